Background: an optimization exercise with open tools, aiming at a short achievable clock period and few clock cycles. Do not read the settings as production practice. At most, simulation tests tie the RTL to the original design; equivalence was not proved. Runs are listed by start time; runs that overlapped did not see each other's results, and the first one shown may already differ from the original design. The series may have gaps, and a smaller design here may also do less where the tests do not look. No functional check of the RTL was part of runs 1, 2, 6, 8 and 11. The clock cells of runs 4 to 14 come from the design's own scripts or RTL, not from TritonCTS. The flow treats the clock pin as an ideal source. Dropping or thinning the clock tree relies on that and would not hold on a real chip. Power figures rest on the tool's default switching activity, not on a simulated workload.

### flow/run.sh
#!/bin/bash
# synth_recipe.tcl (not shown) runs the flow's synth.tcl, then flattens the netlist and writes it again
# the make line also repeats each setting of config.mk as NAME=value (left out here)
make -C /OpenROAD-flow-scripts/flow DESIGN_CONFIG=/design/flow/config.mk WORK_HOME=/design/flow/orfs CLKGATE_MAP_FILE= SYNTH_SCRIPT=/design/flow/synth_recipe.tcl finish
### flow/config.mk
export PLATFORM = sky130hd
export DESIGN_NAME = out_ctrl_top
export DESIGN_NICKNAME = out_ctrl_top
export VERILOG_FILES = /design/flow/design.v
export SDC_FILE = /design/flow/constraint.sdc
export NUM_CORES = 4
export LEC_CHECK = 0
export ABC_CLOCK_PERIOD_IN_PS = 1800
export CAP_MARGIN = 20
export CORE_MARGIN = 2
export CORE_UTILIZATION = 40
export SETUP_SLACK_MARGIN = 3.0
export SLEW_MARGIN = 20
### flow/constraint.sdc
create_clock -name core_clock -period 5.0 [get_ports {aclk}]
set_input_delay 1.0000 -clock core_clock [delete_from_list [all_inputs] [get_ports {aclk}]]
set_output_delay 1.0000 -clock core_clock [all_outputs]
set_load 0.01 [all_outputs]
### flow/design.v
`timescale 1ns/1ps
package out_ctrl_pkg;
    typedef logic [24-1:0] pixel_t;
    typedef logic [4*4*24-1:0] tile_t;
    typedef logic [4*24-1:0] tile_row_t;
    typedef logic [32-1:0] axi_word_t;
    typedef logic [31:0]           axi_addr_t;
    typedef logic [7:0] tile_cnt_t;
    typedef enum logic [2:0] {
        S_IDLE  = 3'd0,
        S_PASS  = 3'd1,
        S_STORE = 3'd2,
        S_WRITE = 3'd3,
        S_NEXT  = 3'd4
    } seq_state_t;
endpackage
`timescale 1ns/1ps
module out_ctrl_top (
    input  logic                     aclk,
    input  logic                     aresetn,
    input  logic                     start,
    input  logic [31:0]              dst_addr,
    input  logic [383:0]             result,
    input  logic                     result_valid,
    output logic                     busy,
    output logic                     finish_irq,
    output logic [31:0]              m_axi_awaddr,
    output logic                     m_axi_awvalid,
    input  logic                     m_axi_awready,
    output logic [7:0]               m_axi_awlen,
    output logic [31:0]              m_axi_wdata,
    output logic [3:0]               m_axi_wstrb,
    output logic                     m_axi_wlast,
    output logic                     m_axi_wvalid,
    input  logic                     m_axi_wready
);
    assign m_axi_awlen = 8'(3 - 1);
    assign m_axi_wstrb = 4'hF;
    logic         start_q;
    logic         running;       
    logic         in_pass;       
    logic         in_store;      
    logic [3:0]   pass_cnt;
    logic [2:0]   tiles_in;
    logic         frame_start;
    logic         take;
    logic         take_tile;
    logic         fin_now;
    assign frame_start = start && !start_q && !running;
    assign take        = result_valid && !busy;
    assign take_tile   = take && in_store;
    logic [383:0] slot;
    logic         slot_full;
    logic [3:0]   rw;            
    logic [2:0]   tiles_out;     
    logic         wfin;          
    logic         ld;
    logic         slot_last;
    logic         w_hs;
    assign w_hs      = m_axi_wvalid && m_axi_wready;
    assign ld        = (!m_axi_wvalid || m_axi_wready) && (slot_full || take_tile);
    assign slot_last = (rw == 4'd11);
    logic         in_pass_n;
    logic         in_store_n;
    logic         slot_full_n;
    always_comb begin
        in_pass_n  = in_pass;
        in_store_n = in_store;
        if (frame_start) begin
            in_pass_n = 1'b1;
        end else if (in_pass && take && pass_cnt == 4'd15) begin
            in_pass_n  = 1'b0;
            in_store_n = 1'b1;
        end else if (take_tile && tiles_in == 3'd7) begin
            in_store_n = 1'b0;
        end
        slot_full_n = slot_full;
        if (take_tile) begin
            slot_full_n = 1'b1;
        end else if (ld && slot_last) begin
            slot_full_n = 1'b0;
        end
    end
    always_ff @(posedge aclk or negedge aresetn) begin
        if (!aresetn) begin
            start_q   <= 1'b0;
            running   <= 1'b0;
            in_pass   <= 1'b0;
            in_store  <= 1'b0;
            pass_cnt  <= '0;
            tiles_in  <= '0;
            busy      <= 1'b1;
            slot_full <= 1'b0;
            rw        <= '0;
            tiles_out <= '0;
        end else begin
            start_q  <= start;
            if (frame_start) begin
                running <= 1'b1;
            end else if (fin_now) begin
                running <= 1'b0;
            end
            in_pass  <= in_pass_n;
            in_store <= in_store_n;
            busy     <= !(in_pass_n || (in_store_n && !slot_full_n));
            if (frame_start) begin
                pass_cnt <= '0;
            end else if (in_pass && take) begin
                pass_cnt <= pass_cnt + 1'b1;
            end
            if (frame_start) begin
                tiles_in <= '0;
            end else if (take_tile) begin
                tiles_in <= tiles_in + 1'b1;
            end
            slot_full <= slot_full_n;
            if (ld && slot_full) begin
                rw <= slot_last ? 4'd0 : rw + 1'b1;
                if (slot_last) begin
                    tiles_out <= tiles_out + 1'b1;
                end
            end else if (ld) begin
                rw <= 4'd1;
            end
        end
    end
    always_ff @(posedge aclk) begin
        if (!slot_full) begin
            slot <= result;
        end
    end
    logic [31:0] slot_word;
    always_comb begin
        slot_word = slot[31:0];
        for (int k = 0; k < 12; k++) begin
            if (rw == 4'(k)) slot_word = slot[32*k +: 32];
        end
    end
    always_ff @(posedge aclk or negedge aresetn) begin
        if (!aresetn) begin
            m_axi_wvalid <= 1'b0;
            m_axi_wlast  <= 1'b0;
            wfin         <= 1'b0;
        end else begin
            if (ld) begin
                m_axi_wvalid <= 1'b1;
                m_axi_wlast  <= slot_full && (rw == 4'd2 || rw == 4'd5 || rw == 4'd8 || rw == 4'd11);
                wfin         <= slot_full && slot_last && (tiles_out == 3'd7);
            end else if (w_hs) begin
                m_axi_wvalid <= 1'b0;
            end
        end
    end
    always_ff @(posedge aclk) begin
        if (ld) begin
            m_axi_wdata <= slot_full ? slot_word : result[31:0];
        end
    end
    logic [31:0] base;
    logic [22:0] base_hi_p1;
    logic        fs_q;
    logic        aw_act;
    logic [4:0]  aw_idx;
    logic        aw_fin;
    logic        ld_aw;
    logic [8:0]  aw_off;
    logic [9:0]  aw_lo;
    always_ff @(posedge aclk) begin
        if (frame_start) begin
            base <= dst_addr;
        end
        base_hi_p1 <= base[31:9] + 1'b1;
    end
    always_comb begin
        aw_off = 9'(aw_idx[4] * 192 + aw_idx[1:0] * 48 + aw_idx[3:2] * 12);
    end
    assign aw_lo = {1'b0, base[8:0]} + {1'b0, aw_off};
    assign ld_aw = aw_act && (!m_axi_awvalid || m_axi_awready);
    always_ff @(posedge aclk or negedge aresetn) begin
        if (!aresetn) begin
            fs_q          <= 1'b0;
            aw_act        <= 1'b0;
            aw_idx        <= '0;
            aw_fin        <= 1'b0;
            m_axi_awvalid <= 1'b0;
        end else begin
            fs_q <= frame_start;
            if (fs_q) begin
                aw_act <= 1'b1;
            end else if (ld_aw && aw_idx == 5'd31) begin
                aw_act <= 1'b0;
            end
            if (ld_aw) begin
                aw_idx        <= aw_idx + 1'b1;
                aw_fin        <= (aw_idx == 5'd31);
                m_axi_awvalid <= 1'b1;
            end else if (m_axi_awready) begin
                m_axi_awvalid <= 1'b0;
            end
        end
    end
    always_ff @(posedge aclk) begin
        if (ld_aw) begin
            m_axi_awaddr <= {aw_lo[9] ? base_hi_p1 : base[31:9], aw_lo[8:0]};
        end
    end
    logic       aw_done;
    logic       w_done;
    logic       aw_fin_hs;
    logic       w_fin_hs;
    logic [1:0] irq_cnt;
    assign aw_fin_hs = m_axi_awvalid && m_axi_awready && aw_fin;
    assign w_fin_hs  = w_hs && wfin;
    assign fin_now   = (aw_done || aw_fin_hs) && (w_done || w_fin_hs);
    always_ff @(posedge aclk or negedge aresetn) begin
        if (!aresetn) begin
            aw_done    <= 1'b0;
            w_done     <= 1'b0;
            finish_irq <= 1'b0;
            irq_cnt    <= '0;
        end else begin
            if (fin_now) begin
                aw_done <= 1'b0;
                w_done  <= 1'b0;
            end else begin
                if (aw_fin_hs) aw_done <= 1'b1;
                if (w_fin_hs)  w_done  <= 1'b1;
            end
            if (fin_now) begin
                finish_irq <= 1'b1;
                irq_cnt    <= 2'd3;
            end else if (finish_irq) begin
                if (irq_cnt == 2'd0) begin
                    finish_irq <= 1'b0;
                end else begin
                    irq_cnt <= irq_cnt - 1'b1;
                end
            end
        end
    end
endmodule
==> qor.yml, run 1 <==
wire_per_inst_um: 29.3
yosys_warnings: 1
place_hpwl_mm: 48.2
synth_edf_count: 480
grt_antenna_before_repair: 18
die-height_um: 240
status: "no timing/DRC/antenna violations"
dieArea_um2: 57500
rsz0062_at_grt: "true"
synth_area_leaders: "edfxtp_1 (65%), dfrtp_1 (4.1%), o22ai_1 (2.5%), a221oi_1 (2.2%), dfxtp_1 (2.1%)"
cts_tree: "done"
cts.sinks: 540
cts.clk_slew.worst_paths_ns: 0.06
r2r_slack_ns: 2.07
fmax_mhz: 341
min_period_ns: 2.93
cpLargestDelayFamily: "adder cells"
arrival_ns: 3.29
drv_slew: 0
firstDrtPassIters: 6
ant_nets: 0
grt_pass1_wl_mm: 121
synthFlopType: "edfxtp_1"
hold-path-endpoint: "m_axi_awaddr[1]"
totalNegativeSetupSlack_ns: 0
worstPathRequired_ns: 5.36
ios: 503
nets: 2638
hold_depth: 0
clock-root-buffer: "clkbuf_16"
grt_pass1_vias: 17600
cts-buffers-inserted: 57
syn_to_final_growth_pct: 51.6
min_period_over_period_pct: 58.6
skew_ns: 0.0118
async_flop_share_pct: 6.85
synth_xor_area_share_pct: 1.46
viasPerCell: 5.80
crit_fanout: 6
rr_worst_depth: 11
overflow: 0
drc: 0
vdd_drop_max_mv: 0.430
critPathKind: "register to register"
ys_ff_latch: 540
setup_viol: 0
slowest_stage: "dfrtp_1"
drtIter0Drc: 2190
worstSetupEndpointType: "register"
dpl.cell_count: 2668
synth_top_area_cell: "edfxtp_1"
hold_viol_final: 0
core_area_um2: 55000
cp-start-kind: "register"
cp_num_buf_inv: 2
synth-compound-area-share_pct: 14.5
worstMarginPinSlew_ns: 1.08
wl_met1_mm: 33.2
gp_congestion: 0.853
hold_class: "register to register"
die_x_um: 240
synth_area_um2: 22200
synth_top_area_share_pct: 64.9
met3_length_mm: 8.07
clk_path_buf_depth: 3
grt_max_degree: 112
synth.avg_cell_area_um2: 14.6
synth_comb_area_leader: "compound AO/OA/AOI/OAI gates"
yosys.area_share.adder_pct: 1.76
drive_gt1_share_pct: 26.4
slowest_delay_ns: 0.41
p_per_area_nw_per_um2: 676
clkLatencyLatePin_ns: 0.62
track_usage_pct: 29.8
wirelength_mm: 87.8
maxUsedRoutingLayer: "met5"
wl_met2_mm: 43.0
reg2reg_from: "aw_idx[1]"
start_util_pct: 40.4
port_buffers: 490
htree_levels: 2
worst_r2r_endpoint: "m_axi_awaddr[15]"
relSlewSlack_pct: 28.1
instances_no_fill: 2995
crit_chain: "ha_4 -> inv_4 -> fa_2 -> a21o_1 -> a21o_1 -> ha_4 -> o21ai_4 -> a21oi_2 -> buf_6 -> nand2_8 -> mux2_4"
synthSimpleGateAreaFrac_pct: 6.57
hp-start: "base[1]"
vias: 17400
ys_types: 71
yosysSeqAreaShare_pct: 71.1
power_leakage_nw: 12.2
cap_violations: 0
netlist_instances: 1517
fp-row-count: 86
synth.area.mux_share_pct: 1.67
[flip-flops by register name, indices dropped and copies added (netlist names), 2 cells and up]
register      cells
m_axi_wdata      32
aw_idx            5
base             32
rw                4
tiles_in          3
m_axi_awaddr     32
slot            384
base_hi_p1       23
irq_cnt           2
pass_cnt          4
tiles_out         3
[metal layers]
layer	track usage, %	vias up
li1	-	7410
met1	38.3	8680
met2	49.4	1050
met3	5.92	227
met4	12.7	8
met5	0	-
[synthesized netlist by cell type (6+ instances only)]
cell and count:
a2111oi_0 14, nand2b_1 32, buf_1 8, dfxtp_1 23, nand3_1 16, buf_2 27
xnor2_1 31, inv_1 22, edfxtp_1 480, nor2b_1 7, o21a_1 19, and2_1 6
o21ai_0 81, o221ai_1 20, clkbuf_1 61, a222oi_1 19, o22ai_1 88, nand4_1 10
a2111oi_2 8, a211o_1 19, a221oi_1 56, a21oi_1 61, and3_1 24, mux2_2 25
nand3b_1 6, xor2_1 6, mux2i_1 9, o211ai_1 10, o2111ai_1 10, a22oi_1 10
nor2_1 79, dfrtp_1 36, buf_4 13, a21o_1 12, ha_1 28, nand2_1 59
nor3b_1 20
[cells in the final DEF (no fill, tap or decap), types with 23 or more instances in the layout]
master | Yosys | layout
a21oi_1 | 61 | 44
a221oi_1 | 56 | 43
and3_1 | 24 | 23
buf_12 | 0 | 45
buf_2 | 27 | 58
buf_4 | 13 | 88
buf_6 | 3 | 49
clkbuf_16 | 0 | 61
clkdlybuf4s50_1 | 0 | 419
dfrtp_1 | 36 | 31
dfxtp_1 | 23 | 23
edfxtp_1 | 480 | 480
mux2_4 | 0 | 23
nand2_1 | 59 | 51
nand2b_1 | 32 | 28
nor2_1 | 79 | 73
o21ai_0 | 81 | 53
o22ai_1 | 88 | 65
xnor2_1 | 31 | 31
[per-stage QoR]
stage | utilization (%) | setup WS [ns] | area [um2] | hold WS [ns] | power (mW)
finish | 61.3 | 2.07 | 33700 | 0.424 | 22.8
global route | 61.3 | 1.99 | 33700 | 0.454 | 23.6
CTS | 59.7 | 2.09 | 32800 | 0.425 | 21.8
detailed placement | 50.9 | 1.43 | 28000 | 0.419 | 14.3
global placement | 50.8 | 1.53 | 27900 | 0.406 | 14.1
floorplan | - | 2.17 | 22600 | 0.400 | 11.7
[cell families after synthesis]
logic type                 after synthesis
AOI/OAI and AO/OA                      455
xor gates and xnor gates                37
adders and majority gates               30
buffers and inverters                  139
DFF                                    540
muxes                                   34
other                                    2
and+or+nand+nor                        280
[how the worst max path moves through the flow]
stage,from,to,cells after the start
final,aw_idx[1],m_axi_awaddr[15],11
after global routing,aw_idx[0],m_axi_awaddr[15],14
after CTS,aw_idx[2],m_axi_awaddr[17],12
after detailed placement,rw[1],m_axi_wdata[14],7
after global placement,rw[1],m_axi_wdata[14],7
after floorplan,aw_idx[2],m_axi_awaddr[11],11
[area by class of cell]
cell class	instances	area [um2]
repair buffers	694	7410
inverters	25	155
clock buffers	77	1600
flip-flops and latches	540	15800
fillers	4179	21300
diodes	15	37.5
repair inverters	3	25.0
multi-input cells	865	7430
clock inverters	28	277
well taps	748	936
[where the power goes]
group | switching [mW] | internal, mW
Combinational | 5.95 | 5.09
Clock | 1.79 | 2.50
Sequential | 0.667 | 6.78
[timing repair]
action,4_1_cts,5_1_grt
hold buffers,0,0
endpoints found under the setup margin,375,167
gates cloned,34,3
setup buffers,134,36
resized for setup,594,94
pin swaps,108,69
endpoints found under the hold margin,0,0
==> run 2: changes to the inputs <==
--- a/flow/design.v
+++ b/flow/design.v
@@ -38,4 +38,5 @@
     assign m_axi_wstrb = 4'hF;
     logic         start_q;
+    logic         nbusy;         
     logic         running;       
     logic         in_pass;       
@@ -48,5 +49,6 @@
     logic         fin_now;
     assign frame_start = start && !start_q && !running;
-    assign take        = result_valid && !busy;
+    assign busy        = !nbusy;
+    assign take        = result_valid && nbusy;
     assign take_tile   = take && in_store;
     logic [383:0] slot;
@@ -90,5 +92,5 @@
             pass_cnt  <= '0;
             tiles_in  <= '0;
-            busy      <= 1'b1;
+            nbusy     <= 1'b0;
             slot_full <= 1'b0;
             rw        <= '0;
@@ -103,5 +105,5 @@
             in_pass  <= in_pass_n;
             in_store <= in_store_n;
-            busy     <= !(in_pass_n || (in_store_n && !slot_full_n));
+            nbusy    <= in_pass_n || (in_store_n && !slot_full_n);
             if (frame_start) begin
                 pass_cnt <= '0;
@@ -152,6 +154,8 @@
         end
     end
-    always_ff @(posedge aclk) begin
-        if (ld) begin
+    always_ff @(posedge aclk or negedge aresetn) begin
+        if (!aresetn) begin
+            m_axi_wdata <= '0;
+        end else if (ld) begin
             m_axi_wdata <= slot_full ? slot_word : result[31:0];
         end
@@ -162,8 +166,11 @@
     logic        aw_act;
     logic [4:0]  aw_idx;
+    logic        s1_v;
+    logic        s1_fin;
+    logic [7:0]  s1_lo;
     logic        aw_fin;
     logic        ld_aw;
-    logic [8:0]  aw_off;
-    logic [9:0]  aw_lo;
+    logic        ld_s1;
+    logic [6:0]  aw_off4;
     always_ff @(posedge aclk) begin
         if (frame_start) begin
@@ -173,8 +180,8 @@
     end
     always_comb begin
-        aw_off = 9'(aw_idx[4] * 192 + aw_idx[1:0] * 48 + aw_idx[3:2] * 12);
-    end
-    assign aw_lo = {1'b0, base[8:0]} + {1'b0, aw_off};
-    assign ld_aw = aw_act && (!m_axi_awvalid || m_axi_awready);
+        aw_off4 = 7'(aw_idx[4] * 48 + aw_idx[1:0] * 12 + aw_idx[3:2] * 3);
+    end
+    assign ld_aw = s1_v && (!m_axi_awvalid || m_axi_awready);
+    assign ld_s1 = aw_act && (!s1_v || ld_aw);
     always_ff @(posedge aclk or negedge aresetn) begin
         if (!aresetn) begin
@@ -182,25 +189,32 @@
             aw_act        <= 1'b0;
             aw_idx        <= '0;
+            s1_v          <= 1'b0;
+            s1_fin        <= 1'b0;
+            s1_lo         <= '0;
             aw_fin        <= 1'b0;
             m_axi_awvalid <= 1'b0;
+            m_axi_awaddr  <= '0;
         end else begin
             fs_q <= frame_start;
             if (fs_q) begin
                 aw_act <= 1'b1;
-            end else if (ld_aw && aw_idx == 5'd31) begin
+            end else if (ld_s1 && aw_idx == 5'd31) begin
                 aw_act <= 1'b0;
             end
+            if (ld_s1) begin
+                aw_idx <= aw_idx + 1'b1;
+                s1_v   <= 1'b1;
+                s1_fin <= (aw_idx == 5'd31);
+                s1_lo  <= {1'b0, base[8:2]} + {1'b0, aw_off4};
+            end else if (ld_aw) begin
+                s1_v   <= 1'b0;
+            end
             if (ld_aw) begin
-                aw_idx        <= aw_idx + 1'b1;
-                aw_fin        <= (aw_idx == 5'd31);
+                aw_fin        <= s1_fin;
                 m_axi_awvalid <= 1'b1;
+                m_axi_awaddr  <= {s1_lo[7] ? base_hi_p1 : base[31:9], s1_lo[6:0], base[1:0]};
             end else if (m_axi_awready) begin
                 m_axi_awvalid <= 1'b0;
             end
-        end
-    end
-    always_ff @(posedge aclk) begin
-        if (ld_aw) begin
-            m_axi_awaddr <= {aw_lo[9] ? base_hi_p1 : base[31:9], aw_lo[8:0]};
         end
     end
--- a/flow/config.mk
+++ b/flow/config.mk
@@ -6,8 +6,8 @@
 export NUM_CORES = 4
 export LEC_CHECK = 0
-export ABC_CLOCK_PERIOD_IN_PS = 1800
+export ABC_CLOCK_PERIOD_IN_PS = 1500
 export CAP_MARGIN = 20
 export CORE_MARGIN = 2
 export CORE_UTILIZATION = 40
-export SETUP_SLACK_MARGIN = 3.0
+export SETUP_SLACK_MARGIN = 3.2
 export SLEW_MARGIN = 20
==> qor.yml, run 2 <==
cts-buffers-inserted: 59  # +3.5%
core_area_um2: 56700  # +3.1%
ys_types: 78  # +9.9%
rsz0062_at_grt: "true"
syn_to_final_growth_pct: 50.9
worstMarginPinSlew_ns: 0.896  # -0.183 ns
hold_viol_final: 0  # unchanged
top_register: "slot"
totalNegativeSetupSlack_ns: 0  # unchanged
status: "no timing/DRC/antenna violations"
wire_per_inst_um: 28.2  # -3.8%
dieArea_um2: 59600  # +3.7%
yosys_warnings: 1  # unchanged
seq_power_share_pct: 32.0  # -0.7 points
skew_ns: 0.0325  # +0.0207 ns
min_period_over_period_pct: 51.9  # -6.8 points
worst_r2r_endpoint: "s1_lo[7]"
async_flop_share_pct: 20.2  # +13 points
cts_tree: "done"
drtIter0Drc: 2473  # +13%
overflow: 0  # unchanged
arrival_ns: 3.09  # -0.20 ns
fp-row-count: 87  # +1.2%
finalPower_mw: 23.1  # +1.5%
critPathKind: "register to register"
crit_fanout: 4  # -2
synth.avg_cell_area_um2: 13.7  # -6.7%
grt_pass1_wl_mm: 125  # +3.3%
yosysSeqAreaShare_pct: 68.2  # -2.9 points
track_usage_pct: 28.9  # -0.94 points
cts.sinks: 550  # +1.9%
synth_top_area_cell: "edfxtp_1"
clockPowerShare_pct: 19.2  # +0.4 points
firstDrtPassIters: 10  # +4
ant_nets: 0  # unchanged
relSlewSlack_pct: 40.3  # +12 points
grt_pass1_vias: 18700  # +6.8%
place_hpwl_mm: 54.2  # +12%
crit_start: "aw_idx[0]"
r2r_slack_ns: 2.41  # +0.34 ns
ys_ff_latch: 550  # +1.9%
largest_reg_flops: 384  # unchanged
ios: 503  # unchanged
cts.clk_slew.worst_paths_ns: 0.06  # about the same
post-place-ws_ns: 1.58  # +0.151 ns
synth_edf_count: 416  # -13%
nets: 2817  # +6.8%
p_per_area_nw_per_um2: 664  # -1.7%
drv_slew: 0  # unchanged
clock-root-buffer: "clkbuf_16"
yosysMostFrequentCell: "edfxtp_1"
netlist_instances: 1686  # +11%
die_x_um: 244  # +1.8%
htree_levels: 2  # unchanged
cellInternalPower_mw: 14.3  # -0.16%
clk_path_buf_depth: 3  # unchanged
fmax_mhz: 385  # +13%
port_buffers: 490  # unchanged
die-height_um: 244  # +1.8%
synth_common_cells: "edfxtp_1 (416), dfrtp_1 (111), a21oi_1 (108), nand2_1 (87), o21ai_0 (80)"
cp-start-kind: "register"
p_sw_mw: 8.77  # +4.3%
start_util_pct: 40.7  # +0.24 points
min_period_ns: 2.59  # -0.338 ns
worstSetupEndpointType: "register"
p_comb_share_pct: 48.8  # +0.3 points
mostFrequentLayoutCells: "clkdlybuf4s50_1 (418), edfxtp_1 (416), buf_4 (126)"
gp_congestion: 0.897  # +5.2%
stdcell_area_um2: 34800  # +3.3%
rr_worst_depth: 9  # -2
viasPerCell: 5.86  # +1.1%
clkLatencyLatePin_ns: 0.65  # +0.03 ns
power_leakage_nw: 12.9  # +5.7%
whs_ns: 0.400  # -0.0236 ns
synth_top_area_share_pct: 54.2  # -11 points
hold_class: "input pin to async pin"
fin_ws_ns: 2.41  # +0.338 ns
vdd_drop_max_mv: 0.442  # +2.8%
synthFlopType: "edfxtp_1"
drive_gt1_share_pct: 28.1  # +1.7 points
cap_violations: 0  # unchanged
worstPathRequired_ns: 5.50  # +0.14 ns
final_common_cell: "clkdlybuf4s50_1"
vias: 18700  # +7.6%
switching_share_pct: 37.9  # +1.0 points
reg2reg_from: "aw_idx[0]"
setup_viol: 0  # unchanged
wirelength_mm: 90.0  # +2.5%
dpl-instance-area_um2: 28800  # +2.9%
synth_area_leaders: "edfxtp_1 (54%), dfrtp_1 (12%), a21oi_1 (2.3%), dfxtp_1 (2.0%), o22ai_1 (1.9%)"
grt_antenna_before_repair: 23  # +5
grt_max_degree: 91  # -19%
endpoint: "s1_lo[7]"
synth_area_um2: 23100  # +3.7%
drc: 0  # unchanged
-- run 2: per-stage QoR --
stage                     utilization [%]  cells
after floorplan                         -   1696
after global placement               50.8   2829
after detailed placement             50.8   2829
after CTS                            59.3   3134
after global routing                 61.3   3187
final                                61.3   3190
-- run 2: worst min path at each step --
stage          startpoint          endpoint  depth (start not counted)
6_report          aresetn  m_axi_awaddr[30]                          1
4_1_cts           aresetn  m_axi_awaddr[30]                          1
5_1_grt           aresetn  m_axi_awaddr[29]                          1
2_1_floorplan        fs_q            aw_act                          1
3_5_place_dp         fs_q            aw_act                          1
3_3_place_gp         fs_q            aw_act                          1
-- run 2: critical path: stages (launching register included) --
cell and delay [ns]:
dfrtp_1 0.42, inv_2 0.07, ha_4 0.27, inv_2 0.04
ha_4 0.21, ha_4 0.16, fa_2 0.54, ha_4 0.22
o211a_1 0.24, o41a_1 0.30
-- run 2: cell families after synthesis --
family,after synthesis,share of synthesized area (%)
buffers and inverters,174,3.74
AO/OA/AOI/OAI,529,15.8
other,2,0.0326
adder cells (fa/ha/maj),32,1.80
flip-flops,550,68.2
XOR/XNOR,35,1.33
multiplexers,40,1.80
AND/OR/NAND/NOR,324,7.26
-- run 2: timing repair --
item	4_1_cts	5_1_grt
pin swaps	87	96
setup buffers	161	30
hold buffers	0	0
endpoints found under the setup margin	403	251
gates resized for setup	587	157
gates cloned	33	5
-- run 2: power groups by stage --
| stage | clock network [mW] | registers, mW | logic [mW] |
|---|---|---|---|
| 6_report | 4.43 | 7.40 | 11.3 |
| 5_1_grt | 4.68 | 7.50 | 11.8 |
| 4_1_cts | 4.49 | 7.33 | 9.96 |
| 3_5_place_dp | 0 | 7.40 | 7.17 |
| 3_3_place_gp | 0 | 7.39 | 7.01 |
| 2_1_floorplan | 0 | 7.21 | 4.76 |
-- run 2: area by class of cell --
| cell class | instances | area (um2) |
|---|---|---|
| fillers | 4280 | 21900 |
| flip-flops and latches | 550 | 15800 |
| well taps | 756 | 946 |
| inverters | 42 | 253 |
| clock buffers | 77 | 1650 |
| repair inverters | 5 | 51.3 |
| multi-input cells | 988 | 8290 |
| repair buffers | 717 | 7480 |
| clock inverters | 34 | 313 |
| diodes | 21 | 52.6 |
-- run 2: routing by layer --
layer | global-route usage (%) | part of all wire [%] | up-vias | wire [um]
met5 | 0 | 0.067 | - | 60
met3 | 6.18 | 9.6 | 262 | 8680
met2 | 47.5 | 49 | 1274 | 43800
met4 | 13.2 | 4.7 | 8 | 4250
met1 | 36.7 | 37 | 9217 | 33200
li1 | - | - | 7940 | -
==> run 3: changes to the inputs <==
--- a/flow/design.v
+++ b/flow/design.v
@@ -55,4 +55,5 @@
     logic         slot_full;
     logic [3:0]   rw;            
+    logic [11:0]  rw_oh;         
     logic [2:0]   tiles_out;     
     logic         wfin;          
@@ -95,4 +96,5 @@
             slot_full <= 1'b0;
             rw        <= '0;
+            rw_oh     <= 12'd1;
             tiles_out <= '0;
         end else begin
@@ -118,10 +120,12 @@
             slot_full <= slot_full_n;
             if (ld && slot_full) begin
-                rw <= slot_last ? 4'd0 : rw + 1'b1;
+                rw    <= slot_last ? 4'd0 : rw + 1'b1;
+                rw_oh <= {rw_oh[10:0], rw_oh[11]};
                 if (slot_last) begin
                     tiles_out <= tiles_out + 1'b1;
                 end
             end else if (ld) begin
-                rw <= 4'd1;
+                rw    <= 4'd1;
+                rw_oh <= 12'd2;
             end
         end
@@ -134,7 +138,7 @@
     logic [31:0] slot_word;
     always_comb begin
-        slot_word = slot[31:0];
+        slot_word = '0;
         for (int k = 0; k < 12; k++) begin
-            if (rw == 4'(k)) slot_word = slot[32*k +: 32];
+            slot_word = slot_word | ({32{rw_oh[k]}} & slot[32*k +: 32]);
         end
     end
@@ -168,8 +172,12 @@
     logic        s1_v;
     logic        s1_fin;
-    logic [7:0]  s1_lo;
+    logic [6:0]  s1_off;
+    logic        s2_v;
+    logic        s2_fin;
+    logic [7:0]  s2_lo;
     logic        aw_fin;
     logic        ld_aw;
     logic        ld_s1;
+    logic        ld_s2;
     logic [6:0]  aw_off4;
     always_ff @(posedge aclk) begin
@@ -180,8 +188,15 @@
     end
     always_comb begin
-        aw_off4 = 7'(aw_idx[4] * 48 + aw_idx[1:0] * 12 + aw_idx[3:2] * 3);
-    end
-    assign ld_aw = s1_v && (!m_axi_awvalid || m_axi_awready);
-    assign ld_s1 = aw_act && (!s1_v || ld_aw);
+        case (aw_idx[1:0])
+            2'd0: aw_off4 = 7'd0;
+            2'd1: aw_off4 = 7'd12;
+            2'd2: aw_off4 = 7'd24;
+            default: aw_off4 = 7'd36;
+        endcase
+        aw_off4 = aw_off4 + (aw_idx[4] ? 7'd48 : 7'd0) + 7'(aw_idx[3:2] * 3);
+    end
+    assign ld_aw = s2_v && (!m_axi_awvalid || m_axi_awready);
+    assign ld_s2 = s1_v && (!s2_v || ld_aw);
+    assign ld_s1 = aw_act && (!s1_v || ld_s2);
     always_ff @(posedge aclk or negedge aresetn) begin
         if (!aresetn) begin
@@ -191,5 +206,8 @@
             s1_v          <= 1'b0;
             s1_fin        <= 1'b0;
-            s1_lo         <= '0;
+            s1_off        <= '0;
+            s2_v          <= 1'b0;
+            s2_fin        <= 1'b0;
+            s2_lo         <= '0;
             aw_fin        <= 1'b0;
             m_axi_awvalid <= 1'b0;
@@ -206,12 +224,19 @@
                 s1_v   <= 1'b1;
                 s1_fin <= (aw_idx == 5'd31);
-                s1_lo  <= {1'b0, base[8:2]} + {1'b0, aw_off4};
+                s1_off <= aw_off4;
+            end else if (ld_s2) begin
+                s1_v   <= 1'b0;
+            end
+            if (ld_s2) begin
+                s2_v   <= 1'b1;
+                s2_fin <= s1_fin;
+                s2_lo  <= {1'b0, base[8:2]} + {1'b0, s1_off};
             end else if (ld_aw) begin
-                s1_v   <= 1'b0;
+                s2_v   <= 1'b0;
             end
             if (ld_aw) begin
-                aw_fin        <= s1_fin;
+                aw_fin        <= s2_fin;
                 m_axi_awvalid <= 1'b1;
-                m_axi_awaddr  <= {s1_lo[7] ? base_hi_p1 : base[31:9], s1_lo[6:0], base[1:0]};
+                m_axi_awaddr  <= {s2_lo[7] ? base_hi_p1 : base[31:9], s2_lo[6:0], base[1:0]};
             end else if (m_axi_awready) begin
                 m_axi_awvalid <= 1'b0;
==> qor.yml, run 3 <==
post-place-ws_ns: 1.95  # +0.370 ns
htree_levels: 2  # unchanged
largest_reg_flops: 384  # unchanged
totalNegativeSetupSlack_ns: 0  # unchanged
fmax_mhz: 462  # +20%
maxUsedRoutingLayer: "met5"
ys_ff_latch: 571  # +3.8%
port_buffers: 490  # unchanged
netlist_instances: 1380  # -18%
ant_nets: 0  # unchanged
min_period_ns: 2.17  # -0.429 ns
synth_edf_count: 416  # unchanged
finalPower_mw: 17.4  # -25%
min_period_over_period_pct: 43.3  # -8.6 points
p_per_area_nw_per_um2: 574  # -14%
die-height_um: 235  # -3.5%
cts-buffers-inserted: 58  # -1.7%
slowest_stage: "dfrtp_1"
vdd_drop_max_mv: 0.349  # -21%
power_leakage_nw: 11.3  # -12%
gp_congestion: 0.843  # -6.0%
wl_met1_mm: 27.4  # -17%
wirelength_mm: 70.8  # -21%
drtIter0Drc: 1271  # -49%
hold_viol_final: 0  # unchanged
yosysSeqAreaShare_pct: 75.8  # +7.6 points
relSlewSlack_pct: 41.4  # +1.1 points
mostFrequentLayoutCells: "clkdlybuf4s50_1 (417), edfxtp_1 (416), nand2_1 (128)"
skew_ns: 0.0149  # -0.0176 ns
clock-root-buffer: "clkbuf_16"
place_hpwl_mm: 44.2  # -19%
nets: 2413  # -14%
clkLatencyLatePin_ns: 0.61  # -0.04 ns
crit_chain: "buf_6"
grt_antenna_before_repair: 29  # +26%
cts.clk_slew.worst_paths_ns: 0.06  # about the same
overflow: 0  # unchanged
viasPerCell: 5.32  # -9.3%
met3_length_mm: 5.96  # -31%
die_x_um: 235  # -3.5%
grt_max_degree: 107  # +18%
worstPathRequired_ns: 4.00  # -1.50 ns
clk_path_buf_depth: 3  # unchanged
worstMarginPinSlew_ns: 0.879  # -0.0170 ns
dpl.cell_count: 2489  # -12%
cts.sinks: 571  # +3.8%
synth_area_um2: 21400  # -7.0%
setup_viol: 0  # unchanged
critPathKind: "register to primary output"
yosysMostFrequentCell: "edfxtp_1"
track_usage_pct: 24.4  # -4.5 points
cp-start-kind: "register"
synth_top_area_share_pct: 58.3  # +4.1 points
status: "no timing/DRC/antenna violations"
arrival_ns: 1.17  # -1.92 ns
cap_violations: 0  # unchanged
async_flop_share_pct: 23.1  # +2.9 points
dpl-instance-area_um2: 27100  # -6.0%
hold_class: "register to register"
synth.avg_cell_area_um2: 15.5  # +14%
synthFlopType: "edfxtp_1"
drc: 0  # unchanged
core_area_um2: 52800  # -7.0%
wire_per_inst_um: 26.1  # -7.6%
final_common_cell: "clkdlybuf4s50_1"
slowest_delay_ns: 0.40  # -0.14 ns
instances_no_fill: 2716  # -15%
ys_types: 55  # -29%
synth_common_cells: "edfxtp_1 (416), dfrtp_1 (131), nand2_1 (131), a22oi_1 (128), o21ai_0 (69)"
fin_ws_ns: 2.83  # +0.429 ns
worstSetupEndpointType: "primary output"
crit_start: "m_axi_wdata[21]"
ios: 503  # unchanged
cts-hold-fix-buffers: 0  # unchanged
synth_area_leaders: "edfxtp_1 (58%), dfrtp_1 (15%), a22oi_1 (4.5%), nand2_1 (2.3%), dfxtp_1 (2.1%)"
reg2reg_from: "aw_idx[0]"
nFillCells: 4260  # -0.47%
stdcell_area_um2: 30300  # -13%
top_register: "slot"
cpLargestDelayFamily: "flip-flops"
wl_met2_mm: 35.6  # -19%
hp-start: "fs_q"
cp_num_buf_inv: 1  # -1
cts_tree: "done"
fp-row-count: 84  # -3.4%
synth_top_area_cell: "edfxtp_1"
firstDrtPassIters: 6  # -4
yosys_warnings: 1  # unchanged
grt_pass1_wl_mm: 98.5  # -21%
rsz0062_at_grt: "true"
vias: 14400  # -23%
grt_pass1_vias: 14900  # -21%
syn_to_final_growth_pct: 41.2
drv_slew: 0  # unchanged
dieArea_um2: 55500  # -6.9%
drive_gt1_share_pct: 16.8  # -11 points
start_util_pct: 40.6  # about the same
crit_fanout: 2  # -2
[run 3: final cells by class]
cell class	instances	area, um2	area share [%]
antenna	21	52.6	0.174
clock buffer	72	1600	5.28
clock inverter	37	304	1.00
inverter	22	86.3	0.285
multi-input combinational	707	4950	16.4
sequential	571	16300	53.9
tap	688	861	2.84
timing repair buffer	598	6100	20.2
[run 3: worst register-to-register path, stage by stage, from the launching register on]
cell and delay (ns):
dfrtp_1 0.40, ha_2 0.20, or2_4 0.25, ha_4 0.16
ha_4 0.27, ha_4 0.12, inv_2 0.03, fa_2 0.50
o21ai_1 0.05
[run 3: timing repair]
item,4_1_cts,5_1_grt
pin swaps,13,7
setup endpoints to repair,589,354
setup buffers,45,40
gates cloned,11,1
hold endpoints to repair,0,0
resized for setup,393,34
[run 3: cell families (layout without fill, tap and decap cells)]
family / after synthesis / count (layout) / share of synthesized area [%]
flops: 571 / 571 / 75.8
compound gates: 312 / 312 / 10.3
simple gates: 275 / 277 / 6.21
buf+inv: 114 / 729 / 2.38
mux: 38 / 38 / 1.84
xor+xnor: 35 / 35 / 1.43
fa+ha+maj: 33 / 33 / 2.00
other cells: 2 / 33 / 0.0350
[run 3: through the flow]
| step | hold WS [ns] | util [%] |
|---|---|---|
| 2_1_floorplan | 0.404 | - |
| 3_3_place_gp | 0.453 | 51.3 |
| 3_5_place_dp | 0.446 | 51.3 |
| 4_1_cts | 0.463 | 56.3 |
| 5_1_grt | 0.472 | 57.3 |
| 6_report | 0.451 | 57.4 |
[run 3: where the power goes]
part | switching, mW | internal (mW)
Combinational | 2.99 | 2.43
Clock | 1.84 | 2.47
Sequential | 0.840 | 6.80
[run 3: final timing paths]
kind                               endpoint  slack (ns)  depth (start not counted)
max                         m_axi_wdata[21]        2.83                          1
max in group asynchronous   m_axi_wdata[10]        3.55                          2
min in group asynchronous  m_axi_awaddr[17]        0.49                          1
max reg2reg                       s1_off[4]        2.88                          8
min reg2reg                          aw_act        0.45                          1
min                                  aw_act        0.45                          1
[run 3: routing by layer]
| layer | vias to the layer above | GRT usage [%] |
|---|---|---|
| li1 | 6524 | - |
| met2 | 545 | 41.8 |
| met3 | 114 | 7.35 |
| met1 | 7242 | 29.7 |
| met5 | - | 0 |
| met4 | 18 | 7.39 |
Testbench counts for the RTL of run 3, summed over its fixed seeds: cycles 24,592.
==> run 4: changes to the inputs <==
==> flow/flow/run.sh (new file) <==
#!/bin/bash
# Standard ORFS layout, except that the clock tree is built by pre_cts.tcl.
# Each tool's full output stays in orfs/logs; make's own output in make.log.
set -euo pipefail
HERE=$(cd "$(dirname "${BASH_SOURCE[0]}")" && pwd)
export PRE_CTS_TCL="$HERE/pre_cts.tcl"
bash ./standard.sh finish > make.log 2>&1
==> flow/flow/pre_cts.tcl (new file) <==
# Sourced by ORFS's cts.tcl before it runs clock_tree_synthesis (PRE_CTS_TCL).
# Replaces TritonCTS's tree with a balanced two-level tree of clkbuf_16
# (see tree.tcl); the rest of the CTS step (legalisation, timing repair) is
# ORFS's own.
source [file join [file dirname [info script]] tree.tcl]

proc clock_tree_synthesis {args} {
  # 2x2 root buffers, each driving 2x3 leaf buffers of about 24 flip-flops
  build_clock_tree aclk 2 2 2 3 sky130_fd_sc_hd__clkbuf_16
  set_propagated_clock [all_clocks]
}
==> flow/flow/tree.tcl (new file) <==
# Balanced two-level clock tree, built in place of TritonCTS.
# The clock port drives NROOT root buffers; each root drives a group of leaf
# buffers; each leaf drives a cluster of flip-flop clock pins. Clusters come
# from splitting the sinks into equal-count tiles by x, then by y, so every
# leaf has about the same load and every sink the same number of buffers.

proc tree_split {items key n} {
  # split items (lists {iterm x y}) into n groups of near-equal size along key (1 = x, 2 = y)
  set sorted [lsort -real -index $key $items]
  set len [llength $sorted]
  set groups {}
  for {set i 0} {$i < $n} {incr i} {
    set a [expr {($i * $len) / $n}]
    set b [expr {(($i + 1) * $len) / $n - 1}]
    lappend groups [lrange $sorted $a $b]
  }
  return $groups
}

proc tree_centroid {items} {
  set sx 0.0
  set sy 0.0
  foreach it $items {
    set sx [expr {$sx + [lindex $it 1]}]
    set sy [expr {$sy + [lindex $it 2]}]
  }
  set n [llength $items]
  return [list [expr {int($sx / $n)}] [expr {int($sy / $n)}]]
}

proc tree_buffer {block master name x y in_net out_net} {
  set inst [odb::dbInst_create $block $master $name]
  $inst setLocation $x $y
  $inst setPlacementStatus PLACED
  [$inst findITerm A] connect $in_net
  [$inst findITerm X] connect $out_net
  return $inst
}

proc build_clock_tree {clk_port nroot_x nroot_y nleaf_x nleaf_y bufname} {
  set db [ord::get_db]
  set block [ord::get_db_block]
  set master [$db findMaster $bufname]
  set clk_net [[$block findBTerm $clk_port] getNet]

  set sinks {}
  foreach it [$clk_net getITerms] {
    set xy [$it getAvgXY]
    if {[lindex $xy 0] == 0} {
      set loc [[$it getInst] getLocation]
      set xy [list 1 [lindex $loc 0] [lindex $loc 1]]
    }
    lappend sinks [list $it [lindex $xy 1] [lindex $xy 2]]
  }
  puts "clock tree: [llength $sinks] sinks on [$clk_net getName]"

  set r 0
  set l 0
  foreach rcol [tree_split $sinks 1 $nroot_x] {
    foreach rgrp [tree_split $rcol 2 $nroot_y] {
      set rnet [odb::dbNet_create $block "clknet_root_$r"]
      $rnet setSigType CLOCK
      set rc [tree_centroid $rgrp]
      set leaves {}
      foreach lcol [tree_split $rgrp 1 $nleaf_x] {
        foreach lgrp [tree_split $lcol 2 $nleaf_y] {
          set lnet [odb::dbNet_create $block "clknet_leaf_$l"]
          $lnet setSigType CLOCK
          foreach s $lgrp {
            set it [lindex $s 0]
            $it disconnect
            $it connect $lnet
          }
          set lc [tree_centroid $lgrp]
          tree_buffer $block $master "clkbuf_leaf_$l" [lindex $lc 0] [lindex $lc 1] $rnet $lnet
          incr l
        }
      }
      tree_buffer $block $master "clkbuf_root_$r" [lindex $rc 0] [lindex $rc 1] $clk_net $rnet
      incr r
    }
  }
  puts "clock tree: $r root and $l leaf buffers"
}
==> flow/standard.sh (new file) <==
#!/bin/bash
# synth_recipe.tcl (not shown) runs the flow's synth.tcl, then flattens the netlist and writes it again
# the make line also repeats each setting of config.mk as NAME=value (left out here)
make -C /OpenROAD-flow-scripts/flow DESIGN_CONFIG=/design/flow/config.mk WORK_HOME=/design/flow/orfs CLKGATE_MAP_FILE= SYNTH_SCRIPT=/design/flow/synth_recipe.tcl "${@:-finish}"
removed: flow/run.sh
==> qor.yml, run 4 <==
status: "no timing/DRC/antenna violations"
async_flop_share_pct: 23.1  # unchanged
viasPerCell: 5.41  # +1.7%
skew_ns: 0.0263  # +0.0114 ns
core_area_um2: 52800  # unchanged
overflow: 0  # unchanged
vdd_drop_max_mv: 0.295  # -15%
reg2reg_from: "aw_idx[0]"
drive_gt1_share_pct: 14.9  # -1.9 points
synth_edf_count: 416  # unchanged
ant_nets: 0  # unchanged
cp_common_cell: "ha_4"
min_period_ns: 2.13  # -0.0400 ns
drv_slew: 0  # unchanged
cp-start-kind: "register"
ys_types: 55  # unchanged
worst_r2r_endpoint: "s1_off[4]"
slowest_delay_ns: 0.51  # +0.11 ns
fmax_mhz: 470  # +1.9%
cpLargestDelayFamily: "adder cells"
vias: 14200  # -1.4%
fin_util_pct: 55.1  # -2.2 points
clkLatencyLatePin_ns: 0.36  # -0.25 ns
rsz0062_at_grt: "true"
grt_max_degree: 134  # +25%
synth_top_area_share_pct: 58.3  # unchanged
min_period_over_period_pct: 42.5  # -0.80 points
synth.area.mux_share_pct: 1.84  # unchanged
path_depth: 8  # +7
yosys.area_share.adder_pct: 2.00  # unchanged
largest_reg_flops: 384  # unchanged
cts-hold-fix-buffers: 0  # unchanged
synth.avg_cell_area_um2: 15.5  # unchanged
setup_viol: 0  # unchanged
synth_common_cells: "edfxtp_1 (416), dfrtp_1 (131), nand2_1 (131), a22oi_1 (128), o21ai_0 (69)"
nets: 2385  # -1.2%
slowest_stage: "fa_2"
arrival_ns: 2.38  # +1.21 ns
grt_pass1_wl_mm: 97.0  # -1.6%
whs_ns: 0.458  # +0.00701 ns
worstPathRequired_ns: 5.25  # +1.25 ns
ios: 503  # unchanged
gp_congestion: 0.843  # unchanged
wirelength_mm: 69.6  # -1.7%
crit_fanout: 3  # +1
relSlewSlack_pct: 42.1  # +0.71 points
port_buffers: 490  # unchanged
fp-row-count: 84  # unchanged
instances_no_fill: 2633  # -3.1%
drtIter0Drc: 1299  # +2.2%
p_per_area_nw_per_um2: 529  # -7.8%
yosys_warnings: 1  # unchanged
drc: 0  # unchanged
yosysSeqAreaShare_pct: 75.8  # unchanged
synth_area_leaders: "edfxtp_1 (58%), dfrtp_1 (15%), a22oi_1 (4.5%), nand2_1 (2.3%), dfxtp_1 (2.1%)"
place_hpwl_mm: 44.2  # unchanged
cp_num_buf_inv: 1  # unchanged
rr_worst_depth: 8  # unchanged
power_leakage_nw: 10.7  # -5.5%
track_usage_pct: 23.7  # -0.74 points
worstSetupEndpointType: "register"
wire_per_inst_um: 26.4  # +1.4%
mostFrequentLayoutCells: "edfxtp_1 (416), clkdlybuf4s50_1 (416), a22oi_1 (127)"
totalNegativeSetupSlack_ns: 0  # unchanged
hold_viol_final: 0  # unchanged
dpl.cell_count: 2489  # unchanged
crit_chain: "ha_2 -> or2_4 -> ha_4 -> ha_4 -> ha_4 -> inv_2 -> fa_2 -> o21ai_1"
worstMarginPinSlew_ns: 0.868  # -0.0106 ns
dieArea_um2: 55500  # unchanged
hold_class: "register to register"
cap_violations: 0  # unchanged
grt_antenna_before_repair: 24  # -17%
critPathKind: "register to register"
top_register: "slot"
synth_xor_area_share_pct: 1.43  # unchanged
crit_start: "aw_idx[0]"
die_x_um: 235  # unchanged
r2r_slack_ns: 2.87  # about the same
hp-start: "fs_q"
synthFlopType: "edfxtp_1"
start_util_pct: 40.6  # unchanged
die-height_um: 235  # unchanged
yosysMostFrequentCell: "edfxtp_1"
cts.clk_slew.worst_paths_ns: 0.10  # +0.04 ns
ys_ff_latch: 571  # unchanged
synth_top_area_cell: "edfxtp_1"
synth_comb_area_leader: "compound AO/OA/AOI/OAI gates"
grt_pass1_vias: 14500  # -2.8%
netlist_instances: 1380  # unchanged
syn_to_final_growth_pct: 35.7
synthSimpleGateAreaFrac_pct: 6.21  # unchanged
synth-compound-area-share_pct: 10.3  # unchanged
synth_area_um2: 21400  # unchanged
endpoint: "s1_off[4]"
firstDrtPassIters: 6  # unchanged
[run 4: timing repair]
action                                  4_1_cts  5_1_grt
cloned                                        7        4
pin swaps                                    20       11
endpoints found under the hold margin         0        0
setup buffers                                54       34
resized for setup                           423       21
endpoints found under the setup margin      606      172
[run 4: worst reg2reg max path, cell delays in order, from the launching register on]
cell and delay [ns]:
dfrtp_1 0.42, ha_2 0.20, or2_4 0.25, ha_4 0.16, ha_4 0.27, ha_4 0.12
inv_2 0.03, fa_2 0.51, o21ai_1 0.05
[run 4: area by class of cell]
cell class	count	area [um2]
Antenna cell	17	42.5
Buffer	28	701
Fill cell	4367	23700
Inverter	22	86.3
Multi-Input combinational cell	708	5000
Sequential cell	571	16300
Tap cell	688	861
Timing Repair Buffer	599	6080
[run 4: worst min-delay path by stage]
| stage | end | depth (start not counted) |
|---|---|---|
| CTS | aw_act | 1 |
| global placement | aw_act | 1 |
| floorplan | aw_act | 1 |
| finish | aw_act | 1 |
| detailed placement | aw_act | 1 |
| global route | aw_act | 1 |
[run 4: per-stage QoR]
step	cell area, um2	setup slack [ns]	total power [mW]
3_3_place_gp	27100	1.99	12.0
4_1_cts	28500	2.87	15.1
3_5_place_dp	27100	1.95	12.1
2_1_floorplan	21700	-1.79	10.2
6_report	29100	2.87	15.4
5_1_grt	29100	2.80	16.1
[run 4: logic make-up (layout without fill, tap and decap cells)]
kind of cell | Yosys count | in the layout
flops | 571 | 571
compound gates | 312 | 312
simple gates | 275 | 278
buf+inv | 114 | 649
mux | 38 | 38
xor+xnor | 35 | 35
fa+ha+maj | 33 | 33
other cells | 2 | 29
[run 4: per-layer routing]
layer / vias to the layer above / global-route usage [%] / routed length [um]
met3: 90 / 5.53 / 5710
met4: 22 / 4.86 / 1490
met1: 7194 / 30.2 / 27200
met2: 522 / 41.3 / 35000
li1: 6411 / - / -
met5: - / 0 / 134
[run 4: where the power goes]
group | internal [mW] | total [mW] | switching (mW)
Combinational | 2.39 | 5.36 | 2.97
Sequential | 6.80 | 7.64 | 0.840
Clock | 1.01 | 2.39 | 1.37
Total | 10.2 | 15.4 | 5.18
==> run 5: changes to the inputs <==
==> flow/flow/run.sh (replaced) <==
#!/bin/bash
# Standard ORFS layout with three changes: the clock tree is built by
# pre_cts.tcl, the port buffers are buf_4 instead of the smallest buffer, and
# timing repair may change a cell's footprint (MATCH_CELL_FOOTPRINT=0).
# Each tool's full output stays in orfs/logs; make's own output in make.log.
set -euo pipefail
HERE=$(cd "$(dirname "${BASH_SOURCE[0]}")" && pwd)
export PRE_CTS_TCL="$HERE/pre_cts.tcl"
export MATCH_CELL_FOOTPRINT=0
export BUFFER_PORTS_ARGS="-buffer_cell sky130_fd_sc_hd__buf_4"
bash ./standard.sh MATCH_CELL_FOOTPRINT=0 "BUFFER_PORTS_ARGS=-buffer_cell sky130_fd_sc_hd__buf_4" finish > make.log 2>&1
==> qor.yml, run 5 <==
status: "no timing/DRC/antenna violations"
synth_comb_area_leader: "compound AO/OA/AOI/OAI gates"
synthSimpleGateAreaFrac_pct: 6.21  # unchanged
critPathKind: "register to register"
netlist_instances: 1380  # unchanged
vias: 14100  # -0.66%
hold_depth: 1  # unchanged
fp-row-count: 84  # unchanged
synth.avg_cell_area_um2: 15.5  # unchanged
dieArea_um2: 55500  # unchanged
top_register: "slot"
gp_congestion: 0.842  # -0.21%
synth_edf_count: 416  # unchanged
async_flop_share_pct: 23.1  # unchanged
dpl.cell_count: 2491  # +0.080%
skew_ns: 0.0127  # -0.0136 ns
worstPathRequired_ns: 5.23  # -0.02 ns
synth_area_um2: 21400  # unchanged
drive_gt1_share_pct: 35.3  # +20 points
stdcell_area_um2: 28000  # -3.8%
path_depth: 8  # unchanged
ys_types: 55  # unchanged
whs_ns: 0.445  # -0.0129 ns
rsz0062_at_grt: "true"
firstDrtPassIters: 5  # -1
nets: 2367  # -0.75%
instances_no_fill: 2611  # -0.84%
grt_antenna_before_repair: 19  # -21%
synth_xor_area_share_pct: 1.43  # unchanged
wirelength_mm: 68.4  # -1.7%
synthFlopType: "edfxtp_1"
synth-compound-area-share_pct: 10.3  # unchanged
drc: 0  # unchanged
place_hpwl_mm: 43.5  # -1.4%
start_util_pct: 40.6  # unchanged
yosysSeqAreaShare_pct: 75.8  # unchanged
cap_violations: 0  # unchanged
crit_fanout: 4  # +1
hold_viol_final: 0  # unchanged
hold_class: "register to register"
cp_num_buf_inv: 1  # unchanged
power_leakage_nw: 11.0  # +2.7%
synth_area_leaders: "edfxtp_1 (58%), dfrtp_1 (15%), a22oi_1 (4.5%), nand2_1 (2.3%), dfxtp_1 (2.1%)"
ys_ff_latch: 571  # unchanged
ant_nets: 0  # unchanged
track_usage_pct: 23.3  # -0.38 points
fin_ws_ns: 2.84  # -0.0309 ns
fmax_mhz: 464  # -1.4%
rr_worst_depth: 8  # unchanged
vdd_drop_max_mv: 0.373  # +26%
port_buffers: 490  # unchanged
cp_common_cell: "ha_4"
final_common_cell: "buf_4"
synth_top_area_cell: "edfxtp_1"
mostFrequentLayoutCells: "buf_4 (478), edfxtp_1 (416), nand2_1 (129)"
min_period_over_period_pct: 43.1  # +0.62 points
grt_max_degree: 98  # -27%
reg2reg_from: "aw_idx[0]"
worstMarginPinSlew_ns: 0.626  # -0.243 ns
post-place-ws_ns: 2.30  # +0.345 ns
synth_common_cells: "edfxtp_1 (416), dfrtp_1 (131), nand2_1 (131), a22oi_1 (128), o21ai_0 (69)"
core_area_um2: 52800  # unchanged
synth.area.mux_share_pct: 1.84  # unchanged
cts-hold-fix-buffers: 0  # unchanged
cpLargestDelayFamily: "adder cells"
grt_pass1_vias: 14400  # -0.87%
ios: 503  # unchanged
viasPerCell: 5.42  # +0.18%
overflow: 0  # unchanged
cts.clk_slew.worst_paths_ns: 0.10  # about the same
crit_start: "aw_idx[0]"
syn_to_final_growth_pct: 30.4
drtIter0Drc: 1218  # -6.2%
die-height_um: 235  # unchanged
min_period_ns: 2.16  # +0.0309 ns
nFillCells: 4419  # +1.2%
synth_top_area_share_pct: 58.3  # unchanged
die_x_um: 235  # unchanged
cp-start-kind: "register"
arrival_ns: 2.39  # about the same
crit_chain: "ha_2 -> or2_4 -> ha_4 -> ha_4 -> ha_4 -> inv_2 -> fa_2 -> o21ai_1"
drv_slew: 0  # unchanged
slowest_delay_ns: 0.51  # about the same
worstSetupEndpointType: "register"
grt_pass1_wl_mm: 95.0  # -2.1%
hp-start: "fs_q"
clkLatencyLatePin_ns: 0.36  # about the same
fin_util_pct: 53.0  # -2.1 points
wire_per_inst_um: 26.2  # -0.86%
largest_reg_flops: 384  # unchanged
dpl-instance-area_um2: 25900  # -4.5%
yosys.area_share.adder_pct: 2.00  # unchanged
yosysMostFrequentCell: "edfxtp_1"
setup_viol: 0  # unchanged
slowest_stage: "fa_2"
p_per_area_nw_per_um2: 548  # +3.6%
relSlewSlack_pct: 58.3  # +16 points
yosys_warnings: 1  # unchanged
## run 5: cell counts after synthesis
No cell type changed its count.
## run 5: final timing paths
path / end / slack (ns)
setup / recovery: s1_off[4] / 2.84
min in group asynchronous: m_axi_awaddr[12] / 0.58
setup reg to reg: s1_off[4] / 2.84
max in group asynchronous: m_axi_awvalid / 3.44
hold / removal: aw_act / 0.45
hold reg to reg: aw_act / 0.45
## run 5: logic make-up (layout without fill, tap and decap cells)
family          count (synthesis)  in the layout
simple gates                  275            275
buf+inv                       114            634
fa+ha+maj                      33             33
xor+xnor                       35             35
compound gates                312            312
other cells                     2             25
mux                            38             38
flops                         571            571
## run 5: repair_timing
item	in CTS	in global routing
cloned	9	5
pin swaps	16	16
endpoints found under the setup margin	581	249
gates resized for setup	115	27
setup buffers	34	31
## run 5: worst register-to-register path, delay by kind of cell (launching register included)
kind | cells | cell delay (ns)
AO/OA/AOI/OAI | 1 | 0.05
buffers and inverters | 1 | 0.03
flip-flops | 1 | 0.43
adder cells (fa/ha/maj) | 5 | 1.26
AND/OR/NAND/NOR | 1 | 0.25
## run 5: cell type report
class / count / area [um2] / share of cell area [%]
Buffer: 28 / 701 / 2.51
Sequential cell: 571 / 16300 / 58.3
Tap cell: 688 / 861 / 3.08
Timing Repair inverter: 1 / 7.51 / 0.0269
Inverter: 22 / 86.3 / 0.309
Timing Repair Buffer: 583 / 5060 / 18.1
Antenna cell: 13 / 32.5 / 0.116
Multi-Input combinational cell: 705 / 4910 / 17.6
## run 5: metrics by stage
stage / setup TNS [ns] / power (mW)
finish: 0 / 15.3
global route: 0 / 16.1
CTS: 0 / 15.1
detailed placement: 0 / 11.9
global placement: 0 / 11.8
floorplan: -676.20 / 10.2
## run 5: power breakdown
group	internal, mW	switching (mW)	total [mW]
Clock	1.01	1.37	2.38
Sequential	6.78	0.853	7.64
Combinational	2.34	2.96	5.30
Total	10.1	5.19	15.3
## run 5: layer usage
layer	part of all wire (%)	GRT usage [%]	wire, um
met4	3.1	6.23	2110
met5	0.13	0	90
met1	39	29.2	26600
met2	50	40.4	34000
met3	8.1	5.52	5560
==> run 6: changes to the inputs <==
--- a/flow/design.v
+++ b/flow/design.v
@@ -39,4 +39,5 @@
     logic         start_q;
     logic         nbusy;         
+    logic         busy_i;        
     logic         running;       
     logic         in_pass;       
@@ -50,5 +51,5 @@
     assign frame_start = start && !start_q && !running;
     assign busy        = !nbusy;
-    assign take        = result_valid && nbusy;
+    assign take        = result_valid && !busy_i;
     assign take_tile   = take && in_store;
     logic [383:0] slot;
@@ -57,10 +58,13 @@
     logic [11:0]  rw_oh;         
     logic [2:0]   tiles_out;     
+    logic         wv_n;
+    logic [31:0]  wcur;
+    logic         wl_cur;
     logic         wfin;          
     logic         ld;
     logic         slot_last;
     logic         w_hs;
-    assign w_hs      = m_axi_wvalid && m_axi_wready;
-    assign ld        = (!m_axi_wvalid || m_axi_wready) && (slot_full || take_tile);
+    assign w_hs      = !wv_n && m_axi_wready;
+    assign ld        = (wv_n || m_axi_wready) && (slot_full || take_tile);
     assign slot_last = (rw == 4'd11);
     logic         in_pass_n;
@@ -94,4 +98,5 @@
             tiles_in  <= '0;
             nbusy     <= 1'b0;
+            busy_i    <= 1'b1;
             slot_full <= 1'b0;
             rw        <= '0;
@@ -108,4 +113,5 @@
             in_store <= in_store_n;
             nbusy    <= in_pass_n || (in_store_n && !slot_full_n);
+            busy_i   <= !(in_pass_n || (in_store_n && !slot_full_n));
             if (frame_start) begin
                 pass_cnt <= '0;
@@ -143,25 +149,31 @@
         end
     end
+    logic [31:0] w_word;
+    logic        w_last;
+    assign w_word = slot_full ? slot_word : result[31:0];
+    assign w_last = slot_full && (rw == 4'd2 || rw == 4'd5 || rw == 4'd8 || rw == 4'd11);
     always_ff @(posedge aclk or negedge aresetn) begin
         if (!aresetn) begin
             m_axi_wvalid <= 1'b0;
-            m_axi_wlast  <= 1'b0;
+            wv_n         <= 1'b1;
+            wl_cur       <= 1'b0;
             wfin         <= 1'b0;
+            wcur         <= '0;
         end else begin
             if (ld) begin
                 m_axi_wvalid <= 1'b1;
-                m_axi_wlast  <= slot_full && (rw == 4'd2 || rw == 4'd5 || rw == 4'd8 || rw == 4'd11);
+                wv_n         <= 1'b0;
+                wl_cur       <= w_last;
                 wfin         <= slot_full && slot_last && (tiles_out == 3'd7);
+                wcur         <= w_word;
             end else if (w_hs) begin
                 m_axi_wvalid <= 1'b0;
+                wv_n         <= 1'b1;
             end
         end
     end
-    always_ff @(posedge aclk or negedge aresetn) begin
-        if (!aresetn) begin
-            m_axi_wdata <= '0;
-        end else if (ld) begin
-            m_axi_wdata <= slot_full ? slot_word : result[31:0];
-        end
+    always_ff @(posedge aclk) begin
+        m_axi_wdata <= ld ? w_word : wcur;
+        m_axi_wlast <= ld ? w_last : wl_cur;
     end
     logic [31:0] base;
@@ -177,4 +189,7 @@
     logic [7:0]  s2_lo;
     logic        aw_fin;
+    logic        awv_n;          
+    logic [31:0] acur;           
+    logic [31:0] a_next;
     logic        ld_aw;
     logic        ld_s1;
@@ -188,13 +203,41 @@
     end
     always_comb begin
-        case (aw_idx[1:0])
-            2'd0: aw_off4 = 7'd0;
-            2'd1: aw_off4 = 7'd12;
-            2'd2: aw_off4 = 7'd24;
-            default: aw_off4 = 7'd36;
+        case (aw_idx)
+            5'd0: aw_off4 = 7'd0;
+            5'd1: aw_off4 = 7'd12;
+            5'd2: aw_off4 = 7'd24;
+            5'd3: aw_off4 = 7'd36;
+            5'd4: aw_off4 = 7'd3;
+            5'd5: aw_off4 = 7'd15;
+            5'd6: aw_off4 = 7'd27;
+            5'd7: aw_off4 = 7'd39;
+            5'd8: aw_off4 = 7'd6;
+            5'd9: aw_off4 = 7'd18;
+            5'd10: aw_off4 = 7'd30;
+            5'd11: aw_off4 = 7'd42;
+            5'd12: aw_off4 = 7'd9;
+            5'd13: aw_off4 = 7'd21;
+            5'd14: aw_off4 = 7'd33;
+            5'd15: aw_off4 = 7'd45;
+            5'd16: aw_off4 = 7'd48;
+            5'd17: aw_off4 = 7'd60;
+            5'd18: aw_off4 = 7'd72;
+            5'd19: aw_off4 = 7'd84;
+            5'd20: aw_off4 = 7'd51;
+            5'd21: aw_off4 = 7'd63;
+            5'd22: aw_off4 = 7'd75;
+            5'd23: aw_off4 = 7'd87;
+            5'd24: aw_off4 = 7'd54;
+            5'd25: aw_off4 = 7'd66;
+            5'd26: aw_off4 = 7'd78;
+            5'd27: aw_off4 = 7'd90;
+            5'd28: aw_off4 = 7'd57;
+            5'd29: aw_off4 = 7'd69;
+            5'd30: aw_off4 = 7'd81;
+            default: aw_off4 = 7'd93;
         endcase
-        aw_off4 = aw_off4 + (aw_idx[4] ? 7'd48 : 7'd0) + 7'(aw_idx[3:2] * 3);
     end
-    assign ld_aw = s2_v && (!m_axi_awvalid || m_axi_awready);
+    assign ld_aw  = s2_v && (awv_n || m_axi_awready);
+    assign a_next = {s2_lo[7] ? base_hi_p1 : base[31:9], s2_lo[6:0], base[1:0]};
     assign ld_s2 = s1_v && (!s2_v || ld_aw);
     assign ld_s1 = aw_act && (!s1_v || ld_s2);
@@ -212,5 +255,6 @@
             aw_fin        <= 1'b0;
             m_axi_awvalid <= 1'b0;
-            m_axi_awaddr  <= '0;
+            awv_n         <= 1'b1;
+            acur          <= '0;
         end else begin
             fs_q <= frame_start;
@@ -238,18 +282,25 @@
                 aw_fin        <= s2_fin;
                 m_axi_awvalid <= 1'b1;
-                m_axi_awaddr  <= {s2_lo[7] ? base_hi_p1 : base[31:9], s2_lo[6:0], base[1:0]};
+                awv_n         <= 1'b0;
+                acur          <= a_next;
             end else if (m_axi_awready) begin
                 m_axi_awvalid <= 1'b0;
+                awv_n         <= 1'b1;
             end
         end
     end
+    always_ff @(posedge aclk) begin
+        m_axi_awaddr <= ld_aw ? a_next : acur;
+    end
     logic       aw_done;
     logic       w_done;
     logic       aw_fin_hs;
     logic       w_fin_hs;
-    logic [1:0] irq_cnt;
-    assign aw_fin_hs = m_axi_awvalid && m_axi_awready && aw_fin;
+    logic [2:0] irq_cnt;         
+    logic [2:0] irq_cnt_n;
+    assign aw_fin_hs = !awv_n && m_axi_awready && aw_fin;
     assign w_fin_hs  = w_hs && wfin;
     assign fin_now   = (aw_done || aw_fin_hs) && (w_done || w_fin_hs);
+    assign irq_cnt_n = fin_now ? 3'd4 : (irq_cnt == 3'd0 ? 3'd0 : irq_cnt - 1'b1);
     always_ff @(posedge aclk or negedge aresetn) begin
         if (!aresetn) begin
@@ -266,14 +317,6 @@
                 if (w_fin_hs)  w_done  <= 1'b1;
             end
-            if (fin_now) begin
-                finish_irq <= 1'b1;
-                irq_cnt    <= 2'd3;
-            end else if (finish_irq) begin
-                if (irq_cnt == 2'd0) begin
-                    finish_irq <= 1'b0;
-                end else begin
-                    irq_cnt <= irq_cnt - 1'b1;
-                end
-            end
+            irq_cnt    <= irq_cnt_n;
+            finish_irq <= (irq_cnt_n != 3'd0);
         end
     end
==> qor.yml, run 6 <==
clkLatencyLatePin_ns: 0.37  # about the same
netlist_instances: 1460  # +5.8%
synth_top_area_cell: "edfxtp_1"
start_util_pct: 40.6  # -0.068 points
yosys.area_share.adder_pct: 1.62  # -0.38 points
synth_top_area_share_pct: 54.5  # -3.8 points
yosys_warnings: 1  # unchanged
die_x_um: 243  # +3.3%
cap_violations: 0  # unchanged
grt_max_degree: 107  # +9.2%
synth_comb_area_leader: "compound AO/OA/AOI/OAI gates"
worst_r2r_endpoint: "wcur[10]"
final_common_cell: "buf_4"
p_comb_share_pct: 33.3  # -1.3 points
slowest_delay_ns: 0.42  # -0.09 ns
gp_congestion: 0.830  # -1.4%
synth_area_um2: 22900  # +6.9%
cp_num_buf_inv: 1  # unchanged
reg2reg_from: "rw_oh[8]"
yosysMostFrequentCell: "edfxtp_1"
critPathKind: "register to primary output"
yosysSeqAreaShare_pct: 77.1  # +1.2 points
syn_to_final_growth_pct: 28.9
cellInternalPower_mw: 11.0  # +8.3%
track_usage_pct: 23.2  # -0.10 points
hold-path-endpoint: "m_axi_wdata[0]"
ys_types: 62  # +13%
crit_fanout: 1  # -3
ant_nets: 0  # unchanged
core_area_um2: 56500  # +7.1%
seq_power_share_pct: 51.3  # +1.5 points
mostFrequentLayoutCells: "buf_4 (454), edfxtp_1 (416), a22oi_1 (127)"
drv_slew: 0  # unchanged
p_sw_mw: 5.41  # +4.3%
rr_worst_depth: 6  # -2
min_period_ns: 1.93  # -0.231 ns
setup_viol: 0  # unchanged
post-place-ws_ns: 2.00  # -0.300 ns
cts.clk_slew.worst_paths_ns: 0.11  # about the same
vias: 14600  # +3.4%
drc: 0  # unchanged
multi_input_comb_area_um2: 4990  # +1.6%
status: "no timing/DRC/antenna violations"
hold_viol_final: 0  # unchanged
vdd_drop_max_mv: 0.311  # -17%
worstPathRequired_ns: 4.00  # -1.23 ns
drtIter0Drc: 1159  # -4.8%
synth_common_cells: "edfxtp_1 (416), dfrtp_1 (132), a22oi_1 (129), nand2_1 (125), dfxtp_1 (88)"
instances_no_fill: 2729  # +4.5%
synth.avg_cell_area_um2: 15.7  # +1.0%
firstDrtPassIters: 6  # +1
skew_ns: 0.0207  # +0.00795 ns
rsz0062_at_grt: "true"
nets: 2422  # +2.3%
r2r_slack_ns: 3.17  # +0.33 ns
dieArea_um2: 59200  # +6.8%
grt_pass1_wl_mm: 101  # +6.5%
synth-compound-area-share_pct: 9.98  # -0.29 points
nFillCells: 4667  # +5.6%
drive_gt1_share_pct: 37.3  # +2.0 points
cp-start-kind: "register"
wire_per_inst_um: 26.1  # -0.47%
viasPerCell: 5.36  # -1.1%
cpLargestDelayFamily: "flip-flops"
port_buffers: 490  # unchanged
min_period_over_period_pct: 38.5  # -4.6 points
grt_pass1_vias: 15000  # +4.7%
relSlewSlack_pct: 53.2  # -5.1 points
p_per_area_nw_per_um2: 555  # +1.2%
async_flop_share_pct: 21.3  # -1.9 points
fin_ws_ns: 3.07  # +0.231 ns
overflow: 0  # unchanged
synth.area.mux_share_pct: 2.06  # +0.21 points
worstSetupEndpointType: "primary output"
slowest_stage: "dfrtp_1"
synth_edf_count: 416  # unchanged
arrival_ns: 0.93  # -1.46 ns
grt_antenna_before_repair: 11  # -8
die-height_um: 243  # +3.3%
ys_ff_latch: 640  # +12%
synth_xor_area_share_pct: 1.26  # -0.17 points
place_hpwl_mm: 45.1  # +3.7%
fp-row-count: 87  # +3.6%
clockPowerShare_pct: 15.4  # about the same
power_leakage_nw: 11.5  # +5.2%
wirelength_mm: 71.2  # +4.0%
ios: 503  # unchanged
cts-hold-fix-buffers: 0  # unchanged
seq_area_um2: 17800  # +9.1%
hold_depth: 2  # +1
crit_chain: "buf_6"
switching_share_pct: 33.0  # -0.83 points
fmax_mhz: 519  # +12%
hp-start: "wcur[0]"
synthSimpleGateAreaFrac_pct: 5.74  # -0.46 points
top_register: "slot"
synth_area_leaders: "edfxtp_1 (55%), dfrtp_1 (14%), dfxtp_1 (7.7%), a22oi_1 (4.2%), nand2_1 (2.0%)"
hold_class: "register to register"
synthFlopType: "edfxtp_1"
worstMarginPinSlew_ns: 0.702  # +0.0767 ns
largest_reg_flops: 384  # unchanged
dpl.cell_count: 2639  # +5.9%
## run 6: routing by layer
metal	vias up	track usage, %	wire, um
li1	6573	-	-
met1	7358	30.6	28600
met2	589	39.9	35200
met3	85	5.01	5930
met4	14	3.90	1410
met5	-	0	87
## run 6: timing repair
action / 4_1_cts / 5_1_grt
gates resized for setup: 179 / 38
setup buffers: 33 / 11
pin swaps: 14 / 24
setup endpoints to repair: 681 / 268
gates cloned: 11 / 3
## run 6: how the worst max path moves through the flow
stage | startpoint | to | slack, ns | depth (start not counted)
6_report | finish_irq | finish_irq | 3.07 | 1
5_1_grt | nbusy | busy | 3.03 | 2
4_1_cts | finish_irq | finish_irq | 3.04 | 1
3_5_place_dp | slot_full | slot[74] | 2.00 | 3
3_3_place_gp | slot_full | slot[202] | 2.10 | 3
2_1_floorplan | slot_full | slot[0] | -1.71 | 3
## run 6: per-stage QoR
stage                     total power, mW  hold slack (ns)  instance area, um2  setup TNS [ns]  util, %
after floorplan                      11.0            0.392               23000         -658.24        -
after global placement               12.7            0.457               27400               0     48.5
after detailed placement             12.9            0.454               27400               0     48.5
after CTS                            16.2            0.489               29200               0     51.7
after global routing                 17.2            0.486               29500               0     52.3
final                                16.4            0.472               29500               0     52.3
## run 6: area by class of cell
| class | instances | share of cell area [%] |
|---|---|---|
| sequential | 640 | 60.2 |
| timing repair buffer | 566 | 17.0 |
| multi-input combinational | 714 | 16.9 |
| tap | 756 | 3.20 |
| buffer | 28 | 2.37 |
| inverter | 21 | 0.280 |
| antenna | 4 | 0.0339 |
## run 6: power groups by stage
| stage | logic (mW) | clock network (mW) | registers (mW) |
|---|---|---|---|
| 2_1_floorplan | 2.58 | 0 | 8.45 |
| 4_1_cts | 5.25 | 2.58 | 8.41 |
| 6_report | 5.45 | 2.53 | 8.40 |
| 3_5_place_dp | 4.26 | 0 | 8.60 |
| 3_3_place_gp | 4.16 | 0 | 8.55 |
| 5_1_grt | 5.90 | 2.76 | 8.56 |
## run 6: worst register-to-register path, stage by stage (launching register included)
cell and delay, ns:
dfrtp_4 0.54, buf_12 0.15, buf_12 0.13, a22oi_1 0.19, nand4_1 0.33, o22ai_2 0.21, o21ai_0 0.13
## run 6: kinds of logic (layout without fill, tap and decap cells)
| group | after synthesis | in the layout |
|---|---|---|
| xor gates and xnor gates | 33 | 33 |
| adders and majority gates | 29 | 29 |
| buffers and inverters | 116 | 615 |
| DFF | 640 | 640 |
| AOI/OAI and AO/OA | 325 | 325 |
| other | 2 | 16 |
| and+or+nand+nor | 271 | 271 |
| muxes | 44 | 44 |
==> run 7: changes to the inputs <==
--- a/flow/design.v
+++ b/flow/design.v
@@ -39,5 +39,4 @@
     logic         start_q;
     logic         nbusy;         
-    logic         busy_i;        
     logic         running;       
     logic         in_pass;       
@@ -51,5 +50,5 @@
     assign frame_start = start && !start_q && !running;
     assign busy        = !nbusy;
-    assign take        = result_valid && !busy_i;
+    assign take        = result_valid && nbusy;
     assign take_tile   = take && in_store;
     logic [383:0] slot;
@@ -58,13 +57,10 @@
     logic [11:0]  rw_oh;         
     logic [2:0]   tiles_out;     
-    logic         wv_n;
-    logic [31:0]  wcur;
-    logic         wl_cur;
     logic         wfin;          
     logic         ld;
     logic         slot_last;
     logic         w_hs;
-    assign w_hs      = !wv_n && m_axi_wready;
-    assign ld        = (wv_n || m_axi_wready) && (slot_full || take_tile);
+    assign w_hs      = m_axi_wvalid && m_axi_wready;
+    assign ld        = (!m_axi_wvalid || m_axi_wready) && (slot_full || take_tile);
     assign slot_last = (rw == 4'd11);
     logic         in_pass_n;
@@ -98,5 +94,4 @@
             tiles_in  <= '0;
             nbusy     <= 1'b0;
-            busy_i    <= 1'b1;
             slot_full <= 1'b0;
             rw        <= '0;
@@ -113,5 +108,4 @@
             in_store <= in_store_n;
             nbusy    <= in_pass_n || (in_store_n && !slot_full_n);
-            busy_i   <= !(in_pass_n || (in_store_n && !slot_full_n));
             if (frame_start) begin
                 pass_cnt <= '0;
@@ -149,31 +143,25 @@
         end
     end
-    logic [31:0] w_word;
-    logic        w_last;
-    assign w_word = slot_full ? slot_word : result[31:0];
-    assign w_last = slot_full && (rw == 4'd2 || rw == 4'd5 || rw == 4'd8 || rw == 4'd11);
     always_ff @(posedge aclk or negedge aresetn) begin
         if (!aresetn) begin
             m_axi_wvalid <= 1'b0;
-            wv_n         <= 1'b1;
-            wl_cur       <= 1'b0;
+            m_axi_wlast  <= 1'b0;
             wfin         <= 1'b0;
-            wcur         <= '0;
         end else begin
             if (ld) begin
                 m_axi_wvalid <= 1'b1;
-                wv_n         <= 1'b0;
-                wl_cur       <= w_last;
+                m_axi_wlast  <= slot_full && (rw == 4'd2 || rw == 4'd5 || rw == 4'd8 || rw == 4'd11);
                 wfin         <= slot_full && slot_last && (tiles_out == 3'd7);
-                wcur         <= w_word;
             end else if (w_hs) begin
                 m_axi_wvalid <= 1'b0;
-                wv_n         <= 1'b1;
             end
         end
     end
-    always_ff @(posedge aclk) begin
-        m_axi_wdata <= ld ? w_word : wcur;
-        m_axi_wlast <= ld ? w_last : wl_cur;
+    always_ff @(posedge aclk or negedge aresetn) begin
+        if (!aresetn) begin
+            m_axi_wdata <= '0;
+        end else if (ld) begin
+            m_axi_wdata <= slot_full ? slot_word : result[31:0];
+        end
     end
     logic [31:0] base;
@@ -189,7 +177,4 @@
     logic [7:0]  s2_lo;
     logic        aw_fin;
-    logic        awv_n;          
-    logic [31:0] acur;           
-    logic [31:0] a_next;
     logic        ld_aw;
     logic        ld_s1;
@@ -238,6 +223,5 @@
         endcase
     end
-    assign ld_aw  = s2_v && (awv_n || m_axi_awready);
-    assign a_next = {s2_lo[7] ? base_hi_p1 : base[31:9], s2_lo[6:0], base[1:0]};
+    assign ld_aw = s2_v && (!m_axi_awvalid || m_axi_awready);
     assign ld_s2 = s1_v && (!s2_v || ld_aw);
     assign ld_s1 = aw_act && (!s1_v || ld_s2);
@@ -255,6 +239,5 @@
             aw_fin        <= 1'b0;
             m_axi_awvalid <= 1'b0;
-            awv_n         <= 1'b1;
-            acur          <= '0;
+            m_axi_awaddr  <= '0;
         end else begin
             fs_q <= frame_start;
@@ -282,25 +265,18 @@
                 aw_fin        <= s2_fin;
                 m_axi_awvalid <= 1'b1;
-                awv_n         <= 1'b0;
-                acur          <= a_next;
+                m_axi_awaddr  <= {s2_lo[7] ? base_hi_p1 : base[31:9], s2_lo[6:0], base[1:0]};
             end else if (m_axi_awready) begin
                 m_axi_awvalid <= 1'b0;
-                awv_n         <= 1'b1;
             end
         end
     end
-    always_ff @(posedge aclk) begin
-        m_axi_awaddr <= ld_aw ? a_next : acur;
-    end
     logic       aw_done;
     logic       w_done;
     logic       aw_fin_hs;
     logic       w_fin_hs;
-    logic [2:0] irq_cnt;         
-    logic [2:0] irq_cnt_n;
-    assign aw_fin_hs = !awv_n && m_axi_awready && aw_fin;
+    logic [1:0] irq_cnt;
+    assign aw_fin_hs = m_axi_awvalid && m_axi_awready && aw_fin;
     assign w_fin_hs  = w_hs && wfin;
     assign fin_now   = (aw_done || aw_fin_hs) && (w_done || w_fin_hs);
-    assign irq_cnt_n = fin_now ? 3'd4 : (irq_cnt == 3'd0 ? 3'd0 : irq_cnt - 1'b1);
     always_ff @(posedge aclk or negedge aresetn) begin
         if (!aresetn) begin
@@ -317,6 +293,14 @@
                 if (w_fin_hs)  w_done  <= 1'b1;
             end
-            irq_cnt    <= irq_cnt_n;
-            finish_irq <= (irq_cnt_n != 3'd0);
+            if (fin_now) begin
+                finish_irq <= 1'b1;
+                irq_cnt    <= 2'd3;
+            end else if (finish_irq) begin
+                if (irq_cnt == 2'd0) begin
+                    finish_irq <= 1'b0;
+                end else begin
+                    irq_cnt <= irq_cnt - 1'b1;
+                end
+            end
         end
     end
==> qor.yml, run 7 <==
status: "no timing/DRC/antenna violations"
drc: 0  # unchanged
grt_pass1_wl_mm: 94.2  # -6.8%
track_usage_pct: 22.9  # -0.31 points
worstPathRequired_ns: 4.00  # about the same
nets: 2365  # -2.4%
synthSimpleGateAreaFrac_pct: 6.03  # +0.29 points
slowest_stage: "dfrtp_1"
totalNegativeSetupSlack_ns: 0  # unchanged
crit_fanout: 2  # +1
dpl-instance-area_um2: 25900  # -5.6%
cp-start-kind: "register"
min_period_over_period_pct: 39.2  # +0.68 points
ys_ff_latch: 571  # -11%
grt_pass1_vias: 14400  # -3.9%
synth_top_area_cell: "edfxtp_1"
drive_gt1_share_pct: 35.9  # -1.4 points
hold_viol_final: 0  # unchanged
synth_common_cells: "edfxtp_1 (416), dfrtp_1 (131), a22oi_1 (129), nand2_1 (129), o21ai_0 (73)"
skew_ns: 0.0139  # -0.00678 ns
slowest_delay_ns: 0.45  # +0.03 ns
crit_chain: "buf_6"
clkLatencyLatePin_ns: 0.36  # about the same
vias: 14000  # -4.2%
yosysSeqAreaShare_pct: 75.7  # -1.4 points
arrival_ns: 0.96  # +0.03 ns
synth_edf_count: 416  # unchanged
gp_congestion: 0.819  # -1.3%
cts.clk_slew.worst_paths_ns: 0.10  # about the same
hold_class: "register to register"
finalPower_mw: 15.1  # -8.0%
relSlewSlack_pct: 57.2  # +4.0 points
netlist_instances: 1377  # -5.7%
yosys.area_share.adder_pct: 1.67  # +0.050 points
cp_num_buf_inv: 1  # unchanged
viasPerCell: 5.38  # +0.41%
whs_ns: 0.448  # -0.0240 ns
largest_reg_flops: 384  # unchanged
fmax_mhz: 510  # -1.7%
synth_comb_area_leader: "compound AO/OA/AOI/OAI gates"
vdd_drop_max_mv: 0.287  # -7.7%
min_period_ns: 1.96  # +0.0340 ns
drtIter0Drc: 1281  # +11%
dpl.cell_count: 2489  # -5.7%
drv_slew: 0  # unchanged
fp-row-count: 84  # -3.4%
synth.avg_cell_area_um2: 15.6  # -0.65%
setup_viol: 0  # unchanged
grt_antenna_before_repair: 8  # -3
die-height_um: 236  # -3.1%
dieArea_um2: 55500  # -6.2%
synth_xor_area_share_pct: 1.35  # +0.085 points
overflow: 0  # unchanged
mostFrequentLayoutCells: "buf_4 (492), edfxtp_1 (416), a22oi_1 (128)"
grt_max_degree: 71  # -34%
die_x_um: 236  # -3.1%
synth-compound-area-share_pct: 10.4  # +0.46 points
ios: 503  # unchanged
yosys_warnings: 1  # unchanged
syn_to_final_growth_pct: 30.0
firstDrtPassIters: 5  # -1
synth_area_leaders: "edfxtp_1 (58%), dfrtp_1 (15%), a22oi_1 (4.5%), nand2_1 (2.3%), dfxtp_1 (2.1%)"
synth_top_area_share_pct: 58.2  # +3.7 points
start_util_pct: 40.7  # +0.13 points
p_per_area_nw_per_um2: 540  # -2.6%
cap_violations: 0  # unchanged
port_buffers: 490  # unchanged
top_register: "slot"
cpLargestDelayFamily: "flip-flops"
stdcell_area_um2: 27900  # -5.5%
worstMarginPinSlew_ns: 0.642  # -0.0598 ns
ys_types: 60  # -3.2%
wire_per_inst_um: 25.8  # -1.3%
async_flop_share_pct: 23.1  # +1.9 points
instances_no_fill: 2603  # -4.6%
synthFlopType: "edfxtp_1"
place_hpwl_mm: 44.4  # -1.6%
wirelength_mm: 67.0  # -5.8%
worstSetupEndpointType: "primary output"
ant_nets: 0  # unchanged
final_common_cell: "buf_4"
synth_area_um2: 21500  # -6.3%
critPathKind: "register to primary output"
yosysMostFrequentCell: "edfxtp_1"
synth.area.mux_share_pct: 2.27  # +0.21 points
rsz0062_at_grt: "true"
core_area_um2: 52800  # -6.6%
power_leakage_nw: 11.0  # -4.5%
## run 7: cell types whose count changed after synthesis, moves of 4 or more
cell      before  now
dfxtp_1       88   23
buf_2         17   34
clkbuf_1      64   48
a21oi_1       11    5
nor2_1        27   22
nor3_1         6    1
nand2_1      125  129
nor2b_1        5    1
o21ai_0       77   73
## run 7: report_power, final
part	leakage [nW]	internal [mW]	switching [mW]
registers	5.76	6.76	0.712
clock network	0.345	1.01	1.37
logic	4.90	2.27	2.95
## run 7: kinds of logic (layout without fill, tap and decap cells)
| family | after synthesis | in the layout |
|---|---|---|
| mux | 45 | 45 |
| fa+ha+maj | 28 | 28 |
| compound gates | 316 | 316 |
| buf+inv | 117 | 643 |
| other cells | 2 | 14 |
| flops | 571 | 571 |
| simple gates | 265 | 265 |
| xor+xnor | 33 | 33 |
## run 7: what timing repair did
action,in CTS,in global routing
hold buffers,0,0
gates resized for setup,130,11
pin swaps,6,6
setup endpoints to repair,629,225
gates cloned,8,2
setup buffers,39,35
## run 7: area by class of cell
| type | instances | area, um2 |
|---|---|---|
| Inverter | 21 | 82.6 |
| Tap cell | 688 | 861 |
| Antenna cell | 2 | 5.00 |
| Sequential cell | 571 | 16300 |
| Fill cell | 4427 | 24900 |
| Buffer | 28 | 701 |
| Timing Repair Buffer | 594 | 5080 |
| Multi-Input combinational cell | 699 | 4870 |
## run 7: worst paths after layout
path	startpoint	endpoint	slack (ns)	depth (start not counted)
max reg2reg	s1_off[0]	s2_lo[6]	3.12	7
max in group asynchronous	aresetn	slot_full	3.39	2
max	m_axi_wdata[10]	m_axi_wdata[10]	3.04	1
min reg2reg	fs_q	aw_act	0.45	1
min in group asynchronous	aresetn	m_axi_awaddr[17]	0.67	1
min	fs_q	aw_act	0.45	1
## run 7: stage by stage
stage               setup WS, ns  utilization (%)
detailed placement          2.23             49.0
finish                      3.04             52.9
floorplan                  -1.71                -
CTS                         3.03             52.1
global route                3.02             52.9
global placement            2.32             49.0
## run 7: per-layer routing
metal / vias up / track usage, % / wire length (um)
li1: 6367 / - / -
met1: 6959 / 28.4 / 25700
met2: 569 / 41.0 / 34400
met3: 94 / 4.36 / 4910
met4: 12 / 5.94 / 1990
met5: - / 0 / 72
Testbench counts for the RTL of run 7, summed over its fixed seeds: cycles 24,592.
==> run 8: changes to the inputs <==
--- a/flow/design.v
+++ b/flow/design.v
@@ -39,4 +39,5 @@
     logic         start_q;
     logic         nbusy;         
+    logic         busy_i;        
     logic         running;       
     logic         in_pass;       
@@ -50,5 +51,5 @@
     assign frame_start = start && !start_q && !running;
     assign busy        = !nbusy;
-    assign take        = result_valid && nbusy;
+    assign take        = result_valid && !busy_i;
     assign take_tile   = take && in_store;
     logic [383:0] slot;
@@ -57,10 +58,13 @@
     logic [11:0]  rw_oh;         
     logic [2:0]   tiles_out;     
+    logic         wv_n;
+    logic [31:0]  wcur;
+    logic         wl_cur;
     logic         wfin;          
     logic         ld;
     logic         slot_last;
     logic         w_hs;
-    assign w_hs      = m_axi_wvalid && m_axi_wready;
-    assign ld        = (!m_axi_wvalid || m_axi_wready) && (slot_full || take_tile);
+    assign w_hs      = !wv_n && m_axi_wready;
+    assign ld        = (wv_n || m_axi_wready) && (slot_full || take_tile);
     assign slot_last = (rw == 4'd11);
     logic         in_pass_n;
@@ -94,4 +98,5 @@
             tiles_in  <= '0;
             nbusy     <= 1'b0;
+            busy_i    <= 1'b1;
             slot_full <= 1'b0;
             rw        <= '0;
@@ -108,4 +113,5 @@
             in_store <= in_store_n;
             nbusy    <= in_pass_n || (in_store_n && !slot_full_n);
+            busy_i   <= !(in_pass_n || (in_store_n && !slot_full_n));
             if (frame_start) begin
                 pass_cnt <= '0;
@@ -143,25 +149,31 @@
         end
     end
+    logic [31:0] w_word;
+    logic        w_last;
+    assign w_word = slot_full ? slot_word : result[31:0];
+    assign w_last = slot_full && (rw == 4'd2 || rw == 4'd5 || rw == 4'd8 || rw == 4'd11);
     always_ff @(posedge aclk or negedge aresetn) begin
         if (!aresetn) begin
             m_axi_wvalid <= 1'b0;
-            m_axi_wlast  <= 1'b0;
+            wv_n         <= 1'b1;
+            wl_cur       <= 1'b0;
             wfin         <= 1'b0;
+            wcur         <= '0;
         end else begin
             if (ld) begin
                 m_axi_wvalid <= 1'b1;
-                m_axi_wlast  <= slot_full && (rw == 4'd2 || rw == 4'd5 || rw == 4'd8 || rw == 4'd11);
+                wv_n         <= 1'b0;
+                wl_cur       <= w_last;
                 wfin         <= slot_full && slot_last && (tiles_out == 3'd7);
+                wcur         <= w_word;
             end else if (w_hs) begin
                 m_axi_wvalid <= 1'b0;
+                wv_n         <= 1'b1;
             end
         end
     end
-    always_ff @(posedge aclk or negedge aresetn) begin
-        if (!aresetn) begin
-            m_axi_wdata <= '0;
-        end else if (ld) begin
-            m_axi_wdata <= slot_full ? slot_word : result[31:0];
-        end
+    always_ff @(posedge aclk) begin
+        m_axi_wdata <= ld ? w_word : wcur;
+        m_axi_wlast <= ld ? w_last : wl_cur;
     end
     logic [31:0] base;
@@ -177,4 +189,7 @@
     logic [7:0]  s2_lo;
     logic        aw_fin;
+    logic        awv_n;          
+    logic [31:0] acur;           
+    logic [31:0] a_next;
     logic        ld_aw;
     logic        ld_s1;
@@ -223,5 +238,21 @@
         endcase
     end
-    assign ld_aw = s2_v && (!m_axi_awvalid || m_axi_awready);
+    logic [7:0] s2_sum;
+    always_comb begin
+        logic [6:0] g, p, gg, pp;
+        g  = base[8:2] & s1_off;
+        p  = base[8:2] ^ s1_off;
+        gg = g;
+        pp = p;
+        for (int d = 1; d < 7; d = d * 2) begin
+            for (int i = 6; i >= d; i--) begin
+                gg[i] = gg[i] | (pp[i] & gg[i-d]);
+                pp[i] = pp[i] & pp[i-d];
+            end
+        end
+        s2_sum = {gg[6], p ^ {gg[5:0], 1'b0}};
+    end
+    assign ld_aw  = s2_v && (awv_n || m_axi_awready);
+    assign a_next = {s2_lo[7] ? base_hi_p1 : base[31:9], s2_lo[6:0], base[1:0]};
     assign ld_s2 = s1_v && (!s2_v || ld_aw);
     assign ld_s1 = aw_act && (!s1_v || ld_s2);
@@ -239,5 +270,6 @@
             aw_fin        <= 1'b0;
             m_axi_awvalid <= 1'b0;
-            m_axi_awaddr  <= '0;
+            awv_n         <= 1'b1;
+            acur          <= '0;
         end else begin
             fs_q <= frame_start;
@@ -258,5 +290,5 @@
                 s2_v   <= 1'b1;
                 s2_fin <= s1_fin;
-                s2_lo  <= {1'b0, base[8:2]} + {1'b0, s1_off};
+                s2_lo  <= s2_sum;
             end else if (ld_aw) begin
                 s2_v   <= 1'b0;
@@ -265,18 +297,25 @@
                 aw_fin        <= s2_fin;
                 m_axi_awvalid <= 1'b1;
-                m_axi_awaddr  <= {s2_lo[7] ? base_hi_p1 : base[31:9], s2_lo[6:0], base[1:0]};
+                awv_n         <= 1'b0;
+                acur          <= a_next;
             end else if (m_axi_awready) begin
                 m_axi_awvalid <= 1'b0;
+                awv_n         <= 1'b1;
             end
         end
     end
+    always_ff @(posedge aclk) begin
+        m_axi_awaddr <= ld_aw ? a_next : acur;
+    end
     logic       aw_done;
     logic       w_done;
     logic       aw_fin_hs;
     logic       w_fin_hs;
-    logic [1:0] irq_cnt;
-    assign aw_fin_hs = m_axi_awvalid && m_axi_awready && aw_fin;
+    logic [2:0] irq_cnt;         
+    logic [2:0] irq_cnt_n;
+    assign aw_fin_hs = !awv_n && m_axi_awready && aw_fin;
     assign w_fin_hs  = w_hs && wfin;
     assign fin_now   = (aw_done || aw_fin_hs) && (w_done || w_fin_hs);
+    assign irq_cnt_n = fin_now ? 3'd4 : (irq_cnt == 3'd0 ? 3'd0 : irq_cnt - 1'b1);
     always_ff @(posedge aclk or negedge aresetn) begin
         if (!aresetn) begin
@@ -293,14 +332,6 @@
                 if (w_fin_hs)  w_done  <= 1'b1;
             end
-            if (fin_now) begin
-                finish_irq <= 1'b1;
-                irq_cnt    <= 2'd3;
-            end else if (finish_irq) begin
-                if (irq_cnt == 2'd0) begin
-                    finish_irq <= 1'b0;
-                end else begin
-                    irq_cnt <= irq_cnt - 1'b1;
-                end
-            end
+            irq_cnt    <= irq_cnt_n;
+            finish_irq <= (irq_cnt_n != 3'd0);
         end
     end
==> qor.yml, run 8 <==
status: "no timing/DRC/antenna violations"
crit_chain: "buf_6"
synth_top_area_cell: "edfxtp_1"
synth_edf_count: 416  # unchanged
synth_xor_area_share_pct: 1.26  # -0.085 points
track_usage_pct: 21.2  # -1.6 points
clockPowerShare_pct: 15.8  # about the same
multi_input_comb_area_um2: 5040  # +3.5%
yosys.area_share.adder_pct: 1.62  # -0.050 points
yosysMostFrequentCell: "edfxtp_1"
cpLargestDelayFamily: "flip-flops"
cts-hold-fix-buffers: 0  # unchanged
hold_class: "register to register"
synth_area_um2: 22900  # +6.7%
viasPerCell: 5.26  # -2.2%
seq_power_share_pct: 51.8  # +2.2 points
synthFlopType: "edfxtp_1"
netlist_instances: 1461  # +6.1%
wirelength_mm: 66.2  # -1.2%
relSlewSlack_pct: 54.0  # -3.1 points
mostFrequentLayoutCells: "buf_4 (458), edfxtp_1 (416), a22oi_1 (127)"
setup_viol: 0  # unchanged
crit_fanout: 1  # -1
synth_top_area_share_pct: 54.5  # -3.7 points
yosysSeqAreaShare_pct: 77.1  # +1.4 points
die-height_um: 243  # +3.2%
ant_nets: 0  # unchanged
min_period_ns: 1.93  # -0.0263 ns
hold_viol_final: 0  # unchanged
cellInternalPower_mw: 10.8  # +7.5%
yosys_warnings: 1  # unchanged
synth_common_cells: "edfxtp_1 (416), dfrtp_1 (132), a22oi_1 (128), nand2_1 (125), dfxtp_1 (88)"
vias: 14300  # +2.5%
reg2reg_from: "rw_oh[1]"
worst_r2r_endpoint: "wcur[28]"
p_per_area_nw_per_um2: 543  # +0.45%
place_hpwl_mm: 43.9  # -1.1%
synthSimpleGateAreaFrac_pct: 5.76  # -0.27 points
worstPathRequired_ns: 4.00  # about the same
p_sw_mw: 5.15  # +2.3%
rr_worst_depth: 6  # -1
nFillCells: 4762  # +7.6%
syn_to_final_growth_pct: 28.2
drv_slew: 0  # unchanged
synth-compound-area-share_pct: 9.87  # -0.57 points
die_x_um: 243  # +3.2%
gp_congestion: 0.808  # -1.3%
async_flop_share_pct: 21.3  # -1.9 points
drc: 0  # unchanged
wire_per_inst_um: 24.3  # -5.7%
worstMarginPinSlew_ns: 0.690  # +0.0471 ns
final_common_cell: "buf_4"
hp-start: "fs_q"
drtIter0Drc: 1070  # -16%
start_util_pct: 40.5  # -0.14 points
drive_gt1_share_pct: 37.5  # +1.6 points
slowest_stage: "dfrtp_1"
nets: 2416  # +2.2%
core_area_um2: 56500  # +7.1%
grt_max_degree: 119  # +68%
hold_depth: 1  # unchanged
fmax_mhz: 517  # +1.4%
firstDrtPassIters: 7  # +2
synth_area_leaders: "edfxtp_1 (55%), dfrtp_1 (14%), dfxtp_1 (7.7%), a22oi_1 (4.2%), nand2_1 (2.0%)"
ys_ff_latch: 640  # +12%
finalPower_mw: 15.9  # +5.7%
seq_area_um2: 17800  # +9.0%
cap_violations: 0  # unchanged
critPathKind: "register to primary output"
vdd_drop_max_mv: 0.303  # +5.7%
totalNegativeSetupSlack_ns: 0  # unchanged
arrival_ns: 0.93  # -0.03 ns
rsz0062_at_grt: "true"
switching_share_pct: 32.3  # -1.1 points
synth.avg_cell_area_um2: 15.7  # +0.57%
cp-start-kind: "register"
clkLatencyLatePin_ns: 0.37  # about the same
grt_antenna_before_repair: 10  # +2
r2r_slack_ns: 3.17  # +0.05 ns
p_comb_share_pct: 32.5  # -2.1 points
ios: 503  # unchanged
power_leakage_nw: 11.5  # +4.1%
dieArea_um2: 59200  # +6.6%
min_period_over_period_pct: 38.7  # -0.53 points
grt_pass1_wl_mm: 94.0  # -0.23%
worstSetupEndpointType: "primary output"
grt_pass1_vias: 14900  # +3.4%
cp_num_buf_inv: 1  # unchanged
top_register: "slot"
overflow: 0  # unchanged
fp-row-count: 87  # +3.6%
port_buffers: 490  # unchanged
synth_comb_area_leader: "compound AO/OA/AOI/OAI gates"
synth.area.mux_share_pct: 2.11  # -0.15 points
cts.clk_slew.worst_paths_ns: 0.10  # about the same
ys_types: 64  # +6.7%
hold-path-endpoint: "aw_act"
skew_ns: 0.0153  # +0.00141 ns
slowest_delay_ns: 0.43  # -0.02 ns
largest_reg_flops: 384  # unchanged
run 8: cell types whose count changed in the layout (fill, tap and decap cells not counted), sizes merged, moves of 4 or more:
cell   change
dfxtp     +65
buf       -33
o21ai      +8
diode      +6
inv        +4
nand2      -4
nor2       +4
run 8: timing repair:
item                       CTS  global route
gates resized for setup    183            59
cloned                       0             5
setup endpoints to repair  667           156
pin swaps                   10            29
setup buffers               25            16
run 8: how the worst max path moves through the flow:
stage | to | slack [ns] | start | cells past startpoint
finish | finish_irq | 3.07 | finish_irq | 1
global route | finish_irq | 3.03 | finish_irq | 1
CTS | finish_irq | 3.05 | finish_irq | 1
detailed placement | wcur[19] | 2.20 | result_valid | 5
global placement | wcur[30] | 2.26 | result_valid | 5
floorplan | slot[0] | -1.71 | slot_full | 3
run 8: cell type report:
cell class              count  area share, %
repair buffers            558           16.3
plain buffers              28           2.39
inverters                  25          0.332
diodes                      8         0.0682
flip-flops and latches    640           60.5
multi-input cells         712           17.2
well taps                 756           3.22
run 8: metal layers:
| metal | GRT usage [%] | up-vias | wire length, um |
|---|---|---|---|
| met2 | 36.6 | 484 | 32900 |
| met5 | 0 | - | 38 |
| met3 | 4.74 | 103 | 4960 |
| met4 | 6.46 | 6 | 2280 |
| met1 | 26.7 | 7192 | 26100 |
| li1 | - | 6560 | - |
run 8: per-stage QoR:
| step | utilization (%) | worst slack [ns] | instances | hold WS, ns | cell area, um2 |
|---|---|---|---|---|---|
| after detailed placement | 48.5 | 2.20 | 2645 | 0.466 | 27400 |
| final | 52.0 | 3.07 | 2727 | 0.469 | 29400 |
| after global routing | 52.0 | 3.03 | 2726 | 0.496 | 29400 |
| after global placement | 48.5 | 2.26 | 2645 | 0.457 | 27400 |
| after CTS | 51.1 | 3.05 | 2698 | 0.490 | 28900 |
| after floorplan | - | -1.71 | 1471 | 0.390 | 23000 |
run 8: logic make-up (layout without fill, tap and decap cells):
group	after synthesis	in the layout
DFF	640	640
AOI/OAI and AO/OA	322	323
and+or+nand+nor	270	270
buffers and inverters	120	611
muxes	45	45
xor gates and xnor gates	33	33
adders and majority gates	29	29
other	2	20
run 8: power by group through the flow:
stage / logic (mW) / registers, mW / clock network [mW]
2_1_floorplan: 2.54 / 8.43 / 0
3_3_place_gp: 4.24 / 8.34 / 0
3_5_place_dp: 4.33 / 8.38 / 0
4_1_cts: 4.89 / 8.25 / 2.56
5_1_grt: 5.61 / 8.41 / 2.72
6_report: 5.17 / 8.26 / 2.51
==> run 9: changes to the inputs <==
--- a/flow/design.v
+++ b/flow/design.v
@@ -161,6 +161,6 @@
             wcur         <= '0;
         end else begin
+            m_axi_wvalid <= ld || (!wv_n && !m_axi_wready);
             if (ld) begin
-                m_axi_wvalid <= 1'b1;
                 wv_n         <= 1'b0;
                 wl_cur       <= w_last;
@@ -168,5 +168,4 @@
                 wcur         <= w_word;
             end else if (w_hs) begin
-                m_axi_wvalid <= 1'b0;
                 wv_n         <= 1'b1;
             end
@@ -294,11 +293,10 @@
                 s2_v   <= 1'b0;
             end
+            m_axi_awvalid <= ld_aw || (!awv_n && !m_axi_awready);
             if (ld_aw) begin
                 aw_fin        <= s2_fin;
-                m_axi_awvalid <= 1'b1;
                 awv_n         <= 1'b0;
                 acur          <= a_next;
             end else if (m_axi_awready) begin
-                m_axi_awvalid <= 1'b0;
                 awv_n         <= 1'b1;
             end
==> qor.yml, run 9 <==
largest_reg_flops: 384  # unchanged
crit_fanout: 1  # unchanged
worstSetupEndpointType: "primary output"
synthFlopType: "edfxtp_1"
clkLatencyLatePin_ns: 0.36  # about the same
crit_chain: "inv_2 -> buf_6"
synth_top_area_share_pct: 54.5  # about the same
wire_per_inst_um: 25.1  # +3.3%
overflow: 0  # unchanged
drtIter0Drc: 1101  # +2.9%
grt_max_degree: 71  # -40%
path_depth: 2  # +1
p_sw_mw: 3.98  # -23%
hold-path-endpoint: "aw_act"
firstDrtPassIters: 5  # -2
grt_pass1_wl_mm: 95.7  # +1.8%
top_register: "slot"
hold_depth: 1  # unchanged
place_hpwl_mm: 43.0  # -1.9%
setup_viol: 0  # unchanged
ant_nets: 0  # unchanged
critPathKind: "register to primary output"
cap_violations: 0  # unchanged
gp_congestion: 0.791  # -2.1%
synth_common_cells: "edfxtp_1 (416), dfrtp_1 (132), a22oi_1 (128), nand2_1 (123), dfxtp_1 (88)"
grt_pass1_vias: 14700  # -1.6%
mostFrequentLayoutCells: "buf_4 (448), edfxtp_1 (416), a22oi_1 (125)"
seq_area_um2: 17800  # +0.12%
async_flop_share_pct: 21.3  # unchanged
die_x_um: 243  # about the same
cts.clk_slew.worst_paths_ns: 0.10  # about the same
synth_area_um2: 22900  # about the same
viasPerCell: 5.23  # -0.57%
r2r_slack_ns: 3.17  # about the same
fp-row-count: 87  # unchanged
slowest_stage: "dfrtp_1"
reg2reg_from: "s1_off[0]"
dpl-instance-area_um2: 27400  # about the same
fin_ws_ns: 3.07  # +0.00523 ns
rsz0062_at_grt: "true"
final_common_cell: "buf_4"
slowest_delay_ns: 0.39  # -0.04 ns
syn_to_final_growth_pct: 28.7
cpLargestDelayFamily: "flip-flops"
arrival_ns: 0.93  # about the same
min_period_ns: 1.93  # -0.00523 ns
drive_gt1_share_pct: 37.1  # -0.47 points
synth_edf_count: 416  # unchanged
core_area_um2: 56500  # unchanged
port_buffers: 490  # unchanged
synth_top_area_cell: "edfxtp_1"
hold_viol_final: 0  # unchanged
hold_class: "register to register"
post-place-ws_ns: 1.82  # -0.382 ns
start_util_pct: 40.5  # about the same
worstPathRequired_ns: 4.00  # about the same
whs_ns: 0.452  # -0.0172 ns
drv_slew: 0  # unchanged
fmax_mhz: 519  # +0.27%
dieArea_um2: 59200  # about the same
status: "no timing/DRC/antenna violations"
die-height_um: 243  # about the same
grt_antenna_before_repair: 13  # +3
min_period_over_period_pct: 38.6  # -0.10 points
vias: 14300  # -0.64%
netlist_instances: 1456  # -0.34%
yosys_warnings: 1  # unchanged
cellInternalPower_mw: 9.75  # -9.7%
vdd_drop_max_mv: 0.280  # -7.6%
relSlewSlack_pct: 55.1  # +1.1 points
hp-start: "fs_q"
track_usage_pct: 21.7  # +0.46 points
power_leakage_nw: 11.8  # +3.3%
yosysMostFrequentCell: "edfxtp_1"
multi_input_comb_area_um2: 4950  # -1.8%
skew_ns: 0.0131  # -0.00216 ns
nets: 2414  # -0.083%
synth_area_leaders: "edfxtp_1 (55%), dfrtp_1 (14%), dfxtp_1 (7.7%), a22oi_1 (4.2%), nand2_1 (2.0%)"
wirelength_mm: 68.4  # +3.2%
switching_share_pct: 29.0  # -3.3 points
yosysSeqAreaShare_pct: 77.1  # about the same
ys_ff_latch: 640  # unchanged
ios: 503  # unchanged
nFillCells: 4712  # -1.0%
seq_power_share_pct: 54.7  # +2.9 points
p_per_area_nw_per_um2: 465  # -14%
cp-start-kind: "register"
worstMarginPinSlew_ns: 0.673  # -0.0165 ns
clockPowerShare_pct: 18.3  # +2.5 points
stdcell_area_um2: 29500  # +0.38%
synth.avg_cell_area_um2: 15.7  # +0.32%
ys_types: 62  # -3.1%
finalPower_mw: 13.7  # -14%
rr_worst_depth: 7  # +1
p_comb_share_pct: 27.0  # -5.5 points
cp_num_buf_inv: 2  # +1
worst_r2r_endpoint: "s2_lo[6]"
drc: 0  # unchanged
-- run 9: metal layers --
layer / routed length [um] / track usage [%] / up-vias
met5: 72 / 0 / -
met4: 1420 / 3.83 / 10
met1: 27000 / 27.7 / 7109
li1: - / - / 6557
met3: 5620 / 5.19 / 84
met2: 34300 / 38.0 / 493
-- run 9: layout make-up --
| cell class | instances | share of cell area (%) |
|---|---|---|
| Antenna cell | 8 | 0.0679 |
| Buffer | 28 | 2.38 |
| Inverter | 25 | 0.339 |
| Multi-Input combinational cell | 707 | 16.8 |
| Sequential cell | 640 | 60.3 |
| Tap cell | 756 | 3.21 |
| Timing Repair Buffer | 561 | 16.9 |
-- run 9: worst max path at each step --
stage	startpoint	endpoint
finish	nbusy	busy
global route	nbusy	busy
CTS	nbusy	busy
detailed placement	result_valid	wcur[8]
global placement	result_valid	wcur[11]
floorplan	slot_full	slot[0]
-- run 9: timing repair --
| action | CTS | global route |
|---|---|---|
| gates resized for setup | 174 | 50 |
| hold buffers | 0 | 0 |
| pin swaps | 4 | 21 |
| setup buffers | 25 | 16 |
| gates cloned | 10 | 5 |
| setup endpoints to repair | 551 | 546 |
-- run 9: power by group through the flow --
| stage | Combinational [mW] | Clock (mW) | Sequential [mW] |
|---|---|---|---|
| finish | 3.70 | 2.51 | 7.51 |
| global placement | 2.78 | 0 | 7.67 |
| global route | 4.03 | 2.75 | 7.62 |
| detailed placement | 2.85 | 0 | 7.70 |
| CTS | 3.47 | 2.57 | 7.57 |
| floorplan | 1.74 | 0 | 7.61 |
-- run 9: kinds of logic after synthesis --
family                   Yosys count  share of synthesized area (%)
AO/OA/AOI/OAI                    322                           9.90
other                              2                         0.0328
AND/OR/NAND/NOR                  266                           5.67
multiplexers                      44                           2.07
XOR/XNOR                          33                           1.26
flip-flops                       640                           77.1
adder cells (fa/ha/maj)           29                           1.62
buffers and inverters            120                           2.33
-- run 9: per-stage QoR --
step | instances | util (%) | setup TNS [ns]
final | 2725 | 52.2 | 0
after global routing | 2723 | 52.2 | 0
after CTS | 2696 | 51.4 | 0
after detailed placement | 2633 | 48.5 | 0
after global placement | 2633 | 48.5 | 0
after floorplan | 1466 | - | -701.44
Testbench counts for the RTL of run 9, summed over its fixed seeds: cycles 24,592.
==> run 10: changes to the inputs <==
--- a/flow/config.mk
+++ b/flow/config.mk
@@ -9,5 +9,5 @@
 export CAP_MARGIN = 20
 export CORE_MARGIN = 2
-export CORE_UTILIZATION = 40
+export CORE_UTILIZATION = 55
 export SETUP_SLACK_MARGIN = 3.2
 export SLEW_MARGIN = 20
==> qor.yml, run 10 <==
synth_top_area_cell: "edfxtp_1"
cap_violations: 0  # unchanged
final_common_cell: "buf_4"
synth_top_area_share_pct: 54.5  # unchanged
crit_fanout: 1  # unchanged
wirelength_mm: 65.0  # -4.9%
min_period_ns: 1.92  # -0.00875 ns
whs_ns: 0.465  # +0.0133 ns
nFillCells: 2754  # -42%
synth_edf_count: 416  # unchanged
cts.clk_slew.worst_paths_ns: 0.09  # about the same
synth.avg_cell_area_um2: 15.7  # unchanged
fmax_mhz: 521  # +0.46%
fp-row-count: 74  # -15%
multi_input_comb_area_um2: 4930  # -0.50%
clkLatencyLatePin_ns: 0.36  # about the same
grt_pass1_wl_mm: 91.3  # -4.6%
power_leakage_nw: 11.7  # -1.5%
core_area_um2: 40900  # -28%
die-height_um: 208  # -14%
netlist_instances: 1456  # unchanged
top_register: "slot"
setup_viol: 0  # unchanged
worstPathRequired_ns: 4.00  # about the same
worstMarginPinSlew_ns: 0.731  # +0.0579 ns
yosysMostFrequentCell: "edfxtp_1"
yosysSeqAreaShare_pct: 77.1  # unchanged
drive_gt1_share_pct: 36.1  # -0.93 points
seq_area_um2: 17800  # about the same
rsz0062_at_grt: "true"
status: "no timing/DRC/antenna violations"
ant_nets: 0  # unchanged
p_per_area_nw_per_um2: 470  # +0.98%
gp_congestion: 0.838  # +5.9%
grt_pass1_vias: 14700  # +0.24%
grt_antenna_before_repair: 36  # +23
drv_slew: 0  # unchanged
drtIter0Drc: 1282  # +16%
critPathKind: "register to primary output"
hold_viol_final: 0  # unchanged
synth_area_leaders: "edfxtp_1 (55%), dfrtp_1 (14%), dfxtp_1 (7.7%), a22oi_1 (4.2%), nand2_1 (2.0%)"
synth_common_cells: "edfxtp_1 (416), dfrtp_1 (132), a22oi_1 (128), nand2_1 (123), dfxtp_1 (88)"
synthFlopType: "edfxtp_1"
vias: 14300  # +0.30%
r2r_slack_ns: 3.15  # -0.02 ns
firstDrtPassIters: 5  # unchanged
worstSetupEndpointType: "primary output"
dieArea_um2: 43300  # -27%
ys_types: 62  # unchanged
totalNegativeSetupSlack_ns: 0  # unchanged
wire_per_inst_um: 26.0  # +3.8%
place_hpwl_mm: 40.7  # -5.4%
track_usage_pct: 28.5  # +6.8 points
drc: 0  # unchanged
dpl-instance-area_um2: 27100  # -1.2%
syn_to_final_growth_pct: 26.2
hold_class: "register to register"
die_x_um: 208  # -14%
nets: 2390  # -0.99%
skew_ns: 0.0159  # +0.00276 ns
mostFrequentLayoutCells: "buf_4 (440), edfxtp_1 (416), a22oi_1 (128)"
vdd_drop_max_mv: 0.291  # +3.7%
viasPerCell: 5.73  # +9.5%
stdcell_area_um2: 28900  # -2.0%
start_util_pct: 56.0  # +15 points
min_period_over_period_pct: 38.4  # -0.18 points
overflow: 0  # unchanged
port_buffers: 490  # unchanged
synth_area_um2: 22900  # unchanged
cp-start-kind: "register"
ios: 503  # unchanged
relSlewSlack_pct: 51.3  # -3.9 points
ys_ff_latch: 640  # unchanged
cts-hold-fix-buffers: 0  # unchanged
yosys_warnings: 1  # unchanged
async_flop_share_pct: 21.3  # unchanged
arrival_ns: 0.92  # about the same
largest_reg_flops: 384  # unchanged
grt_max_degree: 103  # +45%
-- run 10: cell counts after synthesis --
Identical to the previous run, type by type.
-- run 10: per-stage QoR --
step	power, mW	setup slack (ns)	utilization [%]	cells
after CTS	13.4	3.06	69.7	2457
after global routing	14.2	3.04	70.6	2490
after global placement	10.4	2.35	66.1	2403
after floorplan	9.35	-1.83	-	1466
after detailed placement	10.5	2.25	66.1	2403
final	13.6	3.08	70.6	2496
-- run 10: timing repair --
action | 4_1_cts | 5_1_grt
endpoints found under the setup margin | 623 | 161
resized for setup | 147 | 40
pin swaps | 5 | 12
cloned | 6 | 4
setup buffers | 20 | 8
-- run 10: worst paths after layout --
path                            from  endpoint  depth (start not counted)
min in group asynchronous    aresetn  acur[29]                          1
setup reg to reg           s1_off[0]  s2_lo[6]                          7
hold / removal                  fs_q    aw_act                          1
max in group asynchronous    aresetn     awv_n                          2
hold reg to reg                 fs_q    aw_act                          1
setup / recovery               nbusy      busy                          2
-- run 10: kinds of logic (layout without fill, tap and decap cells) --
logic type / Yosys count / after routing / synth area share, %
AOI/OAI and AO/OA: 322 / 322 / 9.90
xor gates and xnor gates: 33 / 33 / 1.26
adders and majority gates: 29 / 29 / 1.62
buffers and inverters: 120 / 591 / 2.33
DFF: 640 / 640 / 77.1
muxes: 44 / 44 / 2.07
other: 2 / 39 / 0.0328
and+or+nand+nor: 266 / 266 / 5.67
-- run 10: area by class of cell --
class	instances	area share (%)
sequential	640	61.6
multi-input combinational	706	17.1
timing repair buffer	538	16.1
inverter	25	0.338
tap	532	2.30
antenna	27	0.234
buffer	28	2.42
-- run 10: where the power goes --
| part | total [mW] | switching, mW | internal, mW |
|---|---|---|---|
| clock | 2.48 | 1.47 | 1.02 |
| sequential | 7.54 | 0.550 | 6.99 |
| combinational | 3.55 | 1.90 | 1.66 |
-- run 10: critical path, cell delays in order (launching register included) --
cell and delay (ns):
dfrtp_1 0.39, inv_2 0.07, buf_6 0.11
-- run 10: routing by layer --
layer | GRT usage [%] | wire [um] | vias up | part of all wire, %
li1 | - | - | 6529 | -
met1 | 34.2 | 23700 | 7024 | 36
met2 | 48.3 | 32300 | 592 | 50
met3 | 8.11 | 5860 | 131 | 9.0
met4 | 12.5 | 2990 | 20 | 4.6
met5 | 0 | 148 | - | 0.23
==> run 11: changes to the inputs <==
--- a/flow/design.v
+++ b/flow/design.v
@@ -56,5 +56,4 @@
     logic         slot_full;
     logic [3:0]   rw;            
-    logic [11:0]  rw_oh;         
     logic [2:0]   tiles_out;     
     logic         wv_n;
@@ -101,5 +100,4 @@
             slot_full <= 1'b0;
             rw        <= '0;
-            rw_oh     <= 12'd1;
             tiles_out <= '0;
         end else begin
@@ -127,5 +125,4 @@
             if (ld && slot_full) begin
                 rw    <= slot_last ? 4'd0 : rw + 1'b1;
-                rw_oh <= {rw_oh[10:0], rw_oh[11]};
                 if (slot_last) begin
                     tiles_out <= tiles_out + 1'b1;
@@ -133,5 +130,4 @@
             end else if (ld) begin
                 rw    <= 4'd1;
-                rw_oh <= 12'd2;
             end
         end
@@ -139,17 +135,12 @@
     always_ff @(posedge aclk) begin
         if (!slot_full) begin
-            slot <= result;
-        end
-    end
-    logic [31:0] slot_word;
-    always_comb begin
-        slot_word = '0;
-        for (int k = 0; k < 12; k++) begin
-            slot_word = slot_word | ({32{rw_oh[k]}} & slot[32*k +: 32]);
+            slot <= ld ? {32'd0, result[383:32]} : result;
+        end else if (ld) begin
+            slot <= {32'd0, slot[383:32]};
         end
     end
     logic [31:0] w_word;
     logic        w_last;
-    assign w_word = slot_full ? slot_word : result[31:0];
+    assign w_word = slot_full ? slot[31:0] : result[31:0];
     assign w_last = slot_full && (rw == 4'd2 || rw == 4'd5 || rw == 4'd8 || rw == 4'd11);
     always_ff @(posedge aclk or negedge aresetn) begin
==> flow/flow/pre_cts.tcl (replaced) <==
# Sourced by ORFS's cts.tcl before it runs clock_tree_synthesis (PRE_CTS_TCL).
# Replaces TritonCTS's tree with a balanced two-level tree: buf_16 roots,
# buf_12 leaves (see tree.tcl); the rest of the CTS step (legalisation, timing repair) is
# ORFS's own.
source [file join [file dirname [info script]] tree.tcl]

proc clock_tree_synthesis {args} {
  # 2x2 root buffers, each driving 2x4 leaf buffers of about 20 flip-flops
  build_clock_tree aclk 2 2 2 4 sky130_fd_sc_hd__buf_12 sky130_fd_sc_hd__buf_16
  set_propagated_clock [all_clocks]
}
--- a/flow/flow/tree.tcl
+++ b/flow/flow/tree.tcl
@@ -1,3 +1,4 @@
-# Balanced two-level clock tree, built in place of TritonCTS.
+# Balanced two-level clock tree, built in place of TritonCTS (bufname for the
+# leaves, rootname, if given, for the roots).
 # The clock port drives NROOT root buffers; each root drives a group of leaf
 # buffers; each leaf drives a cluster of flip-flop clock pins. Clusters come
@@ -38,8 +39,10 @@
 }
 
-proc build_clock_tree {clk_port nroot_x nroot_y nleaf_x nleaf_y bufname} {
+proc build_clock_tree {clk_port nroot_x nroot_y nleaf_x nleaf_y bufname {rootname ""}} {
   set db [ord::get_db]
   set block [ord::get_db_block]
   set master [$db findMaster $bufname]
+  if {$rootname eq ""} { set rootname $bufname }
+  set rmaster [$db findMaster $rootname]
   set clk_net [[$block findBTerm $clk_port] getNet]
 
@@ -77,5 +80,5 @@
         }
       }
-      tree_buffer $block $master "clkbuf_root_$r" [lindex $rc 0] [lindex $rc 1] $clk_net $rnet
+      tree_buffer $block $rmaster "clkbuf_root_$r" [lindex $rc 0] [lindex $rc 1] $clk_net $rnet
       incr r
     }
--- a/flow/config.mk
+++ b/flow/config.mk
@@ -9,5 +9,5 @@
 export CAP_MARGIN = 20
 export CORE_MARGIN = 2
-export CORE_UTILIZATION = 55
+export CORE_UTILIZATION = 40
 export SETUP_SLACK_MARGIN = 3.2
 export SLEW_MARGIN = 20
==> qor.yml, run 11 <==
fp-row-count: 97  # +31%
nets: 3285  # +37%
rsz0062_at_grt: "true"
top_register: "slot"
wire_per_inst_um: 21.7  # -17%
clkLatencyLatePin_ns: 0.34  # -0.02 ns
worst_r2r_endpoint: "wcur[22]"
seq_power_share_pct: 42.6  # -13 points
synth.avg_cell_area_um2: 12.1  # -23%
yosysMostFrequentCell: "nand2_1"
p_per_area_nw_per_um2: 619  # +32%
place_hpwl_mm: 49.3  # +21%
grt_busiest_layer: "met2"
whs_ns: 0.419  # -0.0461 ns
synth_edf_count: 416  # unchanged
status: "no timing/DRC/antenna violations"
cellInternalPower_mw: 14.6  # +51%
cts.clk_slew.worst_paths_ns: 0.09  # about the same
r2r_slack_ns: 2.83  # -0.32 ns
finalPower_mw: 22.4  # +65%
switching_share_pct: 34.9  # +6.0 points
cp-start-kind: "input pin"
crit_chain: "buf_6 -> and3b_2 -> o22ai_4 -> buf_4 -> buf_12 -> buf_12 -> buf_4 -> buf_6 -> mux2i_1 -> o21ai_1"
grt_max_degree: 116  # +13%
worstMarginPinSlew_ns: 0.895  # +0.164 ns
instances_no_fill: 3794  # +52%
crit_fanout: 6  # +5
overflow: 0  # unchanged
clockPowerShare_pct: 12.5  # -5.8 points
synth_area_um2: 28300  # +24%
async_flop_share_pct: 19.7  # -1.5 points
drv_slew: 0  # unchanged
stdcell_area_um2: 36200  # +25%
skew_ns: 0.0174  # +0.00153 ns
synth_area_leaders: "edfxtp_1 (44%), mux2i_1 (15%), dfrtp_1 (11%), o21ai_1 (6.2%), dfxtp_1 (6.2%)"
worstPathRequired_ns: 5.06  # +1.06 ns
drc: 0  # unchanged
rr_worst_depth: 10  # +3
min_period_ns: 2.35  # +0.433 ns
fmax_mhz: 425  # -18%
largest_reg_flops: 384  # unchanged
power_leakage_nw: 16.0  # +37%
ios: 503  # unchanged
dpl.cell_count: 3629  # +51%
synthFlopType: "edfxtp_1"
final_common_cell: "buf_4"
cap_violations: 0  # unchanged
yosys_warnings: 1  # unchanged
setup_viol: 0  # unchanged
synth_common_cells: "nand2_1 (458), edfxtp_1 (416), mux2i_1 (412), o21ai_1 (353), dfrtp_1 (121)"
synth_top_area_share_pct: 44.1  # -10 points
vdd_drop_max_mv: 0.324  # +11%
die_x_um: 270  # +30%
cts-hold-fix-buffers: 0  # unchanged
track_usage_pct: 20.8  # -7.8 points
vias: 19400  # +36%
slowest_stage: "and3b_2"
drtIter0Drc: 1370  # +6.9%
dpl-instance-area_um2: 32500  # +20%
yosysSeqAreaShare_pct: 61.3  # -16 points
start_util_pct: 40.4  # -16 points
grt_use_met1_pct: 29.8  # -4.4 points
firstDrtPassIters: 7  # +2
dieArea_um2: 72900  # +69%
drive_gt1_share_pct: 28.7  # -7.4 points
synth_top_area_cell: "edfxtp_1"
port_buffers: 490  # unchanged
wirelength_mm: 82.3  # +27%
hold_viol_final: 0  # unchanged
worstSetupEndpointType: "register"
arrival_ns: 2.41  # +1.49 ns
grt_pass1_vias: 18900  # +28%
syn_to_final_growth_pct: 27.7
grtUsageMet3_pct: 2.05  # -6.1 points
ant_nets: 0  # unchanged
totalNegativeSetupSlack_ns: 0  # unchanged
reg2reg_from: "slot_full"
mostFrequentLayoutCells: "buf_4 (478), nand2_1 (425), edfxtp_1 (416)"
crit_start: "result_valid"
p_comb_share_pct: 44.9  # +19 points
core_area_um2: 70000  # +71%
grt_antenna_before_repair: 21  # -42%
min_period_over_period_pct: 47.0  # +8.7 points
netlist_instances: 2331  # +60%
gp_congestion: 0.833  # -0.57%
endpoint: "slot[295]"
grt_pass1_wl_mm: 118  # +29%
slowest_delay_ns: 0.22  # -0.17 ns
hold_class: "register to register"
ys_ff_latch: 628  # -1.9%
p_sw_mw: 7.81  # +100%
viasPerCell: 5.12  # -11%
relSlewSlack_pct: 40.3  # -11 points
critPathKind: "input pin to register"
use_met2_pct: 33.4  # -15 points
ys_types: 57  # -8.1%
die-height_um: 270  # +30%
-- run 11: worst max-delay path: cells and delay by family --
| kind | cells | cell delay, ns |
|---|---|---|
| multiplexers | 1 | 0.20 |
| AND/OR/NAND/NOR | 1 | 0.22 |
| AO/OA/AOI/OAI | 2 | 0.20 |
| buffers and inverters | 6 | 0.76 |
-- run 11: cell type report --
| type | count | area (um2) |
|---|---|---|
| Buffer | 36 | 751 |
| Tap cell | 940 | 1180 |
| Sequential cell | 628 | 17400 |
| Timing Repair Buffer | 617 | 6220 |
| Inverter | 19 | 71.3 |
| Fill cell | 6143 | 33900 |
| Antenna cell | 20 | 50.0 |
| Multi-Input combinational cell | 1534 | 10500 |
-- run 11: power by group through the flow --
stage	registers (mW)	clock network (mW)	logic, mW
finish	9.55	2.81	10.1
global route	9.76	3.03	10.9
CTS	9.49	2.87	9.07
detailed placement	9.63	0	7.16
global placement	9.56	0	6.92
floorplan	9.44	0	5.82
-- run 11: worst min-delay path by stage --
| stage | cells past startpoint | endpoint | slack (ns) | start |
|---|---|---|---|---|
| detailed placement | 1 | aw_act | 0.41 | fs_q |
| finish | 1 | aw_act | 0.42 | fs_q |
| global placement | 1 | aw_act | 0.42 | fs_q |
| global route | 1 | aw_act | 0.43 | fs_q |
| floorplan | 1 | aw_act | 0.40 | fs_q |
| CTS | 1 | aw_act | 0.42 | fs_q |
-- run 11: layer usage --
layer / wire length, um / up-vias
met2: 39000 / 593
li1: - / 9355
met1: 36900 / 9392
met4: 2140 / 2
met5: 12 / -
met3: 4190 / 94
-- run 11: cell families after synthesis --
group / synth area share (%)
adders and majority gates: 1.22
other: 0.0265
muxes: 15.3
and+or+nand+nor: 8.11
buffers and inverters: 4.30
AOI/OAI and AO/OA: 8.68
xor gates and xnor gates: 1.05
DFF: 61.3
-- run 11: timing repair --
item,in CTS,in global routing
resized for setup,154,137
cloned,44,20
pin swaps,14,15
endpoints found under the setup margin,963,887
setup buffers,31,14
hold endpoints to repair,0,0
-- run 11: metrics by stage --
| step | setup WS, ns | util [%] |
|---|---|---|
| final | 2.65 | 51.7 |
| after global routing | 2.58 | 51.7 |
| after CTS | 2.67 | 50.0 |
| after detailed placement | 1.78 | 46.4 |
| after global placement | 1.84 | 46.4 |
| after floorplan | 2.01 | - |
==> run 12: changes to the inputs <==
--- a/flow/design.v
+++ b/flow/design.v
@@ -56,4 +56,5 @@
     logic         slot_full;
     logic [3:0]   rw;            
+    logic [11:0]  rw_oh;         
     logic [2:0]   tiles_out;     
     logic         wv_n;
@@ -100,4 +101,5 @@
             slot_full <= 1'b0;
             rw        <= '0;
+            rw_oh     <= 12'd1;
             tiles_out <= '0;
         end else begin
@@ -125,4 +127,5 @@
             if (ld && slot_full) begin
                 rw    <= slot_last ? 4'd0 : rw + 1'b1;
+                rw_oh <= {rw_oh[10:0], rw_oh[11]};
                 if (slot_last) begin
                     tiles_out <= tiles_out + 1'b1;
@@ -130,4 +133,5 @@
             end else if (ld) begin
                 rw    <= 4'd1;
+                rw_oh <= 12'd2;
             end
         end
@@ -135,12 +139,17 @@
     always_ff @(posedge aclk) begin
         if (!slot_full) begin
-            slot <= ld ? {32'd0, result[383:32]} : result;
-        end else if (ld) begin
-            slot <= {32'd0, slot[383:32]};
+            slot <= result;
+        end
+    end
+    logic [31:0] slot_word;
+    always_comb begin
+        slot_word = '0;
+        for (int k = 0; k < 12; k++) begin
+            slot_word = slot_word | ({32{rw_oh[k]}} & slot[32*k +: 32]);
         end
     end
     logic [31:0] w_word;
     logic        w_last;
-    assign w_word = slot_full ? slot[31:0] : result[31:0];
+    assign w_word = slot_full ? slot_word : result[31:0];
     assign w_last = slot_full && (rw == 4'd2 || rw == 4'd5 || rw == 4'd8 || rw == 4'd11);
     always_ff @(posedge aclk or negedge aresetn) begin
==> qor.yml, run 12 <==
clkLatencyLatePin_ns: 0.33  # about the same
synth_top_area_cell: "edfxtp_1"
dieArea_um2: 59200  # -19%
synth.avg_cell_area_um2: 15.7  # +29%
whs_ns: 0.448  # +0.0290 ns
grt_pass1_vias: 14700  # -22%
cts.clk_slew.worst_paths_ns: 0.08  # about the same
skew_ns: 0.0126  # -0.00484 ns
grt_max_degree: 71  # -39%
fin_util_pct: 52.2  # +0.55 points
status: "no timing/DRC/antenna violations"
ios: 503  # unchanged
die-height_um: 243  # -9.9%
slowest_delay_ns: 0.39  # +0.17 ns
nets: 2425  # -26%
grt_antenna_before_repair: 13  # -38%
seq_area_um2: 17700  # +2.0%
wirelength_mm: 68.8  # -16%
worstPathRequired_ns: 4.00  # -1.06 ns
largest_reg_flops: 384  # unchanged
arrival_ns: 0.89  # -1.52 ns
syn_to_final_growth_pct: 28.8
drv_slew: 0  # unchanged
worstSetupEndpointType: "primary output"
start_util_pct: 40.5  # +0.096 points
hold_class: "register to register"
cp-start-kind: "register"
gp_congestion: 0.791  # -5.1%
rsz0062_at_grt: "true"
top_register: "slot"
yosysSeqAreaShare_pct: 77.1  # +16 points
min_period_ns: 1.89  # -0.467 ns
synth_common_cells: "edfxtp_1 (416), dfrtp_1 (132), a22oi_1 (128), nand2_1 (123), dfxtp_1 (88)"
final_common_cell: "buf_4"
track_usage_pct: 21.6  # +0.83 points
crit_start: "nbusy"
relSlewSlack_pct: 54.2  # +14 points
viasPerCell: 5.28  # +3.0%
synthFlopType: "edfxtp_1"
worstMarginPinSlew_ns: 0.686  # -0.209 ns
cellInternalPower_mw: 9.85  # -33%
fp-row-count: 87  # -10%
ys_types: 62  # +8.8%
synth_edf_count: 416  # unchanged
synth_area_um2: 22900  # -19%
cp_num_buf_inv: 2  # -4
vias: 14400  # -26%
p_per_area_nw_per_um2: 472  # -24%
switching_share_pct: 29.2  # -5.6 points
drive_gt1_share_pct: 35.8  # +7.0 points
place_hpwl_mm: 43.0  # -13%
crit_fanout: 1  # -5
power_leakage_nw: 11.9  # -26%
slowest_stage: "dfrtp_1"
yosys_warnings: 1  # unchanged
yosysMostFrequentCell: "edfxtp_1"
hold_viol_final: 0  # unchanged
nFillCells: 4729  # -23%
ys_ff_latch: 640  # +1.9%
drtIter0Drc: 1024  # -25%
finalPower_mw: 13.9  # -38%
setup_viol: 0  # unchanged
multi_input_comb_area_um2: 4990  # -52%
netlist_instances: 1456  # -38%
drc: 0  # unchanged
mostFrequentLayoutCells: "buf_4 (480), edfxtp_1 (416), a22oi_1 (127)"
min_period_over_period_pct: 37.7  # -9.3 points
reg2reg_from: "s1_off[0]"
critPathKind: "register to primary output"
core_area_um2: 56500  # -19%
hp-start: "fs_q"
fin_ws_ns: 3.11  # +0.467 ns
stdcell_area_um2: 29500  # -18%
port_buffers: 490  # unchanged
synth_area_leaders: "edfxtp_1 (55%), dfrtp_1 (14%), dfxtp_1 (7.7%), a22oi_1 (4.2%), nand2_1 (2.0%)"
p_sw_mw: 4.07  # -48%
dpl-instance-area_um2: 27400  # -16%
seq_power_share_pct: 53.6  # +11 points
clockPowerShare_pct: 19.9  # +7.4 points
async_flop_share_pct: 21.3  # +1.5 points
crit_chain: "inv_2 -> buf_6"
cap_violations: 0  # unchanged
firstDrtPassIters: 7  # unchanged
overflow: 0  # unchanged
p_comb_share_pct: 26.5  # -18 points
post-place-ws_ns: 1.82  # +0.0420 ns
grt_pass1_wl_mm: 95.4  # -19%
fmax_mhz: 530  # +25%
cpLargestDelayFamily: "flip-flops"
wire_per_inst_um: 25.2  # +16%
vdd_drop_max_mv: 0.251  # -22%
ant_nets: 0  # unchanged
synth_top_area_share_pct: 54.5  # +10 points
die_x_um: 243  # -9.9%
## run 12: cell count changes after synthesis, sizes merged, moves of 32 or more
cell    change
a222oi     +32
a22oi     +127
buf        -42
mux2i     -385
nand2     -335
nand3      +40
nand4      +33
o21ai     -352
## run 12: path summary, 6_finish.rpt
kind	to	slack (ns)	cells past startpoint
hold reg to reg	aw_act	0.45	1
setup / recovery	busy	3.11	2
min in group asynchronous	acur[30]	0.65	1
hold / removal	aw_act	0.45	1
setup reg to reg	s2_lo[6]	3.18	7
max in group asynchronous	awv_n	3.44	2
## run 12: what timing repair did
item | in CTS | in global routing
pin swaps | 6 | 14
endpoints found under the setup margin | 593 | 449
setup buffers | 25 | 18
gates resized for setup | 77 | 102
hold endpoints to repair | 0 | 0
gates cloned | 7 | 9
hold buffers | 0 | 0
## run 12: power groups by stage
stage               Combinational, mW  Sequential, mW  Clock (mW)
floorplan                        1.74            7.61           0
global placement                 2.78            7.67           0
detailed placement               2.85            7.70           0
CTS                              3.32            7.51        2.83
global route                     4.02            7.57        3.02
finish                           3.69            7.46        2.77
## run 12: cell families (layout without fill, tap and decap cells)
logic type / after synthesis / after routing / synth area share (%)
flops: 640 / 640 / 77.1
compound gates: 322 / 323 / 9.90
simple gates: 266 / 266 / 5.67
buf+inv: 120 / 625 / 2.33
mux: 44 / 44 / 2.07
xor+xnor: 33 / 33 / 1.26
fa+ha+maj: 29 / 29 / 1.62
other cells: 2 / 20 / 0.0328
## run 12: cell type report
type / count / share of cell area, %
antenna: 8 / 0.0679
buffer: 36 / 2.55
inverter: 25 / 0.339
multi-input combinational: 707 / 16.9
sequential: 640 / 60.2
tap: 756 / 3.21
timing repair buffer: 564 / 16.8
## run 12: layer usage
metal	global-route usage [%]	part of all wire, %	up-vias
met4	4.35	2.4	10
li1	-	-	6586
met2	37.6	50	544
met5	0	0.10	-
met3	5.25	7.9	98
met1	27.5	39	7205
## run 12: stage by stage
stage | TNS, ns | std cells
finish | 0 | 2736
global route | 0 | 2735
CTS | 0 | 2701
detailed placement | 0 | 2633
global placement | 0 | 2633
floorplan | -701.44 | 1466
Testbench counts for the RTL of run 12, summed over its fixed seeds: cycles 24,592.
==> run 13: changes to the inputs <==
--- a/flow/config.mk
+++ b/flow/config.mk
@@ -9,5 +9,5 @@
 export CAP_MARGIN = 20
 export CORE_MARGIN = 2
-export CORE_UTILIZATION = 40
+export CORE_UTILIZATION = 55
 export SETUP_SLACK_MARGIN = 3.2
 export SLEW_MARGIN = 20
==> qor.yml, run 13 <==
status: "no timing/DRC/antenna violations"
gp_congestion: 0.838  # +5.9%
instances_no_fill: 2497  # -8.7%
hold_viol_final: 0  # unchanged
viasPerCell: 5.76  # +9.2%
cp-start-kind: "register"
port_buffers: 490  # unchanged
die_x_um: 208  # -14%
worstSetupEndpointType: "primary output"
cpLargestDelayFamily: "flip-flops"
ant_nets: 0  # unchanged
cts.clk_slew.worst_paths_ns: 0.08  # about the same
totalNegativeSetupSlack_ns: 0  # unchanged
crit_fanout: 1  # unchanged
async_flop_share_pct: 21.3  # unchanged
grt_max_degree: 103  # +45%
nets: 2395  # -1.2%
clkLatencyLatePin_ns: 0.32  # about the same
setup_viol: 0  # unchanged
min_period_over_period_pct: 37.6  # -0.075 points
crit_chain: "inv_2 -> buf_6"
mostFrequentLayoutCells: "buf_4 (485), edfxtp_1 (416), a22oi_1 (128)"
drc: 0  # unchanged
p_per_area_nw_per_um2: 478  # +1.3%
synthFlopType: "edfxtp_1"
min_period_ns: 1.88  # -0.00376 ns
synth.avg_cell_area_um2: 15.7  # unchanged
ys_types: 62  # unchanged
skew_ns: 0.0142  # +0.00165 ns
worstPathRequired_ns: 4.00  # about the same
critPathKind: "register to primary output"
place_hpwl_mm: 40.7  # -5.4%
start_util_pct: 56.0  # +15 points
synth_top_area_cell: "edfxtp_1"
fmax_mhz: 531  # +0.20%
synth_area_um2: 22900  # unchanged
power_leakage_nw: 11.7  # -1.8%
overflow: 0  # unchanged
drtIter0Drc: 1118  # +9.2%
rsz0062_at_grt: "true"
worstMarginPinSlew_ns: 0.637  # -0.0496 ns
yosysSeqAreaShare_pct: 77.1  # unchanged
firstDrtPassIters: 8  # +1
fin_util_pct: 70.5  # +18 points
synth_area_leaders: "edfxtp_1 (55%), dfrtp_1 (14%), dfxtp_1 (7.7%), a22oi_1 (4.2%), nand2_1 (2.0%)"
syn_to_final_growth_pct: 25.9
dpl.cell_count: 2403  # -8.7%
synth_top_area_share_pct: 54.5  # unchanged
core_area_um2: 40900  # -28%
stdcell_area_um2: 28800  # -2.2%
slowest_delay_ns: 0.38  # about the same
drv_slew: 0  # unchanged
dieArea_um2: 43300  # -27%
drive_gt1_share_pct: 35.2  # -0.58 points
ios: 503  # unchanged
synth_edf_count: 416  # unchanged
grt_pass1_vias: 14800  # +0.60%
nFillCells: 2807  # -41%
yosys_warnings: 1  # unchanged
cap_violations: 0  # unchanged
wirelength_mm: 64.5  # -6.3%
relSlewSlack_pct: 57.5  # +3.3 points
die-height_um: 208  # -14%
dpl-instance-area_um2: 27100  # -1.2%
ys_ff_latch: 640  # unchanged
hold_class: "register to register"
top_register: "slot"
largest_reg_flops: 384  # unchanged
vias: 14400  # -0.38%
finalPower_mw: 13.8  # -0.94%
fp-row-count: 74  # -15%
vdd_drop_max_mv: 0.284  # +13%
slowest_stage: "dfrtp_1"
synth_common_cells: "edfxtp_1 (416), dfrtp_1 (132), a22oi_1 (128), nand2_1 (123), dfxtp_1 (88)"
netlist_instances: 1456  # unchanged
yosysMostFrequentCell: "edfxtp_1"
grt_antenna_before_repair: 32  # +19
track_usage_pct: 28.9  # +7.2 points
grt_pass1_wl_mm: 92.0  # -3.5%
final_common_cell: "buf_4"
cp_num_buf_inv: 2  # unchanged
arrival_ns: 0.88  # about the same
wire_per_inst_um: 25.8  # +2.7%
[run 13: cell counts after synthesis]
Identical to the previous run, type by type.
[run 13: kinds of logic (layout without fill, tap and decap cells)]
family	after synthesis	after routing	share of synthesized area [%]
DFF	640	640	77.1
and+or+nand+nor	266	266	5.67
AOI/OAI and AO/OA	322	322	9.90
xor gates and xnor gates	33	33	1.26
buffers and inverters	120	596	2.33
muxes	44	44	2.07
other	2	35	0.0328
adders and majority gates	29	29	1.62
[run 13: worst paths after layout]
kind                       startpoint  endpoint  slack [ns]  cells past startpoint
min                              fs_q    aw_act        0.47                      1
min in group asynchronous     aresetn  acur[29]        0.59                      1
min reg2reg                      fs_q    aw_act        0.47                      1
max                             nbusy      busy        3.12                      2
max reg2reg                 s1_off[0]  s2_lo[6]        3.14                      7
max in group asynchronous     aresetn     awv_n        3.54                      2
[run 13: where the power goes]
| part | internal, mW | switching (mW) |
|---|---|---|
| Clock | 1.18 | 1.56 |
| Sequential | 6.97 | 0.578 |
| Combinational | 1.61 | 1.90 |
[run 13: metal layers]
metal | GRT usage (%) | vias to the layer above | routed length, um
met5 | 0 | - | 132
met4 | 12.1 | 18 | 2790
met3 | 7.76 | 143 | 5350
met2 | 49.1 | 600 | 32500
met1 | 34.9 | 7085 | 23800
li1 | - | 6542 | -
[run 13: cell type report]
type | instances | area [um2] | share of cell area, %
diodes | 23 | 57.6 | 0.200
plain buffers | 36 | 751 | 2.60
inverters | 25 | 97.6 | 0.338
multi-input cells | 706 | 5030 | 17.4
flip-flops and latches | 640 | 17700 | 61.5
well taps | 532 | 666 | 2.31
repair buffers | 535 | 4510 | 15.7
[run 13: per-stage QoR]
step           hold slack, ns  setup slack (ns)
2_1_floorplan           0.404             -1.83
3_3_place_gp            0.446              2.35
3_5_place_dp            0.457              2.25
4_1_cts                 0.477              3.10
5_1_grt                 0.485              3.08
6_report                0.469              3.12
[run 13: timing repair]
action / in CTS / in global routing
resized for setup: 61 / 96
setup buffers: 20 / 1
endpoints found under the setup margin: 608 / 110
pin swaps: 7 / 13
hold buffers: 0 / 0
cloned: 8 / 6
==> run 14: changes to the inputs <==
--- a/flow/flow/pre_cts.tcl
+++ b/flow/flow/pre_cts.tcl
@@ -6,6 +6,6 @@
 
 proc clock_tree_synthesis {args} {
-  # 2x2 root buffers, each driving 2x4 leaf buffers of about 20 flip-flops
-  build_clock_tree aclk 2 2 2 4 sky130_fd_sc_hd__buf_12 sky130_fd_sc_hd__buf_16
+  # 2x2 root buffers, each driving 2x3 leaf buffers of about 26 flip-flops
+  build_clock_tree aclk 2 2 2 3 sky130_fd_sc_hd__buf_12 sky130_fd_sc_hd__buf_16
   set_propagated_clock [all_clocks]
 }
--- a/flow/config.mk
+++ b/flow/config.mk
@@ -9,5 +9,5 @@
 export CAP_MARGIN = 20
 export CORE_MARGIN = 2
-export CORE_UTILIZATION = 55
+export CORE_UTILIZATION = 40
 export SETUP_SLACK_MARGIN = 3.2
 export SLEW_MARGIN = 20
==> qor.yml, run 14 <==
status: "no timing/DRC/antenna violations"
crit_fanout: 1  # unchanged
skew_ns: 0.0170  # +0.00273 ns
rsz0062_at_grt: "true"
ant_nets: 0  # unchanged
grt_antenna_before_repair: 11  # -66%
arrival_ns: 0.89  # about the same
relSlewSlack_pct: 54.6  # -2.9 points
top_register: "slot"
met3_length_mm: 5.85  # +9.4%
drc: 0  # unchanged
fmax_mhz: 528  # -0.57%
setup_viol: 0  # unchanged
netlist_instances: 1456  # unchanged
viasPerCell: 5.30  # -8.1%
hold_class: "register to register"
p_per_area_nw_per_um2: 465  # -2.8%
wire_per_inst_um: 25.2  # -2.5%
wl_met2_mm: 34.3  # +5.6%
synth_area_leaders: "edfxtp_1 (55%), dfrtp_1 (14%), dfxtp_1 (7.7%), a22oi_1 (4.2%), nand2_1 (2.0%)"
vdd_drop_max_mv: 0.266  # -6.3%
die-height_um: 243  # +17%
grt_pass1_wl_mm: 94.9  # +3.1%
hp-start: "fs_q"
synth_area_um2: 22900  # unchanged
yosys_warnings: 1  # unchanged
grt_max_degree: 71  # -31%
final_common_cell: "buf_4"
worstSetupEndpointType: "primary output"
syn_to_final_growth_pct: 27.7
ios: 503  # unchanged
wl_met1_mm: 26.8  # +12%
min_period_ns: 1.89  # +0.0108 ns
drtIter0Drc: 1130  # +1.1%
gp_congestion: 0.791  # -5.6%
yosysSeqAreaShare_pct: 77.1  # unchanged
cap_violations: 0  # unchanged
drive_gt1_share_pct: 35.8  # +0.61 points
hold-path-endpoint: "aw_act"
synth_top_area_share_pct: 54.5  # unchanged
power_leakage_nw: 11.7  # +0.77%
largest_reg_flops: 384  # unchanged
nets: 2415  # +0.84%
totalNegativeSetupSlack_ns: 0  # unchanged
place_hpwl_mm: 43.0  # +5.7%
cp-start-kind: "register"
die_x_um: 243  # +17%
synth_edf_count: 416  # unchanged
maxUsedRoutingLayer: "met5"
synthFlopType: "edfxtp_1"
reg2reg_from: "s1_off[0]"
track_usage_pct: 21.5  # -7.4 points
synth_common_cells: "edfxtp_1 (416), dfrtp_1 (132), a22oi_1 (128), nand2_1 (123), dfxtp_1 (88)"
critPathKind: "register to primary output"
mostFrequentLayoutCells: "buf_4 (481), edfxtp_1 (416), a22oi_1 (127)"
worst_r2r_endpoint: "s2_lo[6]"
async_flop_share_pct: 21.3  # unchanged
cts.clk_slew.worst_paths_ns: 0.11  # +0.03 ns
dieArea_um2: 59200  # +37%
rr_worst_depth: 7  # unchanged
hold_viol_final: 0  # unchanged
hold_depth: 1  # unchanged
grt_pass1_vias: 14700  # -0.63%
core_area_um2: 56500  # +38%
whs_ns: 0.454  # -0.0151 ns
port_buffers: 490  # unchanged
firstDrtPassIters: 6  # -2
vias: 14400  # +0.27%
worstMarginPinSlew_ns: 0.681  # +0.0442 ns
worstPathRequired_ns: 4.00  # about the same
clkLatencyLatePin_ns: 0.32  # about the same
wirelength_mm: 68.6  # +6.4%
ys_ff_latch: 640  # unchanged
synth_top_area_cell: "edfxtp_1"
min_period_over_period_pct: 37.8  # +0.22 points
drv_slew: 0  # unchanged
fp-row-count: 87  # +18%
start_util_pct: 40.5  # -15 points
r2r_slack_ns: 3.18  # +0.04 ns
ys_types: 62  # unchanged
yosysMostFrequentCell: "edfxtp_1"
overflow: 0  # unchanged
synth.avg_cell_area_um2: 15.7  # unchanged
run 14: cell counts after synthesis:
Identical to the previous run, type by type.
run 14: what timing repair did:
item,CTS,global route
endpoints found under the hold margin,0,0
pin swaps,5,17
hold buffers,0,0
resized for setup,67,113
setup endpoints to repair,598,444
setup buffers,25,17
cloned,4,11
run 14: final cells by class:
class	instances	area, um2
buffer	28	591
timing repair buffer	562	4840
fill	4742	27200
tap	756	946
inverter	25	100
antenna	6	15.0
sequential	640	17700
multi-input combinational	707	5000
run 14: routing by layer:
layer  vias to the layer above  track usage [%]
li1                       6561                -
met1                      7192             27.3
met2                       574             37.7
met3                        90             5.21
met4                        10             3.66
met5                         -                0
run 14: how the worst max path moves through the flow:
stage / start / end / cells past startpoint
6_report: nbusy / busy / 2
5_1_grt: nbusy / busy / 2
4_1_cts: slot_full / wcur[13] / 4
3_5_place_dp: result_valid / wcur[8] / 5
3_3_place_gp: result_valid / wcur[11] / 5
2_1_floorplan: slot_full / slot[0] / 4
run 14: worst max-delay path: stages, from the launching register on:
cell	delay, ns
dfrtp_1	0.40
inv_2	0.08
buf_6	0.10
run 14: cells by family (layout without fill, tap and decap cells):
| group | after synthesis | after routing | share of synthesized area (%) |
|---|---|---|---|
| mux | 44 | 44 | 2.07 |
| buf+inv | 120 | 615 | 2.33 |
| xor+xnor | 33 | 33 | 1.26 |
| fa+ha+maj | 29 | 29 | 1.62 |
| flops | 640 | 640 | 77.1 |
| compound gates | 322 | 323 | 9.90 |
| other cells | 2 | 18 | 0.0328 |
| simple gates | 266 | 266 | 5.67 |
run 14: metrics by stage:
step / utilization, % / setup WS [ns] / cell area [um2] / power [mW] / cells
CTS: 50.5 / 3.09 / 28500 / 13.3 / 2690
global placement: 48.5 / 1.90 / 27400 / 10.5 / 2633
detailed placement: 48.5 / 1.82 / 27400 / 10.6 / 2633
global route: 51.8 / 3.05 / 29200 / 14.3 / 2722
finish: 51.8 / 3.11 / 29200 / 13.6 / 2724
floorplan: - / -1.83 / 23100 / 9.35 / 1466
run 14: report_power, final:
part           total, mW  internal, mW  switching [mW]
Clock               2.46         0.939            1.52
Combinational       3.67          1.69            1.98
Sequential          7.46          6.96           0.504
Total               13.6          9.59            4.01

==> separate check: timing with driven ports <==
Ports are ideal in the flow. The routed layouts listed here were re-timed in OpenROAD.
Step 1: set_driving_cell puts a clkbuf_16 on aclk and a buf_2 on each other input, an assumption about the parent block.
Step 2 adds t to the input delays and takes it off the output delays; t is the mean of the earliest and latest rising clock arrival at the registers after step 1. Input paths then give back, and output paths get back, about the clock's delay inside the block.
Three values: ideal ports, drivers, drivers and shift; two values: the first two.
run	shift t [ns]	setup WS [ns]	latest minus earliest clock arrival (ns)	cell pins on the clock port's net
run 1	0.673	2.068 / 2.068 / 2.068	0.013 / 0.013	1
run 2	0.693	2.406 / 2.406 / 2.253	0.038 / 0.038	1
run 3	0.667	2.834 / 2.773 / 2.477	0.023 / 0.023	1
run 4	0.482	2.874 / 2.874 / 2.767	0.028 / 0.029	4
run 5	0.482	2.843 / 2.843 / 2.843	0.015 / 0.015	4
run 6	0.498	3.074 / 2.940 / 2.826	0.021 / 0.021	4
run 7	0.488	3.040 / 2.902 / 2.765	0.017 / 0.017	4
run 8	0.493	3.066 / 2.935 / 2.768	0.024 / 0.024	4
run 9	0.488	3.072 / 2.939 / 2.809	0.017 / 0.017	4
run 10	0.483	3.080 / 2.953 / 2.815	0.016 / 0.017	4
run 11	0.474	2.648 / 2.737 / 2.263	0.021 / 0.021	4
run 12	0.468	3.115 / 2.968 / 2.764	0.018 / 0.019	4
run 13	0.454	3.118 / 2.981 / 2.779	0.015 / 0.015	4
run 14	0.464	3.108 / 2.957 / 2.782	0.019 / 0.018	4
After both steps every run listed still meets setup and hold. For run 11, which loses most, drivers alone change the setup slack by +0.089 ns; drivers and shift together by -0.385 ns.
